Context: an optimization exercise on an open-source flow, tuned for small area, a short achievable clock period and few clock cycles. The choices shown serve that exercise and are no tape-out recipe. RTL that was checked went through simulation tests only; none was proved equivalent to the original. Order is by start time. A run may have started before the one above it ended, and the first run may already hold edits. Not every run is shown, and edits may drop behaviour that the tests do not exercise. No functional check of the RTL was part of runs 3 to 5. Power figures rest on the tool's default switching activity, not on a simulated workload.

[design/flow/run.sh]
#!/bin/bash
# synth_recipe.tcl (not shown) runs the flow's synth.tcl, then flattens the netlist and writes it again
# the make line also repeats each setting of config.mk as NAME=value (left out here)
make -C /OpenROAD-flow-scripts/flow DESIGN_CONFIG=/design/flow/config.mk WORK_HOME=/design/flow/orfs CLKGATE_MAP_FILE= SYNTH_SCRIPT=/design/flow/synth_recipe.tcl finish
[design/flow/design.v]
`timescale 1ns/1ps
package cpu_pkg;
    typedef logic [64-1:0]         word_t;
    typedef logic [8-1:0]         sel_t;
    typedef logic [$clog2(32)-1:0] reg_id_t;
    typedef enum logic [7-1:0] {
        OP_NOP     = 7'h00,
        OP_SET     = 7'h01,
        OP_LOAD    = 7'h02,
        OP_STORE   = 7'h03,
        OP_JUMP    = 7'h04,
        OP_TESTBIT = 7'h05,
        OP_SUB     = 7'h06,
        OP_SHIFTL  = 7'h07,
        OP_OR      = 7'h08,
        OP_AND     = 7'h09,
        OP_XOR     = 7'h0a,
        OP_ADD     = 7'h0b,
        OP_SHIFTR  = 7'h0c,
        OP_HALT    = 7'h7f
    } opcode_e;
    typedef enum logic [2-1:0] {
        FMT_RRO = 2'd0,
        FMT_RIS = 2'd1,
        FMT_I   = 2'd2
    } format_e;
    typedef enum logic [4-1:0] {
        COND_ALWAYS = 4'd0,
        COND_IF_Z   = 4'd1,
        COND_IF_NZ  = 4'd9
    } cond_e;
    typedef struct packed {
        opcode_e                    opcode;
        format_e                    format;
        cond_e                      cond;
        logic [51-1:0] body;
    } instr_t;
    typedef struct packed {
        logic  we;
        word_t adr;
        word_t dat;
    } bus_req_t;
    typedef struct packed {
        logic  err;
        word_t dat;
    } bus_rsp_t;
    typedef struct packed {
        opcode_e                    opcode;
        format_e                    format;
        logic [41-1:0]  imm;
        logic [5-1:0]  shift;
        logic [51-1:0] imm_long;
        word_t                      dst_val;
        word_t                      src_val;
    } alu_op_t;
    typedef struct packed {
        logic  we;
        logic  pc_we;
        word_t result;
        logic  flag_we;
        logic  flag;
    } alu_res_t;
endpackage
`timescale 1ns/1ps
module cpu_regfile (
    input  logic    clk_i,
    input  logic    rst_i,
    input  logic    we_i,
    input  cpu_pkg::reg_id_t id_i,
    input  cpu_pkg::word_t   dat_i,
    output cpu_pkg::word_t   dat_o
);
    cpu_pkg::word_t regs [32];
    always_ff @(posedge clk_i) begin
        if (rst_i) begin
            for (int i = 0; i < 32; i++) begin
                regs[i] <= '0;
            end
            regs[31] <= 64'h800000000000;
        end else if (we_i) begin
            regs[id_i] <= dat_i;
        end else begin
            dat_o <= regs[id_i];
        end
    end
endmodule
`timescale 1ns/1ps
module cpu_alu (
    input  cpu_pkg::alu_op_t  op_i,
    output cpu_pkg::alu_res_t res_o
);
    cpu_pkg::word_t imm_ext;
    cpu_pkg::word_t diff;
    cpu_pkg::word_t bit_sel;
    assign imm_ext = 64'(op_i.imm);
    assign diff    = op_i.dst_val - imm_ext;
    assign bit_sel = op_i.dst_val >> op_i.imm;
    always_comb begin
        res_o = '0;
        case (op_i.opcode)
            cpu_pkg::OP_SET : begin
                res_o.we = 1'b1;
                if (op_i.format == cpu_pkg::FMT_RRO) begin
                    res_o.result = op_i.src_val;
                end else begin
                    res_o.result = imm_ext << op_i.shift;
                end
            end
            cpu_pkg::OP_ADD : begin
                res_o.we     = 1'b1;
                res_o.result = op_i.dst_val + imm_ext;
            end
            cpu_pkg::OP_SUB : begin
                res_o.we      = 1'b1;
                res_o.result  = diff;
                res_o.flag_we = 1'b1;
                res_o.flag    = (diff == '0);
            end
            cpu_pkg::OP_SHIFTL : begin
                res_o.we     = 1'b1;
                res_o.result = op_i.dst_val << op_i.imm;
            end
            cpu_pkg::OP_SHIFTR : begin
                res_o.we     = 1'b1;
                res_o.result = op_i.dst_val >> op_i.imm;
            end
            cpu_pkg::OP_OR : begin
                res_o.we     = 1'b1;
                res_o.result = op_i.dst_val | op_i.src_val;
            end
            cpu_pkg::OP_AND : begin
                res_o.we     = 1'b1;
                res_o.result = op_i.dst_val & op_i.src_val;
            end
            cpu_pkg::OP_XOR : begin
                res_o.we     = 1'b1;
                res_o.result = op_i.dst_val ^ op_i.src_val;
            end
            cpu_pkg::OP_JUMP : begin
                res_o.we    = 1'b1;
                res_o.pc_we = 1'b1;
                if (op_i.format == cpu_pkg::FMT_I) begin
                    res_o.result = 64'(op_i.imm_long);
                end else begin
                    res_o.result = op_i.dst_val;
                end
            end
            cpu_pkg::OP_TESTBIT : begin
                res_o.flag_we = 1'b1;
                res_o.flag    = ~bit_sel[0];
            end
            default: begin
                res_o = '0;
            end
        endcase
    end
endmodule
`timescale 1ns/1ps
module cpu_bus_master (
    input  logic     clk_i,
    input  logic     rst_i,
    input  logic     req_valid_i,
    input  cpu_pkg::bus_req_t req_i,
    output logic     rsp_valid_o,
    output cpu_pkg::bus_rsp_t rsp_o,
    output logic     cyc_o,
    output logic     stb_o,
    output logic     we_o,
    output cpu_pkg::sel_t     sel_o,
    output cpu_pkg::word_t    adr_o,
    output cpu_pkg::word_t    dat_o,
    input  logic     ack_i,
    input  logic     err_i,
    input  cpu_pkg::word_t    dat_i
);
    logic start;
    logic done;
    assign start = req_valid_i & ~cyc_o;
    assign done  = cyc_o & (ack_i | err_i);
    always_ff @(posedge clk_i) begin
        if (rst_i) begin
            cyc_o       <= 1'b0;
            stb_o       <= 1'b0;
            we_o        <= 1'b0;
            sel_o       <= '0;
            rsp_valid_o <= 1'b0;
        end else begin
            rsp_valid_o <= 1'b0;
            if (done) begin
                cyc_o       <= 1'b0;
                stb_o       <= 1'b0;
                we_o        <= 1'b0;
                sel_o       <= '0;
                rsp_valid_o <= 1'b1;
            end else if (start) begin
                cyc_o <= 1'b1;
                stb_o <= 1'b1;
                we_o  <= req_i.we;
                sel_o <= {8{1'b1}};
            end
        end
    end
    always_ff @(posedge clk_i) begin
        if (start) begin
            adr_o <= req_i.adr;
            dat_o <= req_i.dat;
        end
        if (done) begin
            rsp_o.err <= err_i;
            rsp_o.dat <= dat_i;
        end
    end
endmodule
`timescale 1ns/1ps
module cpu_control (
    input  logic     clk_i,
    input  logic     rst_i,
    output logic     req_valid_o,
    output cpu_pkg::bus_req_t req_o,
    input  logic     rsp_valid_i,
    input  cpu_pkg::bus_rsp_t rsp_i,
    output logic     rf_we_o,
    output cpu_pkg::reg_id_t  rf_id_o,
    output cpu_pkg::word_t    rf_dat_o,
    input  cpu_pkg::word_t    rf_dat_i,
    output cpu_pkg::alu_op_t  alu_op_o,
    input  cpu_pkg::alu_res_t alu_res_i
);
    typedef enum logic [2:0] {
        ST_HALT,
        ST_INIT,
        ST_FETCH,
        ST_DECODE,
        ST_REG_READ,
        ST_EXECUTE,
        ST_MEM,
        ST_WRITEBACK
    } state_e;
    state_e      state;
    cpu_pkg::instr_t      instr;
    cpu_pkg::instr_t      fetched;
    cpu_pkg::word_t       dst_val;
    cpu_pkg::word_t       src_val;
    cpu_pkg::word_t       offset;
    logic        zero_flag;
    logic [1:0]  fetch_cnt;
    logic        rd_wait;
    logic        rd_src;
    function automatic logic cond_pass(input logic [4-1:0] cond, input logic zero);
        if (cond == cpu_pkg::COND_IF_Z) begin
            cond_pass = zero;
        end else if (cond == cpu_pkg::COND_IF_NZ) begin
            cond_pass = ~zero;
        end else begin
            cond_pass = 1'b1;
        end
    endfunction
    function automatic logic [4:0] dst_id(input logic [64-1:0] ins);
        dst_id = ins[50:46];
    endfunction
    assign fetched = rsp_i.dat;
    assign offset  = 64'(instr.body[40:0]);
    always_comb begin
        alu_op_o.opcode   = instr.opcode;
        alu_op_o.format   = instr.format;
        alu_op_o.imm      = instr.body[45:5];
        alu_op_o.shift    = instr.body[4:0];
        alu_op_o.imm_long = instr.body[50:0];
        alu_op_o.dst_val  = dst_val;
        alu_op_o.src_val  = src_val;
    end
    always_ff @(posedge clk_i) begin
        if (rst_i) begin
            state       <= ST_INIT;
            req_valid_o <= 1'b0;
            rf_we_o     <= 1'b0;
            rf_id_o     <= cpu_pkg::reg_id_t'(31);
            zero_flag   <= 1'b0;
            fetch_cnt   <= 2'd2;
            rd_wait     <= 1'b0;
            rd_src      <= 1'b0;
        end else begin
            req_valid_o <= 1'b0;
            case (state)
                ST_HALT: begin
                    state <= ST_HALT;
                end
                ST_INIT: begin
                    rf_we_o <= 1'b0;
                    rf_id_o <= cpu_pkg::reg_id_t'(31);
                    state   <= ST_FETCH;
                end
                ST_FETCH: begin
                    if (fetch_cnt != 2'd0) begin
                        fetch_cnt <= fetch_cnt - 2'd1;
                    end else begin
                        fetch_cnt   <= 2'd2;
                        req_valid_o <= 1'b1;
                        req_o.we    <= 1'b0;
                        req_o.adr   <= rf_dat_i;
                        req_o.dat   <= '0;
                        rf_we_o     <= 1'b1;
                        rf_dat_o    <= rf_dat_i + 8;
                        state       <= ST_DECODE;
                    end
                end
                ST_DECODE: begin
                    rf_we_o <= 1'b0;
                    if (rsp_valid_i) begin
                        instr <= fetched;
                        if (rsp_i.err) begin
                            state <= ST_HALT;
                        end else if (!cond_pass(fetched.cond, zero_flag) ||
                                     fetched.opcode == cpu_pkg::OP_NOP) begin
                            state <= ST_WRITEBACK;
                        end else if (fetched.format == cpu_pkg::FMT_I) begin
                            state <= ST_EXECUTE;
                        end else begin
                            rf_id_o <= dst_id(fetched);
                            rd_wait <= 1'b1;
                            rd_src  <= 1'b0;
                            state   <= ST_REG_READ;
                        end
                    end
                end
                ST_REG_READ: begin
                    if (rd_wait) begin
                        rd_wait <= 1'b0;
                    end else if (!rd_src) begin
                        dst_val <= rf_dat_i;
                        if (instr.format == cpu_pkg::FMT_RRO) begin
                            rf_id_o <= instr.body[45:41];
                            rd_src  <= 1'b1;
                            rd_wait <= 1'b1;
                        end else begin
                            state <= ST_EXECUTE;
                        end
                    end else begin
                        src_val <= rf_dat_i;
                        rd_src  <= 1'b0;
                        state   <= ST_EXECUTE;
                    end
                end
                ST_EXECUTE: begin
                    case (instr.opcode)
                        cpu_pkg::OP_LOAD : begin
                            req_valid_o <= 1'b1;
                            req_o.we    <= 1'b0;
                            req_o.adr   <= src_val + offset;
                            req_o.dat   <= '0;
                            state       <= ST_MEM;
                        end
                        cpu_pkg::OP_STORE : begin
                            req_valid_o <= 1'b1;
                            req_o.we    <= 1'b1;
                            req_o.adr   <= dst_val + offset;
                            req_o.dat   <= src_val;
                            state       <= ST_MEM;
                        end
                        cpu_pkg::OP_HALT : begin
                            state <= ST_HALT;
                        end
                        default: begin
                            rf_we_o  <= alu_res_i.we;
                            rf_id_o  <= alu_res_i.pc_we ? cpu_pkg::reg_id_t'(31)
                                                        : dst_id(instr);
                            rf_dat_o <= alu_res_i.result;
                            if (alu_res_i.flag_we) begin
                                zero_flag <= alu_res_i.flag;
                            end
                            state <= ST_WRITEBACK;
                        end
                    endcase
                end
                ST_MEM: begin
                    if (rsp_valid_i) begin
                        if (rsp_i.err) begin
                            state <= ST_HALT;
                        end else begin
                            if (instr.opcode == cpu_pkg::OP_LOAD) begin
                                rf_we_o  <= 1'b1;
                                rf_id_o  <= instr.body[50:46];
                                rf_dat_o <= rsp_i.dat;
                            end
                            state <= ST_WRITEBACK;
                        end
                    end
                end
                ST_WRITEBACK: begin
                    rf_we_o   <= 1'b0;
                    rf_id_o   <= cpu_pkg::reg_id_t'(31);
                    fetch_cnt <= 2'd2;
                    state     <= ST_FETCH;
                end
                default: begin
                    state <= ST_HALT;
                end
            endcase
        end
    end
endmodule
`timescale 1ns/1ps
module cpu_top (
    input  logic  clk_i,
    input  logic  rst_i,
    output logic  cyc_o,
    output logic  stb_o,
    output logic  we_o,
    output cpu_pkg::sel_t  sel_o,
    output cpu_pkg::word_t adr_o,
    output cpu_pkg::word_t dat_o,
    input  logic  ack_i,
    input  logic  err_i,
    input  cpu_pkg::word_t dat_i
);
    logic     req_valid;
    cpu_pkg::bus_req_t req;
    logic     rsp_valid;
    cpu_pkg::bus_rsp_t rsp;
    logic     rf_we;
    cpu_pkg::reg_id_t  rf_id;
    cpu_pkg::word_t    rf_wdat;
    cpu_pkg::word_t    rf_rdat;
    cpu_pkg::alu_op_t  alu_op;
    cpu_pkg::alu_res_t alu_res;
    cpu_control u_control (
        .clk_i       (clk_i),
        .rst_i       (rst_i),
        .req_valid_o (req_valid),
        .req_o       (req),
        .rsp_valid_i (rsp_valid),
        .rsp_i       (rsp),
        .rf_we_o     (rf_we),
        .rf_id_o     (rf_id),
        .rf_dat_o    (rf_wdat),
        .rf_dat_i    (rf_rdat),
        .alu_op_o    (alu_op),
        .alu_res_i   (alu_res)
    );
    cpu_regfile u_regfile (
        .clk_i (clk_i),
        .rst_i (rst_i),
        .we_i  (rf_we),
        .id_i  (rf_id),
        .dat_i (rf_wdat),
        .dat_o (rf_rdat)
    );
    cpu_alu u_alu (
        .op_i  (alu_op),
        .res_o (alu_res)
    );
    cpu_bus_master u_bus_master (
        .clk_i       (clk_i),
        .rst_i       (rst_i),
        .req_valid_i (req_valid),
        .req_i       (req),
        .rsp_valid_o (rsp_valid),
        .rsp_o       (rsp),
        .cyc_o       (cyc_o),
        .stb_o       (stb_o),
        .we_o        (we_o),
        .sel_o       (sel_o),
        .adr_o       (adr_o),
        .dat_o       (dat_o),
        .ack_i       (ack_i),
        .err_i       (err_i),
        .dat_i       (dat_i)
    );
endmodule
[design/flow/constraint.sdc]
create_clock -name core_clock -period 10.0 [get_ports {clk_i}]
set_input_delay 2.0000 -clock core_clock [delete_from_list [all_inputs] [get_ports {clk_i}]]
set_output_delay 2.0000 -clock core_clock [all_outputs]
set_load 0.01 [all_outputs]
[design/flow/config.mk]
export PLATFORM = sky130hd
export DESIGN_NAME = cpu_top
export DESIGN_NICKNAME = cpu_top
export VERILOG_FILES = /design/flow/design.v
export SDC_FILE = /design/flow/constraint.sdc
export NUM_CORES = 4
export LEC_CHECK = 0
export CAP_MARGIN = 20
export CORE_MARGIN = 2
export CORE_UTILIZATION = 40
export SLEW_MARGIN = 20
==> results by group, run 1 <==
Die
  • Starting Density: 0.401
  • I/O pin count: 207
  • Die X: 598 um
  • Chip height: 598 um
  • Core area: 352000 um^2
  • Row cnt: approximately 220
  • Die area: between 300000 and 400000 um^2

Timing
  • Final setup violating endpoints: 0
  • Least-Margin Pin Slew: between 1000 and 1500 ps
  • Minimum clock period: roughly 6500 ps
  • Fin. max-slew vios: 0
  • Final worst slack: between 3000 and 4000 ps
  • Fmax: 153 MHz
  • Rel. slew slack: 0.105
  • RSZ-0062 raised after global routing: no
  • Setup TNS: 0 ps
  • Setup Skew: between 60 and 70 ps
  • Period utilisation layout: 0.654
  • Final Hold Fails: 0
  • Hold Worst Slack: a little over 400 ps

Layout
  • NumNets Final: about 11000
  • Layout cell share with drive strength beyond 1: 0.148
  • Commonest non-fill, non-tap cell in the layout: edfxtp_1
  • Fill count: between 30000 and 40000
  • Most frequent cells in the layout: edfxtp_1, and2_1, nor2_1
  • Cell area after layout: roughly 160000 um^2
  • Final Util: 0.450
  • Finished Layout Cells: 15700
  • Synthesis-to-layout area growth: 12.3%

Drt
  • Initial drt markers: 14300
  • Drt total wl: between 500000 and 600000 um
  • DRT Pass-1 Iters: 9
  • WL met1: between 200000 and 250000 um
  • Final ANT Viol Nets: 0
  • Met3 routed WL: approximately 55000 um
  • Via count: ~99000
  • Average wire per standard cell: ~36 um
  • Met2 routed WL: 265000 um
  • Top sig layer: met5
  • # DRC: 0
  • Vias per cell: around 6.3

Logic synthesis
  • Compound-Gate Fraction of Synth Area: 0.0840
  • Synth cell types: ~100
  • Cell Area, Synth: 141000 um^2
  • Largest family of logic cells by synthesized area: simple AND/OR/NAND/NOR gates
  • Adder-Cell Fraction of Synth Area: 0.0230
  • XOR/XNOR share of the synthesized area: 0.0131
  • Mux cell area share after synthesis: 0.121
  • Syn Area/Cell: about 13 um^2
  • Simple-gate share of the synthesized area: 0.149
  • Primary FF master, synth: edfxtp_1
  • Syn Inst Count: 11000
  • Yosys synthesis warning count: 4
  • EDFF count, synth: 2686
  • FFs w/ async S/R, synth: 0
  • Sequential area share after synthesis: 0.574
  • Synth Register Bits: around 2700

Setup path
  • Most used cell, CP: a21oi_1
  • Crit Reg-Reg Startpoint: u_control.instr[7]$_DFFE_PP_
  • Max stage delay cell, worst path: a2111oi_0
  • R2R depth: 14
  • Critical path data arrival time: about 7100 ps
  • Crit-path max FO: 38
  • Setup slack, reg-to-reg: roughly 3500 ps
  • Crit Path Class: register to register
  • Top delay family on crit path: compound AO/OA/AOI/OAI gates
  • Worst Setup End Kind: register
  • CP startpoint kind: register
  • Max incr delay on CP: between 1000 and 1500 ps
  • Worst Path Buf+Inv: 4
  • Crit path required time: 10570 ps
  • Crit-path cells: buf_4 > inv_4 > ha_1 > a21oi_1 > o211ai_1 > a2111oi_0 > buf_4 > nand4bb_1 > a21oi_1 > buf_4 > o31a_1 > o31ai_1 > a21oi_1 > a21oi_1
  • FF-to-FF End: u_control.rf_dat_o[49]$_DFFE_PP_

Place
  • HPWL Detailed: roughly 370000 um
  • Placer Congestion: 1.03
  • Port-buffer cells: roughly 210
  • Placed Instance Area: approximately 150000 um^2
  • Worst slack, placed: ~3600 ps
  • Placed insts: approximately 15000

Global routing
  • Largest net degree at the start of global routing: 119
  • Vias in the first global route: between 90000 and 100k
  • First-pass GRT wire length: 781000 um
  • Initial antenna violation count: 52
  • Grt ovf: 0
  • GR Util All Layers: 0.311

Power
  • Power Total: about 30 mW
  • Max VDD drop: roughly 0.00016 V
  • PwrDens: 191 nW/um^2
  • Leakage: 56.8 nW

Status
  • Outcome: no timing/DRC/antenna violations

Min path
  • Hold Path Cell Cnt: 0
  • Worst min path class: register to register
  • Worst hold path startpoint: u_control.req_o[82]$_DFFE_PP_
  • Hold worst-path end: u_bus_master.adr_o[18]$_DFFE_PP_

Clock network
  • CTS resizes: 0
  • Postcts setup bufs: 0
  • Clock slew at reported path FFs: around 60 ps
  • H-tree Lvls: 5
  • Clock sink count: about 2700
  • Clock Tree Buf Depth: 4
  • Hold buffer count at cts: 0
  • TritonCTS clock tree: built
  • CTS root buffer: clkbuf_16
  • Clock network latency to the later pin of the worst-skew pair: between 900 and 1000 ps
  • Num CTS Buffers: ~300

Flow run
  • Max-cap viol count: 0
==> power breakdown <==
part           leakage [nW]  internal, mW  switching [mW]
Combinational          25.0          1.92            3.41
Sequential             27.1          13.2           0.630
Clock                  4.70          6.28            4.87
==> cells in the mapped netlist (all sizes together) (37+ instances only) <==
cell type,count,share of area
nand3,94,0.0034
a221oi,49,0.0030
nor3,142,0.0050
xor2,60,0.0039
buf,187,0.0059
mux2i,186,0.013
nor4,41,0.0019
or2,54,0.0024
o221ai,50,0.0031
nand2,480,0.013
mux2,37,0.0030
a22oi,313,0.017
inv,260,0.0069
nand4,119,0.0054
mux4,659,0.11
a211oi,64,0.0035
a21o,40,0.0021
xnor2,148,0.0092
edfxtp,2686,0.57
nor2,706,0.019
o21ai,452,0.016
o211ai,44,0.0024
clkbuf,805,0.022
a21oi,441,0.016
ha,254,0.023
o22ai,70,0.0031
and2,2064,0.092
==> state kept, by name, summed over array words and instances, names as in the netlist, 2 cells and up <==
| register | flops |
|---|---|
| u_bus_master.rsp_o | 65 |
| u_control.fetch_cnt | 2 |
| u_control.rf_dat_o | 64 |
| u_bus_master.adr_o | 64 |
| u_control.src_val | 64 |
| u_regfile.dat_o | 64 |
| u_regfile.regs | 2048 |
| u_bus_master.dat_o | 64 |
| u_control.state | 3 |
| u_control.dst_val | 64 |
| u_control.instr | 60 |
| u_control.rf_id_o | 5 |
| u_control.req_o | 129 |
==> metal layers <==
metal	vias up	GRT usage
li1	40700	-
met1	51200	0.395
met2	6038	0.501
met3	1309	0.0648
met4	20	0.165
met5	-	0
==> kinds of logic (layout without fill, tap and decap cells) <==
family / count (synthesis) / after routing
muxes: 882 / 882
adders and majority gates: 257 / 257
other: 0 / 15
and+or+nand+nor: 3868 / 3868
xor gates and xnor gates: 208 / 208
AOI/OAI and AO/OA: 1825 / 1825
DFF: 2704 / 2704
buffers and inverters: 1256 / 1360
==> how the worst max path moves through the flow <==
stage                                        from                              endpoint  slack (ps)  cells past startpoint
floorplan                                   rst_i        u_control.src_val[0]$_DFFE_PP_         560                      2
global placement    u_control.instr[58]$_DFFE_PP_        u_control.req_o[124]$_DFFE_PP_        3500                     17
detailed placement                          rst_i  u_regfile.regs[21][29]$_SDFFCE_PN0P_        3590                      8
CTS                 u_control.instr[58]$_DFFE_PP_        u_control.req_o[125]$_DFFE_PP_        3780                     18
global route        u_control.instr[58]$_DFFE_PP_        u_control.req_o[115]$_DFFE_PP_        3420                     18
finish               u_control.instr[7]$_DFFE_PP_      u_control.rf_dat_o[49]$_DFFE_PP_        3460                     14
==> worst reg2reg max path, stage by stage (launching register included) <==
cell and delay, ps:
edfxtp_1 320, buf_4 450, inv_4 380, ha_1 500, a21oi_1 240, o211ai_1 180, a2111oi_0 1120, buf_4 270
nand4bb_1 290, a21oi_1 140, buf_4 190, o31a_1 400, o31ai_1 550, a21oi_1 150, a21oi_1 1020
==> layout make-up <==
cell class                 count  area [um^2]  share of cell area
multi-input combinational   7040        55700               0.352
antenna                       15         37.5            0.000237
tap                         4620         5780              0.0365
sequential                  2704        81000               0.512
clock buffer                 371         7920              0.0500
clock inverter               177         1830              0.0116
timing repair buffer         548         5050              0.0319
inverter                     264          993             0.00627
Testbench counts, summed over its fixed seeds: cycles 115,572.
==> inputs of run 2 (changes only) <==
==> design/flow/design.v (replaced) <==
`timescale 1ns/1ps
package cpu_pkg;
    typedef logic [64-1:0]         word_t;
    typedef logic [8-1:0]         sel_t;
    typedef logic [$clog2(32)-1:0] reg_id_t;
    typedef enum logic [7-1:0] {
        OP_NOP     = 7'h00,
        OP_SET     = 7'h01,
        OP_LOAD    = 7'h02,
        OP_STORE   = 7'h03,
        OP_JUMP    = 7'h04,
        OP_TESTBIT = 7'h05,
        OP_SUB     = 7'h06,
        OP_SHIFTL  = 7'h07,
        OP_OR      = 7'h08,
        OP_AND     = 7'h09,
        OP_XOR     = 7'h0a,
        OP_ADD     = 7'h0b,
        OP_SHIFTR  = 7'h0c,
        OP_HALT    = 7'h7f
    } opcode_e;
    typedef enum logic [2-1:0] {
        FMT_RRO = 2'd0,
        FMT_RIS = 2'd1,
        FMT_I   = 2'd2
    } format_e;
    typedef enum logic [4-1:0] {
        COND_ALWAYS = 4'd0,
        COND_IF_Z   = 4'd1,
        COND_IF_NZ  = 4'd9
    } cond_e;
    typedef struct packed {
        opcode_e                    opcode;
        format_e                    format;
        cond_e                      cond;
        logic [51-1:0] body;
    } instr_t;
    typedef struct packed {
        logic  we;
        word_t adr;
        word_t dat;
    } bus_req_t;
    typedef struct packed {
        logic  err;
        word_t dat;
    } bus_rsp_t;
    typedef struct packed {
        opcode_e                    opcode;
        format_e                    format;
        logic [41-1:0]  imm;
        logic [5-1:0]  shift;
        logic [51-1:0] imm_long;
        word_t                      dst_val;
        word_t                      src_val;
    } alu_op_t;
    typedef struct packed {
        logic  we;
        logic  pc_we;
        word_t result;
        logic  flag_we;
        logic  flag;
    } alu_res_t;
endpackage
`timescale 1ns/1ps
module cpu_regfile (
    input  logic        clk_i,
    input  logic        rst_i,
    input  logic        we_i,
    input  logic [4:0]  wid_i,
    input  logic [63:0] wdat_i,
    input  logic [4:0]  rid_i,
    input  logic [63:0] pc_i,
    output logic [63:0] rdat_o
);
    logic [63:0] regs [0:30];
    logic [30:0] valid;
    always_ff @(posedge clk_i) begin
        if (rst_i) begin
            valid <= '0;
        end else if (we_i && wid_i != 5'd31) begin
            valid[wid_i] <= 1'b1;
        end
    end
    always_ff @(posedge clk_i) begin
        if (we_i && wid_i != 5'd31) begin
            regs[wid_i] <= wdat_i;
        end
    end
    always_comb begin
        rdat_o = (rid_i == 5'd31) ? pc_i : '0;
        for (int i = 0; i < 31; i++) begin
            if (rid_i == 5'(i) && valid[i]) begin
                rdat_o = rdat_o | regs[i];
            end
        end
    end
endmodule
`timescale 1ns/1ps
module cpu_alu (
    input  logic [63:0] rv_i,       
    input  logic [63:0] tmp_i,      
    input  logic [50:0] body_i,
    input  logic        c_set_i,
    input  logic        c_add_i,
    input  logic        c_sub_i,
    input  logic        c_shl_i,
    input  logic        c_shr_i,
    input  logic        c_or_i,
    input  logic        c_and_i,
    input  logic        c_xor_i,
    input  logic        c_jump_i,
    input  logic        c_mem_i,
    input  logic        fmt_rro_i,
    input  logic        fmt_i_i,
    output logic [63:0] result_o,
    output logic [63:0] sum_o,
    output logic        z_sub_o,
    output logic        z_tb_o
);
    logic [40:0] imm;
    logic [4:0]  shl;
    logic [40:0] off;
    logic [63:0] imm_ext;
    logic [63:0] b;
    logic        set_imm;
    logic        left;
    logic [63:0] src;
    logic [5:0]  amt;
    logic        big;
    logic [63:0] x;
    logic [63:0] y;
    logic [63:0] y_rev;
    logic [63:0] sh;
    assign imm     = body_i[45:5];
    assign shl     = body_i[4:0];
    assign off     = body_i[40:0];
    assign imm_ext = {23'd0, imm};
    assign b     = c_mem_i ? {23'd0, off} : imm_ext;
    assign sum_o = rv_i + (c_sub_i ? ~b : b) + {63'd0, c_sub_i};
    assign z_sub_o = (rv_i == imm_ext);
    assign set_imm = c_set_i & ~fmt_rro_i;
    assign left    = set_imm | c_shl_i;
    assign src     = set_imm ? imm_ext : rv_i;
    assign amt     = set_imm ? {1'b0, shl} : imm[5:0];
    assign big     = ~set_imm & (|imm[40:6]);
    always_comb begin
        for (int i = 0; i < 64; i++) begin
            x[i] = left ? src[i] : src[63-i];
        end
    end
    assign y = x << amt;
    always_comb begin
        for (int i = 0; i < 64; i++) begin
            y_rev[i] = y[63-i];
        end
    end
    assign sh     = big ? '0 : (left ? y : y_rev);
    assign z_tb_o = big | ~y[63];
    always_comb begin
        result_o = '0;
        if ((c_set_i & fmt_rro_i) | (c_jump_i & ~fmt_i_i)) result_o = result_o | rv_i;
        if (c_jump_i & fmt_i_i)                          result_o = result_o | {13'd0, body_i};
        if (set_imm | c_shl_i | c_shr_i)                 result_o = result_o | sh;
        if (c_add_i | c_sub_i)                           result_o = result_o | sum_o;
        if (c_or_i)                                      result_o = result_o | (rv_i | tmp_i);
        if (c_and_i)                                     result_o = result_o | (rv_i & tmp_i);
        if (c_xor_i)                                     result_o = result_o | (rv_i ^ tmp_i);
    end
endmodule
`timescale 1ns/1ps
`timescale 1ns/1ps
module cpu_control (
    input  logic        clk_i,
    input  logic        rst_i,
    output logic        cyc_o,
    output logic        we_o,
    output logic [63:0] adr_o,
    input  logic        ack_i,
    input  logic        err_i,
    input  logic [63:0] dat_i,
    output logic        rf_we_o,
    output logic [4:0]  rf_wid_o,
    output logic [63:0] rf_wdat_o,
    output logic [4:0]  rf_rid_o,
    output logic [63:0] pc_o,
    input  logic [63:0] rv_i,
    output logic [63:0] tmp_o,
    output logic [50:0] body_o,
    output logic        c_set_o,
    output logic        c_add_o,
    output logic        c_sub_o,
    output logic        c_shl_o,
    output logic        c_shr_o,
    output logic        c_or_o,
    output logic        c_and_o,
    output logic        c_xor_o,
    output logic        c_jump_o,
    output logic        c_mem_o,
    output logic        fmt_rro_o,
    output logic        fmt_i_o,
    input  logic [63:0] result_i,
    input  logic [63:0] sum_i,
    input  logic        z_sub_i,
    input  logic        z_tb_i
);
    logic        cyc;
    logic        dphase;      
    logic        wr;
    logic        halted;
    logic        boot;
    logic [63:0] pc;          
    logic [63:0] maddr;       
    logic        ex_v;
    logic        step;        
    logic        stl;         
    logic [50:0] body;
    logic [4:0]  ra;          
    logic        c_set, c_add, c_sub, c_shl, c_shr, c_or, c_and, c_xor;
    logic        c_jump, c_load, c_store, c_tb, c_halt;
    logic        fmt_rro, fmt_i;
    logic        if_z, if_nz;
    logic        zf;
    logic        fack, dack, berr;
    assign fack = cyc & ~dphase & ack_i;
    assign dack = cyc &  dphase & ack_i;
    assign berr = cyc & err_i;
    assign cyc_o  = cyc;
    assign we_o   = wr;
    assign adr_o  = dphase ? maddr : pc;
    assign pc_o   = pc;
    assign tmp_o  = maddr;
    assign body_o = body;
    assign rf_rid_o = ra;
    assign c_set_o   = c_set;
    assign c_add_o   = c_add;
    assign c_sub_o   = c_sub;
    assign c_shl_o   = c_shl;
    assign c_shr_o   = c_shr;
    assign c_or_o    = c_or;
    assign c_and_o   = c_and;
    assign c_xor_o   = c_xor;
    assign c_jump_o  = c_jump;
    assign c_mem_o   = c_load | c_store;
    assign fmt_rro_o = fmt_rro;
    assign fmt_i_o   = fmt_i;
    logic [6:0] n_op;
    logic [1:0] n_fmt;
    logic [3:0] n_cond;
    logic       n_set, n_load, n_store, n_jump, n_tb, n_sub, n_shl, n_or;
    logic       n_and, n_xor, n_add, n_shr, n_halt;
    logic       n_if_z, n_if_nz, n_d31;
    logic       n_alu1, n_alu2;
    logic       zknown, n_pass, n_fail, n_djump, n_nop, n_cont;
    assign n_op   = dat_i[63:57];
    assign n_fmt  = dat_i[56:55];
    assign n_cond = dat_i[54:51];
    assign n_set   = (n_op == 7'h01);
    assign n_load  = (n_op == 7'h02);
    assign n_store = (n_op == 7'h03);
    assign n_jump  = (n_op == 7'h04);
    assign n_tb    = (n_op == 7'h05);
    assign n_sub   = (n_op == 7'h06);
    assign n_shl   = (n_op == 7'h07);
    assign n_or    = (n_op == 7'h08);
    assign n_and   = (n_op == 7'h09);
    assign n_xor   = (n_op == 7'h0a);
    assign n_add   = (n_op == 7'h0b);
    assign n_shr   = (n_op == 7'h0c);
    assign n_halt  = (n_op == 7'h7f);
    assign n_if_z  = (n_cond == 4'd1);
    assign n_if_nz = (n_cond == 4'd9);
    assign n_d31   = (dat_i[50:46] == 5'd31);
    assign n_alu1 = n_set | n_add | n_sub | n_shl | n_shr;
    assign n_alu2 = n_or | n_and | n_xor;
    assign n_nop  = ~(n_alu1 | n_alu2 | n_tb | n_load | n_store | n_jump | n_halt);
    assign zknown  = ~(ex_v & (c_sub | c_tb));
    assign n_pass  = zknown & ~(n_if_z & ~zf) & ~(n_if_nz & zf);
    assign n_fail  = zknown &  ((n_if_z & ~zf) | (n_if_nz & zf));
    assign n_djump = n_jump & (n_fmt == 2'd2) & n_pass;
    assign n_cont  = n_nop | n_fail | n_tb | n_djump | (n_alu1 & ~n_d31);
    logic pass;
    logic x_wr;       
    logic x_last;     
    logic x_mem;      
    assign pass   = ~(if_z & ~zf) & ~(if_nz & zf);
    assign x_last = ~((c_or | c_and | c_xor) & ~step & pass);
    assign x_wr   = ex_v & pass & ((c_set | c_add | c_sub | c_shl | c_shr) |
                                   ((c_or | c_and | c_xor) & step));
    assign x_mem  = ex_v & pass & (c_load | c_store);
    always_comb begin
        rf_we_o   = 1'b0;
        rf_wid_o  = body[50:46];
        rf_wdat_o = result_i;
        if (dack) begin
            rf_we_o   = ~wr;
            rf_wdat_o = dat_i;
        end else if (x_wr) begin
            rf_we_o   = 1'b1;
        end
    end
    always_ff @(posedge clk_i) begin
        if (rst_i) begin
            cyc    <= 1'b0;
            dphase <= 1'b0;
            wr     <= 1'b0;
            halted <= 1'b0;
            boot   <= 1'b1;
            pc     <= 64'h800000000000;
            ex_v   <= 1'b0;
            step   <= 1'b0;
            zf     <= 1'b0;
        end else begin
            boot <= 1'b0;
            if (boot) begin
                cyc <= 1'b1;
            end
            if (ex_v) begin
                if (pass & c_sub) zf <= z_sub_i;
                if (pass & c_tb)  zf <= z_tb_i;
                if (x_last) begin
                    ex_v <= 1'b0;
                    step <= 1'b0;
                end else begin
                    step <= 1'b1;
                end
                if (pass & (c_or | c_and | c_xor) & ~step) begin
                    maddr <= rv_i;
                    ra    <= body[50:46];
                end
                if (x_mem) begin
                    maddr  <= sum_i;
                    cyc    <= 1'b1;
                    dphase <= 1'b1;
                    wr     <= c_store;
                    ra     <= body[45:41];
                end else if (pass & c_halt) begin
                    halted <= 1'b1;
                end else if (stl & ((c_or | c_and | c_xor) & pass & body[50:46] != 5'd31 ? ~step : x_last)) begin
                    cyc <= 1'b1;
                end
                if (stl & x_last & pass & (c_jump | (x_wr & body[50:46] == 5'd31))) begin
                    pc <= result_i;
                end
            end
            if (dack) begin
                dphase <= 1'b0;
                wr     <= 1'b0;
                if (~wr && body[50:46] == 5'd31) pc <= dat_i;
            end
            if (fack) begin
                body    <= dat_i[50:0];
                ex_v    <= ~(n_nop | n_fail | n_djump);
                step    <= 1'b0;
                stl     <= ~n_cont;
                cyc     <= n_cont;
                pc      <= n_djump ? {13'd0, dat_i[50:0]} : pc + 64'd8;
                ra      <= ((n_set & n_fmt == 2'd0) | n_load | n_alu2) ? dat_i[45:41] : dat_i[50:46];
                c_set   <= n_set;
                c_add   <= n_add;
                c_sub   <= n_sub;
                c_shl   <= n_shl;
                c_shr   <= n_shr;
                c_or    <= n_or;
                c_and   <= n_and;
                c_xor   <= n_xor;
                c_jump  <= n_jump;
                c_load  <= n_load;
                c_store <= n_store;
                c_tb    <= n_tb;
                c_halt  <= n_halt;
                fmt_rro <= (n_fmt == 2'd0);
                fmt_i   <= (n_fmt == 2'd2);
                if_z    <= n_if_z;
                if_nz   <= n_if_nz;
            end
            if (berr) begin
                cyc    <= 1'b0;
                dphase <= 1'b0;
                wr     <= 1'b0;
                halted <= 1'b1;
                ex_v   <= 1'b0;
            end
        end
    end
endmodule
`timescale 1ns/1ps
module cpu_top (
    input  logic  clk_i,
    input  logic  rst_i,
    output logic  cyc_o,
    output logic  stb_o,
    output logic  we_o,
    output cpu_pkg::sel_t  sel_o,
    output cpu_pkg::word_t adr_o,
    output cpu_pkg::word_t dat_o,
    input  logic  ack_i,
    input  logic  err_i,
    input  cpu_pkg::word_t dat_i
);
    logic        rf_we;
    logic [4:0]  rf_wid;
    logic [63:0] rf_wdat;
    logic [4:0]  rf_rid;
    logic [63:0] pc;
    logic [63:0] rv;
    logic [63:0] tmp;
    logic [50:0] body;
    logic        c_set, c_add, c_sub, c_shl, c_shr, c_or, c_and, c_xor;
    logic        c_jump, c_mem, fmt_rro, fmt_i;
    logic [63:0] result;
    logic [63:0] sum;
    logic        z_sub, z_tb;
    assign sel_o = 8'hff;
    assign stb_o = cyc_o;
    assign dat_o = rv;
    cpu_control u_control (
        .clk_i     (clk_i),
        .rst_i     (rst_i),
        .cyc_o     (cyc_o),
        .we_o      (we_o),
        .adr_o     (adr_o),
        .ack_i     (ack_i),
        .err_i     (err_i),
        .dat_i     (dat_i),
        .rf_we_o   (rf_we),
        .rf_wid_o  (rf_wid),
        .rf_wdat_o (rf_wdat),
        .rf_rid_o  (rf_rid),
        .pc_o      (pc),
        .rv_i      (rv),
        .tmp_o     (tmp),
        .body_o    (body),
        .c_set_o   (c_set),
        .c_add_o   (c_add),
        .c_sub_o   (c_sub),
        .c_shl_o   (c_shl),
        .c_shr_o   (c_shr),
        .c_or_o    (c_or),
        .c_and_o   (c_and),
        .c_xor_o   (c_xor),
        .c_jump_o  (c_jump),
        .c_mem_o   (c_mem),
        .fmt_rro_o (fmt_rro),
        .fmt_i_o   (fmt_i),
        .result_i  (result),
        .sum_i     (sum),
        .z_sub_i   (z_sub),
        .z_tb_i    (z_tb)
    );
    cpu_regfile u_regfile (
        .clk_i  (clk_i),
        .rst_i  (rst_i),
        .we_i   (rf_we),
        .wid_i  (rf_wid),
        .wdat_i (rf_wdat),
        .rid_i  (rf_rid),
        .pc_i   (pc),
        .rdat_o (rv)
    );
    cpu_alu u_alu (
        .rv_i      (rv),
        .tmp_i     (tmp),
        .body_i    (body),
        .c_set_i   (c_set),
        .c_add_i   (c_add),
        .c_sub_i   (c_sub),
        .c_shl_i   (c_shl),
        .c_shr_i   (c_shr),
        .c_or_i    (c_or),
        .c_and_i   (c_and),
        .c_xor_i   (c_xor),
        .c_jump_i  (c_jump),
        .c_mem_i   (c_mem),
        .fmt_rro_i (fmt_rro),
        .fmt_i_i   (fmt_i),
        .result_o  (result),
        .sum_o     (sum),
        .z_sub_o   (z_sub),
        .z_tb_o    (z_tb)
    );
endmodule
==> results by group, run 2 <==
Logic synthesis
  • Syn Inst Count: 9196 (-16%)
  • Syn Area/Cell: 11.8 um^2 (-8.3%)
  • Area contributors post-synth: edfxtp_1, and3_1, nand2_1
  • Most area-hungry cell type in the Yosys netlist: edfxtp_1
  • Cell Area, Synth: 108000 um^2 (-23%)
  • Synth cell types: 114 (+9.6%)
  • Most frequent cells after synthesis: edfxtp_1, nand2_1, nor3_1, and3_1, clkbuf_1
  • Primary FF master, synth: edfxtp_1
  • Top-count cell post-synth: edfxtp_1
  • FFs w/ async S/R, synth: 0 (unchanged)
  • Synth Register Bits: 2224 (-18%)
  • Sequential area share after synthesis: 0.608 (+0.0339)
  • EDFF count, synth: 2122 (-21%)
  • Yosys synthesis warning count: 3 (-1)
  • Yosys top cell area share: 0.589 (+0.0176)

Power
  • Power Total: 20.2 mW (-33%)
  • Leakage: 43.5 nW (-23%)
  • Max VDD drop: 0.000194 V (+18%)
  • PwrDens: 160 nW/um^2 (-16%)

Layout
  • Commonest non-fill, non-tap cell in the layout: edfxtp_1
  • Synthesis-to-layout area growth: 16.7%
  • Largest registers: u_regfile.regs x1984, u_control.maddr x64, u_control.pc x64
  • Largest Register: u_regfile.regs
  • NumNets Final: 9839 (-12%)
  • Area occupied by multi-input gates: 39400 um^2 (-29%)
  • Layout cell share with drive strength beyond 1: 0.147 (-0.00105)
  • Max FFs per register: 1984 (-3.1%)
  • Reg area: 65800 um^2 (-19%)
  • Most frequent cells in the layout: edfxtp_1, nand2_1, nor3_1
  • Fill count: 24100 (-23%)
  • Finished Layout Cells: 13400 (-15%)
  • Cell area after layout: 126000 um^2 (-20%)

Setup path
  • Worst Path Buf+Inv: 6 (+2)
  • CP startpoint kind: register
  • Max stage delay cell, worst path: nor4_1
  • Crit-path max FO: 31 (-18%)
  • Crit path required time: 10680 ps (+110 ps)
  • Crit-path cells: and3b_4 > and3_2 > buf_12 > a2111o_1 > nor4_1 > buf_4 > nand2_1 > ha_1 > nand4_1 > o311ai_0 > buf_4 > nand2_1 > a2111oi_1 > buf_4 > o211ai_1 > a21oi_1 > a211oi_1 > buf_4 > o211a_1 > or4_1 > or2_2 > o22a_1 > buf_12
  • Critical path data arrival time: 10780 ps (+3660 ps)
  • Worst Setup End Kind: register
  • Top delay family on crit path: simple AND/OR/NAND/NOR gates
  • Max incr delay on CP: 910 ps (-210 ps)
  • Crit Path Class: register to register
  • Most used cell, CP: buf_4

Timing
  • Final Hold Fails: 0 (unchanged)
  • Setup Skew: 103 ps (+33.7 ps)
  • RSZ-0062 raised after global routing: no
  • Rel. slew slack: 0.133 (+0.0282)
  • Minimum clock period: 10100 ps (+3560 ps)
  • Period utilisation layout: 1.01 (+0.356)
  • Fin. max-slew vios: 0 (unchanged)
  • Final worst slack: -103 ps (-3560 ps)
  • Least-Margin Pin Slew: 1300 ps (-8.43 ps)
  • Final setup violating endpoints: 31 (+31)
  • Fmax: 99.0 MHz (-35%)

Global routing
  • Largest net degree at the start of global routing: 83 (-30%)
  • Grt ovf: 0 (unchanged)
  • Initial antenna violation count: 113 (+120%)
  • Vias in the first global route: 87700 (-9.1%)
  • First-pass GRT wire length: 876000 um (+12%)
  • GR Util All Layers: 0.484 (+0.173)

Clock network
  • CTS root buffer: clkbuf_16
  • TritonCTS clock tree: built
  • Clock Tree Buf Depth: 4 (unchanged)
  • Clock slew at reported path FFs: 60 ps (about the same)
  • Num CTS Buffers: 242 (-20%)
  • Clock sink count: 2224 (-18%)
  • H-tree Lvls: 4 (-1)
  • Clock network latency to the later pin of the worst-skew pair: 970 ps (+20 ps)

Drt
  • Average wire per standard cell: 51.0 um (+42%)
  • DRT Pass-1 Iters: 9 (unchanged)
  • Via count: 98400 (-0.86%)
  • Vias per cell: 7.35 (+16%)
  • Initial drt markers: 21300 (+49%)
  • Drt total wl: 683000 um (+21%)
  • # DRC: 0 (unchanged)
  • Final ANT Viol Nets: 0 (unchanged)

Place
  • Placed Instance Area: 118000 um^2 (-20%)
  • Placed insts: 12900 (-15%)
  • Port-buffer cells: 198 (-3.9%)
  • Placer Congestion: 1.10 (+6.6%)
  • HPWL Detailed: 456000 um (+22%)

Flow run
  • Max-cap viol count: 0 (unchanged)

Die
  • I/O pin count: 207 (unchanged)
  • Row cnt: 190 (-13%)
  • Die X: 524 um (-12%)
  • Die area: 274000 um^2 (-23%)
  • Core area: 268000 um^2 (-24%)
  • Chip height: 524 um (-12%)
  • Starting Density: 0.403 (+0.00192)

Min path
  • Worst min path class: register to register

Status
  • Blocking Checks: negative setup slack
  • Outcome: complete, but fails checks
-- run 2: cell count changes in the layout (fill, tap and decap cells not counted), moves of 95 or more --
cell / delta
nor3_1: +576
inv_1: -95
o21ai_0: -160
nand2_1: +584
nor2_1: -295
mux4_2: -641
buf_4: +302
and3_1: +619
and2_1: -2008
mux2i_1: -102
a2111oi_0: +333
edfxtp_1: -564
-- run 2: layer usage --
metal	wire length, um	vias to the layer above	track usage
met2	276000	10600	0.676
met5	498	-	0
met4	68100	58	0.384
li1	-	36600	-
met1	232000	48500	0.589
met3	107000	2741	0.198
-- run 2: worst paths after layout --
| check | from | end | slack (ps) | cells past startpoint |
|---|---|---|---|---|
| max reg2reg | u_control.ra[4]$_DFFE_PP_ | u_regfile.regs[24][58]$_DFFE_PP_ | -100 | 23 |
| min | u_regfile.valid[18]$_SDFFE_PP0P_ | u_regfile.valid[18]$_SDFFE_PP0P_ | 490 | 2 |
| max | u_control.ra[4]$_DFFE_PP_ | u_regfile.regs[24][58]$_DFFE_PP_ | -100 | 23 |
| min reg2reg | u_regfile.valid[18]$_SDFFE_PP0P_ | u_regfile.valid[18]$_SDFFE_PP0P_ | 490 | 2 |
-- run 2: cell families after synthesis --
kind of cell,Yosys count,share of synthesized area
buffers and inverters,924,0.0380
xor gates and xnor gates,166,0.0135
and+or+nand+nor,3449,0.159
AOI/OAI and AO/OA,2037,0.136
muxes,199,0.0218
DFF,2224,0.608
adders and majority gates,196,0.0228
other,1,0.0000347
-- run 2: where the power goes --
group	switching [mW]	internal (mW)	total [mW]	leakage, nW
logic	0.844	0.261	1.10	19.9
clock network	3.98	4.95	8.93	3.66
registers	0.0341	10.1	10.2	19.9
-- run 2: what timing repair did --
| item | 4_1_cts | 5_1_grt |
|---|---|---|
| setup endpoints to repair | 0 | 125 |
| setup buffers | 0 | 8 |
| hold buffers | 0 | 0 |
| resized for setup | 0 | 6 |
-- run 2: tightest hold or removal path, cell delays in order (launching register included) --
cell and delay, ps:
dfxtp_1 330, a21oi_1 50, nor2_1 80
-- run 2: area by class of cell --
type / count / area share
diodes: 80 / 0.00159
clock buffers: 302 / 0.0503
clock inverters: 131 / 0.00972
inverters: 166 / 0.00494
multi-input cells: 6055 / 0.312
flip-flops and latches: 2224 / 0.521
well taps: 3552 / 0.0352
repair buffers: 886 / 0.0647
-- run 2: through the flow --
| stage | hold WS (ps) | util | TNS [ps] | worst slack (ps) |
|---|---|---|---|---|
| floorplan | 429 | - | 0 | 3170 |
| global placement | 474 | 0.440 | -9430 | -305 |
| detailed placement | 461 | 0.440 | 0 | 41.3 |
| CTS | 485 | 0.469 | 0 | 16.9 |
| global route | 526 | 0.469 | 0 | 67.1 |
| finish | 493 | 0.470 | -3000 | -103 |
Testbench counts for the RTL of run 2, summed over its fixed seeds: cycles 25,964.
==> inputs of run 3 (changes only) <==
==> design/flow/design.v (replaced) <==
`timescale 1ns/1ps
package cpu_pkg;
    typedef logic [64-1:0]         word_t;
    typedef logic [8-1:0]         sel_t;
    typedef logic [$clog2(32)-1:0] reg_id_t;
    typedef enum logic [7-1:0] {
        OP_NOP     = 7'h00,
        OP_SET     = 7'h01,
        OP_LOAD    = 7'h02,
        OP_STORE   = 7'h03,
        OP_JUMP    = 7'h04,
        OP_TESTBIT = 7'h05,
        OP_SUB     = 7'h06,
        OP_SHIFTL  = 7'h07,
        OP_OR      = 7'h08,
        OP_AND     = 7'h09,
        OP_XOR     = 7'h0a,
        OP_ADD     = 7'h0b,
        OP_SHIFTR  = 7'h0c,
        OP_HALT    = 7'h7f
    } opcode_e;
    typedef enum logic [2-1:0] {
        FMT_RRO = 2'd0,
        FMT_RIS = 2'd1,
        FMT_I   = 2'd2
    } format_e;
    typedef enum logic [4-1:0] {
        COND_ALWAYS = 4'd0,
        COND_IF_Z   = 4'd1,
        COND_IF_NZ  = 4'd9
    } cond_e;
    typedef struct packed {
        opcode_e                    opcode;
        format_e                    format;
        cond_e                      cond;
        logic [51-1:0] body;
    } instr_t;
    typedef struct packed {
        logic  we;
        word_t adr;
        word_t dat;
    } bus_req_t;
    typedef struct packed {
        logic  err;
        word_t dat;
    } bus_rsp_t;
    typedef struct packed {
        opcode_e                    opcode;
        format_e                    format;
        logic [41-1:0]  imm;
        logic [5-1:0]  shift;
        logic [51-1:0] imm_long;
        word_t                      dst_val;
        word_t                      src_val;
    } alu_op_t;
    typedef struct packed {
        logic  we;
        logic  pc_we;
        word_t result;
        logic  flag_we;
        logic  flag;
    } alu_res_t;
endpackage
`timescale 1ns/1ps
module cpu_regfile (
    input  logic        clk_i,
    input  logic        rst_i,
    input  logic        we_i,
    input  logic [4:0]  wid_i,
    input  logic [63:0] wdat_i,
    input  logic [31:0] rsel_i,
    input  logic [63:0] pc_i,
    output logic [30:0] valid_o,
    output logic [63:0] rdat_o
);
    logic [63:0] regs [0:30];
    logic [30:0] valid;
    assign valid_o = valid;
    always_ff @(posedge clk_i) begin
        if (rst_i) begin
            valid <= '0;
        end else if (we_i && wid_i != 5'd31) begin
            valid[wid_i] <= 1'b1;
        end
    end
    always_ff @(posedge clk_i) begin
        if (we_i && wid_i != 5'd31) begin
            regs[wid_i] <= wdat_i;
        end
    end
    always_comb begin
        rdat_o = rsel_i[31] ? pc_i : '0;
        for (int i = 0; i < 31; i++) begin
            if (rsel_i[i]) begin
                rdat_o = rdat_o | regs[i];
            end
        end
    end
endmodule
`timescale 1ns/1ps
module cpu_alu (
    input  logic [63:0] op_i,
    input  logic [63:0] tmp_i,
    input  logic [50:0] body_i,
    input  logic        c_set_i,
    input  logic        c_add_i,
    input  logic        c_sub_i,
    input  logic        c_shl_i,
    input  logic        c_shr_i,
    input  logic        c_or_i,
    input  logic        c_and_i,
    input  logic        c_xor_i,
    input  logic        fmt_rro_i,
    output logic [63:0] result_o,
    output logic        z_sub_o,
    output logic        z_tb_o
);
    logic [40:0] imm;
    logic [4:0]  shl;
    logic [63:0] imm_ext;
    logic [64:0] sum_x;
    logic        set_imm;
    logic        left;
    logic [63:0] src;
    logic [5:0]  amt;
    logic        big;
    logic [63:0] x;
    logic [63:0] y;
    logic [63:0] y_rev;
    logic [63:0] sh;
    assign imm     = body_i[45:5];
    assign shl     = body_i[4:0];
    assign imm_ext = {23'd0, imm};
    assign sum_x   = {op_i, 1'b1} + {(c_sub_i ? ~imm_ext : imm_ext), c_sub_i};
    assign z_sub_o = (op_i == imm_ext);
    assign set_imm = c_set_i & ~fmt_rro_i;
    assign left    = set_imm | c_shl_i;
    assign src     = set_imm ? imm_ext : op_i;
    assign amt     = set_imm ? {1'b0, shl} : imm[5:0];
    assign big     = ~set_imm & (|imm[40:6]);
    always_comb begin
        for (int i = 0; i < 64; i++) begin
            x[i] = left ? src[i] : src[63-i];
        end
    end
    assign y = x << amt;
    always_comb begin
        for (int i = 0; i < 64; i++) begin
            y_rev[i] = y[63-i];
        end
    end
    assign sh     = big ? '0 : (left ? y : y_rev);
    assign z_tb_o = big | ~y[63];
    always_comb begin
        result_o = '0;
        if (c_set_i & fmt_rro_i)          result_o = result_o | op_i;
        if (set_imm | c_shl_i | c_shr_i)  result_o = result_o | sh;
        if (c_add_i | c_sub_i)            result_o = result_o | sum_x[64:1];
        if (c_or_i)                       result_o = result_o | (op_i | tmp_i);
        if (c_and_i)                      result_o = result_o | (op_i & tmp_i);
        if (c_xor_i)                      result_o = result_o | (op_i ^ tmp_i);
    end
endmodule
`timescale 1ns/1ps
`timescale 1ns/1ps
module cpu_control (
    input  logic        clk_i,
    input  logic        rst_i,
    output logic        cyc_o,
    output logic        we_o,
    output logic [63:0] adr_o,
    input  logic        ack_i,
    input  logic        err_i,
    input  logic [63:0] dat_i,
    output logic        rf_we_o,
    output logic [4:0]  rf_wid_o,
    output logic [63:0] rf_wdat_o,
    output logic [31:0] rf_rsel_o,
    input  logic [30:0] rf_valid_i,
    output logic [63:0] pc_o,
    input  logic [63:0] rd_i,
    output logic [63:0] op_o,
    output logic [63:0] tmp_o,
    output logic [50:0] body_o,
    output logic        c_set_o,
    output logic        c_add_o,
    output logic        c_sub_o,
    output logic        c_shl_o,
    output logic        c_shr_o,
    output logic        c_or_o,
    output logic        c_and_o,
    output logic        c_xor_o,
    output logic        fmt_rro_o,
    input  logic [63:0] result_i,
    input  logic        z_sub_i,
    input  logic        z_tb_i
);
    logic        cyc;
    logic        dphase;      
    logic        wr;
    logic        halted;
    logic        boot;
    logic [63:0] pc;          
    logic [63:0] maddr;       
    logic        zf;
    logic        r_v;
    logic        r_step;      
    logic        r_stl;       
    logic [50:0] r_body;
    logic [4:0]  r_ra;        
    logic [31:0] rsel;        
    logic        r_fwd;       
    logic        r_set, r_add, r_sub, r_shl, r_shr, r_or, r_and, r_xor;
    logic        r_jump, r_load, r_store, r_tb, r_halt;
    logic        r_fmt_rro, r_fmt_i, r_if_z, r_if_nz;
    logic        x_v;
    logic        x_pass;
    logic        x_stl;       
    logic [50:0] x_body;
    logic [63:0] op;
    logic        x_set, x_add, x_sub, x_shl, x_shr, x_or, x_and, x_xor;
    logic        x_tb, x_fmt_rro;
    logic        fack, dack, berr;
    assign fack = cyc & ~dphase & ack_i;
    assign dack = cyc &  dphase & ack_i;
    assign berr = cyc & err_i;
    assign cyc_o     = cyc;
    assign we_o      = wr;
    assign adr_o     = dphase ? maddr : pc;
    assign pc_o      = pc;
    assign rf_rsel_o = rsel;
    assign op_o      = op;
    assign tmp_o     = maddr;
    assign body_o    = x_body;
    assign c_set_o   = x_set;
    assign c_add_o   = x_add;
    assign c_sub_o   = x_sub;
    assign c_shl_o   = x_shl;
    assign c_shr_o   = x_shr;
    assign c_or_o    = x_or;
    assign c_and_o   = x_and;
    assign c_xor_o   = x_xor;
    assign fmt_rro_o = x_fmt_rro;
    logic [6:0] n_op;
    logic [1:0] n_fmt;
    logic [3:0] n_cond;
    logic       n_set, n_load, n_store, n_jump, n_tb, n_sub, n_shl, n_or;
    logic       n_and, n_xor, n_add, n_shr, n_halt;
    logic       n_if_z, n_if_nz, n_d31;
    logic       n_alu1, n_alu2;
    logic       zknown, n_pass, n_fail, n_djump, n_nop, n_cont;
    logic [4:0] n_ra;
    assign n_op   = dat_i[63:57];
    assign n_fmt  = dat_i[56:55];
    assign n_cond = dat_i[54:51];
    assign n_set   = (n_op == 7'h01);
    assign n_load  = (n_op == 7'h02);
    assign n_store = (n_op == 7'h03);
    assign n_jump  = (n_op == 7'h04);
    assign n_tb    = (n_op == 7'h05);
    assign n_sub   = (n_op == 7'h06);
    assign n_shl   = (n_op == 7'h07);
    assign n_or    = (n_op == 7'h08);
    assign n_and   = (n_op == 7'h09);
    assign n_xor   = (n_op == 7'h0a);
    assign n_add   = (n_op == 7'h0b);
    assign n_shr   = (n_op == 7'h0c);
    assign n_halt  = (n_op == 7'h7f);
    assign n_if_z  = (n_cond == 4'd1);
    assign n_if_nz = (n_cond == 4'd9);
    assign n_d31   = (dat_i[50:46] == 5'd31);
    assign n_alu1 = n_set | n_add | n_sub | n_shl | n_shr;
    assign n_alu2 = n_or | n_and | n_xor;
    assign n_nop  = ~(n_alu1 | n_alu2 | n_tb | n_load | n_store | n_jump | n_halt);
    assign zknown  = ~(r_v & (r_sub | r_tb)) & ~(x_v & (x_sub | x_tb));
    assign n_pass  = zknown & ~(n_if_z & ~zf) & ~(n_if_nz & zf);
    assign n_fail  = zknown &  ((n_if_z & ~zf) | (n_if_nz & zf));
    assign n_djump = n_jump & (n_fmt == 2'd2) & n_pass;
    assign n_cont  = n_nop | n_fail | n_tb | n_djump | (n_alu1 & ~n_d31);
    assign n_ra    = ((n_set & n_fmt == 2'd0) | n_load | n_alu2) ? dat_i[45:41] : dat_i[50:46];
    logic [4:0]  r_d, r_s;
    logic        r_d31, r_alu2, r_wr_d, r_mem, r_pcop, r_hold;
    logic        z_next, pass_r;
    logic [63:0] rval;
    logic [63:0] addend;
    logic [63:0] tsum;
    assign r_d    = r_body[50:46];
    assign r_s    = r_body[45:41];
    assign r_d31  = (r_d == 5'd31);
    assign r_alu2 = r_or | r_and | r_xor;
    assign r_wr_d = r_set | r_add | r_sub | r_shl | r_shr | r_alu2;
    assign r_mem  = r_load | r_store;
    assign r_pcop = r_jump | (r_add & r_d31);
    assign r_hold = r_v & r_fwd & (r_mem | (r_jump & ~r_fmt_i));
    assign z_next = (x_v & x_pass & x_sub) ? z_sub_i :
                    (x_v & x_pass & x_tb)  ? z_tb_i  : zf;
    assign pass_r = ~(r_if_z & ~z_next) & ~(r_if_nz & z_next);
    assign rval   = (r_fwd & x_pass) ? result_i : rd_i;
    assign addend = r_mem ? {23'd0, r_body[40:0]} : (r_add ? {23'd0, r_body[45:5]} : '0);
    assign tsum   = rd_i + addend;
    logic [4:0] x_d;
    logic       x_wr_d, x_write;
    assign x_d     = x_body[50:46];
    assign x_wr_d  = x_set | x_add | x_sub | x_shl | x_shr | x_or | x_and | x_xor;
    assign x_write = x_v & x_pass & x_wr_d;
    always_comb begin
        rf_we_o   = 1'b0;
        rf_wid_o  = x_d;
        rf_wdat_o = result_i;
        if (dack) begin
            rf_we_o   = ~wr;
            rf_wid_o  = r_d;
            rf_wdat_o = dat_i;
        end else if (x_write) begin
            rf_we_o   = 1'b1;
        end
    end
    logic [4:0]  ra_next;
    logic [31:0] vmask;
    always_comb begin
        vmask = {1'b1, rf_valid_i};
        if (rf_we_o) vmask[rf_wid_o] = 1'b1;
    end
    always_comb begin
        ra_next = r_ra;
        if (fack) begin
            ra_next = n_ra;
        end else if (r_v & ~r_hold & r_alu2 & ~r_step) begin
            ra_next = r_d;
        end else if (r_v & ~r_hold & r_mem) begin
            ra_next = r_s;
        end
    end
    always_ff @(posedge clk_i) begin
        r_ra  <= ra_next;
        r_fwd <= fack & r_v & r_wr_d & ~r_d31 & (r_d == n_ra);
        for (int i = 0; i < 32; i++) begin
            rsel[i] <= (ra_next == 5'(i)) & vmask[i];
        end
    end
    always_ff @(posedge clk_i) begin
        if (rst_i) begin
            cyc    <= 1'b0;
            dphase <= 1'b0;
            wr     <= 1'b0;
            halted <= 1'b0;
            boot   <= 1'b1;
            pc     <= 64'h800000000000;
            zf     <= 1'b0;
            r_v    <= 1'b0;
            r_step <= 1'b0;
            x_v    <= 1'b0;
        end else begin
            boot <= 1'b0;
            if (boot) begin
                cyc <= 1'b1;
            end
            zf <= z_next;
            x_v <= 1'b0;
            if (x_v) begin
                if (x_write & (x_d == 5'd31)) begin
                    pc <= result_i;
                end
                if (x_stl) begin
                    cyc <= 1'b1;
                end
            end
            if (r_v & ~r_hold) begin
                r_v <= 1'b0;
                if (r_alu2 & ~r_step) begin
                    if (pass_r) begin
                        maddr  <= rval;
                        r_v    <= 1'b1;
                        r_step <= 1'b1;
                        if (~r_d31) cyc <= 1'b1;
                    end else begin
                        cyc <= 1'b1;
                    end
                end else if (r_mem) begin
                    cyc <= 1'b1;
                    if (pass_r) begin
                        maddr  <= tsum;
                        dphase <= 1'b1;
                        wr     <= r_store;
                    end
                end else if (r_pcop) begin
                    cyc <= 1'b1;
                    if (pass_r) begin
                        pc <= (r_jump & r_fmt_i) ? {13'd0, r_body} : tsum;
                    end
                end else if (r_halt) begin
                    if (pass_r) begin
                        halted <= 1'b1;
                    end else begin
                        cyc <= 1'b1;
                    end
                end else begin
                    x_v       <= 1'b1;
                    x_pass    <= pass_r;
                    x_stl     <= r_wr_d & r_d31;
                    x_body    <= r_body;
                    op        <= rval;
                    x_set     <= r_set;
                    x_add     <= r_add;
                    x_sub     <= r_sub;
                    x_shl     <= r_shl;
                    x_shr     <= r_shr;
                    x_or      <= r_or;
                    x_and     <= r_and;
                    x_xor     <= r_xor;
                    x_tb      <= r_tb;
                    x_fmt_rro <= r_fmt_rro;
                end
            end
            if (dack) begin
                dphase <= 1'b0;
                wr     <= 1'b0;
                if (~wr && r_d31) pc <= dat_i;
            end
            if (fack) begin
                r_body    <= dat_i[50:0];
                r_v       <= ~(n_nop | n_fail | n_djump);
                r_step    <= 1'b0;
                r_stl     <= ~n_cont;
                cyc       <= n_cont;
                pc        <= n_djump ? {13'd0, dat_i[50:0]} : pc + 64'd8;
                r_set     <= n_set;
                r_add     <= n_add;
                r_sub     <= n_sub;
                r_shl     <= n_shl;
                r_shr     <= n_shr;
                r_or      <= n_or;
                r_and     <= n_and;
                r_xor     <= n_xor;
                r_jump    <= n_jump;
                r_load    <= n_load;
                r_store   <= n_store;
                r_tb      <= n_tb;
                r_halt    <= n_halt;
                r_fmt_rro <= (n_fmt == 2'd0);
                r_fmt_i   <= (n_fmt == 2'd2);
                r_if_z    <= n_if_z;
                r_if_nz   <= n_if_nz;
            end
            if (berr) begin
                cyc    <= 1'b0;
                dphase <= 1'b0;
                wr     <= 1'b0;
                halted <= 1'b1;
                r_v    <= 1'b0;
                x_v    <= 1'b0;
            end
        end
    end
endmodule
`timescale 1ns/1ps
module cpu_top (
    input  logic  clk_i,
    input  logic  rst_i,
    output logic  cyc_o,
    output logic  stb_o,
    output logic  we_o,
    output cpu_pkg::sel_t  sel_o,
    output cpu_pkg::word_t adr_o,
    output cpu_pkg::word_t dat_o,
    input  logic  ack_i,
    input  logic  err_i,
    input  cpu_pkg::word_t dat_i
);
    logic        rf_we;
    logic [4:0]  rf_wid;
    logic [63:0] rf_wdat;
    logic [31:0] rf_rsel;
    logic [30:0] rf_valid;
    logic [63:0] pc;
    logic [63:0] rd;
    logic [63:0] op;
    logic [63:0] tmp;
    logic [50:0] body;
    logic        c_set, c_add, c_sub, c_shl, c_shr, c_or, c_and, c_xor;
    logic        fmt_rro;
    logic [63:0] result;
    logic        z_sub, z_tb;
    assign sel_o = 8'hff;
    assign stb_o = cyc_o;
    assign dat_o = rd;
    cpu_control u_control (
        .clk_i      (clk_i),
        .rst_i      (rst_i),
        .cyc_o      (cyc_o),
        .we_o       (we_o),
        .adr_o      (adr_o),
        .ack_i      (ack_i),
        .err_i      (err_i),
        .dat_i      (dat_i),
        .rf_we_o    (rf_we),
        .rf_wid_o   (rf_wid),
        .rf_wdat_o  (rf_wdat),
        .rf_rsel_o  (rf_rsel),
        .rf_valid_i (rf_valid),
        .pc_o       (pc),
        .rd_i       (rd),
        .op_o       (op),
        .tmp_o      (tmp),
        .body_o     (body),
        .c_set_o    (c_set),
        .c_add_o    (c_add),
        .c_sub_o    (c_sub),
        .c_shl_o    (c_shl),
        .c_shr_o    (c_shr),
        .c_or_o     (c_or),
        .c_and_o    (c_and),
        .c_xor_o    (c_xor),
        .fmt_rro_o  (fmt_rro),
        .result_i   (result),
        .z_sub_i    (z_sub),
        .z_tb_i     (z_tb)
    );
    cpu_regfile u_regfile (
        .clk_i   (clk_i),
        .rst_i   (rst_i),
        .we_i    (rf_we),
        .wid_i   (rf_wid),
        .wdat_i  (rf_wdat),
        .rsel_i  (rf_rsel),
        .pc_i    (pc),
        .valid_o (rf_valid),
        .rdat_o  (rd)
    );
    cpu_alu u_alu (
        .op_i      (op),
        .tmp_i     (tmp),
        .body_i    (body),
        .c_set_i   (c_set),
        .c_add_i   (c_add),
        .c_sub_i   (c_sub),
        .c_shl_i   (c_shl),
        .c_shr_i   (c_shr),
        .c_or_i    (c_or),
        .c_and_i   (c_and),
        .c_xor_i   (c_xor),
        .fmt_rro_i (fmt_rro),
        .result_o  (result),
        .z_sub_o   (z_sub),
        .z_tb_o    (z_tb)
    );
endmodule
--- a/design/flow/config.mk
+++ b/design/flow/config.mk
@@ -8,4 +8,5 @@
 export CAP_MARGIN = 20
 export CORE_MARGIN = 2
 export CORE_UTILIZATION = 40
+export SETUP_SLACK_MARGIN = 5
 export SLEW_MARGIN = 20
==> results by group, run 3 <==
Timing
  • Final setup violating endpoints: 0 (-100%)
  • Setup Skew: 89.5 ps (-13.9 ps)
  • RSZ-0062 raised after global routing: yes
  • Period utilisation layout: 0.534 (-0.477)
  • Rel. slew slack: 0.0272 (-0.106)
  • Fmax: 187 MHz (+89%)
  • Final Hold Fails: 0 (unchanged)
  • Setup TNS: 0 ps (+3000 ps)
  • Minimum clock period: 5340 ps (-4770 ps)
  • Fin. max-slew vios: 0 (unchanged)
  • Least-Margin Pin Slew: 1450 ps (+154 ps)

Drt
  • Initial drt markers: 17100 (-20%)
  • # DRC: 0 (unchanged)
  • Final ANT Viol Nets: 0 (unchanged)
  • DRT Pass-1 Iters: 7 (-2)
  • Via count: 91400 (-7.1%)
  • Average wire per standard cell: 45.8 um (-10%)
  • Vias per cell: 7.03 (-4.3%)
  • Drt total wl: 596000 um (-13%)

Layout
  • Max FFs per register: 1984 (unchanged)
  • Fill count: 23000 (-4.3%)
  • Commonest non-fill, non-tap cell in the layout: edfxtp_1
  • Area occupied by multi-input gates: 41600 um^2 (+5.6%)
  • NumNets Final: 9528 (-3.2%)
  • Largest Register: u_regfile.regs
  • Synthesis-to-layout area growth: 25.5%
  • Reg area: 70300 um^2 (+6.9%)
  • Most frequent cells in the layout: edfxtp_1, a22oi_1, buf_4
  • Layout cell share with drive strength beyond 1: 0.253 (+0.107)

Logic synthesis
  • Cell Area, Synth: 110000 um^2 (+1.8%)
  • Area contributors post-synth: edfxtp_1, a22oi_1, ha_1
  • Yosys top cell area share: 0.612 (+0.0224)
  • Synth Register Bits: 2384 (+7.2%)
  • Synth cell types: 104 (-8.8%)
  • Syn Inst Count: 8395 (-8.7%)
  • Sequential area share after synthesis: 0.638 (+0.0291)
  • Primary FF master, synth: edfxtp_1
  • Most area-hungry cell type in the Yosys netlist: edfxtp_1
  • Yosys synthesis warning count: 3 (unchanged)
  • EDFF count, synth: 2243 (+5.7%)
  • FFs w/ async S/R, synth: 0 (unchanged)
  • Most frequent cells after synthesis: edfxtp_1, a22oi_1, nand2_1, nor2_1, clkbuf_1
  • Top-count cell post-synth: edfxtp_1
  • Syn Area/Cell: 13.1 um^2 (+12%)

Status
  • Outcome: no timing/DRC/antenna violations

Global routing
  • Initial antenna violation count: 26 (-77%)
  • Largest net degree at the start of global routing: 67 (-19%)
  • GR Util All Layers: 0.408 (-0.0759)
  • Vias in the first global route: 83500 (-4.8%)
  • First-pass GRT wire length: 769000 um (-12%)
  • Grt ovf: 0 (unchanged)

Place
  • Placer Congestion: 1.03 (-6.7%)
  • Port-buffer cells: 198 (unchanged)
  • HPWL Detailed: 352000 um (-23%)

Setup path
  • Crit-path cells: buf_12 > buf_16 > buf_4 > a22oi_2 > nand4_1 > or4_4 > buf_6 > buf_6
  • Max incr delay on CP: 630 ps (-280 ps)
  • Worst Setup End Kind: output pin
  • Top delay family on crit path: simple AND/OR/NAND/NOR gates
  • Crit Path Class: register to output pin
  • Most used cell, CP: buf_6
  • Critical path data arrival time: 3340 ps (-7440 ps)
  • Crit-path max FO: 7 (-77%)
  • Crit path required time: 8000 ps (-2680 ps)
  • Max stage delay cell, worst path: or4_4
  • Worst Path Buf+Inv: 5 (-1)
  • CP startpoint kind: register

Clock network
  • TritonCTS clock tree: built
  • Num CTS Buffers: 229 (-5.4%)
  • H-tree Lvls: 4 (unchanged)
  • Clock Tree Buf Depth: 4 (unchanged)
  • CTS root buffer: clkbuf_16
  • Clock network latency to the later pin of the worst-skew pair: 950 ps (-20 ps)
  • Clock sink count: 2384 (+7.2%)
  • Clock slew at reported path FFs: 70 ps (about the same)

Die
  • Chip height: 529 um (+0.91%)
  • Row cnt: 192 (+1.1%)
  • Starting Density: 0.402 (-0.000447)
  • Die X: 529 um (+0.91%)
  • I/O pin count: 207 (unchanged)
  • Core area: 274000 um^2 (+1.9%)
  • Die area: 279000 um^2 (+1.8%)

Min path
  • Worst min path class: register to register

Flow run
  • Max-cap viol count: 0 (unchanged)
run 3: worst min-delay path, cell delays in order (launching register included):
cell and delay, ps:
dfxtp_1 310, a21oi_1 40, nor2_1 70
run 3: per-stage QoR:
| stage | cell area [um^2] | hold WS (ps) | cells | util | setup WS [ps] |
|---|---|---|---|---|---|
| 4_1_cts | 134000 | 452 | 12800 | 0.489 | 4710 |
| 6_report | 138000 | 455 | 13000 | 0.505 | 4660 |
| 3_5_place_dp | 117000 | 433 | 11900 | 0.429 | 3010 |
| 2_1_floorplan | 110000 | 400 | 8402 | - | 3380 |
| 5_1_grt | 138000 | 473 | 13000 | 0.505 | 4690 |
| 3_3_place_gp | 117000 | 433 | 11900 | 0.429 | 3040 |
run 3: final timing paths:
path	startpoint	to	slack, ps	cells after the start
setup / recovery	u_control.rsel[9]$_DFF_P_	dat_o[32]	4660	8
hold / removal	u_regfile.valid[10]$_SDFFE_PP0P_	u_regfile.valid[10]$_SDFFE_PP0P_	460	2
setup reg to reg	u_control.rsel[23]$_DFF_P_	u_control.maddr[62]$_DFFE_PP_	4670	21
hold reg to reg	u_regfile.valid[10]$_SDFFE_PP0P_	u_regfile.valid[10]$_SDFFE_PP0P_	460	2
run 3: logic make-up after synthesis:
family          count (synthesis)  share of synthesized area
compound gates               2408                      0.155
fa+ha+maj                     238                     0.0271
flops                        2384                      0.638
other cells                     1                  0.0000341
xor+xnor                      256                     0.0204
buf+inv                       760                     0.0287
mux                           415                     0.0467
simple gates                 1933                     0.0843
run 3: per-layer routing:
| metal | up-vias | track usage | share of wire |
|---|---|---|---|
| met5 | - | 0.00623 | 0.00050 |
| met3 | 2057 | 0.120 | 0.13 |
| met1 | 45900 | 0.496 | 0.34 |
| met2 | 8329 | 0.602 | 0.43 |
| met4 | 12 | 0.331 | 0.10 |
| li1 | 35200 | - | - |
run 3: layout make-up:
class | instances | area share
Sequential cell | 2384 | 0.509
Clock buffer | 286 | 0.0437
Multi-Input combinational cell | 5278 | 0.301
Antenna cell | 20 | 0.000362
Timing Repair Buffer | 1144 | 0.0988
Tap cell | 3589 | 0.0325
Inverter | 185 | 0.00544
Clock inverter | 122 | 0.00913
run 3: repair_timing:
item / 4_1_cts / 5_1_grt
hold buffers: 0 / 0
setup endpoints to repair: 4321 / 1829
setup buffers: 404 / 183
resized for setup: 976 / 500
cloned: 55 / 17
pin swaps: 199 / 261
Power of run 3 is not shown: the default activity estimate is doubtful for this run.
==> inputs of run 4 (changes only) <==
--- a/design/flow/design.v
+++ b/design/flow/design.v
@@ -110,7 +110,7 @@
     input  logic        c_or_i,
     input  logic        c_and_i,
     input  logic        c_xor_i,
-    input  logic        fmt_rro_i,
+    input  logic        c_mov_i,
     output logic [63:0] result_o,
     output logic        z_sub_o,
     output logic        z_tb_o
@@ -131,9 +131,9 @@
     assign imm     = body_i[45:5];
     assign shl     = body_i[4:0];
     assign imm_ext = {23'd0, imm};
-    assign sum_x   = {op_i, 1'b1} + {(c_sub_i ? ~imm_ext : imm_ext), c_sub_i};
-    assign z_sub_o = (op_i == imm_ext);
-    assign set_imm = c_set_i & ~fmt_rro_i;
+    assign sum_x   = {op_i, 1'b1} + {{23{c_sub_i}}, imm, c_sub_i};
+    assign z_sub_o = (op_i == {23'd0, ~imm});
+    assign set_imm = c_set_i & ~c_mov_i;
     assign left    = set_imm | c_shl_i;
     assign src     = set_imm ? imm_ext : op_i;
     assign amt     = set_imm ? {1'b0, shl} : imm[5:0];
@@ -153,7 +153,7 @@
     assign z_tb_o = big | ~y[63];
     always_comb begin
         result_o = '0;
-        if (c_set_i & fmt_rro_i)          result_o = result_o | op_i;
+        if (c_mov_i)                      result_o = result_o | op_i;
         if (set_imm | c_shl_i | c_shr_i)  result_o = result_o | sh;
         if (c_add_i | c_sub_i)            result_o = result_o | sum_x[64:1];
         if (c_or_i)                       result_o = result_o | (op_i | tmp_i);
@@ -174,11 +174,11 @@
     input  logic [63:0] dat_i,
     output logic        rf_we_o,
     output logic [4:0]  rf_wid_o,
-    output logic [63:0] rf_wdat_o,
     output logic [31:0] rf_rsel_o,
     input  logic [30:0] rf_valid_i,
     output logic [63:0] pc_o,
     input  logic [63:0] rd_i,
+    output logic [63:0] dato_o,
     output logic [63:0] op_o,
     output logic [63:0] tmp_o,
     output logic [50:0] body_o,
@@ -190,7 +190,7 @@
     output logic        c_or_o,
     output logic        c_and_o,
     output logic        c_xor_o,
-    output logic        fmt_rro_o,
+    output logic        c_mov_o,
     input  logic [63:0] result_i,
     input  logic        z_sub_i,
     input  logic        z_tb_i
@@ -203,9 +203,13 @@
     logic [63:0] pc;          
     logic [63:0] maddr;       
     logic        zf;
+    logic        pcw;         
+    logic        pcw_v;       
+    logic [63:0] bval;
+    logic [4:0]  bid;
+    logic        bv;
     logic        r_v;
     logic        r_step;      
-    logic        r_stl;       
     logic [50:0] r_body;
     logic [4:0]  r_ra;        
     logic [31:0] rsel;        
@@ -216,10 +220,10 @@
     logic        x_v;
     logic        x_pass;
     logic        x_stl;       
-    logic [50:0] x_body;
-    logic [63:0] op;
+    logic [50:0] x_body;      
+    logic [63:0] op;          
     logic        x_set, x_add, x_sub, x_shl, x_shr, x_or, x_and, x_xor;
-    logic        x_tb, x_fmt_rro;
+    logic        x_tb, x_mov;
     logic        fack, dack, berr;
     assign fack = cyc & ~dphase & ack_i;
     assign dack = cyc &  dphase & ack_i;
@@ -229,6 +233,7 @@
     assign adr_o     = dphase ? maddr : pc;
     assign pc_o      = pc;
     assign rf_rsel_o = rsel;
+    assign dato_o    = op;
     assign op_o      = op;
     assign tmp_o     = maddr;
     assign body_o    = x_body;
@@ -240,7 +245,7 @@
     assign c_or_o    = x_or;
     assign c_and_o   = x_and;
     assign c_xor_o   = x_xor;
-    assign fmt_rro_o = x_fmt_rro;
+    assign c_mov_o   = x_mov;
     logic [6:0] n_op;
     logic [1:0] n_fmt;
     logic [3:0] n_cond;
@@ -277,13 +282,23 @@
     assign n_fail  = zknown &  ((n_if_z & ~zf) | (n_if_nz & zf));
     assign n_djump = n_jump & (n_fmt == 2'd2) & n_pass;
     assign n_cont  = n_nop | n_fail | n_tb | n_djump | (n_alu1 & ~n_d31);
-    assign n_ra    = ((n_set & n_fmt == 2'd0) | n_load | n_alu2) ? dat_i[45:41] : dat_i[50:46];
-    logic [4:0]  r_d, r_s;
+    assign n_ra    = ((n_set & n_fmt == 2'd0) | n_load | n_alu2 |
+                      (n_store & ((bv & bid == dat_i[50:46]) | n_d31))) ? dat_i[45:41] : dat_i[50:46];
+    logic [4:0]  r_d, r_s, x_d;
+    logic        x_wr_d, x_write, x_d31;
     logic        r_d31, r_alu2, r_wr_d, r_mem, r_pcop, r_hold;
-    logic        z_next, pass_r;
+    logic        z_next, z_fast, pass_r, pass_x, r_zwait;
+    logic        fsel;
     logic [63:0] rval;
-    logic [63:0] addend;
+    logic [4:0]  r_base;
+    logic        b_hit, b_load, r_b31;
+    logic [63:0] agu_a;
+    logic [63:0] agu_b;
     logic [63:0] tsum;
+    assign x_d     = x_body[50:46];
+    assign x_d31   = (x_d == 5'd31);
+    assign x_wr_d  = x_set | x_add | x_sub | x_shl | x_shr | x_or | x_and | x_xor | x_mov;
+    assign x_write = x_v & x_pass & x_wr_d;
     assign r_d    = r_body[50:46];
     assign r_s    = r_body[45:41];
     assign r_d31  = (r_d == 5'd31);
@@ -291,30 +306,25 @@
     assign r_wr_d = r_set | r_add | r_sub | r_shl | r_shr | r_alu2;
     assign r_mem  = r_load | r_store;
     assign r_pcop = r_jump | (r_add & r_d31);
-    assign r_hold = r_v & r_fwd & (r_mem | (r_jump & ~r_fmt_i));
-    assign z_next = (x_v & x_pass & x_sub) ? z_sub_i :
-                    (x_v & x_pass & x_tb)  ? z_tb_i  : zf;
-    assign pass_r = ~(r_if_z & ~z_next) & ~(r_if_nz & z_next);
-    assign rval   = (r_fwd & x_pass) ? result_i : rd_i;
-    assign addend = r_mem ? {23'd0, r_body[40:0]} : (r_add ? {23'd0, r_body[45:5]} : '0);
-    assign tsum   = rd_i + addend;
-    logic [4:0] x_d;
-    logic       x_wr_d, x_write;
-    assign x_d     = x_body[50:46];
-    assign x_wr_d  = x_set | x_add | x_sub | x_shl | x_shr | x_or | x_and | x_xor;
-    assign x_write = x_v & x_pass & x_wr_d;
-    always_comb begin
-        rf_we_o   = 1'b0;
-        rf_wid_o  = x_d;
-        rf_wdat_o = result_i;
-        if (dack) begin
-            rf_we_o   = ~wr;
-            rf_wid_o  = r_d;
-            rf_wdat_o = dat_i;
-        end else if (x_write) begin
-            rf_we_o   = 1'b1;
-        end
-    end
+    assign r_base = r_load ? r_s : r_d;
+    assign r_b31  = (r_base == 5'd31);
+    assign b_hit  = r_b31 | (bv & (bid == r_base) & ~(x_write & (x_d == bid)));
+    assign z_next  = (x_v & x_pass & x_sub) ? z_sub_i :
+                     (x_v & x_pass & x_tb)  ? z_tb_i  : zf;
+    assign z_fast  = (x_v & x_pass & x_sub) ? z_sub_i : zf;
+    assign pass_r  = ~(r_if_z & ~z_fast) & ~(r_if_nz & z_fast);
+    assign pass_x  = ~(r_if_z & ~z_next) & ~(r_if_nz & z_next);
+    assign r_zwait = x_v & x_tb & (r_if_z | r_if_nz) &
+                     (r_mem | r_pcop | r_halt | (r_alu2 & ~r_step));
+    assign r_hold  = r_v & ((r_mem & ~b_hit) | r_zwait);
+    assign b_load  = r_v & r_mem & ~b_hit & (r_ra == r_base) & ~r_fwd;
+    assign fsel   = (r_fwd | (x_v & x_stl)) & x_pass;
+    assign rval   = fsel ? result_i : rd_i;
+    assign agu_a  = (r_mem & ~r_b31) ? bval : pc;
+    assign agu_b  = r_mem ? {23'd0, r_body[40:0]} : {23'd0, r_body[45:5]};
+    assign tsum   = agu_a + agu_b;
+    assign rf_we_o  = x_write & ~x_d31;
+    assign rf_wid_o = x_d;
     logic [4:0]  ra_next;
     logic [31:0] vmask;
     always_comb begin
@@ -327,8 +337,8 @@
             ra_next = n_ra;
         end else if (r_v & ~r_hold & r_alu2 & ~r_step) begin
             ra_next = r_d;
-        end else if (r_v & ~r_hold & r_mem) begin
-            ra_next = r_s;
+        end else if (r_v & r_store) begin
+            ra_next = (b_hit | b_load) ? r_s : r_d;
         end
     end
     always_ff @(posedge clk_i) begin
@@ -347,23 +357,35 @@
             boot   <= 1'b1;
             pc     <= 64'h800000000000;
             zf     <= 1'b0;
+            pcw    <= 1'b0;
             r_v    <= 1'b0;
             r_step <= 1'b0;
             x_v    <= 1'b0;
+            bv     <= 1'b0;
         end else begin
             boot <= 1'b0;
             if (boot) begin
                 cyc <= 1'b1;
             end
             zf <= z_next;
+            if (rf_we_o && rf_wid_o == bid) begin
+                bv <= 1'b0;
+            end
+            if (b_load) begin
+                bval <= rd_i;
+                bid  <= r_base;
+                bv   <= 1'b1;
+            end
+            pcw <= 1'b0;
+            if (pcw) begin
+                if (pcw_v) pc <= op;
+                cyc <= 1'b1;
+            end
             x_v <= 1'b0;
-            if (x_v) begin
-                if (x_write & (x_d == 5'd31)) begin
-                    pc <= result_i;
-                end
-                if (x_stl) begin
-                    cyc <= 1'b1;
-                end
+            if (x_v & x_stl) begin
+                pcw   <= 1'b1;
+                pcw_v <= x_pass;
+                op    <= rval;
             end
             if (r_v & ~r_hold) begin
                 r_v <= 1'b0;
@@ -377,16 +399,18 @@
                         cyc <= 1'b1;
                     end
                 end else if (r_mem) begin
-                    cyc <= 1'b1;
+                    cyc   <= 1'b1;
+                    maddr <= tsum;
+                    op    <= rval;
                     if (pass_r) begin
-                        maddr  <= tsum;
                         dphase <= 1'b1;
                         wr     <= r_store;
                     end
                 end else if (r_pcop) begin
                     cyc <= 1'b1;
                     if (pass_r) begin
-                        pc <= (r_jump & r_fmt_i) ? {13'd0, r_body} : tsum;
+                        pc <= (r_jump & r_fmt_i) ? {13'd0, r_body} :
+                              r_jump             ? rval : tsum;
                     end
                 end else if (r_halt) begin
                     if (pass_r) begin
@@ -396,9 +420,9 @@
                     end
                 end else begin
                     x_v       <= 1'b1;
-                    x_pass    <= pass_r;
+                    x_pass    <= pass_x;
                     x_stl     <= r_wr_d & r_d31;
-                    x_body    <= r_body;
+                    x_body    <= {r_body[50:46], r_body[45:5] ^ {41{r_sub}}, r_body[4:0]};
                     op        <= rval;
                     x_set     <= r_set;
                     x_add     <= r_add;
@@ -409,19 +433,38 @@
                     x_and     <= r_and;
                     x_xor     <= r_xor;
                     x_tb      <= r_tb;
-                    x_fmt_rro <= r_fmt_rro;
+                    x_mov     <= r_set & r_fmt_rro;
                 end
             end
             if (dack) begin
                 dphase <= 1'b0;
                 wr     <= 1'b0;
-                if (~wr && r_d31) pc <= dat_i;
+                if (~wr) begin
+                    if (r_d31) begin
+                        pc <= dat_i;
+                    end else begin
+                        x_v    <= 1'b1;
+                        x_pass <= 1'b1;
+                        x_stl  <= 1'b0;
+                        x_body <= r_body;
+                        op     <= dat_i;
+                        x_set  <= 1'b0;
+                        x_add  <= 1'b0;
+                        x_sub  <= 1'b0;
+                        x_shl  <= 1'b0;
+                        x_shr  <= 1'b0;
+                        x_or   <= 1'b0;
+                        x_and  <= 1'b0;
+                        x_xor  <= 1'b0;
+                        x_tb   <= 1'b0;
+                        x_mov  <= 1'b1;
+                    end
+                end
             end
             if (fack) begin
                 r_body    <= dat_i[50:0];
                 r_v       <= ~(n_nop | n_fail | n_djump);
                 r_step    <= 1'b0;
-                r_stl     <= ~n_cont;
                 cyc       <= n_cont;
                 pc        <= n_djump ? {13'd0, dat_i[50:0]} : pc + 64'd8;
                 r_set     <= n_set;
@@ -469,7 +512,6 @@
 );
     logic        rf_we;
     logic [4:0]  rf_wid;
-    logic [63:0] rf_wdat;
     logic [31:0] rf_rsel;
     logic [30:0] rf_valid;
     logic [63:0] pc;
@@ -478,12 +520,13 @@
     logic [63:0] tmp;
     logic [50:0] body;
     logic        c_set, c_add, c_sub, c_shl, c_shr, c_or, c_and, c_xor;
-    logic        fmt_rro;
+    logic        c_mov;
     logic [63:0] result;
     logic        z_sub, z_tb;
     assign sel_o = 8'hff;
     assign stb_o = cyc_o;
-    assign dat_o = rd;
+    logic [63:0] dato;
+    assign dat_o = dato;
     cpu_control u_control (
         .clk_i      (clk_i),
         .rst_i      (rst_i),
@@ -495,11 +538,11 @@
         .dat_i      (dat_i),
         .rf_we_o    (rf_we),
         .rf_wid_o   (rf_wid),
-        .rf_wdat_o  (rf_wdat),
         .rf_rsel_o  (rf_rsel),
         .rf_valid_i (rf_valid),
         .pc_o       (pc),
         .rd_i       (rd),
+        .dato_o     (dato),
         .op_o       (op),
         .tmp_o      (tmp),
         .body_o     (body),
@@ -511,7 +554,7 @@
         .c_or_o     (c_or),
         .c_and_o    (c_and),
         .c_xor_o    (c_xor),
-        .fmt_rro_o  (fmt_rro),
+        .c_mov_o    (c_mov),
         .result_i   (result),
         .z_sub_i    (z_sub),
         .z_tb_i     (z_tb)
@@ -521,7 +564,7 @@
         .rst_i   (rst_i),
         .we_i    (rf_we),
         .wid_i   (rf_wid),
-        .wdat_i  (rf_wdat),
+        .wdat_i  (result),
         .rsel_i  (rf_rsel),
         .pc_i    (pc),
         .valid_o (rf_valid),
@@ -539,7 +582,7 @@
         .c_or_i    (c_or),
         .c_and_i   (c_and),
         .c_xor_i   (c_xor),
-        .fmt_rro_i (fmt_rro),
+        .c_mov_i   (c_mov),
         .result_o  (result),
         .z_sub_o   (z_sub),
         .z_tb_o    (z_tb)
==> results by group, run 4 <==
Power
  • PwrDens: approximately 180 nW/um^2
  • Max VDD drop: 0.000124 V
  • Leakage: around 45 nW

Clock network
  • Clock sink count: 2456 (+3.0%)
  • CTS root buffer: clkbuf_16
  • Clock slew at reported path FFs: 60 ps (about the same)
  • Num CTS Buffers: 266 (+16%)
  • TritonCTS clock tree: built
  • Clock Tree Buf Depth: 4 (unchanged)
  • Clock network latency to the later pin of the worst-skew pair: 860 ps (-90 ps)
  • H-tree Lvls: 5 (+1)

Drt
  • Final ANT Viol Nets: 0 (unchanged)
  • Average wire per standard cell: 46.2 um (+0.77%)
  • # DRC: 0 (unchanged)
  • Vias per cell: 7.16 (+1.9%)
  • Via count: 97700 (+6.9%)
  • Initial drt markers: 16500 (-3.3%)
  • Drt total wl: 630000 um (+5.6%)
  • DRT Pass-1 Iters: 14 (+7)

Setup path
  • Top delay family on crit path: compound AO/OA/AOI/OAI gates
  • Worst Path Buf+Inv: 2 (-3)
  • Critical path data arrival time: 5980 ps (+2640 ps)
  • CP startpoint kind: register
  • Max incr delay on CP: 1020 ps (+390 ps)
  • Crit Path Class: register to register
  • Crit-path max FO: 15 (+8)
  • Setup slack, reg-to-reg: 4650 ps (-20 ps)
  • R2R depth: 11 (-48%)
  • Crit path required time: 10630 ps (+2630 ps)
  • Most used cell, CP: o21ai_0
  • FF-to-FF End: u_regfile.regs[16][17]$_DFFE_PP_
  • Crit-path cells: mux2i_1 > nor3_1 > o21ai_0 > a21oi_1 > nor3_2 > o31ai_1 > nand2_1 > o21ai_0 > a21oi_4 > clkinvlp_4 > buf_4
  • Worst Setup End Kind: register
  • Max stage delay cell, worst path: edfxtp_1
  • Crit Reg-Reg Startpoint: u_control.op[46]$_DFFE_PN_

Die
  • Starting Density: 0.403 (about the same)
  • Core area: 288000 um^2 (+5.4%)
  • Chip height: 543 um (+2.7%)
  • I/O pin count: 207 (unchanged)
  • Row cnt: 197 (+2.6%)
  • Die area: 295000 um^2 (+5.4%)
  • Die X: 543 um (+2.7%)

Logic synthesis
  • Most area-hungry cell type in the Yosys netlist: edfxtp_1
  • Top-count cell post-synth: edfxtp_1
  • Yosys top cell area share: 0.598 (-0.0137)
  • Area contributors post-synth: edfxtp_1, a22oi_1, nand2_1
  • Most frequent cells after synthesis: edfxtp_1, nand2_1, a22oi_1, nor2_1, clkbuf_1
  • FFs w/ async S/R, synth: 0 (unchanged)
  • Syn Inst Count: 9293 (+11%)
  • EDFF count, synth: 2313 (+3.1%)
  • Yosys synthesis warning count: 3 (unchanged)
  • Cell Area, Synth: 116000 um^2 (+5.5%)
  • Syn Area/Cell: 12.5 um^2 (-4.7%)
  • Synth cell types: 108 (+3.8%)
  • Synth Register Bits: 2456 (+3.0%)
  • Primary FF master, synth: edfxtp_1
  • Sequential area share after synthesis: 0.623 (-0.0147)

Timing
  • Fmax: 187 MHz (-0.17%)
  • Fin. max-slew vios: 0 (unchanged)
  • Minimum clock period: 5350 ps (+9.26 ps)
  • Period utilisation layout: 0.535 (+0.000926)
  • RSZ-0062 raised after global routing: yes
  • Rel. slew slack: 0.137 (+0.110)
  • Setup Skew: 81.1 ps (-8.43 ps)
  • Final worst slack: 4650 ps (-9.26 ps)
  • Final setup violating endpoints: 0 (unchanged)
  • Final Hold Fails: 0 (unchanged)
  • Setup TNS: 0 ps (unchanged)
  • Hold Worst Slack: 458 ps (+2.86 ps)
  • Least-Margin Pin Slew: 1290 ps (-169 ps)

Place
  • Port-buffer cells: 198 (unchanged)
  • Placed insts: 13000 (+9.2%)
  • Placer Congestion: 1.15 (+12%)
  • HPWL Detailed: 414000 um (+18%)
  • Worst slack, placed: 3360 ps (+351 ps)

Global routing
  • First-pass GRT wire length: 830000 um (+7.9%)
  • Grt ovf: 0 (unchanged)
  • Initial antenna violation count: 62 (+140%)
  • Largest net degree at the start of global routing: 87 (+30%)
  • Vias in the first global route: 89300 (+6.9%)
  • GR Util All Layers: 0.418 (+0.00958)

Min path
  • Worst min path class: register to register
  • Worst hold path startpoint: u_regfile.valid[1]$_SDFFE_PP0P_
  • Hold worst-path end: u_regfile.valid[1]$_SDFFE_PP0P_
  • Hold Path Cell Cnt: 2 (unchanged)

Layout
  • Finished Layout Cells: 13600 (+4.8%)
  • Most frequent cells in the layout: edfxtp_1, nand2_1, a22oi_1
  • NumNets Final: 9922 (+4.1%)
  • Layout cell share with drive strength beyond 1: 0.151 (-0.102)
  • Largest Register: u_regfile.regs
  • Fill count: 25700 (+12%)
  • Synthesis-to-layout area growth: 16.4%
  • Commonest non-fill, non-tap cell in the layout: edfxtp_1
  • Max FFs per register: 1984 (unchanged)

Flow run
  • Max-cap viol count: 0 (unchanged)

Status
  • Outcome: no timing/DRC/antenna violations
-- run 4: stage by stage --
step / cell area, um^2 / utilization / power [mW]
5_1_grt: 135000 / 0.468 / 24.3
4_1_cts: 134000 / 0.465 / 23.7
3_3_place_gp: 124000 / 0.431 / 14.2
3_5_place_dp: 124000 / 0.431 / 14.2
6_report: 135000 / 0.469 / 23.9
2_1_floorplan: 116000 / - / 12.9
-- run 4: worst max path at each step --
stage                                              start                          endpoint  slack [ps]  cells past startpoint
final                         u_control.op[46]$_DFFE_PN_  u_regfile.regs[16][17]$_DFFE_PP_        4650                     11
after global placement         u_control.x_mov$_DFFE_PN_      u_control.maddr[4]$_DFFE_PP_        2800                     13
after floorplan                u_control.x_sub$_DFFE_PN_   u_regfile.regs[20][0]$_DFFE_PP_        4580                      6
after CTS                 u_control.x_body[43]$_DFFE_PN_        u_control.op[50]$_DFFE_PN_        4960                     10
after detailed placement       u_control.x_mov$_DFFE_PN_         u_control.op[4]$_DFFE_PN_        3360                     12
after global routing       u_control.x_body[6]$_DFFE_PN_        u_control.op[38]$_DFFE_PN_        4860                     15
-- run 4: repair_timing --
action / 4_1_cts / 5_1_grt
gates resized for setup: 188 / 120
gates cloned: 14 / 1
setup buffers: 57 / 39
hold buffers: 0 / 0
pin swaps: 20 / 23
endpoints found under the setup margin: 2273 / 829
-- run 4: logic make-up after synthesis --
family,Yosys count,share of synthesized area
buffers and inverters,861,0.0302
DFF,2456,0.623
other,1,0.0000323
and+or+nand+nor,2460,0.0991
xor gates and xnor gates,194,0.0146
adders and majority gates,240,0.0260
muxes,350,0.0369
AOI/OAI and AO/OA,2731,0.170
-- run 4: final cells by class --
type / count / area (um^2) / area share
multi-input combinational: 5992 / 42500 / 0.314
sequential: 2456 / 72400 / 0.536
antenna: 46 / 115 / 0.000852
clock buffer: 342 / 7080 / 0.0524
inverter: 206 / 810 / 0.00599
clock inverter: 123 / 1110 / 0.00820
timing repair buffer: 690 / 6340 / 0.0469
timing repair inverter: 2 / 15.0 / 0.000111
tap: 3781 / 4730 / 0.0350
-- run 4: where the power goes --
part	total, mW	internal (mW)	leakage (nW)	switching (mW)
Clock	9.59	5.47	4.00	4.12
Combinational	2.80	0.717	19.5	2.08
Sequential	11.5	11.4	21.8	0.101
-- run 4: tightest hold or removal path: stages (launching register included) --
cell	delay, ps
dfxtp_1	300
a21oi_1	50
nor2_1	70
-- run 4: routing by layer --
| layer | vias up | track usage | wire length [um] |
|---|---|---|---|
| li1 | 37600 | - | - |
| met1 | 49300 | 0.512 | 220000 |
| met2 | 8624 | 0.615 | 270000 |
| met3 | 2182 | 0.125 | 79600 |
| met4 | 20 | 0.330 | 60100 |
| met5 | - | 0 | 362 |
==> inputs of run 5 (changes only) <==
--- a/design/flow/design.v
+++ b/design/flow/design.v
@@ -213,7 +213,8 @@
     logic [50:0] r_body;
     logic [4:0]  r_ra;        
     logic [31:0] rsel;        
-    logic        r_fwd;       
+    logic        r_dep;       
+    logic        r_resume;    
     logic        r_set, r_add, r_sub, r_shl, r_shr, r_or, r_and, r_xor;
     logic        r_jump, r_load, r_store, r_tb, r_halt;
     logic        r_fmt_rro, r_fmt_i, r_if_z, r_if_nz;
@@ -253,7 +254,7 @@
     logic       n_and, n_xor, n_add, n_shr, n_halt;
     logic       n_if_z, n_if_nz, n_d31;
     logic       n_alu1, n_alu2;
-    logic       zknown, n_pass, n_fail, n_djump, n_nop, n_cont;
+    logic       zknown, n_pass, n_fail, n_djump, n_nop, n_cont, n_dep;
     logic [4:0] n_ra;
     assign n_op   = dat_i[63:57];
     assign n_fmt  = dat_i[56:55];
@@ -284,12 +285,12 @@
     assign n_cont  = n_nop | n_fail | n_tb | n_djump | (n_alu1 & ~n_d31);
     assign n_ra    = ((n_set & n_fmt == 2'd0) | n_load | n_alu2 |
                       (n_store & ((bv & bid == dat_i[50:46]) | n_d31))) ? dat_i[45:41] : dat_i[50:46];
+    assign n_dep   = r_v & r_wr_d & ~r_d31 & (r_d == n_ra) &
+                     ~(n_nop | n_fail | n_halt | (n_set & n_fmt != 2'd0) | (n_jump & n_fmt == 2'd2));
     logic [4:0]  r_d, r_s, x_d;
     logic        x_wr_d, x_write, x_d31;
     logic        r_d31, r_alu2, r_wr_d, r_mem, r_pcop, r_hold;
     logic        z_next, z_fast, pass_r, pass_x, r_zwait;
-    logic        fsel;
-    logic [63:0] rval;
     logic [4:0]  r_base;
     logic        b_hit, b_load, r_b31;
     logic [63:0] agu_a;
@@ -316,10 +317,8 @@
     assign pass_x  = ~(r_if_z & ~z_next) & ~(r_if_nz & z_next);
     assign r_zwait = x_v & x_tb & (r_if_z | r_if_nz) &
                      (r_mem | r_pcop | r_halt | (r_alu2 & ~r_step));
-    assign r_hold  = r_v & ((r_mem & ~b_hit) | r_zwait);
-    assign b_load  = r_v & r_mem & ~b_hit & (r_ra == r_base) & ~r_fwd;
-    assign fsel   = (r_fwd | (x_v & x_stl)) & x_pass;
-    assign rval   = fsel ? result_i : rd_i;
+    assign r_hold  = r_v & ((r_mem & ~b_hit) | r_zwait | r_dep);
+    assign b_load  = r_v & r_mem & ~b_hit & (r_ra == r_base) & ~r_dep;
     assign agu_a  = (r_mem & ~r_b31) ? bval : pc;
     assign agu_b  = r_mem ? {23'd0, r_body[40:0]} : {23'd0, r_body[45:5]};
     assign tsum   = agu_a + agu_b;
@@ -343,7 +342,7 @@
     end
     always_ff @(posedge clk_i) begin
         r_ra  <= ra_next;
-        r_fwd <= fack & r_v & r_wr_d & ~r_d31 & (r_d == n_ra);
+        r_dep <= fack & n_dep;
         for (int i = 0; i < 32; i++) begin
             rsel[i] <= (ra_next == 5'(i)) & vmask[i];
         end
@@ -360,6 +359,7 @@
             pcw    <= 1'b0;
             r_v    <= 1'b0;
             r_step <= 1'b0;
+            r_resume <= 1'b0;
             x_v    <= 1'b0;
             bv     <= 1'b0;
         end else begin
@@ -378,20 +378,24 @@
             end
             pcw <= 1'b0;
             if (pcw) begin
-                if (pcw_v) pc <= op;
+                if (pcw_v) pc <= maddr;
                 cyc <= 1'b1;
             end
             x_v <= 1'b0;
             if (x_v & x_stl) begin
                 pcw   <= 1'b1;
                 pcw_v <= x_pass;
-                op    <= rval;
+                maddr <= result_i;
+            end
+            r_resume <= 1'b0;
+            if (r_resume) begin
+                cyc <= 1'b1;
             end
             if (r_v & ~r_hold) begin
                 r_v <= 1'b0;
                 if (r_alu2 & ~r_step) begin
                     if (pass_r) begin
-                        maddr  <= rval;
+                        maddr  <= rd_i;
                         r_v    <= 1'b1;
                         r_step <= 1'b1;
                         if (~r_d31) cyc <= 1'b1;
@@ -401,7 +405,7 @@
                 end else if (r_mem) begin
                     cyc   <= 1'b1;
                     maddr <= tsum;
-                    op    <= rval;
+                    op    <= rd_i;
                     if (pass_r) begin
                         dphase <= 1'b1;
                         wr     <= r_store;
@@ -410,7 +414,7 @@
                     cyc <= 1'b1;
                     if (pass_r) begin
                         pc <= (r_jump & r_fmt_i) ? {13'd0, r_body} :
-                              r_jump             ? rval : tsum;
+                              r_jump             ? rd_i : tsum;
                     end
                 end else if (r_halt) begin
                     if (pass_r) begin
@@ -423,7 +427,7 @@
                     x_pass    <= pass_x;
                     x_stl     <= r_wr_d & r_d31;
                     x_body    <= {r_body[50:46], r_body[45:5] ^ {41{r_sub}}, r_body[4:0]};
-                    op        <= rval;
+                    op        <= rd_i;
                     x_set     <= r_set;
                     x_add     <= r_add;
                     x_sub     <= r_sub;
@@ -465,7 +469,8 @@
                 r_body    <= dat_i[50:0];
                 r_v       <= ~(n_nop | n_fail | n_djump);
                 r_step    <= 1'b0;
-                cyc       <= n_cont;
+                cyc       <= n_cont & ~n_dep;
+                r_resume  <= n_cont & n_dep;
                 pc        <= n_djump ? {13'd0, dat_i[50:0]} : pc + 64'd8;
                 r_set     <= n_set;
                 r_add     <= n_add;
==> results by group, run 5 <==
Global routing
  • First-pass GRT wire length: 825000 um (-0.66%)
  • Grt ovf: 0 (unchanged)
  • GR Util All Layers: 0.414 (-0.00354)
  • Largest net degree at the start of global routing: 182 (+110%)
  • Initial antenna violation count: 85 (+37%)
  • Vias in the first global route: 88700 (-0.68%)

Clock network
  • Clock sink count: 2457 (+0.041%)
  • Hold buffer count at cts: 0 (unchanged)
  • Clock Tree Buf Depth: 4 (unchanged)
  • Num CTS Buffers: 268 (+0.75%)
  • Clock network latency to the later pin of the worst-skew pair: 940 ps (+80 ps)
  • TritonCTS clock tree: built
  • CTS root buffer: clkbuf_16
  • Clock slew at reported path FFs: 60 ps (about the same)
  • H-tree Lvls: 5 (unchanged)

Setup path
  • Crit path required time: 10660 ps (+30 ps)
  • CP startpoint kind: register
  • Critical path data arrival time: 5840 ps (-140 ps)
  • Crit-path max FO: 38 (+23)
  • Worst Setup End Kind: register
  • Crit Path Class: register to register

Logic synthesis
  • Yosys synthesis warning count: 3 (unchanged)
  • Syn Area/Cell: 12.7 um^2 (+1.8%)
  • FFs w/ async S/R, synth: 0 (unchanged)
  • Synth Register Bits: 2457 (+0.041%)
  • Sequential area share after synthesis: 0.621 (-0.00226)
  • Most frequent cells after synthesis: edfxtp_1, a22oi_1, nand2_1, o21ai_0, nor2_1
  • Synth cell types: 109 (+0.93%)
  • Cell Area, Synth: 117000 um^2 (+0.39%)
  • EDFF count, synth: 2313 (unchanged)
  • Primary FF master, synth: edfxtp_1
  • Top-count cell post-synth: edfxtp_1
  • Yosys top cell area share: 0.596 (-0.00234)
  • Syn Inst Count: 9167 (-1.4%)
  • Area contributors post-synth: edfxtp_1, a22oi_1, nand2_1
  • Most area-hungry cell type in the Yosys netlist: edfxtp_1

Drt
  • Initial drt markers: 17600 (+6.5%)
  • Average wire per standard cell: 46.8 um (+1.3%)
  • DRT Pass-1 Iters: 9 (-5)
  • Via count: 97300 (-0.36%)
  • # DRC: 0 (unchanged)
  • Final ANT Viol Nets: 0 (unchanged)
  • Drt total wl: 638000 um (+1.3%)
  • Vias per cell: 7.13 (-0.42%)

Timing
  • Minimum clock period: 5180 ps (-164 ps)
  • Fmax: 193 MHz (+3.2%)
  • Fin. max-slew vios: 0 (unchanged)
  • Rel. slew slack: 0.161 (+0.0246)
  • Final Hold Fails: 0 (unchanged)
  • Final setup violating endpoints: 0 (unchanged)
  • Period utilisation layout: 0.518 (-0.0164)
  • Setup TNS: 0 ps (unchanged)
  • RSZ-0062 raised after global routing: yes
  • Final worst slack: 4820 ps (+164 ps)
  • Setup Skew: 63.0 ps (-18.1 ps)
  • Least-Margin Pin Slew: 1260 ps (-27.3 ps)

Die
  • Row cnt: 198 (+0.51%)
  • Starting Density: 0.401 (-0.00115)
  • Chip height: 544 um (+0.19%)
  • I/O pin count: 207 (unchanged)
  • Core area: 290000 um^2 (+0.68%)
  • Die X: 544 um (+0.19%)
  • Die area: 296000 um^2 (+0.39%)

Place
  • HPWL Detailed: 410000 um (-0.95%)
  • Port-buffer cells: 198 (unchanged)
  • Worst slack, placed: 3400 ps (+31.0 ps)
  • Placer Congestion: 1.08 (-6.8%)

Power
  • Sw Share: 0.268 (+0.00452)
  • Clk pwr share: 0.404 (+0.003)
  • Power Total: 24.4 mW (+1.8%)
  • Max VDD drop: 0.000159 V (+29%)
  • Net Sw Power: 6.53 mW (+3.5%)
  • Int Pwr: 17.8 mW (+1.2%)
  • Gate power share: 0.118 (about the same)
  • Leakage: 44.8 nW (-0.86%)
  • PwrDens: 180 nW/um^2 (+1.5%)
  • Sequential Power Share: 0.478 (-0.004)

Flow run
  • Max-cap viol count: 0 (unchanged)

Layout
  • Most frequent cells in the layout: edfxtp_1, a22oi_1, nand2_1
  • Max FFs per register: 1984 (unchanged)
  • Fill count: 25800 (+0.20%)
  • Largest Register: u_regfile.regs
  • NumNets Final: 9803 (-1.2%)
  • Layout cell share with drive strength beyond 1: 0.153 (+0.00208)
  • Synthesis-to-layout area growth: 16.3% (about the same)
  • Commonest non-fill, non-tap cell in the layout: edfxtp_1

Min path
  • Worst min path class: register to register

Status
  • Outcome: no timing/DRC/antenna violations
## run 5: cell types whose count changed after synthesis, sizes merged, moves of 35 or more
cell,previous run,this run
a221o,27,63
buf,230,271
clkbuf,425,390
mux2,132,188
mux2i,171,208
nand2,926,809
nand2b,72,35
nand3,304,255
nor2,473,435
nor3,182,124
o21ai,382,480
o221a,67,10
## run 5: final timing paths
| path | from | to | slack, ps | cells after the start |
|---|---|---|---|---|
| max | u_control.x_mov$_DFFE_PN_ | u_regfile.regs[10][63]$_DFFE_PP_ | 4820 | 14 |
| min | u_regfile.valid[2]$_SDFFE_PP0P_ | u_regfile.valid[2]$_SDFFE_PP0P_ | 460 | 2 |
| max reg2reg | u_control.x_mov$_DFFE_PN_ | u_regfile.regs[10][63]$_DFFE_PP_ | 4820 | 14 |
| min reg2reg | u_regfile.valid[2]$_SDFFE_PP0P_ | u_regfile.valid[2]$_SDFFE_PP0P_ | 460 | 2 |
## run 5: cell families after synthesis
| logic type | after synthesis | share of synthesized area |
|---|---|---|
| other cells | 1 | 0.0000322 |
| fa+ha+maj | 239 | 0.0258 |
| buf+inv | 852 | 0.0305 |
| xor+xnor | 194 | 0.0146 |
| simple gates | 2164 | 0.0874 |
| flops | 2457 | 0.621 |
| compound gates | 2785 | 0.170 |
| mux | 475 | 0.0516 |
## run 5: final cells by class
type	count	area, um^2	area share
flip-flops and latches	2457	72500	0.535
multi-input cells	5872	42400	0.313
clock buffers	349	7280	0.0537
repair buffers	701	6420	0.0474
well taps	3900	4880	0.0360
clock inverters	129	1190	0.00881
inverters	191	743	0.00548
diodes	43	108	0.000794
repair inverters	5	37.5	0.000277
## run 5: timing repair
item                                    4_1_cts  5_1_grt
gates resized for setup                     174      103
setup buffers                                51       47
pin swaps                                    18       23
endpoints found under the setup margin     2828     1179
cloned                                        8        9
## run 5: layer usage
layer | global-route usage | part of all wire
met5 | 0 | 0.00050
met4 | 0.301 | 0.091
met3 | 0.123 | 0.14
met2 | 0.616 | 0.43
met1 | 0.514 | 0.35
## run 5: worst max-delay path, cell delays in order, from the launching register on
cell and delay, ps:
edfxtp_1 440, buf_12 210, and2b_4 430, buf_4 180
mux2_8 390, buf_8 300, nand2_1 280, o311ai_4 530
o22ai_1 220, a211o_1 500, a21oi_2 390, nor3b_1 240
buf_4 300, clkinvlp_4 180, buf_12 170
## run 5: stage by stage
stage | cells | area, um^2 | hold slack, ps | utilization
after detailed placement | 13000 | 124000 | 441 | 0.429
final | 13600 | 136000 | 456 | 0.467
after global placement | 13000 | 124000 | 434 | 0.428
after floorplan | 9174 | 117000 | 424 | -
after CTS | 13500 | 134000 | 458 | 0.463
after global routing | 13600 | 135000 | 472 | 0.467
## run 5: power groups by stage
stage | Sequential, mW | Combinational, mW | Clock, mW
3_5_place_dp | 11.9 | 2.52 | 0
5_1_grt | 11.6 | 2.88 | 10.2
4_1_cts | 11.6 | 2.62 | 9.85
3_3_place_gp | 11.9 | 2.50 | 0
2_1_floorplan | 11.8 | 1.23 | 0
6_report | 11.6 | 2.88 | 9.85
==> inputs of run 6 (changes only) <==
==> design/flow/design.v (replaced) <==
`timescale 1ns/1ps
package cpu_pkg;
    typedef logic [64-1:0]         word_t;
    typedef logic [8-1:0]         sel_t;
    typedef logic [$clog2(32)-1:0] reg_id_t;
    typedef enum logic [7-1:0] {
        OP_NOP     = 7'h00,
        OP_SET     = 7'h01,
        OP_LOAD    = 7'h02,
        OP_STORE   = 7'h03,
        OP_JUMP    = 7'h04,
        OP_TESTBIT = 7'h05,
        OP_SUB     = 7'h06,
        OP_SHIFTL  = 7'h07,
        OP_OR      = 7'h08,
        OP_AND     = 7'h09,
        OP_XOR     = 7'h0a,
        OP_ADD     = 7'h0b,
        OP_SHIFTR  = 7'h0c,
        OP_HALT    = 7'h7f
    } opcode_e;
    typedef enum logic [2-1:0] {
        FMT_RRO = 2'd0,
        FMT_RIS = 2'd1,
        FMT_I   = 2'd2
    } format_e;
    typedef enum logic [4-1:0] {
        COND_ALWAYS = 4'd0,
        COND_IF_Z   = 4'd1,
        COND_IF_NZ  = 4'd9
    } cond_e;
    typedef struct packed {
        opcode_e                    opcode;
        format_e                    format;
        cond_e                      cond;
        logic [51-1:0] body;
    } instr_t;
    typedef struct packed {
        logic  we;
        word_t adr;
        word_t dat;
    } bus_req_t;
    typedef struct packed {
        logic  err;
        word_t dat;
    } bus_rsp_t;
    typedef struct packed {
        opcode_e                    opcode;
        format_e                    format;
        logic [41-1:0]  imm;
        logic [5-1:0]  shift;
        logic [51-1:0] imm_long;
        word_t                      dst_val;
        word_t                      src_val;
    } alu_op_t;
    typedef struct packed {
        logic  we;
        logic  pc_we;
        word_t result;
        logic  flag_we;
        logic  flag;
    } alu_res_t;
endpackage
`timescale 1ns/1ps
module cpu_regfile (
    input  logic        clk_i,
    input  logic        rst_i,
    input  logic        we_i,
    input  logic [4:0]  wid_i,
    input  logic [63:0] wdat_i,
    input  logic [31:0] rsel_i,
    input  logic [63:0] pc_i,
    output logic [30:0] valid_o,
    output logic [63:0] rdat_o
);
    logic [63:0] regs [0:30];
    logic [30:0] valid;
    assign valid_o = valid;
    always_ff @(posedge clk_i) begin
        if (rst_i) begin
            valid <= '0;
        end else if (we_i && wid_i != 5'd31) begin
            valid[wid_i] <= 1'b1;
        end
    end
    always_ff @(posedge clk_i) begin
        if (we_i && wid_i != 5'd31) begin
            regs[wid_i] <= wdat_i;
        end
    end
    always_comb begin
        rdat_o = rsel_i[31] ? pc_i : '0;
        for (int i = 0; i < 31; i++) begin
            if (rsel_i[i]) begin
                rdat_o = rdat_o | regs[i];
            end
        end
    end
endmodule
`timescale 1ns/1ps
module cpu_alu (
    input  logic [63:0] op_i,
    input  logic [63:0] tmp_i,
    input  logic [40:0] imm_i,
    input  logic [5:0]  amt_i,      
    input  logic        big_i,      
    input  logic        sub_i,
    input  logic        s_mov_i,    
    input  logic        s_shl_i,    
    input  logic        s_shr_i,    
    input  logic        s_as_i,
    input  logic        s_or_i,
    input  logic        s_and_i,
    input  logic        s_xor_i,
    output logic [63:0] result_o,
    output logic        z_sub_o,
    output logic        z_tb_o
);
    logic [64:0] sum_x;
    logic [63:0] y;
    logic [63:0] y_rev;
    assign sum_x   = {op_i, 1'b1} + {{23{sub_i}}, imm_i, sub_i};
    assign z_sub_o = (op_i == {23'd0, ~imm_i});
    assign y = op_i << amt_i;
    always_comb begin
        for (int i = 0; i < 64; i++) begin
            y_rev[i] = y[63-i];
        end
    end
    assign z_tb_o = big_i | ~y[63];
    always_comb begin
        result_o = '0;
        if (s_mov_i) result_o = result_o | op_i;
        if (s_shl_i) result_o = result_o | y;
        if (s_shr_i) result_o = result_o | y_rev;
        if (s_as_i)  result_o = result_o | sum_x[64:1];
        if (s_or_i)  result_o = result_o | (op_i | tmp_i);
        if (s_and_i) result_o = result_o | (op_i & tmp_i);
        if (s_xor_i) result_o = result_o | (op_i ^ tmp_i);
    end
endmodule
`timescale 1ns/1ps
`timescale 1ns/1ps
module cpu_control (
    input  logic        clk_i,
    input  logic        rst_i,
    output logic        cyc_o,
    output logic        we_o,
    output logic [63:0] adr_o,
    input  logic        ack_i,
    input  logic        err_i,
    input  logic [63:0] dat_i,
    output logic        rf_we_o,
    output logic [4:0]  rf_wid_o,
    output logic [31:0] rf_rsel_o,
    input  logic [30:0] rf_valid_i,
    output logic [63:0] pc_o,
    input  logic [63:0] rd_i,
    output logic [63:0] dato_o,
    output logic [63:0] op_o,
    output logic [63:0] tmp_o,
    output logic [40:0] imm_o,
    output logic [5:0]  amt_o,
    output logic        big_o,
    output logic        sub_o,
    output logic        s_mov_o,
    output logic        s_shl_o,
    output logic        s_shr_o,
    output logic        s_as_o,
    output logic        s_or_o,
    output logic        s_and_o,
    output logic        s_xor_o,
    input  logic [63:0] result_i,
    input  logic        z_sub_i,
    input  logic        z_tb_i
);
    logic        cyc;
    logic        dphase;      
    logic        wr;
    logic        halted;
    logic        boot;
    logic [63:0] pc;          
    logic [63:0] maddr;       
    logic        zf;
    logic        pcw;         
    logic        pcw_v;       
    logic [63:0] bval;
    logic [4:0]  bid;
    logic        bv;
    logic        r_v;
    logic        r_step;      
    logic        r_dep;       
    logic        r_resume;    
    logic        r_hit;       
    logic        r_agu_pc;    
    logic [50:0] r_body;
    logic [4:0]  r_ra;        
    logic [4:0]  r_base;
    logic [31:0] rsel;        
    logic        r_set, r_add, r_sub, r_shl, r_shr, r_or, r_and, r_xor;
    logic        r_jump, r_load, r_store, r_tb, r_halt, r_mem, r_add31;
    logic        r_fmt_rro, r_fmt_i, r_if_z, r_if_nz;
    logic        x_v;
    logic        x_pass;
    logic        x_stl;       
    logic        x_we;        
    logic        x_sub, x_tb;
    logic [4:0]  x_d;
    logic [40:0] x_imm;       
    logic [5:0]  x_amt;
    logic        x_big;
    logic        x_mov, x_shl, x_shr, x_as, x_or, x_and, x_xor;
    logic [63:0] op;
    logic        fack, dack, berr, dack_ld;
    assign fack    = cyc & ~dphase & ack_i;
    assign dack    = cyc &  dphase & ack_i;
    assign berr    = cyc & err_i;
    assign dack_ld = dack & ~wr;
    assign cyc_o     = cyc;
    assign we_o      = wr;
    assign adr_o     = dphase ? maddr : pc;
    assign pc_o      = pc;
    assign rf_rsel_o = rsel;
    assign dato_o    = op;
    logic        r_setimm, r_rev;
    logic [63:0] rd_rev;
    assign r_setimm = r_set & ~r_fmt_rro;
    assign r_rev    = r_shr | r_tb;
    always_comb begin
        for (int i = 0; i < 64; i++) begin
            rd_rev[i] = rd_i[63-i];
        end
    end
    assign op_o     = op;
    assign tmp_o    = maddr;
    assign imm_o    = x_imm;
    assign amt_o    = x_amt;
    assign big_o    = x_big;
    assign sub_o    = x_sub;
    assign s_mov_o  = x_mov;
    assign s_shl_o  = x_shl;
    assign s_shr_o  = x_shr;
    assign s_as_o   = x_as;
    assign s_or_o   = x_or;
    assign s_and_o  = x_and;
    assign s_xor_o  = x_xor;
    logic [6:0] n_op;
    logic [1:0] n_fmt;
    logic [3:0] n_cond;
    logic [4:0] n_d, n_s, n_base, n_ra;
    logic       n_set, n_load, n_store, n_jump, n_tb, n_sub, n_shl, n_or;
    logic       n_and, n_xor, n_add, n_shr, n_halt;
    logic       n_if_z, n_if_nz, n_d31, n_mem;
    logic       n_alu1, n_alu2;
    logic       zknown, n_pass, n_fail, n_djump, n_nop, n_cont, n_dep;
    logic       n_bstale, n_hit, n_hit_st;
    logic [4:0] r_d, r_s;
    logic       r_d31, r_alu2, r_wr_d;
    assign r_d    = r_body[50:46];
    assign r_s    = r_body[45:41];
    assign r_d31  = (r_d == 5'd31);
    assign r_alu2 = r_or | r_and | r_xor;
    assign r_wr_d = r_set | r_add | r_sub | r_shl | r_shr | r_alu2;
    assign n_op   = dat_i[63:57];
    assign n_fmt  = dat_i[56:55];
    assign n_cond = dat_i[54:51];
    assign n_d    = dat_i[50:46];
    assign n_s    = dat_i[45:41];
    assign n_set   = (n_op == 7'h01);
    assign n_load  = (n_op == 7'h02);
    assign n_store = (n_op == 7'h03);
    assign n_jump  = (n_op == 7'h04);
    assign n_tb    = (n_op == 7'h05);
    assign n_sub   = (n_op == 7'h06);
    assign n_shl   = (n_op == 7'h07);
    assign n_or    = (n_op == 7'h08);
    assign n_and   = (n_op == 7'h09);
    assign n_xor   = (n_op == 7'h0a);
    assign n_add   = (n_op == 7'h0b);
    assign n_shr   = (n_op == 7'h0c);
    assign n_halt  = (n_op == 7'h7f);
    assign n_if_z  = (n_cond == 4'd1);
    assign n_if_nz = (n_cond == 4'd9);
    assign n_d31   = (n_d == 5'd31);
    assign n_mem   = n_load | n_store;
    assign n_alu1 = n_set | n_add | n_sub | n_shl | n_shr;
    assign n_alu2 = n_or | n_and | n_xor;
    assign n_nop  = ~(n_alu1 | n_alu2 | n_tb | n_mem | n_jump | n_halt);
    assign zknown  = ~(r_v & (r_sub | r_tb)) & ~(x_v & (x_sub | x_tb));
    assign n_pass  = zknown & ~(n_if_z & ~zf) & ~(n_if_nz & zf);
    assign n_fail  = zknown &  ((n_if_z & ~zf) | (n_if_nz & zf));
    assign n_djump = n_jump & (n_fmt == 2'd2) & n_pass;
    assign n_cont  = n_nop | n_fail | n_tb | n_djump | (n_alu1 & ~n_d31);
    assign n_base   = n_load ? n_s : n_d;
    assign n_bstale = (r_v & r_wr_d & ~r_d31 & (r_d == bid)) |
                      (x_v & x_we & (x_d == bid));
    assign n_hit    = (n_base == 5'd31) | (bv & (bid == n_base) & ~n_bstale);
    assign n_hit_st = n_d31 | (bv & (bid == n_d) & ~n_bstale);
    assign n_ra    = ((n_set & n_fmt == 2'd0) | n_load | n_alu2 | (n_store & n_hit)) ? n_s : n_d;
    assign n_dep   = r_v & r_wr_d & ~r_d31 & (r_d == n_ra) &
                     ~(n_nop | n_fail | n_halt | (n_set & n_fmt != 2'd0) | (n_jump & n_fmt == 2'd2));
    logic        x_write;
    logic        z_next, z_fast, pass_r, pass_x, r_zwait;
    logic        r_hold, r_go, b_load, r_xmov;
    logic [63:0] agu_a;
    logic [63:0] agu_b;
    logic [63:0] tsum;
    assign x_write = x_v & x_pass & x_we;
    assign z_next  = (x_v & x_pass & x_sub) ? z_sub_i :
                     (x_v & x_pass & x_tb)  ? z_tb_i  : zf;
    assign z_fast  = (x_v & x_pass & x_sub) ? z_sub_i : zf;
    assign pass_r  = ~(r_if_z & ~z_fast) & ~(r_if_nz & z_fast);
    assign pass_x  = ~(r_if_z & ~z_next) & ~(r_if_nz & z_next);
    assign r_zwait = x_v & x_tb & (r_if_z | r_if_nz) &
                     (r_mem | r_jump | r_add31 | r_halt | (r_alu2 & ~r_step));
    assign r_hold  = r_v & ((r_mem & ~r_hit) | r_zwait | r_dep);
    assign r_go    = r_v & ~r_hold;
    assign b_load  = r_v & r_mem & ~r_hit & ~r_dep;
    assign r_xmov  = r_set | r_sub | r_shl | r_shr | r_tb | (r_add & ~r_d31) | (r_alu2 & r_step);
    assign agu_a  = r_agu_pc ? pc : bval;
    assign agu_b  = r_mem ? {23'd0, r_body[40:0]} : {23'd0, r_body[45:5]};
    assign tsum   = agu_a + agu_b;
    assign rf_we_o  = x_write;
    assign rf_wid_o = x_d;
    logic [4:0]  ra_next;
    logic [31:0] vmask;
    always_comb begin
        vmask = {1'b1, rf_valid_i};
        if (rf_we_o) vmask[rf_wid_o] = 1'b1;
    end
    always_comb begin
        ra_next = r_ra;
        if (fack) begin
            ra_next = n_ra;
        end else if (r_v & r_alu2 & ~r_step & ~r_dep & ~r_zwait) begin
            ra_next = r_d;
        end else if (b_load & r_store) begin
            ra_next = r_s;
        end
    end
    logic        n_ra_s;
    logic [31:0] dec_s, dec_d, dec_o;
    assign n_ra_s = (n_set & n_fmt == 2'd0) | n_load | n_alu2 | (n_store & n_hit_st);
    always_comb begin
        for (int i = 0; i < 32; i++) begin
            dec_s[i] = (n_s == 5'(i));
            dec_d[i] = (n_d == 5'(i));
            dec_o[i] = (ra_next == 5'(i));
        end
    end
    always_ff @(posedge clk_i) begin
        r_ra <= ra_next;
        if (fack) begin
            rsel <= (n_ra_s ? dec_s : dec_d) & vmask;
        end else begin
            rsel <= dec_o & vmask;
        end
    end
    always_ff @(posedge clk_i) begin
        if (r_v) begin
            op <= r_setimm ? {23'd0, r_body[45:5]} : r_rev ? rd_rev : rd_i;
        end else if (dack_ld) begin
            op <= dat_i;
        end
    end
    always_ff @(posedge clk_i) begin
        if (x_v & x_stl) begin
            maddr <= result_i;
        end else if (r_v & ~(r_alu2 & r_step)) begin
            maddr <= r_alu2 ? rd_i : tsum;
        end
    end
    always_ff @(posedge clk_i) begin
        if (b_load) begin
            bval <= rd_i;
            bid  <= r_base;
        end
    end
    always_ff @(posedge clk_i) begin
        if (r_v | dack_ld) begin
            x_d      <= r_d;
            x_imm    <= r_body[45:5] ^ {41{r_v & r_sub}};
            x_amt    <= (r_set & ~r_fmt_rro) ? {1'b0, r_body[4:0]} : r_body[10:5];
            x_big    <= ~(r_set & ~r_fmt_rro) & (|r_body[45:11]);
            x_sub    <= r_v & r_sub;
            x_tb     <= r_v & r_tb;
            x_we     <= ~r_v | (r_wr_d & ~r_d31);
            x_mov    <= ~r_v | (r_set & r_fmt_rro);
            x_shl    <= r_v & (r_setimm | (r_shl & ~(|r_body[45:11])));
            x_shr    <= r_v & r_shr & ~(|r_body[45:11]);
            x_as     <= r_v & (r_add | r_sub);
            x_or     <= r_v & r_or;
            x_and    <= r_v & r_and;
            x_xor    <= r_v & r_xor;
        end
    end
    always_ff @(posedge clk_i) begin
        if (fack) begin
            r_body    <= dat_i[50:0];
            r_base    <= n_base;
            r_agu_pc  <= ~n_mem | (n_base == 5'd31);
            r_set     <= n_set;
            r_add     <= n_add;
            r_sub     <= n_sub;
            r_shl     <= n_shl;
            r_shr     <= n_shr;
            r_or      <= n_or;
            r_and     <= n_and;
            r_xor     <= n_xor;
            r_jump    <= n_jump;
            r_load    <= n_load;
            r_store   <= n_store;
            r_mem     <= n_mem;
            r_add31   <= n_add & n_d31;
            r_tb      <= n_tb;
            r_halt    <= n_halt;
            r_fmt_rro <= (n_fmt == 2'd0);
            r_fmt_i   <= (n_fmt == 2'd2);
            r_if_z    <= n_if_z;
            r_if_nz   <= n_if_nz;
        end
    end
    always_ff @(posedge clk_i) begin
        if (rst_i) begin
            pc <= 64'h800000000000;
        end else if (fack) begin
            pc <= n_djump ? {13'd0, dat_i[50:0]} : pc + 64'd8;
        end else if (dack_ld & r_d31) begin
            pc <= dat_i;
        end else if (pcw & pcw_v) begin
            pc <= maddr;
        end else if (r_go & (r_jump | r_add31) & pass_r) begin
            pc <= r_add31 ? tsum : r_fmt_i ? {13'd0, r_body} : rd_i;
        end
    end
    always_ff @(posedge clk_i) begin
        if (rst_i) begin
            cyc      <= 1'b0;
            dphase   <= 1'b0;
            wr       <= 1'b0;
            halted   <= 1'b0;
            boot     <= 1'b1;
            zf       <= 1'b0;
            pcw      <= 1'b0;
            pcw_v    <= 1'b0;
            r_v      <= 1'b0;
            r_step   <= 1'b0;
            r_dep    <= 1'b0;
            r_resume <= 1'b0;
            r_hit    <= 1'b0;
            x_v      <= 1'b0;
            x_pass   <= 1'b0;
            x_stl    <= 1'b0;
            bv       <= 1'b0;
        end else begin
            boot <= 1'b0;
            if (boot) begin
                cyc <= 1'b1;
            end
            zf <= z_next;
            if (rf_we_o && rf_wid_o == bid) begin
                bv <= 1'b0;
            end
            if (b_load) begin
                bv    <= 1'b1;
                r_hit <= 1'b1;
            end
            pcw <= 1'b0;
            if (pcw) begin
                cyc <= 1'b1;
            end
            x_v <= 1'b0;
            if (x_v & x_stl) begin
                pcw   <= 1'b1;
                pcw_v <= x_pass;
            end
            r_resume <= 1'b0;
            if (r_resume) begin
                cyc <= 1'b1;
            end
            r_dep <= 1'b0;
            if (r_go) begin
                r_v <= 1'b0;
                if (r_alu2 & ~r_step) begin
                    if (pass_r) begin
                        r_v    <= 1'b1;
                        r_step <= 1'b1;
                        if (~r_d31) cyc <= 1'b1;
                    end else begin
                        cyc <= 1'b1;
                    end
                end else if (r_mem) begin
                    cyc <= 1'b1;
                    if (pass_r) begin
                        dphase <= 1'b1;
                        wr     <= r_store;
                    end
                end else if (r_jump | r_add31) begin
                    cyc <= 1'b1;
                end else if (r_halt) begin
                    if (pass_r) begin
                        halted <= 1'b1;
                    end else begin
                        cyc <= 1'b1;
                    end
                end else if (r_xmov) begin
                    x_v    <= 1'b1;
                    x_pass <= pass_x;
                    x_stl  <= r_wr_d & r_d31;
                end
            end
            if (dack) begin
                dphase <= 1'b0;
                wr     <= 1'b0;
                if (~wr & ~r_d31) begin
                    x_v    <= 1'b1;
                    x_pass <= 1'b1;
                    x_stl  <= 1'b0;
                end
            end
            if (fack) begin
                r_v      <= ~(n_nop | n_fail | n_djump);
                r_step   <= 1'b0;
                r_dep    <= n_dep;
                r_hit    <= n_hit;
                cyc      <= n_cont & ~n_dep;
                r_resume <= n_cont & n_dep;
            end
            if (berr) begin
                cyc    <= 1'b0;
                dphase <= 1'b0;
                wr     <= 1'b0;
                halted <= 1'b1;
                r_v    <= 1'b0;
                x_v    <= 1'b0;
            end
        end
    end
endmodule
`timescale 1ns/1ps
module cpu_top (
    input  logic  clk_i,
    input  logic  rst_i,
    output logic  cyc_o,
    output logic  stb_o,
    output logic  we_o,
    output cpu_pkg::sel_t  sel_o,
    output cpu_pkg::word_t adr_o,
    output cpu_pkg::word_t dat_o,
    input  logic  ack_i,
    input  logic  err_i,
    input  cpu_pkg::word_t dat_i
);
    logic        rf_we;
    logic [4:0]  rf_wid;
    logic [31:0] rf_rsel;
    logic [30:0] rf_valid;
    logic [63:0] pc;
    logic [63:0] rd;
    logic [63:0] op;
    logic [63:0] tmp;
    logic [40:0] imm;
    logic [5:0]  amt;
    logic        big, sub;
    logic        s_mov, s_shl, s_shr, s_as, s_or, s_and, s_xor;
    logic [63:0] result;
    logic        z_sub, z_tb;
    assign sel_o = 8'hff;
    assign stb_o = cyc_o;
    logic [63:0] dato;
    assign dat_o = dato;
    cpu_control u_control (
        .clk_i      (clk_i),
        .rst_i      (rst_i),
        .cyc_o      (cyc_o),
        .we_o       (we_o),
        .adr_o      (adr_o),
        .ack_i      (ack_i),
        .err_i      (err_i),
        .dat_i      (dat_i),
        .rf_we_o    (rf_we),
        .rf_wid_o   (rf_wid),
        .rf_rsel_o  (rf_rsel),
        .rf_valid_i (rf_valid),
        .pc_o       (pc),
        .rd_i       (rd),
        .dato_o     (dato),
        .op_o       (op),
        .tmp_o      (tmp),
        .imm_o      (imm),
        .amt_o      (amt),
        .big_o      (big),
        .sub_o      (sub),
        .s_mov_o    (s_mov),
        .s_shl_o    (s_shl),
        .s_shr_o    (s_shr),
        .s_as_o     (s_as),
        .s_or_o     (s_or),
        .s_and_o    (s_and),
        .s_xor_o    (s_xor),
        .result_i   (result),
        .z_sub_i    (z_sub),
        .z_tb_i     (z_tb)
    );
    cpu_regfile u_regfile (
        .clk_i   (clk_i),
        .rst_i   (rst_i),
        .we_i    (rf_we),
        .wid_i   (rf_wid),
        .wdat_i  (result),
        .rsel_i  (rf_rsel),
        .pc_i    (pc),
        .valid_o (rf_valid),
        .rdat_o  (rd)
    );
    cpu_alu u_alu (
        .op_i     (op),
        .tmp_i    (tmp),
        .imm_i    (imm),
        .amt_i    (amt),
        .big_i    (big),
        .sub_i    (sub),
        .s_mov_i  (s_mov),
        .s_shl_i  (s_shl),
        .s_shr_i  (s_shr),
        .s_as_i   (s_as),
        .s_or_i   (s_or),
        .s_and_i  (s_and),
        .s_xor_i  (s_xor),
        .result_o (result),
        .z_sub_o  (z_sub),
        .z_tb_o   (z_tb)
    );
endmodule
==> results by group, run 6 <==
Layout
  • Most frequent cells in the layout: edfxtp_1, a22oi_1, nand2_1
  • Cell area after layout: 129000 um^2 (-5.1%)
  • Reg area: 72700 um^2 (+0.37%)
  • Synthesis-to-layout area growth: 15.0%
  • Area occupied by multi-input gates: 37000 um^2 (-13%)
  • Largest Register: u_regfile.regs
  • Max FFs per register: 1984 (unchanged)
  • Final Util: 0.461 (-0.00544)
  • Commonest non-fill, non-tap cell in the layout: edfxtp_1
  • Layout cell share with drive strength beyond 1: 0.137 (-0.0157)
  • Fill count: 24600 (-4.5%)
  • NumNets Final: 8958 (-8.6%)

Setup path
  • Crit Path Class: register to register
  • Worst Setup End Kind: register
  • FF-to-FF End: u_control.maddr[42]$_DFFE_PP_
  • R2R depth: 10 (-4)
  • Crit Reg-Reg Startpoint: u_control.op[18]$_DFFE_PP_
  • CP startpoint kind: register
  • Critical path data arrival time: 5890 ps (+50 ps)
  • Crit-path max FO: 33 (-13%)
  • Setup slack, reg-to-reg: 4840 ps (+30 ps)
  • Crit path required time: 10730 ps (+70 ps)

Logic synthesis
  • Area contributors post-synth: edfxtp_1, a22oi_1, ha_1
  • Syn Inst Count: 8474 (-7.6%)
  • Synth cell types: 93 (-15%)
  • Sequential area share after synthesis: 0.649 (+0.0280)
  • Synth Register Bits: 2467 (+0.41%)
  • Most frequent cells after synthesis: edfxtp_1, a22oi_1, nand2_1, clkbuf_1, nor2_1
  • Most area-hungry cell type in the Yosys netlist: edfxtp_1
  • Yosys top cell area share: 0.622 (+0.0263)
  • Primary FF master, synth: edfxtp_1
  • Yosys synthesis warning count: 3 (unchanged)
  • FFs w/ async S/R, synth: 0 (unchanged)
  • Cell Area, Synth: 112000 um^2 (-4.0%)
  • Syn Area/Cell: 13.2 um^2 (+3.9%)
  • EDFF count, synth: 2319 (+0.26%)
  • Top-count cell post-synth: edfxtp_1

Timing
  • RSZ-0062 raised after global routing: yes
  • Fin. max-slew vios: 0 (unchanged)
  • Final worst slack: 4840 ps (+26.0 ps)
  • Final setup violating endpoints: 0 (unchanged)
  • Period utilisation layout: 0.516 (-0.00260)
  • Fmax: 194 MHz (+0.50%)
  • Setup TNS: 0 ps (unchanged)
  • Least-Margin Pin Slew: 1360 ps (+102 ps)
  • Rel. slew slack: 0.0675 (-0.0940)
  • Final Hold Fails: 0 (unchanged)
  • Minimum clock period: 5160 ps (-26.0 ps)
  • Setup Skew: 117 ps (+54.2 ps)

Place
  • Placer Congestion: 1.07 (-0.95%)
  • Worst slack, placed: 3690 ps (+298 ps)
  • Port-buffer cells: 198 (unchanged)
  • Placed Instance Area: 120000 um^2 (-4.0%)
  • HPWL Detailed: 364000 um (-11%)

Min path
  • Hold worst-path end: u_control.bid[4]$_DFFE_PP_
  • Worst hold path startpoint: u_control.r_base[4]$_DFFE_PP_
  • Hold Path Cell Cnt: 0 (-2)
  • Worst min path class: register to register

Clock network
  • Clock Tree Buf Depth: 4 (unchanged)
  • Clock sink count: 2467 (+0.41%)
  • H-tree Lvls: 4 (-1)
  • Num CTS Buffers: 249 (-7.1%)
  • CTS root buffer: clkbuf_16
  • TritonCTS clock tree: built
  • Clock slew at reported path FFs: 70 ps (about the same)
  • Clock network latency to the later pin of the worst-skew pair: 950 ps (about the same)

Power
  • Power Total: 23.7 mW (-2.9%)
  • Leakage: 42.5 nW (-5.1%)
  • Sequential Power Share: 0.492 (+0.014)
  • PwrDens: 184 nW/um^2 (+2.3%)
  • Gate power share: 0.097 (-0.021)
  • Net Sw Power: 5.96 mW (-8.6%)
  • Int Pwr: 17.7 mW (-0.84%)
  • Max VDD drop: 0.000162 V (+1.7%)
  • Clk pwr share: 0.411 (+0.007)
  • Sw Share: 0.252 (-0.0157)

Drt
  • # DRC: 0 (unchanged)
  • Vias per cell: 6.93 (-2.9%)
  • Drt total wl: 557000 um (-13%)
  • Average wire per standard cell: 44.2 um (-5.5%)
  • Initial drt markers: 15700 (-10%)
  • Via count: 87300 (-10%)
  • DRT Pass-1 Iters: 8 (-1)
  • Final ANT Viol Nets: 0 (unchanged)

Die
  • Row cnt: 194 (-2.0%)
  • I/O pin count: 207 (unchanged)
  • Die area: 284000 um^2 (-3.9%)
  • Chip height: 533 um (-2.0%)
  • Die X: 533 um (-2.0%)
  • Starting Density: 0.401 (about the same)
  • Core area: 279000 um^2 (-3.9%)

Global routing
  • Grt ovf: 0 (unchanged)
  • Vias in the first global route: 80200 (-9.5%)
  • GR Util All Layers: 0.381 (-0.0338)
  • First-pass GRT wire length: 736000 um (-11%)
  • Initial antenna violation count: 56 (-34%)
  • Largest net degree at the start of global routing: 77 (-58%)

Status
  • Outcome: no timing/DRC/antenna violations

Flow run
  • Max-cap viol count: 0 (unchanged)
run 6: logic make-up (layout without fill, tap and decap cells):
group / Yosys count / count (layout) / share of synthesized area
AOI/OAI and AO/OA: 2474 / 2477 / 0.156
DFF: 2467 / 2467 / 0.649
and+or+nand+nor: 1797 / 1797 / 0.0769
buffers and inverters: 877 / 1246 / 0.0302
muxes: 395 / 395 / 0.0439
adders and majority gates: 239 / 239 / 0.0268
xor gates and xnor gates: 224 / 224 / 0.0175
other: 1 / 38 / 0.0000335
run 6: through the flow:
step / hold slack [ps] / cells
floorplan: 400 / 8481
global placement: 401 / 12100
detailed placement: 406 / 12100
CTS: 421 / 12600
global route: 432 / 12600
finish: 422 / 12600
run 6: power groups by stage:
stage | logic (mW) | clock network, mW | registers [mW]
finish | 2.28 | 9.72 | 11.6
CTS | 2.18 | 9.73 | 11.6
global route | 2.33 | 10.1 | 11.6
detailed placement | 2.13 | 0 | 11.9
global placement | 2.12 | 0 | 11.8
floorplan | 1.11 | 0 | 11.8
run 6: worst max path at each step:
stage               slack, ps                          start  depth (start not counted)                       endpoint
floorplan                5020   u_control.r_agu_pc$_DFFE_PP_                         19  u_control.maddr[63]$_DFFE_PP_
global placement         3550     u_control.op[18]$_DFFE_PP_                         13  u_control.pc[22]$_SDFFE_PP0P_
detailed placement       3690                      dat_i[62]                         11     u_control.rsel[22]$_DFF_P_
CTS                      5000  u_control.pc[44]$_SDFFE_PP0P_                          3                      adr_o[44]
global route             4900     u_control.op[18]$_DFFE_PP_                         10  u_control.maddr[42]$_DFFE_PP_
finish                   4840     u_control.op[18]$_DFFE_PP_                         10  u_control.maddr[42]$_DFFE_PP_
run 6: timing repair:
action / 4_1_cts / 5_1_grt
pin swaps: 7 / 3
gates resized for setup: 60 / 38
gates cloned: 3 / 0
setup buffers: 15 / 8
hold buffers: 0 / 0
endpoints found under the setup margin: 635 / 501
run 6: cell type report:
cell class,instances,area share
Antenna cell,30,0.000583
Clock buffer,285,0.0498
Clock inverter,168,0.0148
Inverter,224,0.00655
Multi-Input combinational cell,5140,0.287
Sequential cell,2467,0.565
Tap cell,3724,0.0362
Timing Repair Buffer,569,0.0396
run 6: per-layer routing:
layer	GRT usage	part of all wire
met2	0.572	0.43
met4	0.247	0.082
met5	0	0.00010
met1	0.488	0.36
met3	0.0987	0.13
run 6: worst max-delay path: stages (launching register included):
cell and delay (ps):
edfxtp_1 770, ha_1 400, nand2_1 410, o21ai_0 140
a21oi_1 740, o31ai_1 200, nor3_1 500, o21ai_0 290
a2111oi_0 470, a311o_2 840, o21a_1 230
Testbench counts for the RTL of run 6, summed over its fixed seeds: cycles 26,646.
==> inputs of run 7 (changes only) <==
--- a/design/flow/design.v
+++ b/design/flow/design.v
@@ -248,12 +248,13 @@
     logic [1:0] n_fmt;
     logic [3:0] n_cond;
     logic [4:0] n_d, n_s, n_base, n_ra;
+    logic       n_ra_s;
     logic       n_set, n_load, n_store, n_jump, n_tb, n_sub, n_shl, n_or;
     logic       n_and, n_xor, n_add, n_shr, n_halt;
     logic       n_if_z, n_if_nz, n_d31, n_mem;
     logic       n_alu1, n_alu2;
     logic       zknown, n_pass, n_fail, n_djump, n_nop, n_cont, n_dep;
-    logic       n_bstale, n_hit, n_hit_st;
+    logic       n_bstale, n_hit;
     logic [4:0] r_d, r_s;
     logic       r_d31, r_alu2, r_wr_d;
     assign r_d    = r_body[50:46];
@@ -295,9 +296,10 @@
     assign n_bstale = (r_v & r_wr_d & ~r_d31 & (r_d == bid)) |
                       (x_v & x_we & (x_d == bid));
     assign n_hit    = (n_base == 5'd31) | (bv & (bid == n_base) & ~n_bstale);
-    assign n_hit_st = n_d31 | (bv & (bid == n_d) & ~n_bstale);
-    assign n_ra    = ((n_set & n_fmt == 2'd0) | n_load | n_alu2 | (n_store & n_hit)) ? n_s : n_d;
-    assign n_dep   = r_v & r_wr_d & ~r_d31 & (r_d == n_ra) &
+    assign n_ra_s  = (n_set & n_fmt == 2'd0) | n_mem | n_alu2;
+    assign n_ra    = n_ra_s ? n_s : n_d;
+    assign n_dep   = r_v & r_wr_d & ~r_d31 &
+                     (n_ra_s ? (r_d == n_s) : (r_d == n_d)) &
                      ~(n_nop | n_fail | n_halt | (n_set & n_fmt != 2'd0) | (n_jump & n_fmt == 2'd2));
     logic        x_write;
     logic        z_next, z_fast, pass_r, pass_x, r_zwait;
@@ -315,7 +317,7 @@
                      (r_mem | r_jump | r_add31 | r_halt | (r_alu2 & ~r_step));
     assign r_hold  = r_v & ((r_mem & ~r_hit) | r_zwait | r_dep);
     assign r_go    = r_v & ~r_hold;
-    assign b_load  = r_v & r_mem & ~r_hit & ~r_dep;
+    assign b_load  = r_v & r_mem & ~r_hit & ~r_dep & (r_ra == r_base);
     assign r_xmov  = r_set | r_sub | r_shl | r_shr | r_tb | (r_add & ~r_d31) | (r_alu2 & r_step);
     assign agu_a  = r_agu_pc ? pc : bval;
     assign agu_b  = r_mem ? {23'd0, r_body[40:0]} : {23'd0, r_body[45:5]};
@@ -334,13 +336,11 @@
             ra_next = n_ra;
         end else if (r_v & r_alu2 & ~r_step & ~r_dep & ~r_zwait) begin
             ra_next = r_d;
-        end else if (b_load & r_store) begin
-            ra_next = r_s;
+        end else if (r_v & r_store & ~r_hit) begin
+            ra_next = b_load ? r_s : r_d;
         end
     end
-    logic        n_ra_s;
     logic [31:0] dec_s, dec_d, dec_o;
-    assign n_ra_s = (n_set & n_fmt == 2'd0) | n_load | n_alu2 | (n_store & n_hit_st);
     always_comb begin
         for (int i = 0; i < 32; i++) begin
             dec_s[i] = (n_s == 5'(i));
--- a/design/flow/config.mk
+++ b/design/flow/config.mk
@@ -8,5 +8,7 @@
 export CAP_MARGIN = 20
 export CORE_MARGIN = 2
 export CORE_UTILIZATION = 40
+export CTS_CLUSTER_DIAMETER = 80
+export CTS_CLUSTER_SIZE = 28
 export SETUP_SLACK_MARGIN = 5
 export SLEW_MARGIN = 20
==> results by group, run 7 <==
Status
  • Outcome: no timing/DRC/antenna violations

Clock network
  • Clock network latency to the later pin of the worst-skew pair: 890 ps (-60 ps)
  • TritonCTS clock tree: built
  • CTS root buffer: clkbuf_16
  • Clock sink count: 2467 (unchanged)
  • H-tree Lvls: 3 (-1)
  • Clock Tree Buf Depth: 3 (-1)
  • Num CTS Buffers: 121 (-51%)
  • Clock slew at reported path FFs: 100 ps (+30 ps)

Layout
  • Largest Register: u_regfile.regs
  • Cell area after layout: 124000 um^2 (-3.4%)
  • Layout cell share with drive strength beyond 1: 0.113 (-0.0249)
  • Fill count: 25000 (+1.5%)
  • NumNets Final: 8856 (-1.1%)
  • Most frequent cells in the layout: edfxtp_1, a22oi_1, nand2_1
  • Commonest non-fill, non-tap cell in the layout: edfxtp_1
  • Max FFs per register: 1984 (unchanged)
  • Finished Layout Cells: 12400 (-1.9%)
  • Synthesis-to-layout area growth: 10.5%
  • Final Util: 0.445 (-0.0166)

Logic synthesis
  • Synth Register Bits: 2467 (unchanged)
  • Sequential area share after synthesis: 0.646 (-0.00287)
  • Most area-hungry cell type in the Yosys netlist: edfxtp_1
  • Top-count cell post-synth: edfxtp_1
  • Yosys top cell area share: 0.619 (-0.00276)
  • Primary FF master, synth: edfxtp_1
  • Syn Inst Count: 8513 (+0.46%)
  • Syn Area/Cell: 13.2 um^2 (about the same)
  • Area contributors post-synth: edfxtp_1, a22oi_1, ha_1
  • Cell Area, Synth: 112000 um^2 (+0.44%)
  • Yosys synthesis warning count: 3 (unchanged)
  • Synth cell types: 115 (+24%)
  • EDFF count, synth: 2319 (unchanged)
  • Most frequent cells after synthesis: edfxtp_1, a22oi_1, nand2_1, nor2_1, clkbuf_1
  • FFs w/ async S/R, synth: 0 (unchanged)

Global routing
  • First-pass GRT wire length: 708000 um (-3.8%)
  • GR Util All Layers: 0.362 (-0.0182)
  • Vias in the first global route: 79000 (-1.5%)
  • Initial antenna violation count: 54 (-3.6%)
  • Grt ovf: 0 (unchanged)
  • Largest net degree at the start of global routing: 81 (+5.2%)

Timing
  • Fmax: 199 MHz (+2.8%)
  • Fin. max-slew vios: 0 (unchanged)
  • Period utilisation layout: 0.502 (-0.0138)
  • Final Hold Fails: 0 (unchanged)
  • Minimum clock period: 5020 ps (-138 ps)
  • Setup Skew: 95.7 ps (-21.5 ps)
  • RSZ-0062 raised after global routing: yes
  • Least-Margin Pin Slew: 1260 ps (-104 ps)
  • Hold Worst Slack: 467 ps (+45.2 ps)
  • Rel. slew slack: 0.163 (+0.0951)
  • Final setup violating endpoints: 0 (unchanged)
  • Setup TNS: 0 ps (unchanged)
  • Final worst slack: 4980 ps (+138 ps)

Power
  • Sw Share: 0.268 (+0.0161)
  • Leakage: 40.4 nW (-4.9%)
  • PwrDens: 159 nW/um^2 (-13%)
  • Int Pwr: 14.5 mW (-18%)
  • Sequential Power Share: 0.588 (+0.096)
  • Gate power share: 0.107 (+0.010)
  • Power Total: 19.8 mW (-16%)
  • Clk pwr share: 0.305 (-0.106)
  • Net Sw Power: 5.31 mW (-11%)
  • Max VDD drop: 0.000160 V (-1.3%)

Setup path
  • Worst Setup SP: dat_i[62]
  • Crit Path Class: input pin to register
  • Crit path required time: 10690 ps (-40 ps)
  • FF-to-FF End: u_control.pc[56]$_SDFFE_PP0P_
  • Crit Reg-Reg Startpoint: u_control.pc[0]$_SDFFE_PP0P_
  • Worst Setup End Kind: register
  • Crit-path max FO: 24 (-27%)
  • Critical Path End: u_control.pc[52]$_SDFFE_PP0P_
  • Critical path data arrival time: 5700 ps (-190 ps)
  • Setup slack, reg-to-reg: 5030 ps (+190 ps)
  • CP startpoint kind: input pin
  • R2R depth: 15 (+5)

Flow run
  • Max-cap viol count: 0 (unchanged)

Die
  • Core area: 279000 um^2 (+0.17%)
  • Row cnt: 194 (unchanged)
  • I/O pin count: 207 (unchanged)
  • Chip height: 534 um (+0.22%)
  • Die area: 285000 um^2 (+0.44%)
  • Die X: 534 um (+0.22%)
  • Starting Density: 0.402 (+0.00109)

Place
  • Worst slack, placed: 3780 ps (+90.5 ps)
  • Placer Congestion: 1.09 (+2.7%)
  • Port-buffer cells: 198 (unchanged)
  • HPWL Detailed: 357000 um (-1.9%)
  • Placed Instance Area: 120000 um^2 (+0.18%)
  • Placed insts: 12100 (+0.34%)

Drt
  • Average wire per standard cell: 43.2 um (-2.2%)
  • # DRC: 0 (unchanged)
  • Final ANT Viol Nets: 0 (unchanged)
  • Via count: 86000 (-1.5%)
  • Vias per cell: 6.96 (+0.43%)
  • Initial drt markers: 15200 (-3.5%)
  • DRT Pass-1 Iters: 8 (unchanged)
  • Drt total wl: 534000 um (-4.1%)

Min path
  • Worst min path class: register to register
[run 7: changes by cell type after synthesis, moves of 13 or more]
cell	previous run	this run
a21o_1	62	48
o21ai_0	354	333
nor3_1	143	157
buf_4	11	24
buf_2	28	60
a31oi_1	49	33
nand2_1	501	516
nor2_1	460	484
clkbuf_1	482	419
[run 7: worst min path at each step]
stage / from / to / slack, ps / cells after the start
after floorplan: u_regfile.valid[15]$_SDFFE_PP0P_ / u_regfile.valid[15]$_SDFFE_PP0P_ / 420 / 2
after global placement: u_regfile.valid[1]$_SDFFE_PP0P_ / u_regfile.valid[1]$_SDFFE_PP0P_ / 430 / 2
after detailed placement: u_regfile.valid[20]$_SDFFE_PP0P_ / u_regfile.valid[20]$_SDFFE_PP0P_ / 440 / 2
after CTS: u_regfile.valid[20]$_SDFFE_PP0P_ / u_regfile.valid[20]$_SDFFE_PP0P_ / 470 / 2
after global routing: u_regfile.valid[6]$_SDFFE_PP0P_ / u_regfile.valid[6]$_SDFFE_PP0P_ / 490 / 2
final: u_regfile.valid[18]$_SDFFE_PP0P_ / u_regfile.valid[18]$_SDFFE_PP0P_ / 470 / 2
[run 7: cell families after synthesis]
family	synth area share
compound gates	0.155
xor+xnor	0.0174
fa+ha+maj	0.0267
buf+inv	0.0311
flops	0.646
mux	0.0442
other cells	0.0000334
simple gates	0.0795
[run 7: repair_timing]
action                                  4_1_cts  5_1_grt
cloned                                        0        1
setup buffers                                 8        1
endpoints found under the hold margin         0        0
hold buffers                                  0        0
resized for setup                            44       26
endpoints found under the setup margin      636      146
pin swaps                                     1        1
[run 7: critical path: stages]
cell and delay, ps:
clkdlybuf4s50_1 670, or3_4 570, or3_4 390, nor3_2 180, or4b_1 490, buf_4 270
nand2_4 310, o22ai_1 170, a2111oi_0 470, a211oi_1 140
[run 7: routing by layer]
metal  GRT usage  vias up  wire length, um
li1            -    33600                -
met1       0.468    43900           193000
met2       0.552     7070           234000
met3      0.0811     1393            65700
met4       0.231       24            41700
met5           0        -              163
[run 7: layout make-up]
cell class	count	area, um^2	share of cell area
antenna	31	77.6	0.000624
clock buffer	124	3060	0.0246
clock inverter	58	932	0.00750
inverter	231	872	0.00702
multi-input combinational	5178	37100	0.298
sequential	2467	72700	0.585
tap	3724	4660	0.0375
timing repair buffer	550	4860	0.0391
[run 7: power by group through the flow]
stage | Clock, mW | Sequential (mW) | Combinational (mW)
4_1_cts | 6.06 | 11.6 | 2.02
2_1_floorplan | 0 | 11.8 | 1.08
3_5_place_dp | 0 | 11.9 | 2.00
6_report | 6.04 | 11.6 | 2.12
3_3_place_gp | 0 | 11.9 | 1.99
5_1_grt | 6.36 | 11.6 | 2.18
Testbench counts for the RTL of run 7, summed over its fixed seeds: cycles 26,659.
==> inputs of run 8 (changes only) <==
==> design/flow/flow/run.sh (new file) <==
#!/bin/bash
set -euo pipefail
bash standard.sh SETUP_SLACK_MARGIN=5.4 "BUFFER_PORTS_ARGS=-buffer_cell sky130_fd_sc_hd__buf_4" finish > standard_flow.log 2>&1
==> design/flow/standard.sh (new file) <==
#!/bin/bash
# synth_recipe.tcl (not shown) runs the flow's synth.tcl, then flattens the netlist and writes it again
# the make line also repeats each setting of config.mk as NAME=value (left out here)
make -C /OpenROAD-flow-scripts/flow DESIGN_CONFIG=/design/flow/config.mk WORK_HOME=/design/flow/orfs CLKGATE_MAP_FILE= SYNTH_SCRIPT=/design/flow/synth_recipe.tcl "${@:-finish}"
removed: design/flow/run.sh
==> results by group, run 8 <==
Logic synthesis
  • Cell Area, Synth: 112000 um^2 (unchanged)
  • Most frequent cells after synthesis: edfxtp_1, a22oi_1, nand2_1, nor2_1, clkbuf_1
  • Top-count cell post-synth: edfxtp_1
  • Synth Register Bits: 2467 (unchanged)
  • Area contributors post-synth: edfxtp_1, a22oi_1, ha_1
  • Yosys top cell area share: 0.619 (unchanged)
  • Synth cell types: 115 (unchanged)
  • Primary FF master, synth: edfxtp_1
  • Syn Inst Count: 8513 (unchanged)
  • EDFF count, synth: 2319 (unchanged)
  • Sequential area share after synthesis: 0.646 (unchanged)
  • Syn Area/Cell: 13.2 um^2 (unchanged)
  • Yosys synthesis warning count: 3 (unchanged)
  • FFs w/ async S/R, synth: 0 (unchanged)
  • Most area-hungry cell type in the Yosys netlist: edfxtp_1

Die
  • Chip height: 534 um (unchanged)
  • Row cnt: 194 (unchanged)
  • Core area: 279000 um^2 (unchanged)
  • I/O pin count: 207 (unchanged)
  • Starting Density: 0.402 (unchanged)
  • Die area: 285000 um^2 (unchanged)
  • Die X: 534 um (unchanged)

Layout
  • NumNets Final: 8957 (+1.1%)
  • Finished Layout Cells: 12500 (+0.87%)
  • Largest Register: u_regfile.regs
  • Area occupied by multi-input gates: 37400 um^2 (+0.93%)
  • Commonest non-fill, non-tap cell in the layout: edfxtp_1
  • Synthesis-to-layout area growth: 11.6%
  • Layout cell share with drive strength beyond 1: 0.152 (+0.0395)
  • Fill count: 25000 (-0.012%)
  • Max FFs per register: 1984 (unchanged)
  • Reg area: 72700 um^2 (about the same)
  • Most frequent cells in the layout: edfxtp_1, a22oi_1, buf_4

Drt
  • Drt total wl: 562000 um (+5.1%)
  • Via count: 86400 (+0.50%)
  • Average wire per standard cell: 45.0 um (+4.2%)
  • DRT Pass-1 Iters: 7 (-1)
  • # DRC: 0 (unchanged)
  • Final ANT Viol Nets: 0 (unchanged)
  • Initial drt markers: 14900 (-2.0%)
  • Vias per cell: 6.93 (-0.37%)

Setup path
  • Crit Reg-Reg Startpoint: u_control.rsel[9]$_DFF_P_
  • Crit-path max FO: 36 (+50%)
  • Top delay family on crit path: buffers and inverters
  • Worst Setup SP: u_control.rsel[9]$_DFF_P_
  • Critical path data arrival time: 5400 ps (-300 ps)
  • Worst Setup End Kind: register
  • Crit Path Class: register to register
  • Max stage delay cell, worst path: or4_1
  • CP startpoint kind: register
  • Max incr delay on CP: 870 ps (+200 ps)
  • Crit path required time: 10590 ps (-100 ps)
  • Crit-path cells: buf_4 > buf_4 > a22oi_1 > nand4_1 > or4_1 > nor2_1 > o21ai_0 > o21ai_0 > a21oi_1
  • Worst Path Buf+Inv: 2 (unchanged)

Clock network
  • Clock slew at reported path FFs: 90 ps (about the same)
  • TritonCTS clock tree: built
  • Clock Tree Buf Depth: 3 (unchanged)
  • H-tree Lvls: 4 (+1)
  • Num CTS Buffers: 137 (+13%)
  • CTS root buffer: clkbuf_16
  • Clock sink count: 2467 (unchanged)
  • Clock network latency to the later pin of the worst-skew pair: 900 ps (about the same)

Min path
  • Worst hold path startpoint: u_regfile.valid[18]$_SDFFE_PP0P_
  • Worst min path class: register to register

Place
  • HPWL Detailed: 374000 um (+4.9%)
  • Placer Congestion: 1.04 (-5.3%)
  • Placed insts: 12200 (+0.40%)
  • Port-buffer cells: 198 (unchanged)

Power
  • Gate power share: 0.110 (+0.003)
  • Power Total: 20.5 mW (+3.5%)
  • PwrDens: 163 nW/um^2 (+2.5%)
  • Net Sw Power: 5.58 mW (+5.0%)
  • Sequential Power Share: 0.568 (-0.020)
  • Sw Share: 0.272 (+0.00400)
  • Int Pwr: 14.9 mW (+2.9%)
  • Clk pwr share: 0.322 (+0.017)
  • Leakage: 41.5 nW (+2.6%)
  • Max VDD drop: 0.000167 V (+4.2%)

Timing
  • Least-Margin Pin Slew: 1270 ps (+10.4 ps)
  • Hold Worst Slack: 464 ps (-3.50 ps)
  • Minimum clock period: 4800 ps (-215 ps)
  • Fmax: 208 MHz (+4.5%)
  • Fin. max-slew vios: 0 (unchanged)
  • Rel. slew slack: 0.156 (-0.00691)
  • Final setup violating endpoints: 0 (unchanged)
  • RSZ-0062 raised after global routing: yes
  • Period utilisation layout: 0.480 (-0.0215)
  • Final Hold Fails: 0 (unchanged)
  • Setup Skew: 64.3 ps (-31.3 ps)
  • Setup TNS: 0 ps (unchanged)

Global routing
  • Initial antenna violation count: 50 (-7.4%)
  • GR Util All Layers: 0.381 (+0.0187)
  • Vias in the first global route: 79100 (+0.11%)
  • First-pass GRT wire length: 734000 um (+3.7%)
  • Largest net degree at the start of global routing: 72 (-11%)
  • Grt ovf: 0 (unchanged)

Flow run
  • Max-cap viol count: 0 (unchanged)

Status
  • Outcome: no timing/DRC/antenna violations
-- run 8: changes by cell type in the layout (fill, tap and decap cells not counted), sizes merged --
cell	change
clkdlybuf4s50	-197
diode	-9
buf	+277
or3	+1
nand2b	+1
o21ai	+1
clkbuf	+27
clkinv	-3
inv	+9
and2	-1
bufinv	+2
-- run 8: area by class of cell --
class,count,area share
Inverter,231,0.00693
Clock inverter,66,0.00810
Multi-Input combinational cell,5180,0.298
Sequential cell,2467,0.580
Timing Repair Buffer,633,0.0413
Clock buffer,148,0.0281
Antenna cell,22,0.000439
Tap cell,3724,0.0371
-- run 8: final timing paths --
check | depth (start not counted) | slack, ps | endpoint
max | 9 | 5200 | u_control.op[11]$_DFFE_PP_
max reg2reg | 9 | 5200 | u_control.op[11]$_DFFE_PP_
min reg2reg | 2 | 460 | u_regfile.valid[18]$_SDFFE_PP0P_
min | 2 | 460 | u_regfile.valid[18]$_SDFFE_PP0P_
-- run 8: power by group through the flow --
stage | logic, mW | registers (mW) | clock network [mW]
after floorplan | 1.08 | 11.8 | 0
after global placement | 2.08 | 11.8 | 0
after detailed placement | 2.09 | 11.9 | 0
after CTS | 2.13 | 11.6 | 6.61
after global routing | 2.30 | 11.6 | 6.94
final | 2.25 | 11.6 | 6.60
-- run 8: what timing repair did --
action                                   CTS  global route
pin swaps                                 12             9
gates cloned                               1             5
gates resized for setup                   85            58
setup buffers                             27            13
endpoints found under the setup margin  1281           539
hold buffers                               0             0
endpoints found under the hold margin      0             0
-- run 8: layer usage --
layer	global-route usage	vias to the layer above	share of wire
met3	0.0784	1368	0.12
li1	-	33800	-
met1	0.498	44300	0.37
met2	0.571	6961	0.43
met5	0	-	0.00016
met4	0.260	14	0.083
-- run 8: worst min-delay path: cells and delay by family (launching register included) --
| family | cells | cell delay, ps |
|---|---|---|
| simple gates | 1 | 70 |
| compound gates | 1 | 50 |
| flops | 1 | 320 |
-- run 8: stage by stage --
step                      setup slack [ps]   util  cell area [um^2]
after global routing                  5350  0.449            125000
after global placement                3990  0.428            120000
after detailed placement              3810  0.428            120000
after CTS                             5330  0.447            125000
after floorplan                       5420      -            112000
final                                 5200  0.449            125000
-- run 8: cells by family (layout without fill, tap and decap cells) --
group	count (synthesis)	count (layout)	share of synthesized area
buffers and inverters	876	1078	0.0311
XOR/XNOR	223	223	0.0174
adder cells (fa/ha/maj)	239	239	0.0267
multiplexers	392	392	0.0442
other	1	30	0.0000334
AND/OR/NAND/NOR	1864	1866	0.0795
AO/OA/AOI/OAI	2451	2452	0.155
flip-flops	2467	2467	0.646
==> inputs of run 9 (changes only) <==
==> design/flow/flow/run.sh (replaced) <==
#!/bin/bash
set -euo pipefail
bash standard.sh SETUP_SLACK_MARGIN=5.8 "BUFFER_PORTS_ARGS=-buffer_cell sky130_fd_sc_hd__buf_4" finish > standard_flow.log 2>&1
==> results by group, run 9 <==
Timing
  • Fmax: 222 MHz (+6.6%)
  • Fin. max-slew vios: 0 (unchanged)
  • RSZ-0062 raised after global routing: yes
  • Final setup violating endpoints: 0 (unchanged)
  • Period utilisation layout: 0.450 (-0.0299)
  • Final Hold Fails: 0 (unchanged)
  • Final worst slack: 5500 ps (+299 ps)
  • Least-Margin Pin Slew: 1240 ps (-23.8 ps)
  • Setup TNS: 0 ps (unchanged)
  • Rel. slew slack: 0.172 (+0.0158)
  • Minimum clock period: 4500 ps (-299 ps)
  • Setup Skew: 112 ps (+47.7 ps)

Layout
  • Layout cell share with drive strength beyond 1: 0.184 (+0.0317)
  • Commonest non-fill, non-tap cell in the layout: edfxtp_1
  • NumNets Final: 9056 (+1.1%)
  • Most frequent cells in the layout: edfxtp_1, a22oi_1, buf_4
  • Area occupied by multi-input gates: 39200 um^2 (+4.9%)
  • Max FFs per register: 1984 (unchanged)
  • Fill count: 24700 (-1.3%)
  • Largest Register: u_regfile.regs
  • Reg area: 72700 um^2 (about the same)
  • Synthesis-to-layout area growth: 14.9%

Logic synthesis
  • Most frequent cells after synthesis: edfxtp_1, a22oi_1, nand2_1, nor2_1, clkbuf_1
  • Most area-hungry cell type in the Yosys netlist: edfxtp_1
  • FFs w/ async S/R, synth: 0 (unchanged)
  • Synth Register Bits: 2467 (unchanged)
  • EDFF count, synth: 2319 (unchanged)
  • Synth cell types: 115 (unchanged)
  • Yosys top cell area share: 0.619 (unchanged)
  • Area contributors post-synth: edfxtp_1, a22oi_1, ha_1
  • Simple-gate share of the synthesized area: 0.0795 (unchanged)
  • Top-count cell post-synth: edfxtp_1
  • Compound-Gate Fraction of Synth Area: 0.155 (unchanged)
  • Syn Inst Count: 8513 (unchanged)
  • Sequential area share after synthesis: 0.646 (unchanged)
  • Cell Area, Synth: 112000 um^2 (unchanged)
  • Adder-Cell Fraction of Synth Area: 0.0267 (unchanged)
  • Primary FF master, synth: edfxtp_1
  • Syn Area/Cell: 13.2 um^2 (unchanged)
  • XOR/XNOR share of the synthesized area: 0.0174 (unchanged)
  • Mux cell area share after synthesis: 0.0442 (unchanged)
  • Yosys synthesis warning count: 3 (unchanged)
  • Largest family of logic cells by synthesized area: compound AO/OA/AOI/OAI gates

Setup path
  • Worst Setup SP: u_control.pc[4]$_SDFFE_PP0P_
  • Critical path data arrival time: 5270 ps (-130 ps)
  • Crit Reg-Reg Startpoint: u_control.pc[4]$_SDFFE_PP0P_
  • Crit-path max FO: 6 (-83%)
  • Setup slack, reg-to-reg: 5500 ps (+300 ps)
  • Max stage delay cell, worst path: nor4_4
  • FF-to-FF End: u_control.pc[59]$_SDFFE_PP0P_
  • CP startpoint kind: register
  • Max incr delay on CP: 620 ps (-250 ps)
  • Worst Setup End Kind: register
  • Crit-path cells: buf_4 > ha_1 > nand3_1 > nor4_4 > inv_1 > nor2_4 > and4bb_2 > nand2_1 > xor2_1 > nor3_1 > a311oi_2 > buf_4 > a21oi_1
  • Most used cell, CP: buf_4
  • Crit path required time: 10760 ps (+170 ps)
  • R2R depth: 13 (+4)
  • Crit Path Class: register to register

Global routing
  • Grt ovf: 0 (unchanged)
  • Largest net degree at the start of global routing: 71 (-1.4%)
  • Vias in the first global route: 80700 (+2.0%)
  • Initial antenna violation count: 53 (+6.0%)
  • First-pass GRT wire length: 736000 um (+0.18%)
  • GR Util All Layers: 0.380 (-0.00142)

Die
  • Core area: 279000 um^2 (unchanged)
  • Starting Density: 0.402 (unchanged)
  • Row cnt: 194 (unchanged)
  • Die area: 285000 um^2 (unchanged)
  • Die X: 534 um (unchanged)
  • I/O pin count: 207 (unchanged)
  • Chip height: 534 um (unchanged)

Clock network
  • Clock network latency to the later pin of the worst-skew pair: 930 ps (+30 ps)
  • TritonCTS clock tree: built
  • H-tree Lvls: 4 (unchanged)
  • Clock Tree Buf Depth: 4 (+1)
  • Clock slew at reported path FFs: 110 ps (+20 ps)
  • CTS root buffer: clkbuf_16
  • Num CTS Buffers: 142 (+3.6%)
  • Clock sink count: 2467 (unchanged)

Drt
  • Via count: 88300 (+2.1%)
  • Initial drt markers: 15700 (+5.4%)
  • Final ANT Viol Nets: 0 (unchanged)
  • Average wire per standard cell: 44.7 um (-0.65%)
  • DRT Pass-1 Iters: 6 (-1)
  • Vias per cell: 7.01 (+1.2%)
  • # DRC: 0 (unchanged)
  • Drt total wl: 563000 um (+0.26%)

Min path
  • Worst hold path startpoint: u_regfile.valid[22]$_SDFFE_PP0P_
  • Hold worst-path end: u_regfile.valid[22]$_SDFFE_PP0P_
  • Hold Path Cell Cnt: 2 (unchanged)
  • Worst min path class: register to register

Place
  • HPWL Detailed: 359000 um (-4.0%)
  • Placer Congestion: 1.06 (+2.0%)
  • Port-buffer cells: 198 (unchanged)
  • Worst slack, placed: 3990 ps (+180 ps)

Power
  • Max VDD drop: 0.000146 V (-12%)
  • Leakage: 42.7 nW (+2.9%)
  • PwrDens: 160 nW/um^2 (-1.7%)

Status
  • Outcome: no timing/DRC/antenna violations

Flow run
  • Max-cap viol count: 0 (unchanged)
[run 9: area by class of cell]
| cell class | count | area share |
|---|---|---|
| flip-flops and latches | 2467 | 0.563 |
| multi-input cells | 5188 | 0.304 |
| repair buffers | 719 | 0.0534 |
| well taps | 3724 | 0.0361 |
| clock buffers | 156 | 0.0287 |
| clock inverters | 59 | 0.00727 |
| inverters | 231 | 0.00677 |
| diodes | 41 | 0.000794 |
[run 9: worst max-delay path by stage]
stage	end	slack, ps	cells past startpoint
global placement	u_control.pc[59]$_SDFFE_PP0P_	3990	10
floorplan	u_regfile.regs[13][0]$_DFFE_PP_	5580	6
detailed placement	u_control.maddr[60]$_DFFE_PP_	3990	14
finish	u_control.pc[59]$_SDFFE_PP0P_	5500	13
global route	u_control.pc[46]$_SDFFE_PP0P_	5560	16
CTS	adr_o[44]	5620	5
[run 9: metal layers]
metal	routed length, um	track usage
met1	200000	0.489
met2	241000	0.564
met3	71000	0.0877
met4	50800	0.273
met5	116	0
[run 9: cells by family (layout without fill, tap and decap cells)]
family / after synthesis / count (layout)
buffers and inverters: 876 / 1165
flip-flops: 2467 / 2467
XOR/XNOR: 223 / 223
other: 1 / 49
adder cells (fa/ha/maj): 239 / 239
AND/OR/NAND/NOR: 1864 / 1871
multiplexers: 392 / 392
AO/OA/AOI/OAI: 2451 / 2455
[run 9: critical path, delay by kind of cell (launching register included)]
family / cells / cell delay, ps
xor gates and xnor gates: 1 / 440
AOI/OAI and AO/OA: 2 / 290
DFF: 1 / 470
adders and majority gates: 1 / 230
buffers and inverters: 3 / 730
and+or+nand+nor: 6 / 2150
[run 9: repair_timing]
action,CTS,global route
pin swaps,45,73
gates cloned,21,12
gates resized for setup,382,232
hold buffers,0,0
setup buffers,105,60
endpoints found under the setup margin,2835,1037
[run 9: through the flow]
step	total power, mW	cell area, um^2	instances	utilization	hold WS [ps]
2_1_floorplan	12.9	113000	8520	-	424
4_1_cts	20.5	127000	12500	0.455	467
6_report	20.7	129000	12600	0.462	465
3_5_place_dp	13.9	119000	12100	0.427	442
3_3_place_gp	13.9	119000	12100	0.427	433
5_1_grt	21.1	129000	12600	0.462	483
[run 9: where the power goes]
| part | leakage (nW) | switching [mW] | total [mW] | internal (mW) |
|---|---|---|---|---|
| Combinational | 18.7 | 1.67 | 2.41 | 0.746 |
| Sequential | 21.8 | 0.176 | 11.6 | 11.4 |
| Clock | 2.23 | 3.70 | 6.69 | 2.99 |
| Total | 42.7 | 5.54 | 20.7 | 15.2 |
==> inputs of run 10 (changes only) <==
--- a/design/flow/config.mk
+++ b/design/flow/config.mk
@@ -10,5 +10,6 @@
 export CORE_UTILIZATION = 40
 export CTS_CLUSTER_DIAMETER = 80
 export CTS_CLUSTER_SIZE = 28
+export PLACE_DENSITY = 0.75
 export SETUP_SLACK_MARGIN = 5
 export SLEW_MARGIN = 20
==> results by group, run 10 <==
Status
  • Outcome: no timing/DRC/antenna violations

Logic synthesis
  • Syn Area/Cell: 13.2 um^2 (unchanged)
  • Top-count cell post-synth: edfxtp_1
  • Synth Register Bits: 2467 (unchanged)
  • Synth cell types: 115 (unchanged)
  • Syn Inst Count: 8513 (unchanged)
  • Yosys synthesis warning count: 3 (unchanged)
  • EDFF count, synth: 2319 (unchanged)
  • FFs w/ async S/R, synth: 0 (unchanged)
  • Most frequent cells after synthesis: edfxtp_1, a22oi_1, nand2_1, nor2_1, clkbuf_1
  • Cell Area, Synth: 112000 um^2 (unchanged)
  • Area contributors post-synth: edfxtp_1, a22oi_1, ha_1
  • Most area-hungry cell type in the Yosys netlist: edfxtp_1
  • Sequential area share after synthesis: 0.646 (unchanged)
  • Primary FF master, synth: edfxtp_1
  • Yosys top cell area share: 0.619 (unchanged)

Setup path
  • Crit Path Class: register to register
  • Crit-path max FO: 7 (+1)
  • Crit path required time: 10770 ps (about the same)
  • Crit Reg-Reg Startpoint: u_control.r_mem$_DFFE_PP_
  • Worst Setup End Kind: register
  • CP startpoint kind: register
  • Critical path data arrival time: 5190 ps (-80 ps)
  • Setup slack, reg-to-reg: 5580 ps (+80 ps)
  • R2R depth: 17 (+4)
  • FF-to-FF End: u_control.pc[60]$_SDFFE_PP0P_

Die
  • Chip height: 534 um (unchanged)
  • I/O pin count: 207 (unchanged)
  • Die X: 534 um (unchanged)
  • Die area: 285000 um^2 (unchanged)
  • Row cnt: 194 (unchanged)
  • Starting Density: 0.402 (unchanged)
  • Core area: 279000 um^2 (unchanged)

Global routing
  • Vias in the first global route: 81600 (+1.1%)
  • Initial antenna violation count: 67 (+26%)
  • GR Util All Layers: 0.377 (-0.00311)
  • Largest net degree at the start of global routing: 87 (+23%)
  • Grt ovf: 0 (unchanged)
  • First-pass GRT wire length: 732000 um (-0.54%)

Layout
  • Final Util: 0.461 (-0.000949)
  • Synthesis-to-layout area growth: 14.6%
  • Finished Layout Cells: 12600 (+0.087%)
  • Max FFs per register: 1984 (unchanged)
  • NumNets Final: 9081 (+0.28%)
  • Commonest non-fill, non-tap cell in the layout: edfxtp_1
  • Fill count: 24200 (-1.8%)
  • Most frequent cells in the layout: edfxtp_1, a22oi_1, buf_4
  • Largest Register: u_regfile.regs
  • Layout cell share with drive strength beyond 1: 0.187 (+0.00338)
  • Reg area: 72700 um^2 (about the same)
  • Area occupied by multi-input gates: 39500 um^2 (+0.60%)

Drt
  • DRT Pass-1 Iters: 8 (+2)
  • Vias per cell: 7.14 (+1.8%)
  • Via count: 90000 (+1.9%)
  • Initial drt markers: 17100 (+8.9%)
  • Average wire per standard cell: 44.6 um (-0.43%)
  • # DRC: 0 (unchanged)
  • Final ANT Viol Nets: 0 (unchanged)
  • Drt total wl: 561000 um (-0.34%)

Timing
  • Period utilisation layout: 0.442 (-0.00816)
  • Setup Skew: 88.5 ps (-23.5 ps)
  • Minimum clock period: 4420 ps (-81.6 ps)
  • Final setup violating endpoints: 0 (unchanged)
  • Setup TNS: 0 ps (unchanged)
  • Least-Margin Pin Slew: 1460 ps (+217 ps)
  • RSZ-0062 raised after global routing: yes
  • Final Hold Fails: 0 (unchanged)
  • Rel. slew slack: 0.0268 (-0.145)
  • Final worst slack: 5580 ps (+81.6 ps)
  • Fmax: 226 MHz (+1.8%)
  • Fin. max-slew vios: 0 (unchanged)

Clock network
  • TritonCTS clock tree: built
  • Clock Tree Buf Depth: 3 (-1)
  • Num CTS Buffers: 119 (-16%)
  • H-tree Lvls: 3 (-1)
  • CTS root buffer: clkbuf_16
  • Hold buffer count at cts: 0 (unchanged)
  • Clock slew at reported path FFs: 100 ps (about the same)
  • Clock network latency to the later pin of the worst-skew pair: 900 ps (-30 ps)
  • Clock sink count: 2467 (unchanged)

Min path
  • Hold worst-path end: u_regfile.valid[1]$_SDFFE_PP0P_
  • Hold Path Cell Cnt: 2 (unchanged)
  • Worst hold path startpoint: u_regfile.valid[1]$_SDFFE_PP0P_
  • Worst min path class: register to register

Flow run
  • Max-cap viol count: 0 (unchanged)

Place
  • HPWL Detailed: 363000 um (+0.98%)
  • Worst slack, placed: 4000 ps (+11.9 ps)
  • Placed insts: 12100 (+0.058%)
  • Placer Congestion: 1.04 (-1.2%)
  • Port-buffer cells: 198 (unchanged)

Power
  • PwrDens: 155 nW/um^2 (-3.2%)
  • Net Sw Power: 5.45 mW (-1.7%)
  • Max VDD drop: 0.000162 V (+11%)
  • Power Total: 20.0 mW (-3.4%)
  • Sw Share: 0.272 (+0.00480)
  • Gate power share: 0.124 (+0.008)
  • Sequential Power Share: 0.581 (+0.020)
  • Clk pwr share: 0.295 (-0.028)
  • Int Pwr: 14.6 mW (-4.0%)
  • Leakage: 42.6 nW (-0.25%)
run 10: what timing repair did:
action / in CTS / in global routing
setup endpoints to repair: 2358 / 1012
setup buffers: 135 / 76
gates resized for setup: 423 / 202
gates cloned: 19 / 12
pin swaps: 68 / 52
run 10: routing by layer:
layer / part of all wire / GRT usage
met5: 0.00022 / 0
met4: 0.10 / 0.310
met3: 0.15 / 0.118
met2: 0.42 / 0.552
met1: 0.33 / 0.455
run 10: critical path, cell delays in order (launching register included):
cell and delay [ps]:
edfxtp_1 460, buf_6 150, buf_6 110, buf_12 150
bufbuf_16 300, mux2_4 340, ha_4 300, nand4_1 200
nor3_2 210, o21ai_1 110, and3_4 200, a211o_4 380
buf_4 170, nor3_2 260, nand2_1 140, xnor2_2 170
a211o_2 460, a211oi_1 210
run 10: layout make-up:
cell class              instances  area share
clock buffers                 127      0.0239
diodes                         51    0.000990
inverters                     231     0.00679
well taps                    3724      0.0362
multi-input cells            5191       0.306
clock inverters                41     0.00565
flip-flops and latches       2467       0.564
repair buffers                764      0.0559
run 10: worst max-delay path by stage:
stage / slack, ps / startpoint / to / depth (start not counted)
after floorplan: 5580 / u_control.x_d[0]$_DFFE_PP_ / u_regfile.regs[13][0]$_DFFE_PP_ / 6
after global placement: 4000 / u_control.x_amt[0]$_DFFE_PP_ / u_regfile.regs[12][62]$_DFFE_PP_ / 11
after detailed placement: 4000 / u_control.x_amt[0]$_DFFE_PP_ / u_regfile.regs[7][62]$_DFFE_PP_ / 11
after CTS: 5630 / u_control.dphase$_SDFFE_PP0P_ / adr_o[46] / 5
after global routing: 5480 / u_control.r_mem$_DFFE_PP_ / u_control.pc[56]$_SDFFE_PP0P_ / 18
final: 5580 / u_control.r_mem$_DFFE_PP_ / u_control.pc[60]$_SDFFE_PP0P_ / 17
run 10: cells by family after synthesis:
| kind of cell | after synthesis | synth area share |
|---|---|---|
| compound gates | 2451 | 0.155 |
| mux | 392 | 0.0442 |
| buf+inv | 876 | 0.0311 |
| xor+xnor | 223 | 0.0174 |
| fa+ha+maj | 239 | 0.0267 |
| flops | 2467 | 0.646 |
| other cells | 1 | 0.0000334 |
| simple gates | 1864 | 0.0795 |
run 10: per-stage QoR:
| stage | instance area [um^2] | hold slack (ps) |
|---|---|---|
| finish | 129000 | 461 |
| global route | 129000 | 480 |
| CTS | 127000 | 464 |
| detailed placement | 120000 | 441 |
| global placement | 120000 | 434 |
| floorplan | 113000 | 424 |
run 10: power by group through the flow:
stage	registers, mW	clock network, mW	logic, mW
floorplan	11.8	0	1.10
global placement	11.9	0	2.05
detailed placement	11.9	0	2.06
CTS	11.6	5.86	2.27
global route	11.6	6.17	2.52
finish	11.6	5.91	2.49
==> inputs of run 11 (changes only) <==
--- a/design/flow/config.mk
+++ b/design/flow/config.mk
@@ -7,9 +7,8 @@
 export LEC_CHECK = 0
 export CAP_MARGIN = 20
 export CORE_MARGIN = 2
-export CORE_UTILIZATION = 40
+export CORE_UTILIZATION = 58
 export CTS_CLUSTER_DIAMETER = 80
 export CTS_CLUSTER_SIZE = 28
-export PLACE_DENSITY = 0.75
 export SETUP_SLACK_MARGIN = 5
 export SLEW_MARGIN = 20
==> results by group, run 11 <==
Timing
  • Fin. max-slew vios: 0 (unchanged)
  • Minimum clock period: 4490 ps (+63.1 ps)
  • RSZ-0062 raised after global routing: yes
  • Final Hold Fails: 0 (unchanged)
  • Rel. slew slack: 0.152 (+0.126)
  • Final setup violating endpoints: 0 (unchanged)
  • Setup TNS: 0 ps (unchanged)
  • Final worst slack: 5510 ps (-63.1 ps)
  • Setup Skew: 87.2 ps (-1.31 ps)
  • Period utilisation layout: 0.449 (+0.00631)
  • Fmax: 223 MHz (-1.4%)
  • Least-Margin Pin Slew: 1260 ps (-195 ps)

Die
  • Starting Density: 0.584 (+0.181)
  • Row cnt: 161 (-17%)
  • Core area: 193000 um^2 (-31%)
  • Chip height: 444 um (-17%)
  • Die area: 197000 um^2 (-31%)
  • I/O pin count: 207 (unchanged)
  • Die X: 444 um (-17%)

Setup path
  • Max stage delay cell, worst path: dfxtp_1
  • Crit Reg-Reg Startpoint: u_control.pc[9]$_SDFFE_PP0P_
  • CP startpoint kind: register
  • Worst Setup End Kind: register
  • Crit Path Class: register to register
  • Critical path data arrival time: 5150 ps (-40 ps)
  • Worst Setup SP: u_control.pc[9]$_SDFFE_PP0P_
  • Max incr delay on CP: 980 ps (+520 ps)
  • Crit-path max FO: 8 (+1)
  • Crit-path cells: nand4_1 > nor4_1 > buf_4 > nor2b_1 > nand2_1 > or3_1 > nor2_1 > xor2_1 > a221oi_2 > a211oi_1
  • FF-to-FF End: u_control.pc[60]$_SDFFE_PP0P_
  • R2R depth: 10 (-7)
  • Setup slack, reg-to-reg: 5510 ps (-60 ps)
  • Crit path required time: 10670 ps (-100 ps)

Layout
  • NumNets Final: 9013 (-0.75%)
  • Layout cell share with drive strength beyond 1: 0.179 (-0.00830)
  • Fill count: 13800 (-43%)
  • Largest Register: u_regfile.regs
  • Max FFs per register: 1984 (unchanged)
  • Synthesis-to-layout area growth: 12.4%
  • Commonest non-fill, non-tap cell in the layout: edfxtp_1
  • Most frequent cells in the layout: edfxtp_1, a22oi_1, buf_4

Logic synthesis
  • Syn Inst Count: 8513 (unchanged)
  • Area contributors post-synth: edfxtp_1, a22oi_1, ha_1
  • FFs w/ async S/R, synth: 0 (unchanged)
  • Synth Register Bits: 2467 (unchanged)
  • Yosys top cell area share: 0.619 (unchanged)
  • EDFF count, synth: 2319 (unchanged)
  • Most area-hungry cell type in the Yosys netlist: edfxtp_1
  • Sequential area share after synthesis: 0.646 (unchanged)
  • Top-count cell post-synth: edfxtp_1
  • Most frequent cells after synthesis: edfxtp_1, a22oi_1, nand2_1, nor2_1, clkbuf_1
  • Synth cell types: 115 (unchanged)
  • Primary FF master, synth: edfxtp_1
  • Yosys synthesis warning count: 3 (unchanged)
  • Syn Area/Cell: 13.2 um^2 (unchanged)
  • Cell Area, Synth: 112000 um^2 (unchanged)

Global routing
  • Vias in the first global route: 82500 (+1.2%)
  • GR Util All Layers: 0.535 (+0.159)
  • Initial antenna violation count: 72 (+7.5%)
  • Grt ovf: 0 (unchanged)
  • Largest net degree at the start of global routing: 122 (+40%)
  • First-pass GRT wire length: 714000 um (-2.5%)

Drt
  • Final ANT Viol Nets: 0 (unchanged)
  • # DRC: 0 (unchanged)
  • DRT Pass-1 Iters: 9 (+1)
  • Vias per cell: 8.04 (+13%)
  • Via count: 91100 (+1.3%)
  • Initial drt markers: 18900 (+10%)
  • Average wire per standard cell: 47.7 um (+7.0%)
  • Drt total wl: 540000 um (-3.8%)

Clock network
  • Hold buffer count at cts: 0 (unchanged)
  • TritonCTS clock tree: built
  • Clock network latency to the later pin of the worst-skew pair: 880 ps (-20 ps)
  • Clock sink count: 2467 (unchanged)
  • Clock Tree Buf Depth: 3 (unchanged)
  • CTS root buffer: clkbuf_16
  • H-tree Lvls: 3 (unchanged)
  • Num CTS Buffers: 121 (+1.7%)
  • Clock slew at reported path FFs: 100 ps (about the same)

Flow run
  • Max-cap viol count: 0 (unchanged)

Place
  • Worst slack, placed: 4370 ps (+363 ps)
  • Port-buffer cells: 198 (unchanged)
  • Placer Congestion: 1.11 (+6.2%)
  • HPWL Detailed: 340000 um (-6.3%)

Power
  • Clk pwr share: 0.297 (+0.002)
  • PwrDens: 158 nW/um^2 (+1.8%)
  • Max VDD drop: 0.000230 V (+42%)
  • Int Pwr: 14.5 mW (-0.23%)
  • Sequential Power Share: 0.583 (+0.002)
  • Gate power share: 0.120 (-0.004)
  • Net Sw Power: 5.45 mW (about the same)
  • Sw Share: 0.273 (+0.000530)
  • Leakage: 42.2 nW (-0.91%)

Min path
  • Hold Path Cell Cnt: 2 (unchanged)
  • Worst hold path startpoint: u_regfile.valid[2]$_SDFFE_PP0P_
  • Worst min path class: register to register
  • Hold worst-path end: u_regfile.valid[2]$_SDFFE_PP0P_

Status
  • Outcome: no timing/DRC/antenna violations
-- run 11: layer usage --
metal  share of wire  vias up  track usage
li1                -    33900            -
met1            0.31    44100        0.646
met2            0.40    10300        0.735
met3            0.18     2760        0.254
met4            0.10       29        0.421
met5         0.00082        -      0.00171
-- run 11: power by group through the flow --
stage | Clock (mW) | Sequential (mW) | Combinational [mW]
after floorplan | 0 | 11.8 | 1.10
after global placement | 0 | 11.9 | 1.96
after detailed placement | 0 | 11.9 | 1.98
after CTS | 5.86 | 11.6 | 2.16
after global routing | 6.18 | 11.6 | 2.43
final | 5.93 | 11.6 | 2.41
-- run 11: final cells by class --
| type | count | area, um^2 | share of cell area |
|---|---|---|---|
| diodes | 51 | 128 | 0.00101 |
| clock inverters | 48 | 862 | 0.00682 |
| well taps | 2526 | 3160 | 0.0250 |
| repair inverters | 1 | 5.00 | 0.0000396 |
| multi-input cells | 5186 | 39000 | 0.308 |
| flip-flops and latches | 2467 | 72700 | 0.575 |
| inverters | 231 | 873 | 0.00691 |
| clock buffers | 124 | 3060 | 0.0242 |
| repair buffers | 698 | 6590 | 0.0522 |
-- run 11: timing repair --
action / 4_1_cts / 5_1_grt
endpoints found under the hold margin: 0 / 0
setup buffers: 115 / 58
cloned: 25 / 4
resized for setup: 360 / 210
endpoints found under the setup margin: 2757 / 1080
pin swaps: 52 / 54
-- run 11: worst max path at each step --
stage / slack [ps] / to / cells past startpoint
2_1_floorplan: 5580 / u_regfile.regs[13][0]$_DFFE_PP_ / 6
3_3_place_gp: 4380 / u_control.pc[30]$_SDFFE_PP0P_ / 12
3_5_place_dp: 4370 / u_control.pc[30]$_SDFFE_PP0P_ / 12
4_1_cts: 5560 / adr_o[44] / 6
5_1_grt: 5530 / u_control.pc[46]$_SDFFE_PP0P_ / 19
6_report: 5510 / u_control.pc[60]$_SDFFE_PP0P_ / 10
-- run 11: worst max-delay path, delay by kind of cell, from the launching register on --
kind	cells	cell delay, ps
buf+inv	1	240
compound gates	2	530
simple gates	6	2420
flops	1	980
xor+xnor	1	130
-- run 11: cells by family (layout without fill, tap and decap cells) --
| logic type | after synthesis | after routing | share of synthesized area |
|---|---|---|---|
| muxes | 392 | 392 | 0.0442 |
| DFF | 2467 | 2467 | 0.646 |
| and+or+nand+nor | 1864 | 1869 | 0.0795 |
| other | 1 | 59 | 0.0000334 |
| buffers and inverters | 876 | 1102 | 0.0311 |
| AOI/OAI and AO/OA | 2451 | 2455 | 0.155 |
| adders and majority gates | 239 | 239 | 0.0267 |
| xor gates and xnor gates | 223 | 223 | 0.0174 |
-- run 11: through the flow --
stage,power [mW],hold WS [ps],cell area [um^2],instances,util
finish,20.0,466,126000,11300,0.656
global route,20.2,489,126000,11300,0.656
CTS,19.6,464,125000,11200,0.648
detailed placement,13.8,441,118000,10900,0.611
global placement,13.8,433,118000,10900,0.611
floorplan,12.9,424,113000,8520,-
==> inputs of run 12 (changes only) <==
--- a/design/flow/config.mk
+++ b/design/flow/config.mk
@@ -7,7 +7,7 @@
 export LEC_CHECK = 0
 export CAP_MARGIN = 20
 export CORE_MARGIN = 2
-export CORE_UTILIZATION = 58
+export CORE_UTILIZATION = 50
 export CTS_CLUSTER_DIAMETER = 80
 export CTS_CLUSTER_SIZE = 28
 export SETUP_SLACK_MARGIN = 5
==> results by group, run 12 <==
Status
  • Outcome: no timing/DRC/antenna violations

Layout
  • Largest Register: u_regfile.regs
  • Commonest non-fill, non-tap cell in the layout: edfxtp_1
  • Layout cell share with drive strength beyond 1: 0.184 (+0.00541)
  • NumNets Final: 9042 (+0.32%)
  • Most frequent cells in the layout: edfxtp_1, a22oi_1, buf_4
  • Cell area after layout: 128000 um^2 (+0.96%)
  • Synthesis-to-layout area growth: 13.5%
  • Finished Layout Cells: 11900 (+4.6%)
  • Max FFs per register: 1984 (unchanged)
  • Final Util: 0.569 (-0.0873)

Die
  • I/O pin count: 207 (unchanged)
  • Chip height: 478 um (+7.6%)
  • Die X: 478 um (+7.6%)
  • Die area: 229000 um^2 (+16%)
  • Row cnt: 174 (+8.1%)
  • Core area: 224000 um^2 (+16%)
  • Starting Density: 0.501 (-0.0824)

Timing
  • Final setup violating endpoints: 0 (unchanged)
  • Final Hold Fails: 0 (unchanged)
  • Setup TNS: 0 ps (unchanged)
  • Least-Margin Pin Slew: 1320 ps (+55.9 ps)
  • Setup Skew: 70.3 ps (-17.0 ps)
  • Fin. max-slew vios: 0 (unchanged)
  • Period utilisation layout: 0.435 (-0.0136)
  • Fmax: 230 MHz (+3.1%)
  • Rel. slew slack: 0.114 (-0.0386)
  • RSZ-0062 raised after global routing: yes
  • Final worst slack: 5650 ps (+136 ps)
  • Minimum clock period: 4350 ps (-136 ps)

Logic synthesis
  • Most frequent cells after synthesis: edfxtp_1, a22oi_1, nand2_1, nor2_1, clkbuf_1
  • Yosys top cell area share: 0.619 (unchanged)
  • Synth Register Bits: 2467 (unchanged)
  • EDFF count, synth: 2319 (unchanged)
  • Most area-hungry cell type in the Yosys netlist: edfxtp_1
  • Top-count cell post-synth: edfxtp_1
  • Synth cell types: 115 (unchanged)
  • Primary FF master, synth: edfxtp_1
  • Area contributors post-synth: edfxtp_1, a22oi_1, ha_1
  • Yosys synthesis warning count: 3 (unchanged)
  • Syn Inst Count: 8513 (unchanged)
  • Syn Area/Cell: 13.2 um^2 (unchanged)
  • FFs w/ async S/R, synth: 0 (unchanged)
  • Cell Area, Synth: 112000 um^2 (unchanged)
  • Sequential area share after synthesis: 0.646 (unchanged)

Setup path
  • Crit-path cells: buf_12 > buf_12 > buf_6 > buf_16 > mux2_4 > buf_6
  • Max stage delay cell, worst path: mux2_4
  • Max incr delay on CP: 390 ps (-590 ps)
  • Crit-path max FO: 5 (-3)
  • CP startpoint kind: register
  • Crit path required time: 8000 ps (-2670 ps)
  • Worst Path Buf+Inv: 5 (+4)
  • Critical path data arrival time: 2350 ps (-2800 ps)
  • Worst Setup End Kind: output pin
  • Top delay family on crit path: buffers and inverters
  • Crit Path Class: register to output pin

Clock network
  • Clock Tree Buf Depth: 3 (unchanged)
  • CTS root buffer: clkbuf_16
  • Num CTS Buffers: 134 (+11%)
  • H-tree Lvls: 4 (+1)
  • Hold buffer count at cts: 0 (unchanged)
  • TritonCTS clock tree: built
  • Clock sink count: 2467 (unchanged)
  • Clock slew at reported path FFs: 100 ps (about the same)
  • Clock network latency to the later pin of the worst-skew pair: 880 ps (about the same)

Global routing
  • First-pass GRT wire length: 748000 um (+4.8%)
  • Grt ovf: 0 (unchanged)
  • Vias in the first global route: 81100 (-1.8%)
  • GR Util All Layers: 0.488 (-0.0474)
  • Largest net degree at the start of global routing: 117 (-4.1%)
  • Initial antenna violation count: 85 (+18%)

Place
  • Placed insts: 11400 (+4.4%)
  • Worst slack, placed: 4340 ps (-30.1 ps)
  • Port-buffer cells: 198 (unchanged)
  • Placed Instance Area: 118000 um^2 (+0.66%)
  • HPWL Detailed: 361000 um (+6.1%)
  • Placer Congestion: 1.08 (-2.9%)

Drt
  • Via count: 90400 (-0.77%)
  • # DRC: 0 (unchanged)
  • Initial drt markers: 17700 (-6.2%)
  • Vias per cell: 7.63 (-5.2%)
  • Final ANT Viol Nets: 0 (unchanged)
  • Average wire per standard cell: 48.4 um (+1.6%)
  • Drt total wl: 574000 um (+6.3%)
  • DRT Pass-1 Iters: 6 (-3)

Power
  • Leakage: 42.4 nW (+0.50%)
  • PwrDens: 161 nW/um^2 (+2.0%)
  • Max VDD drop: 0.000194 V (-16%)

Flow run
  • Max-cap viol count: 0 (unchanged)

Min path
  • Worst min path class: register to register
## run 12: cell counts after synthesis
No cell type changed its count.
## run 12: worst paths after layout
| kind | endpoint | slack, ps | cells after the start | startpoint |
|---|---|---|---|---|
| max | adr_o[47] | 5650 | 6 | u_control.dphase$_SDFFE_PP0P_ |
| max reg2reg | u_control.pc[63]$_SDFFE_PP0P_ | 5660 | 9 | u_control.rsel[29]$_DFF_P_ |
| min reg2reg | u_regfile.valid[11]$_SDFFE_PP0P_ | 470 | 2 | u_regfile.valid[11]$_SDFFE_PP0P_ |
| min | u_regfile.valid[11]$_SDFFE_PP0P_ | 470 | 2 | u_regfile.valid[11]$_SDFFE_PP0P_ |
## run 12: layout make-up
type                            instances  area (um^2)
Multi-Input combinational cell       5188        39200
Fill cell                           18200        96600
Clock inverter                         48          769
Tap cell                             2992         3740
Timing Repair Buffer                  713         6670
Inverter                              231          872
Antenna cell                           64          160
Sequential cell                      2467        72700
Clock buffer                          155         3520
## run 12: metrics by stage
stage	total power [mW]	hold slack, ps
after floorplan	12.9	424
after detailed placement	14.0	440
after global routing	20.9	485
final	20.6	465
after CTS	20.2	464
after global placement	13.9	432
## run 12: logic make-up after synthesis
| kind of cell | share of synthesized area |
|---|---|
| AOI/OAI and AO/OA | 0.155 |
| xor gates and xnor gates | 0.0174 |
| adders and majority gates | 0.0267 |
| buffers and inverters | 0.0311 |
| DFF | 0.646 |
| muxes | 0.0442 |
| other | 0.0000334 |
| and+or+nand+nor | 0.0795 |
## run 12: routing by layer
layer / global-route usage / part of all wire
met5: 0.000420 / 0.00065
met4: 0.359 / 0.094
met3: 0.172 / 0.15
met2: 0.702 / 0.42
met1: 0.607 / 0.34
## run 12: power breakdown
| part | switching (mW) | leakage (nW) | internal [mW] |
|---|---|---|---|
| combinational | 1.78 | 18.6 | 0.745 |
| clock | 3.59 | 2.08 | 2.82 |
| sequential | 0.190 | 21.8 | 11.4 |
| total | 5.56 | 42.4 | 15.0 |
## run 12: timing repair
item	in CTS	in global routing
cloned	22	6
hold endpoints to repair	0	0
setup buffers	95	80
gates resized for setup	357	224
pin swaps	31	63
setup endpoints to repair	2687	1243
## run 12: worst reg2reg max path: cells and delay by family, from the launching register on
| family | cells | cell delay (ps) |
|---|---|---|
| buf+inv | 2 | 1350 |
| simple gates | 4 | 1270 |
| compound gates | 3 | 1050 |
| flops | 1 | 560 |
==> inputs of run 13 (changes only) <==
==> design/flow/flow/run.sh (replaced) <==
#!/bin/bash
set -euo pipefail
bash standard.sh SETUP_SLACK_MARGIN=6.0 "BUFFER_PORTS_ARGS=-buffer_cell sky130_fd_sc_hd__buf_4" finish > standard_flow.log 2>&1
==> results by group, run 13 <==
Global routing
  • Largest net degree at the start of global routing: 77 (-34%)
  • Initial antenna violation count: 78 (-8.2%)
  • Grt ovf: 0 (unchanged)
  • GR Util All Layers: 0.490 (+0.00246)
  • Vias in the first global route: 81500 (+0.50%)
  • First-pass GRT wire length: 752000 um (+0.55%)

Clock network
  • Clock network latency to the later pin of the worst-skew pair: 880 ps (about the same)
  • Clock Tree Buf Depth: 3 (unchanged)
  • H-tree Lvls: 4 (unchanged)
  • TritonCTS clock tree: built
  • Clock slew at reported path FFs: 100 ps (about the same)
  • CTS root buffer: clkbuf_16
  • Clock sink count: 2467 (unchanged)
  • Num CTS Buffers: 131 (-2.2%)

Timing
  • Final Hold Fails: 0 (unchanged)
  • Minimum clock period: 4350 ps (+0.680 ps)
  • Rel. slew slack: -0.332 (-0.446)
  • Setup TNS: 0 ps (unchanged)
  • RSZ-0062 raised after global routing: yes
  • Fin. max-slew vios: 6 (+6)
  • Fmax: 230 MHz (about the same)
  • Least-Margin Pin Slew: 1980 ps (+664 ps)
  • Final worst slack: 5650 ps (-0.680 ps)
  • Setup Skew: 80.8 ps (+10.5 ps)
  • Final setup violating endpoints: 0 (unchanged)
  • Period utilisation layout: 0.435 (about the same)

Power
  • PwrDens: 159 nW/um^2 (-1.6%)
  • Leakage: 43.4 nW (+2.3%)
  • Net Sw Power: 5.74 mW (+3.1%)
  • Sequential Power Share: 0.563 (-0.002)
  • Max VDD drop: 0.000189 V (-2.7%)
  • Gate power share: 0.130 (+0.007)
  • Power Total: 20.7 mW (+0.41%)
  • Int Pwr: 14.9 mW (-0.58%)
  • Sw Share: 0.278 (+0.00723)
  • Clk pwr share: 0.307 (-0.005)

Layout
  • Largest Register: u_regfile.regs
  • Most frequent cells in the layout: edfxtp_1, a22oi_1, buf_4
  • Cell area after layout: 130000 um^2 (+2.1%)
  • Commonest non-fill, non-tap cell in the layout: edfxtp_1
  • Fill count: 18000 (-1.1%)
  • Max FFs per register: 1984 (unchanged)
  • Synthesis-to-layout area growth: 15.9%
  • Layout cell share with drive strength beyond 1: 0.216 (+0.0316)
  • NumNets Final: 9136 (+1.0%)

Die
  • Die area: 229000 um^2 (unchanged)
  • Core area: 224000 um^2 (unchanged)
  • Starting Density: 0.501 (unchanged)
  • Chip height: 478 um (unchanged)
  • Row cnt: 174 (unchanged)
  • I/O pin count: 207 (unchanged)
  • Die X: 478 um (unchanged)

Drt
  • Average wire per standard cell: 48.6 um (+0.35%)
  • Vias per cell: 7.63 (about the same)
  • # DRC: 0 (unchanged)
  • DRT Pass-1 Iters: 7 (+1)
  • Initial drt markers: 17200 (-2.9%)
  • Drt total wl: 580000 um (+1.1%)
  • Via count: 91100 (+0.75%)
  • Final ANT Viol Nets: 0 (unchanged)

Setup path
  • Worst Setup End Kind: output pin
  • Max incr delay on CP: 470 ps (+80 ps)
  • Top delay family on crit path: buffers and inverters
  • Crit Path Class: register to output pin
  • Setup slack, reg-to-reg: 5730 ps (+70 ps)
  • R2R depth: 9 (unchanged)
  • Critical path data arrival time: 2350 ps (about the same)
  • CP startpoint kind: register
  • Crit path depth: 4 (-2)
  • Crit-path cells: buf_12 > buf_16 > mux2_4 > buf_6
  • Worst Path Buf+Inv: 3 (-2)
  • Crit path required time: 8000 ps (about the same)
  • Crit-path max FO: 7 (+2)
  • Max stage delay cell, worst path: dfxtp_4

Logic synthesis
  • Synth cell types: 115 (unchanged)
  • Cell Area, Synth: 112000 um^2 (unchanged)
  • Sequential area share after synthesis: 0.646 (unchanged)
  • Most area-hungry cell type in the Yosys netlist: edfxtp_1
  • Primary FF master, synth: edfxtp_1
  • Syn Inst Count: 8513 (unchanged)
  • Synth Register Bits: 2467 (unchanged)
  • EDFF count, synth: 2319 (unchanged)
  • Most frequent cells after synthesis: edfxtp_1, a22oi_1, nand2_1, nor2_1, clkbuf_1
  • FFs w/ async S/R, synth: 0 (unchanged)
  • Yosys top cell area share: 0.619 (unchanged)
  • Syn Area/Cell: 13.2 um^2 (unchanged)
  • Top-count cell post-synth: edfxtp_1
  • Area contributors post-synth: edfxtp_1, a22oi_1, ha_1
  • Yosys synthesis warning count: 3 (unchanged)

Place
  • HPWL Detailed: 361000 um (-0.11%)
  • Placer Congestion: 1.05 (-2.2%)
  • Placed Instance Area: 119000 um^2 (+0.21%)
  • Worst slack, placed: 3660 ps (-679 ps)
  • Port-buffer cells: 198 (unchanged)

Status
  • Blocking Checks: max-capacitance violations, max-slew violations
  • Outcome: complete, but fails checks

Min path
  • Hold Path Cell Cnt: 2 (unchanged)
  • Worst min path class: register to register

Flow run
  • Max-cap viol count: 2 (+2)
run 13: power by group through the flow:
stage          clock network, mW  registers [mW]  logic (mW)
2_1_floorplan                  0            11.8        1.14
6_report                    6.35            11.6        2.69
3_3_place_gp                   0            11.9        2.08
4_1_cts                     6.30            11.6        2.36
5_1_grt                     6.63            11.6        2.70
3_5_place_dp                   0            11.9        2.09
run 13: worst paths after layout:
| path | start | end |
|---|---|---|
| worst min-delay path | u_regfile.valid[22]$_SDFFE_PP0P_ | u_regfile.valid[22]$_SDFFE_PP0P_ |
| worst min register to register | u_regfile.valid[22]$_SDFFE_PP0P_ | u_regfile.valid[22]$_SDFFE_PP0P_ |
| worst max register to register | u_control.rsel[28]$_DFF_P_ | u_control.op[13]$_DFFE_PP_ |
| worst max-delay path | u_control.dphase$_SDFFE_PP0P_ | adr_o[47] |
run 13: repair_timing:
item | in CTS | in global routing
setup buffers | 167 | 89
cloned | 27 | 9
pin swaps | 94 | 129
setup endpoints to repair | 2869 | 1941
hold buffers | 0 | 0
resized for setup | 567 | 346
run 13: final cells by class:
cell class / count / area (um^2) / share of cell area
Inverter: 231 / 881 / 0.00676
Clock buffer: 142 / 3380 / 0.0260
Timing Repair Buffer: 807 / 7760 / 0.0596
Clock inverter: 58 / 855 / 0.00656
Tap cell: 2992 / 3740 / 0.0287
Multi-Input combinational cell: 5191 / 40800 / 0.313
Sequential cell: 2467 / 72800 / 0.558
Antenna cell: 55 / 138 / 0.00106
run 13: per-layer routing:
metal,up-vias,share of wire,track usage
li1,34200,-,-
met1,45900,0.34,0.611
met2,8723,0.42,0.700
met3,2305,0.15,0.180
met4,32,0.095,0.362
met5,-,0.00065,0.000210
run 13: cells by family (layout without fill, tap and decap cells):
group / after synthesis / after routing / share of synthesized area
flops: 2467 / 2467 / 0.646
compound gates: 2451 / 2457 / 0.155
simple gates: 1864 / 1872 / 0.0795
buf+inv: 876 / 1238 / 0.0311
mux: 392 / 392 / 0.0442
fa+ha+maj: 239 / 239 / 0.0267
xor+xnor: 223 / 223 / 0.0174
other cells: 1 / 63 / 0.0000334
run 13: stage by stage:
step                 util  instances  hold slack [ps]
global placement    0.529      11400              433
detailed placement  0.529      11400              439
finish              0.581      11900              470
global route        0.580      11900              484
CTS                 0.569      11800              466
floorplan               -       8520              424
run 13: tightest hold or removal path, cell delays in order (launching register included):
cell and delay, ps:
dfxtp_1 320, a21oi_1 50, nor2_1 70

[what the ideal ports hide]
The results above use ideal ports. As a check the final layouts listed here were re-extracted and re-timed, cells and wires unchanged. Step 1 (the two cells are an assumption about what drives the block):
set clk [get_ports {clk_i}]
set_driving_cell -lib_cell sky130_fd_sc_hd__clkbuf_16 $clk
set_driving_cell -lib_cell sky130_fd_sc_hd__buf_2 [delete_from_list [all_inputs] $clk]
Step 2 adds t to the input delays and takes it off the output delays; t is the mean of the earliest and latest rising clock arrival at the registers after step 1. Input paths then give back, and output paths get back, about the clock's delay inside the block. a / b / c = ideal ports / drivers / drivers and shift; a / b = the first two.
run | t (ns) | setup WS [ns] | worst data-port slew with drivers (ns)
run 1 | 1.018 | 3.455 / 3.455 / 3.455 | 0.07
run 2 | 1.030 | -0.103 / -0.103 / -0.103 | 0.12
run 3 | 0.994 | 4.663 / 4.579 / 3.980 | 0.16
run 4 | 0.934 | 4.654 / 4.654 / 4.053 | 0.20
run 5 | 1.006 | 4.818 / 4.733 / 4.036 | 0.18
run 6 | 1.007 | 4.844 / 4.844 / 4.042 | 0.13
run 7 | 0.938 | 4.982 / 4.893 / 4.112 | 0.19
run 8 | 0.965 | 5.197 / 5.197 / 4.491 | 0.17
run 9 | 0.988 | 5.496 / 5.483 / 4.831 | 0.20
run 10 | 0.959 | 5.578 / 5.488 / 4.772 | 0.13
run 11 | 0.930 | 5.515 / 5.472 / 4.889 | 0.14
run 12 | 0.937 | 5.651 / 5.558 / 4.852 | 0.09
run 13 | 0.939 | 5.650 / 5.555 / 5.051 | 0.06
The setup slack of run 7, which loses most, moves by -0.089 ns with the drivers and by -0.870 ns with both steps.
